This design comes from an exercise in tuning for small area and a short achievable clock period on the open sky130 flow, not from production work. RTL that was checked went through simulation tests only; none was proved equivalent to the original. The runs stand in the order in which they began. Some may have run side by side, so a run need not build on the results above it, and the first need not be the original design. Some runs may be left out. An edit can pass the tests and still lose a function that they never use. No functional check of the RTL was part of runs 3, 4, 13, 20 and 21.

### design/flow/run.sh
#!/bin/bash
# synth_recipe.tcl (not shown) runs the flow's synth.tcl, then flattens the netlist and writes it again
# the make line also repeats each setting of config.mk as NAME=value (left out here)
make -C /OpenROAD-flow-scripts/flow DESIGN_CONFIG=/design/flow/config.mk WORK_HOME=/design/flow/orfs CLKGATE_MAP_FILE= SYNTH_SCRIPT=/design/flow/synth_recipe.tcl finish
### design/flow/config.mk
export PLATFORM = sky130hd
export DESIGN_NAME = wts_sound_core
export DESIGN_NICKNAME = wts_sound_core
export VERILOG_FILES = /design/flow/design.v
export SDC_FILE = /design/flow/constraint.sdc
export NUM_CORES = 4
export LEC_CHECK = 0
export CAP_MARGIN = 20
export CORE_MARGIN = 2
export CORE_UTILIZATION = 40
export SLEW_MARGIN = 20
### design/flow/constraint.sdc
create_clock -name core_clock -period 6.5 [get_ports {clk}]
set_input_delay 1.3000 -clock core_clock [delete_from_list [all_inputs] [get_ports {clk}]]
set_output_delay 1.3000 -clock core_clock [all_outputs]
set_load 0.01 [all_outputs]
### design/flow/design.v
package wts_timing_pkg;
	localparam int NUM_CH    = 5;   
	localparam int NUM_SLOTS = 6;   
	localparam int CPU_SLOT  = 5;   
	localparam int SLOT_W    = 3;   
endpackage
package wts_wave_pkg;
	localparam int SAMPLE_W = 8;               
	localparam int PHASE_W  = 5;               
	localparam int ID_W     = 3;               
	localparam int RAM_AW   = ID_W + PHASE_W;  
	localparam int VOL_W    = 4;    
	localparam int FREQ_W   = 12;   
	localparam int OUT_W    = 12;
	localparam int OUT_MID  = 2048;  
endpackage
`timescale 1ns/1ps
module wts_slot_arbiter (
	input  logic                               clk,
	input  logic                               nreset,
	input  logic [wts_wave_pkg::PHASE_W-1:0]   phase_addr,
	input  logic [wts_wave_pkg::RAM_AW-1:0]    cpu_addr,
	input  logic                               write_pending,
	output logic [wts_timing_pkg::SLOT_W-1:0]  slot,
	output logic                               cpu_grant,
	output logic [wts_wave_pkg::RAM_AW-1:0]    ram_addr,
	output logic                               ram_we,
	output logic                               play_valid,
	output logic [wts_timing_pkg::SLOT_W-1:0]  play_channel
);
	always_ff @(posedge clk) begin
		if (!nreset) begin
			slot <= '0;
		end else if (slot == wts_timing_pkg::SLOT_W'(wts_timing_pkg::NUM_SLOTS - 1)) begin
			slot <= '0;
		end else begin
			slot <= slot + 1'b1;
		end
	end
	assign cpu_grant = (slot == wts_timing_pkg::SLOT_W'(wts_timing_pkg::CPU_SLOT));
	assign ram_addr = cpu_grant ? cpu_addr
		: {slot[wts_wave_pkg::ID_W-1:0], phase_addr};
	assign ram_we   = cpu_grant & write_pending;
	always_ff @(posedge clk) begin
		if (!nreset) begin
			play_valid   <= 1'b0;
			play_channel <= '0;
		end else begin
			play_valid   <= ~cpu_grant;
			play_channel <= slot;
		end
	end
endmodule
`timescale 1ns/1ps
module wts_cpu_port (
	input  logic                                clk,
	input  logic                                nreset,
	input  logic [wts_wave_pkg::ID_W-1:0]       sram_id,
	input  logic [wts_wave_pkg::PHASE_W-1:0]    sram_a,
	input  logic [wts_wave_pkg::SAMPLE_W-1:0]   sram_d,
	input  logic                                sram_oe,
	input  logic                                sram_we,
	input  logic                                cpu_grant,
	input  logic [wts_wave_pkg::SAMPLE_W-1:0]   ram_q,
	output logic [wts_wave_pkg::RAM_AW-1:0]     cpu_addr,
	output logic [wts_wave_pkg::SAMPLE_W-1:0]   cpu_data,
	output logic                                write_pending,
	output logic [wts_wave_pkg::SAMPLE_W-1:0]   sram_q,
	output logic                                sram_q_en
);
	logic                              read_pending;
	logic [wts_wave_pkg::ID_W-1:0]     req_id;
	logic [wts_wave_pkg::PHASE_W-1:0]  req_a;
	logic                              strobe;
	assign strobe = sram_oe | sram_we;
	always_ff @(posedge clk) begin
		if (strobe) begin
			req_id   <= sram_id;
			req_a    <= sram_a;
			cpu_data <= sram_d;
		end
	end
	always_ff @(posedge clk) begin
		if (!nreset) begin
			read_pending  <= 1'b0;
			write_pending <= 1'b0;
		end else if (strobe) begin
			read_pending  <= sram_oe;
			write_pending <= sram_we;
		end else if (cpu_grant) begin
			read_pending  <= 1'b0;
			write_pending <= 1'b0;
		end
	end
	always_ff @(posedge clk) begin
		if (!nreset) begin
			sram_q_en <= 1'b0;
		end else begin
			sram_q_en <= cpu_grant & read_pending;
		end
	end
	assign cpu_addr = {req_id, req_a};
	assign sram_q   = ram_q;   
endmodule
`timescale 1ns/1ps
module wts_tone_generator (
	input  logic                              clk,
	input  logic                              nreset,
	input  logic [wts_timing_pkg::SLOT_W-1:0] slot,
	input  logic [wts_timing_pkg::NUM_CH-1:0] key_on,
	input  logic [wts_timing_pkg::NUM_CH*wts_wave_pkg::FREQ_W-1:0] reg_frequency_count,   
	output logic [wts_wave_pkg::PHASE_W-1:0]  phase_addr
);
	logic [wts_wave_pkg::PHASE_W-1:0] phase [wts_timing_pkg::NUM_CH];
	logic [wts_wave_pkg::FREQ_W-1:0]  count [wts_timing_pkg::NUM_CH];
	logic                             update_en;
	assign update_en = (slot < wts_timing_pkg::SLOT_W'(wts_timing_pkg::NUM_CH));
	always_ff @(posedge clk) begin
		if (!nreset) begin
			for (int i = 0; i < wts_timing_pkg::NUM_CH; i++) begin
				phase[i] <= '0;
				count[i] <= '0;
			end
		end else if (update_en) begin
			if (key_on[slot]) begin
				phase[slot] <= '0;   
				count[slot] <= reg_frequency_count[slot*wts_wave_pkg::FREQ_W +: wts_wave_pkg::FREQ_W];
			end else if (count[slot] == '0) begin
				count[slot] <= reg_frequency_count[slot*wts_wave_pkg::FREQ_W +: wts_wave_pkg::FREQ_W];
				phase[slot] <= phase[slot] + 1'b1;   
			end else begin
				count[slot] <= count[slot] - 1'b1;
			end
		end
	end
	assign phase_addr = update_en ? phase[slot] : '0;
endmodule
`timescale 1ns/1ps
module wts_wave_ram (
	input  logic                              clk,
	input  logic                              ram_we,
	input  logic [wts_wave_pkg::RAM_AW-1:0]   ram_addr,
	input  logic [wts_wave_pkg::SAMPLE_W-1:0] ram_wdata,
	output logic [wts_wave_pkg::SAMPLE_W-1:0] ram_q
);
	logic [wts_wave_pkg::SAMPLE_W-1:0] mem [2**wts_wave_pkg::RAM_AW];
	always_ff @(posedge clk) begin
		if (ram_we) begin
			mem[ram_addr] <= ram_wdata;
		end
		ram_q <= mem[ram_addr];   
	end
endmodule
`timescale 1ns/1ps
module wts_channel_mixer (
	input  logic                              clk,
	input  logic                              nreset,
	input  logic                              play_valid,
	input  logic [wts_timing_pkg::SLOT_W-1:0] play_channel,
	input  logic [wts_wave_pkg::SAMPLE_W-1:0] ram_q,
	input  logic [wts_timing_pkg::NUM_CH*wts_wave_pkg::VOL_W-1:0] reg_volume,   
	input  logic [wts_timing_pkg::NUM_CH*2-1:0] reg_enable,   
	output logic [wts_wave_pkg::OUT_W-1:0]    left_out,
	output logic [wts_wave_pkg::OUT_W-1:0]    right_out
);
	localparam int PROD_W = wts_wave_pkg::SAMPLE_W + wts_wave_pkg::VOL_W + 1;
	logic [wts_wave_pkg::VOL_W-1:0] ch_vol;
	logic [1:0]                     ch_en;
	logic signed [PROD_W-1:0]       product;
	logic signed [PROD_W-1:0]       contrib;
	logic [wts_wave_pkg::OUT_W-1:0] left_add;
	logic [wts_wave_pkg::OUT_W-1:0] right_add;
	logic [wts_wave_pkg::OUT_W-1:0] left_sum;
	logic [wts_wave_pkg::OUT_W-1:0] right_sum;
	assign ch_vol  = play_valid ? reg_volume[play_channel*wts_wave_pkg::VOL_W +: wts_wave_pkg::VOL_W] : '0;
	assign ch_en   = play_valid ? reg_enable[play_channel*2 +: 2] : 2'b00;
	assign product = $signed(ram_q) * $signed({1'b0, ch_vol});
	assign contrib = product >>> wts_wave_pkg::VOL_W;   
	assign left_add  = ch_en[1] ? contrib[wts_wave_pkg::OUT_W-1:0] : '0;
	assign right_add = ch_en[0] ? contrib[wts_wave_pkg::OUT_W-1:0] : '0;
	always_ff @(posedge clk) begin
		if (!nreset) begin
			left_sum  <= '0;
			right_sum <= '0;
			left_out  <= wts_wave_pkg::OUT_W'(wts_wave_pkg::OUT_MID);
			right_out <= wts_wave_pkg::OUT_W'(wts_wave_pkg::OUT_MID);
		end else if (play_valid) begin
			left_sum  <= left_sum + left_add;
			right_sum <= right_sum + right_add;
		end else begin
			left_out  <= left_sum + wts_wave_pkg::OUT_W'(wts_wave_pkg::OUT_MID);
			right_out <= right_sum + wts_wave_pkg::OUT_W'(wts_wave_pkg::OUT_MID);
			left_sum  <= '0;
			right_sum <= '0;
		end
	end
endmodule
`timescale 1ns/1ps
module wts_sound_core (
	input  logic                                clk,
	input  logic                                nreset,
	input  logic [wts_timing_pkg::NUM_CH-1:0]   key_on,
	input  logic [wts_timing_pkg::NUM_CH*wts_wave_pkg::FREQ_W-1:0] reg_frequency_count,   
	input  logic [wts_timing_pkg::NUM_CH*wts_wave_pkg::VOL_W-1:0]  reg_volume,            
	input  logic [wts_timing_pkg::NUM_CH*2-1:0]                    reg_enable,            
	input  logic [wts_wave_pkg::ID_W-1:0]       sram_id,
	input  logic [wts_wave_pkg::PHASE_W-1:0]    sram_a,
	input  logic [wts_wave_pkg::SAMPLE_W-1:0]   sram_d,
	input  logic                                sram_oe,
	input  logic                                sram_we,
	output logic [wts_wave_pkg::SAMPLE_W-1:0]   sram_q,
	output logic                                sram_q_en,
	output logic [wts_wave_pkg::OUT_W-1:0]      left_out,
	output logic [wts_wave_pkg::OUT_W-1:0]      right_out
);
	logic [wts_timing_pkg::SLOT_W-1:0]  slot;
	logic                               cpu_grant;
	logic [wts_wave_pkg::RAM_AW-1:0]    ram_addr;
	logic                               ram_we;
	logic [wts_wave_pkg::SAMPLE_W-1:0]  ram_q;
	logic                               play_valid;
	logic [wts_timing_pkg::SLOT_W-1:0]  play_channel;
	logic [wts_wave_pkg::PHASE_W-1:0]   phase_addr;
	logic [wts_wave_pkg::RAM_AW-1:0]    cpu_addr;
	logic [wts_wave_pkg::SAMPLE_W-1:0]  cpu_data;
	logic                               write_pending;
	wts_slot_arbiter u_slot_arbiter (
		.clk           (clk),
		.nreset        (nreset),
		.phase_addr    (phase_addr),
		.cpu_addr      (cpu_addr),
		.write_pending (write_pending),
		.slot          (slot),
		.cpu_grant     (cpu_grant),
		.ram_addr      (ram_addr),
		.ram_we        (ram_we),
		.play_valid    (play_valid),
		.play_channel  (play_channel)
	);
	wts_cpu_port u_cpu_port (
		.clk           (clk),
		.nreset        (nreset),
		.sram_id       (sram_id),
		.sram_a        (sram_a),
		.sram_d        (sram_d),
		.sram_oe       (sram_oe),
		.sram_we       (sram_we),
		.cpu_grant     (cpu_grant),
		.ram_q         (ram_q),
		.cpu_addr      (cpu_addr),
		.cpu_data      (cpu_data),
		.write_pending (write_pending),
		.sram_q        (sram_q),
		.sram_q_en     (sram_q_en)
	);
	wts_tone_generator u_tone_generator (
		.clk                 (clk),
		.nreset              (nreset),
		.slot                (slot),
		.key_on              (key_on),
		.reg_frequency_count (reg_frequency_count),
		.phase_addr          (phase_addr)
	);
	wts_wave_ram u_wave_ram (
		.clk       (clk),
		.ram_we    (ram_we),
		.ram_addr  (ram_addr),
		.ram_wdata (cpu_data),
		.ram_q     (ram_q)
	);
	wts_channel_mixer u_channel_mixer (
		.clk          (clk),
		.nreset       (nreset),
		.play_valid   (play_valid),
		.play_channel (play_channel),
		.ram_q        (ram_q),
		.reg_volume   (reg_volume),
		.reg_enable   (reg_enable),
		.left_out     (left_out),
		.right_out    (right_out)
	);
endmodule
==> results of run 1 <==
==> cell usage in the layout, fill, tap and decap left out, types with 13 or more instances in the layout <==
master / n
mux4_2: 75
a21oi_1: 47
a31oi_1: 132
xor2_1: 18
mux2i_1: 213
a311oi_1: 41
clkbuf_16: 224
buf_12: 48
and2_1: 30
dfxtp_1: 62
clkdlybuf4s50_1: 147
nor2b_1: 34
nor4_1: 13
inv_1: 77
nor2_1: 432
nor3_1: 60
xnor2_1: 23
and3_1: 112
a22oi_1: 18
nand4_1: 106
nand2_1: 1704
o21ai_0: 23
clkinv_2: 35
edfxtp_1: 2200
o211ai_1: 15
ha_1: 48
bufinv_16: 23
clkinv_1: 61
o2111ai_1: 14
conb_1: 51
nand3_1: 728
buf_4: 517
a32oi_1: 92
clkbuf_1: 43
a2111oi_0: 14
fa_1: 18
==> layout make-up <==
cell class / count / area share, %
flip-flops and latches: 2266 / 62.1
clock buffers: 275 / 5.39
well taps: 3026 / 3.49
multi-input cells: 4233 / 21.6
diodes: 1 / 0.00230
clock inverters: 147 / 1.35
inverters: 79 / 0.273
repair buffers: 713 / 5.84
==> per-stage QoR <==
stage / cell area (µm²) / hold slack (ns) / instances / util [%]
final: 109000 / 0.479 / 10700 / 47.1
after global routing: 109000 / 0.520 / 10700 / 47.1
after CTS: 109000 / 0.487 / 10700 / 47.1
after detailed placement: 101000 / 0.471 / 10300 / 43.9
after global placement: 101000 / 0.471 / 10300 / 43.9
after floorplan: 93000 / 0.451 / 7017 / -
==> path summary, 6_finish.rpt <==
check | end | slack [ns] | cells after the start
min | u_channel_mixer.right_out[11] | 0.48 | 2
min reg2reg | u_channel_mixer.right_out[11] | 0.48 | 2
max reg2reg | u_channel_mixer.left_sum[11] | 0.53 | 26
max | u_channel_mixer.left_sum[11] | 0.35 | 27
==> flip-flops by register name, indices dropped and copies added (netlist names), 3 cells and up <==
signal,flops
u_slot_arbiter.play_channel,3
u_cpu_port.cpu_data,8
u_channel_mixer.left_sum,12
u_cpu_port.req_a,5
u_cpu_port.req_id,3
u_channel_mixer.right_sum,12
u_tone_generator.count,96
u_wave_ram.ram_q,8
u_wave_ram.mem,2048
u_tone_generator.phase,40
u_channel_mixer.right_out,12
u_channel_mixer.left_out,12
u_slot_arbiter.slot,3
==> metal layers <==
metal  global-route usage (%)  routed length, µm  vias up
met3                     4.35              27300      556
met2                     37.3             132000     3232
met4                     9.75              12600        4
met5                        0                 27        -
met1                     32.8             114000    30800
li1                         -                  -    26800
==> cells by family after synthesis <==
logic type | count (synthesis)
buffers and inverters | 518
flip-flops | 2266
other | 1
AO/OA/AOI/OAI | 506
AND/OR/NAND/NOR | 3273
multiplexers | 296
XOR/XNOR | 41
adder cells (fa/ha/maj) | 66
==> what timing repair did <==
action                                  4_1_cts  5_1_grt
hold buffers                                  0        0
resized for setup                             0       12
setup buffers                                 0        1
endpoints found under the setup margin        0        5
==> worst max-delay path, stage by stage <==
cell and delay [ns]:
clkdlybuf4s50_1 0.40, mux4_2 0.46, nand2b_1 0.09, a21boi_1 0.11, buf_4 0.17, and2_1 0.15
ha_1 0.30, fa_1 0.49, inv_1 0.05, fa_1 0.47, inv_1 0.05, ha_1 0.29
and3_1 0.19, a21oi_1 0.16, buf_4 0.13, o211ai_1 0.12, buf_4 0.17, a31oi_1 0.19
xor2_1 0.28, nor2_1 0.08, ha_1 0.33, and3_1 0.18, a21oi_1 0.18, a31oi_1 0.14
xor2_1 0.19, xnor2_1 0.14, nor2_1 0.05
==> impl_metrics.ini, run 1 <==
[drt]
ant_nets = 0
via_per_inst = 5.71
drt-pass1-iter-count = 6
drt_wl_total_mm = 287
post_drt_wl_per_cell_um = 26.7
first_iter_violations = 8288
vias = 61400
drc = 0

[yosys]
ys_types = 77
synth_comb_area_leader = simple AND/OR/NAND/NOR gates
yosys_most_used_dff = edfxtp_1
synth-compound-area-share_pct = 3.98
yosys-top-cells-count = edfxtp_1, nand2_1, nand3_1
syn_avg_cell_area_um2 = 13.3
synth-simple-area-share_pct = 15.3
synth_edf_count = 2200
ys_top_cells_by_area = edfxtp_1, nand2_1, nand3_1
yosysMostFrequentCell = edfxtp_1
ys_seq_elements = 2266
yosys_warnings = 5
synth-xor-area-share_pct = 0.387
syn_inst = 6967
async_reset_ff_share_pct = 0
synthesis.area_um2 = 92800
synth_seq_area_share_pct = 72.6
synth_top_area_share_pct = 71.2
synthAdderAreaFrac_pct = 1.04
synth.area.mux_share_pct = 4.21
synth_area_leader_cell = edfxtp_1

[floorplan]
dieArea_um2 = 236000
initial_core_util_pct = 40.3
boundaryPins = 148
die_h_um = 486
coreArea_um2 = 230000
fp.dieW_um = 486
fp-row-count = 176

[clocking]
clkLatencyLatePin_ns = 0.89
path_clk_slew_ns = 0.06
clockRootBuffer = clkbuf_16
htree_num_levels = 4
clock-sinks = 2266
cts-buffers-inserted = 223
clockBufferDepth = 3
tritoncts = done

[worst_setup_path]
startpoint = reg_volume[15]
cp-end-kind = flip-flop
rr_startpoint = u_slot_arbiter.play_channel[0]
start_kind = primary input
crit_required_ns = 7.22
critPathKind = primary input to flip-flop
arrival_ns = 6.87
cp_max_fo = 6

[timing]
rsz0062_at_grt = false
finalSetupTns_ns = 0
setup_ws_ns = 0.354
period_minus_slack_ns = 6.15
final.period_utilization_pct = 94.6
finalSetupViolCount = 0
finClkSkew_ns = 0.0462
tightestPinTransition_ns = 1.22
slew_viol_final = 0
fmax_ghz = 0.163
max-slew-margin-rel_pct = 18.2
hold_viol_final = 0

[placed_design]
io_buffers = 147
gp_congestion = 0.903
dp_slack_ns = -0.817
dp_hpwl_mm = 179

[global_routing]
track_usage_pct = 23.8
grt_overflow = 0
grt_pass1_wl_mm = 415
grt_max_degree = 197
first_global_vias = 59000
antenna_found_initial = 5

[cells_and_area]
n_fill_cell = 20100
area_delta_synth_final_pct = 17.0
multi_input_area_um2 = 23400
final_nets = 7697
drive_gt1_share_pct = 13.1
regArea_um2 = 67400

[run]
cap_violations = 0

[worst_hold_path]
hp-class = flip-flop to flip-flop
worstHoldStart = u_channel_mixer.right_out[11]

[status]
status = complete, no violations
Power of run 1 is not shown: the default activity estimate is doubtful for this run.
==> run 2, diff against run 1 <==
--- a/design/flow/design.v
+++ b/design/flow/design.v
@@ -18,29 +18,27 @@
 module wts_slot_arbiter (
 	input  logic                               clk,
 	input  logic                               nreset,
-	input  logic [wts_wave_pkg::PHASE_W-1:0]   phase_addr,
-	input  logic [wts_wave_pkg::RAM_AW-1:0]    cpu_addr,
+	input  logic [wts_wave_pkg::PHASE_W-1:0]   phase_addr_next,
+	input  logic [wts_wave_pkg::RAM_AW-1:0]    cpu_addr_next,
 	input  logic                               write_pending,
 	output logic [wts_timing_pkg::SLOT_W-1:0]  slot,
+	output logic [wts_timing_pkg::SLOT_W-1:0]  slot_next,
 	output logic                               cpu_grant,
-	output logic [wts_wave_pkg::RAM_AW-1:0]    ram_addr,
+	output logic [wts_wave_pkg::RAM_AW-1:0]    rd_addr_next,
 	output logic                               ram_we,
 	output logic                               play_valid,
 	output logic [wts_timing_pkg::SLOT_W-1:0]  play_channel
 );
+	assign slot_next = !nreset ? '0
+		: (slot == wts_timing_pkg::SLOT_W'(wts_timing_pkg::NUM_SLOTS - 1)) ? '0
+		: slot + 1'b1;
 	always_ff @(posedge clk) begin
-		if (!nreset) begin
-			slot <= '0;
-		end else if (slot == wts_timing_pkg::SLOT_W'(wts_timing_pkg::NUM_SLOTS - 1)) begin
-			slot <= '0;
-		end else begin
-			slot <= slot + 1'b1;
-		end
+		slot <= slot_next;
 	end
 	assign cpu_grant = (slot == wts_timing_pkg::SLOT_W'(wts_timing_pkg::CPU_SLOT));
-	assign ram_addr = cpu_grant ? cpu_addr
-		: {slot[wts_wave_pkg::ID_W-1:0], phase_addr};
-	assign ram_we   = cpu_grant & write_pending;
+	assign rd_addr_next = (slot_next == wts_timing_pkg::SLOT_W'(wts_timing_pkg::CPU_SLOT)) ? cpu_addr_next
+		: {slot_next[wts_wave_pkg::ID_W-1:0], phase_addr_next};
+	assign ram_we = cpu_grant & write_pending;
 	always_ff @(posedge clk) begin
 		if (!nreset) begin
 			play_valid   <= 1'b0;
@@ -63,6 +61,7 @@
 	input  logic                                cpu_grant,
 	input  logic [wts_wave_pkg::SAMPLE_W-1:0]   ram_q,
 	output logic [wts_wave_pkg::RAM_AW-1:0]     cpu_addr,
+	output logic [wts_wave_pkg::RAM_AW-1:0]     cpu_addr_next,
 	output logic [wts_wave_pkg::SAMPLE_W-1:0]   cpu_data,
 	output logic                                write_pending,
 	output logic [wts_wave_pkg::SAMPLE_W-1:0]   sram_q,
@@ -99,7 +98,8 @@
 			sram_q_en <= cpu_grant & read_pending;
 		end
 	end
-	assign cpu_addr = {req_id, req_a};
+	assign cpu_addr      = {req_id, req_a};
+	assign cpu_addr_next = strobe ? {sram_id, sram_a} : {req_id, req_a};
 	assign sram_q   = ram_q;   
 endmodule
 `timescale 1ns/1ps
@@ -107,9 +107,10 @@
 	input  logic                              clk,
 	input  logic                              nreset,
 	input  logic [wts_timing_pkg::SLOT_W-1:0] slot,
+	input  logic [wts_timing_pkg::SLOT_W-1:0] slot_next,
 	input  logic [wts_timing_pkg::NUM_CH-1:0] key_on,
 	input  logic [wts_timing_pkg::NUM_CH*wts_wave_pkg::FREQ_W-1:0] reg_frequency_count,   
-	output logic [wts_wave_pkg::PHASE_W-1:0]  phase_addr
+	output logic [wts_wave_pkg::PHASE_W-1:0]  phase_addr_next
 );
 	logic [wts_wave_pkg::PHASE_W-1:0] phase [wts_timing_pkg::NUM_CH];
 	logic [wts_wave_pkg::FREQ_W-1:0]  count [wts_timing_pkg::NUM_CH];
@@ -133,22 +134,61 @@
 			end
 		end
 	end
-	assign phase_addr = update_en ? phase[slot] : '0;
+	assign phase_addr_next = (nreset && slot_next < wts_timing_pkg::SLOT_W'(wts_timing_pkg::NUM_CH))
+		? phase[slot_next] : '0;
 endmodule
 `timescale 1ns/1ps
 module wts_wave_ram (
 	input  logic                              clk,
-	input  logic                              ram_we,
-	input  logic [wts_wave_pkg::RAM_AW-1:0]   ram_addr,
+	input  logic [wts_wave_pkg::RAM_AW-1:0]   rd_addr_next,   
+	input  logic                              ram_we,         
+	input  logic [wts_wave_pkg::RAM_AW-1:0]   wr_addr,
 	input  logic [wts_wave_pkg::SAMPLE_W-1:0] ram_wdata,
 	output logic [wts_wave_pkg::SAMPLE_W-1:0] ram_q
 );
-	logic [wts_wave_pkg::SAMPLE_W-1:0] mem [2**wts_wave_pkg::RAM_AW];
+	localparam int AW        = wts_wave_pkg::RAM_AW;
+	localparam int DW        = wts_wave_pkg::SAMPLE_W;
+	localparam int DEPTH     = 2**AW;
+	localparam int PORT_STEP = 6;   
+	logic [DEPTH*DW-1:0] ring;      
+	logic [AW-1:0]       rot;       
+	logic [AW-1:0]       rd_pos;    
+	logic                rd_fwd;    
+	logic [AW-1:0]       wb_pos;    
+	logic [DW-1:0]       wb_data;
+	logic                wb_valid;
+	logic                wb_commit;
+	logic [AW-1:0]       rd_pos_next;
+	function automatic logic is_port(input logic [AW-1:0] pos);
+		is_port = (pos % PORT_STEP) == 0;
+	endfunction
+	assign wb_commit = wb_valid && is_port(wb_pos);
+	always_ff @(posedge clk) begin
+		for (int i = 0; i < DEPTH; i++) begin
+			if (is_port(AW'(i)) && wb_commit && wb_pos == AW'(i)) begin
+				ring[i*DW +: DW] <= wb_data;
+			end else begin
+				ring[i*DW +: DW] <= ring[((i + 1) % DEPTH)*DW +: DW];
+			end
+		end
+	end
+	assign rd_pos_next = rd_addr_next - rot - 1'b1;
 	always_ff @(posedge clk) begin
+		rot <= rot + 1'b1;
 		if (ram_we) begin
-			mem[ram_addr] <= ram_wdata;
+			wb_pos   <= wr_addr - rot - 2'd2;
+			wb_data  <= ram_wdata;
+			wb_valid <= 1'b1;
+			rd_fwd   <= (wr_addr == rd_addr_next);
+		end else begin
+			wb_pos   <= wb_pos - 1'b1;
+			wb_valid <= wb_valid && !wb_commit;
+			rd_fwd   <= wb_valid && !wb_commit && (wb_pos == rd_pos_next);
 		end
-		ram_q <= mem[ram_addr];   
+		rd_pos <= rd_pos_next;
+	end
+	always_ff @(posedge clk) begin
+		ram_q <= rd_fwd ? wb_data : ring[rd_pos*DW +: DW];
 	end
 endmodule
 `timescale 1ns/1ps
@@ -164,20 +204,30 @@
 	output logic [wts_wave_pkg::OUT_W-1:0]    right_out
 );
 	localparam int PROD_W = wts_wave_pkg::SAMPLE_W + wts_wave_pkg::VOL_W + 1;
-	logic [wts_wave_pkg::VOL_W-1:0] ch_vol;
-	logic [1:0]                     ch_en;
-	logic signed [PROD_W-1:0]       product;
-	logic signed [PROD_W-1:0]       contrib;
-	logic [wts_wave_pkg::OUT_W-1:0] left_add;
-	logic [wts_wave_pkg::OUT_W-1:0] right_add;
-	logic [wts_wave_pkg::OUT_W-1:0] left_sum;
-	logic [wts_wave_pkg::OUT_W-1:0] right_sum;
-	assign ch_vol  = play_valid ? reg_volume[play_channel*wts_wave_pkg::VOL_W +: wts_wave_pkg::VOL_W] : '0;
-	assign ch_en   = play_valid ? reg_enable[play_channel*2 +: 2] : 2'b00;
-	assign product = $signed(ram_q) * $signed({1'b0, ch_vol});
+	logic                            mix_valid;   
+	logic [wts_wave_pkg::SAMPLE_W-1:0] mix_q;
+	logic [wts_wave_pkg::VOL_W-1:0]  mix_vol;
+	logic [1:0]                      mix_en;
+	logic signed [PROD_W-1:0]        product;
+	logic signed [PROD_W-1:0]        contrib;
+	logic [wts_wave_pkg::OUT_W-1:0]  left_add;
+	logic [wts_wave_pkg::OUT_W-1:0]  right_add;
+	logic [wts_wave_pkg::OUT_W-1:0]  left_sum;
+	logic [wts_wave_pkg::OUT_W-1:0]  right_sum;
+	logic [wts_wave_pkg::OUT_W-1:0]  left_total;
+	logic [wts_wave_pkg::OUT_W-1:0]  right_total;
+	always_ff @(posedge clk) begin
+		mix_valid <= nreset & play_valid;
+		mix_q     <= ram_q;
+		mix_vol   <= reg_volume[play_channel*wts_wave_pkg::VOL_W +: wts_wave_pkg::VOL_W];
+		mix_en    <= reg_enable[play_channel*2 +: 2];
+	end
+	assign product = $signed(mix_q) * $signed({1'b0, mix_vol});
 	assign contrib = product >>> wts_wave_pkg::VOL_W;   
-	assign left_add  = ch_en[1] ? contrib[wts_wave_pkg::OUT_W-1:0] : '0;
-	assign right_add = ch_en[0] ? contrib[wts_wave_pkg::OUT_W-1:0] : '0;
+	assign left_add  = (mix_valid & mix_en[1]) ? contrib[wts_wave_pkg::OUT_W-1:0] : '0;
+	assign right_add = (mix_valid & mix_en[0]) ? contrib[wts_wave_pkg::OUT_W-1:0] : '0;
+	assign left_total  = left_sum + left_add;
+	assign right_total = right_sum + right_add;
 	always_ff @(posedge clk) begin
 		if (!nreset) begin
 			left_sum  <= '0;
@@ -185,11 +235,11 @@
 			left_out  <= wts_wave_pkg::OUT_W'(wts_wave_pkg::OUT_MID);
 			right_out <= wts_wave_pkg::OUT_W'(wts_wave_pkg::OUT_MID);
 		end else if (play_valid) begin
-			left_sum  <= left_sum + left_add;
-			right_sum <= right_sum + right_add;
+			left_sum  <= left_total;
+			right_sum <= right_total;
 		end else begin
-			left_out  <= left_sum + wts_wave_pkg::OUT_W'(wts_wave_pkg::OUT_MID);
-			right_out <= right_sum + wts_wave_pkg::OUT_W'(wts_wave_pkg::OUT_MID);
+			left_out  <= left_total + wts_wave_pkg::OUT_W'(wts_wave_pkg::OUT_MID);
+			right_out <= right_total + wts_wave_pkg::OUT_W'(wts_wave_pkg::OUT_MID);
 			left_sum  <= '0;
 			right_sum <= '0;
 		end
@@ -214,25 +264,28 @@
 	output logic [wts_wave_pkg::OUT_W-1:0]      right_out
 );
 	logic [wts_timing_pkg::SLOT_W-1:0]  slot;
+	logic [wts_timing_pkg::SLOT_W-1:0]  slot_next;
+	logic [wts_wave_pkg::RAM_AW-1:0]    rd_addr_next;
+	logic [wts_wave_pkg::RAM_AW-1:0]    cpu_addr_next;
 	logic                               cpu_grant;
-	logic [wts_wave_pkg::RAM_AW-1:0]    ram_addr;
 	logic                               ram_we;
 	logic [wts_wave_pkg::SAMPLE_W-1:0]  ram_q;
 	logic                               play_valid;
 	logic [wts_timing_pkg::SLOT_W-1:0]  play_channel;
-	logic [wts_wave_pkg::PHASE_W-1:0]   phase_addr;
+	logic [wts_wave_pkg::PHASE_W-1:0]   phase_addr_next;
 	logic [wts_wave_pkg::RAM_AW-1:0]    cpu_addr;
 	logic [wts_wave_pkg::SAMPLE_W-1:0]  cpu_data;
 	logic                               write_pending;
 	wts_slot_arbiter u_slot_arbiter (
 		.clk           (clk),
 		.nreset        (nreset),
-		.phase_addr    (phase_addr),
-		.cpu_addr      (cpu_addr),
+		.phase_addr_next (phase_addr_next),
+		.cpu_addr_next (cpu_addr_next),
 		.write_pending (write_pending),
 		.slot          (slot),
+		.slot_next     (slot_next),
 		.cpu_grant     (cpu_grant),
-		.ram_addr      (ram_addr),
+		.rd_addr_next  (rd_addr_next),
 		.ram_we        (ram_we),
 		.play_valid    (play_valid),
 		.play_channel  (play_channel)
@@ -248,6 +301,7 @@
 		.cpu_grant     (cpu_grant),
 		.ram_q         (ram_q),
 		.cpu_addr      (cpu_addr),
+		.cpu_addr_next (cpu_addr_next),
 		.cpu_data      (cpu_data),
 		.write_pending (write_pending),
 		.sram_q        (sram_q),
@@ -257,14 +311,16 @@
 		.clk                 (clk),
 		.nreset              (nreset),
 		.slot                (slot),
+		.slot_next           (slot_next),
 		.key_on              (key_on),
 		.reg_frequency_count (reg_frequency_count),
-		.phase_addr          (phase_addr)
+		.phase_addr_next     (phase_addr_next)
 	);
 	wts_wave_ram u_wave_ram (
 		.clk       (clk),
 		.ram_we    (ram_we),
-		.ram_addr  (ram_addr),
+		.rd_addr_next (rd_addr_next),
+		.wr_addr   (cpu_addr),
 		.ram_wdata (cpu_data),
 		.ram_q     (ram_q)
 	);
==> impl_metrics.ini, run 2 <==
[status]
status = complete, no violations

[clocking]
htree_num_levels = 4
clkLatencyLatePin_ns = 0.84
cts-buffers-inserted = 218
tritoncts = done
post_cts_resize_count = 0
clock-sinks = 2315
cts_setup_buffers = 0
clockBufferDepth = 3
path_clk_slew_ns = 0.06
clockRootBuffer = clkbuf_16
hold_buffers = 0

[drt]
drt-pass1-iter-count = 5
first_iter_violations = 2828
drt_wl_total_mm = 184
post_drt_wl_per_cell_um = 23.1
ant_nets = 0
via_per_inst = 5.28
vias = 42000
drc = 0

[worst_setup_path]
crit_chain = and2_1, ha_1, inv_1, fa_1, fa_1, inv_1, ha_1, nand4_1, o211ai_1, o41ai_1, o21ai_0, xnor2_1, nor2_1, ha_1, a21oi_1, nor2_1, nor2_1, inv_1, or3_1, and4b_1, a211oi_1
critPathKind = flip-flop to flip-flop
startpoint = u_channel_mixer.mix_vol[3]
rr_startpoint = u_channel_mixer.mix_vol[3]
crit_required_ns = 7.24
cp_max_fo = 8
path_buf_inv = 3
cp_top_family = adder cells
arrival_ns = 6.55
slowest_delay_ns = 0.62
cp-end-kind = flip-flop
start_kind = flip-flop
crit_slowest_cell = o41ai_1
rrSetupSlack_ns = 0.69

[global_routing]
grt_overflow = 0
grt_pass1_wl_mm = 279
track_usage_pct = 19.0
first_global_vias = 44000
antenna_found_initial = 5
grt_max_degree = 73

[cells_and_area]
final_cell_mix = dfxtp_1, mux4_2, mux2_2, nor2_1, clkbuf_16
final_design_area_no_fill_um2 = 88000
largest_register_ffs = 2048
drive_gt1_share_pct = 26.1
n_antenna_cell = 0
final_nets = 5491
reg_top3 = u_wave_ram.ring x2048, u_tone_generator.count x96, u_tone_generator.phase x40
area_delta_synth_final_pct = 16.4
final_common_cell = dfxtp_1
regMostFlops = u_wave_ram.ring

[yosys]
ys_seq_elements = 2315
synth_area_leader_cell = dfxtp_1
yosys-top-cells-count = dfxtp_1, mux4_2, mux2_2
syn_avg_cell_area_um2 = 15.0
yosysMostFrequentCell = dfxtp_1
synth-xor-area-share_pct = 0.892
synth_top_area_share_pct = 57.1
async_reset_ff_share_pct = 0
synth-simple-area-share_pct = 3.44
synth_seq_area_share_pct = 63.4
synth_comb_area_leader = multiplexers
yosys_most_used_dff = dfxtp_1
yosys_warnings = 5
synthesis.area_um2 = 75600
ys_types = 79
synth-compound-area-share_pct = 6.25
syn_inst = 5054
synth_edf_count = 160
synthAdderAreaFrac_pct = 1.70
ys_top_cells_by_area = dfxtp_1, mux4_2, edfxtp_1
synth.area.mux_share_pct = 22.2

[timing]
hold_slack_ns = 0.334
period_minus_slack_ns = 5.81
slew_viol_final = 0
setup_ws_ns = 0.691
hold_viol_final = 0
finalSetupViolCount = 0
max-slew-margin-rel_pct = 22.5
finClkSkew_ns = 0.0306
fmax_ghz = 0.172
finalSetupTns_ns = 0
final.period_utilization_pct = 89.4
rsz0062_at_grt = false
tightestPinTransition_ns = 1.16

[placed_design]
gp_congestion = 0.828
io_buffers = 147
place_area_um2 = 80400
dp_hpwl_mm = 117
dp_slack_ns = 0.762

[worst_hold_path]
worstHoldStart = u_wave_ram.ring[161]
hp-class = flip-flop to flip-flop

[floorplan]
fp.dieW_um = 439
die_h_um = 439
initial_core_util_pct = 40.3
boundaryPins = 148
dieArea_um2 = 192000
fp-row-count = 159
coreArea_um2 = 188000

[run]
cap_violations = 0
==> run 2: changes by cell type after synthesis, moves of 161 or more <==
cell and delta:
edfxtp_1 -2040, nand2_1 -1587, mux2i_1 -161, mux2_2 +348
mux4_2 +468, buf_2 -196, dfxtp_1 +2089, nand3_1 -694
nor2_1 -202
==> run 2: stage by stage <==
step / cells / utilization, %
3_3_place_gp: 7560 / 42.8
2_1_floorplan: 5104 / -
3_5_place_dp: 7560 / 42.8
4_1_cts: 7960 / 46.8
6_report: 7960 / 46.8
5_1_grt: 7960 / 46.8
==> run 2: worst register-to-register path: cells and delay by family, from the launching register on <==
family	cells	cell delay [ns]
buf+inv	3	0.15
flops	1	0.37
simple gates	7	1.27
xor+xnor	1	0.38
fa+ha+maj	5	2.04
compound gates	5	1.52
==> run 2: worst paths after layout <==
| check | endpoint | cells past startpoint |
|---|---|---|
| max | u_channel_mixer.right_out[11] | 21 |
| max reg2reg | u_channel_mixer.right_out[11] | 21 |
| min | u_wave_ram.ring[153] | 0 |
| min reg2reg | u_wave_ram.ring[153] | 0 |
==> run 2: area by class of cell <==
class,count,area (µm²)
fillers,16400,99800
multi-input cells,2371,26300
clock buffers,320,6470
well taps,2495,3120
inverters,126,473
clock inverters,80,1110
flip-flops and latches,2315,48000
repair buffers,253,2530
==> run 2: logic make-up after synthesis <==
group	Yosys count
AO/OA/AOI/OAI	642
adder cells (fa/ha/maj)	91
other	1
flip-flops	2315
multiplexers	950
AND/OR/NAND/NOR	560
buffers and inverters	418
XOR/XNOR	77
==> run 2: routing by layer <==
layer  wire, µm  up-vias  track usage [%]
li1           -    19200                -
met1      83300    21800             26.2
met2      89100      800             31.4
met3       7510      234             2.76
met4       4020        0             5.20
met5          0        -                0
Power of run 2 is not shown: the default activity estimate is doubtful for this run.
==> run 3, diff against run 2 <==
--- a/design/flow/design.v
+++ b/design/flow/design.v
@@ -13,6 +13,25 @@
 	localparam int FREQ_W   = 12;   
 	localparam int OUT_W    = 12;
 	localparam int OUT_MID  = 2048;  
+	function automatic logic [15:0] add16(input logic [15:0] a, input logic [15:0] b, input logic cin);
+		logic [15:0] p, g, gg, pp, gn, pn;
+		p = a ^ b;
+		g = a & b;
+		g[0] = g[0] | (p[0] & cin);
+		gg = g;
+		pp = p;
+		for (int d = 1; d < 16; d = d * 2) begin
+			gn = gg;
+			pn = pp;
+			for (int i = d; i < 16; i++) begin
+				gn[i] = gg[i] | (pp[i] & gg[i-d]);
+				pn[i] = pp[i] & pp[i-d];
+			end
+			gg = gn;
+			pp = pn;
+		end
+		add16 = p ^ {gg[14:0], cin};
+	endfunction
 endpackage
 `timescale 1ns/1ps
 module wts_slot_arbiter (
@@ -112,83 +131,125 @@
 	input  logic [wts_timing_pkg::NUM_CH*wts_wave_pkg::FREQ_W-1:0] reg_frequency_count,   
 	output logic [wts_wave_pkg::PHASE_W-1:0]  phase_addr_next
 );
-	logic [wts_wave_pkg::PHASE_W-1:0] phase [wts_timing_pkg::NUM_CH];
-	logic [wts_wave_pkg::FREQ_W-1:0]  count [wts_timing_pkg::NUM_CH];
+	localparam int NS = wts_timing_pkg::NUM_SLOTS;
+	logic [wts_wave_pkg::PHASE_W-1:0] phase [NS];
+	logic [wts_wave_pkg::FREQ_W-1:0]  count [NS];
 	logic                             update_en;
+	logic                             key;
+	logic [wts_wave_pkg::FREQ_W-1:0]  freq;
+	logic [wts_wave_pkg::PHASE_W-1:0] phase_upd;
+	logic [wts_wave_pkg::FREQ_W-1:0]  count_upd;
 	assign update_en = (slot < wts_timing_pkg::SLOT_W'(wts_timing_pkg::NUM_CH));
-	always_ff @(posedge clk) begin
-		if (!nreset) begin
-			for (int i = 0; i < wts_timing_pkg::NUM_CH; i++) begin
-				phase[i] <= '0;
-				count[i] <= '0;
-			end
+	assign key       = update_en && key_on[slot];
+	assign freq      = reg_frequency_count[slot*wts_wave_pkg::FREQ_W +: wts_wave_pkg::FREQ_W];
+	always_comb begin
+		phase_upd = phase[0];
+		count_upd = count[0];
+		if (key) begin
+			phase_upd = '0;   
+			count_upd = freq;
 		end else if (update_en) begin
-			if (key_on[slot]) begin
-				phase[slot] <= '0;   
-				count[slot] <= reg_frequency_count[slot*wts_wave_pkg::FREQ_W +: wts_wave_pkg::FREQ_W];
-			end else if (count[slot] == '0) begin
-				count[slot] <= reg_frequency_count[slot*wts_wave_pkg::FREQ_W +: wts_wave_pkg::FREQ_W];
-				phase[slot] <= phase[slot] + 1'b1;   
+			if (count[0] == '0) begin
+				count_upd = freq;
+				phase_upd = phase[0] + 1'b1;   
 			end else begin
-				count[slot] <= count[slot] - 1'b1;
+				count_upd = wts_wave_pkg::FREQ_W'(wts_wave_pkg::add16(16'(count[0]), 16'hffff, 1'b0));
 			end
 		end
 	end
+	always_ff @(posedge clk) begin
+		for (int i = 0; i < NS - 1; i++) begin
+			phase[i] <= nreset ? phase[i+1] : '0;
+			count[i] <= nreset ? count[i+1] : '0;
+		end
+		phase[NS-1] <= phase_upd;
+		count[NS-1] <= count_upd;
+	end
 	assign phase_addr_next = (nreset && slot_next < wts_timing_pkg::SLOT_W'(wts_timing_pkg::NUM_CH))
-		? phase[slot_next] : '0;
+		? phase[1] : '0;
 endmodule
 `timescale 1ns/1ps
 module wts_wave_ram (
 	input  logic                              clk,
 	input  logic [wts_wave_pkg::RAM_AW-1:0]   rd_addr_next,   
 	input  logic                              ram_we,         
-	input  logic [wts_wave_pkg::RAM_AW-1:0]   wr_addr,
+	input  logic [wts_wave_pkg::RAM_AW-1:0]   wr_addr,        
 	input  logic [wts_wave_pkg::SAMPLE_W-1:0] ram_wdata,
 	output logic [wts_wave_pkg::SAMPLE_W-1:0] ram_q
 );
 	localparam int AW        = wts_wave_pkg::RAM_AW;
 	localparam int DW        = wts_wave_pkg::SAMPLE_W;
 	localparam int DEPTH     = 2**AW;
+	localparam int HW        = AW / 2;
+	localparam int HN        = 2**HW;
 	localparam int PORT_STEP = 6;   
-	logic [DEPTH*DW-1:0] ring;      
-	logic [AW-1:0]       rot;       
-	logic [AW-1:0]       rd_pos;    
-	logic                rd_fwd;    
-	logic [AW-1:0]       wb_pos;    
+	localparam int NPORT     = (DEPTH + PORT_STEP - 1) / PORT_STEP;
+	logic [DEPTH*DW-1:0] ring;        
+	logic [AW-1:0]       rot;         
+	logic [HN-1:0]       rd_sel_lo;   
+	logic [HN-1:0]       rd_sel_hi;
+	logic [AW-1:0]       rd_pos;      
+	logic                rd_fwd;      
+	logic [AW-1:0]       wb_cnt;      
+	logic [AW-1:0]       wb_addr;
 	logic [DW-1:0]       wb_data;
 	logic                wb_valid;
+	logic [NPORT-1:0]    port_en;
 	logic                wb_commit;
 	logic [AW-1:0]       rd_pos_next;
-	function automatic logic is_port(input logic [AW-1:0] pos);
-		is_port = (pos % PORT_STEP) == 0;
-	endfunction
-	assign wb_commit = wb_valid && is_port(wb_pos);
+	always_comb begin
+		for (int j = 0; j < NPORT; j++) begin
+			port_en[j] = wb_valid && (wb_cnt == AW'(j * PORT_STEP + 2));
+		end
+	end
+	assign wb_commit = |port_en;
 	always_ff @(posedge clk) begin
 		for (int i = 0; i < DEPTH; i++) begin
-			if (is_port(AW'(i)) && wb_commit && wb_pos == AW'(i)) begin
+			if ((i % PORT_STEP) == 0 && port_en[i / PORT_STEP]) begin
 				ring[i*DW +: DW] <= wb_data;
 			end else begin
 				ring[i*DW +: DW] <= ring[((i + 1) % DEPTH)*DW +: DW];
 			end
 		end
 	end
-	assign rd_pos_next = rd_addr_next - rot - 1'b1;
+	assign rd_pos_next = AW'(wts_wave_pkg::add16(16'(rd_addr_next), 16'(~rot), 1'b0));
+	always_comb begin
+		rd_pos = '0;
+		for (int k = 0; k < HN; k++) begin
+			if (rd_sel_lo[k]) rd_pos[HW-1:0]  = rd_pos[HW-1:0] | HW'(k);
+			if (rd_sel_hi[k]) rd_pos[AW-1:HW] = rd_pos[AW-1:HW] | HW'(k);
+		end
+	end
 	always_ff @(posedge clk) begin
-		rot <= rot + 1'b1;
+		rot <= AW'(wts_wave_pkg::add16(16'(rot), 16'd1, 1'b0));
 		if (ram_we) begin
-			wb_pos   <= wr_addr - rot - 2'd2;
+			wb_cnt   <= rd_pos;
+			wb_addr  <= wr_addr;
 			wb_data  <= ram_wdata;
 			wb_valid <= 1'b1;
 			rd_fwd   <= (wr_addr == rd_addr_next);
 		end else begin
-			wb_pos   <= wb_pos - 1'b1;
+			wb_cnt   <= AW'(wts_wave_pkg::add16(16'(wb_cnt), 16'hffff, 1'b0));
 			wb_valid <= wb_valid && !wb_commit;
-			rd_fwd   <= wb_valid && !wb_commit && (wb_pos == rd_pos_next);
+			rd_fwd   <= wb_valid && !wb_commit && (wb_addr == rd_addr_next);
+		end
+		for (int k = 0; k < HN; k++) begin
+			rd_sel_lo[k] <= (rd_pos_next[HW-1:0] == HW'(k));
+			rd_sel_hi[k] <= (rd_pos_next[AW-1:HW] == HW'(k));
 		end
-		rd_pos <= rd_pos_next;
 	end
 	always_ff @(posedge clk) begin
-		ram_q <= rd_fwd ? wb_data : ring[rd_pos*DW +: DW];
+		logic [DW-1:0] grp;
+		logic [DW-1:0] rd_data;
+		rd_data = '0;
+		for (int j = 0; j < HN; j++) begin
+			grp = '0;
+			for (int k = 0; k < HN; k++) begin
+				grp = grp | (ring[(j*HN + k)*DW +: DW] & {DW{rd_sel_lo[k]}});
+			end
+			rd_data = rd_data | (grp & {DW{rd_sel_hi[j]}});
+		end
+		ram_q <= rd_fwd ? wb_data : rd_data;
 	end
 endmodule
 `timescale 1ns/1ps
@@ -203,43 +264,67 @@
 	output logic [wts_wave_pkg::OUT_W-1:0]    left_out,
 	output logic [wts_wave_pkg::OUT_W-1:0]    right_out
 );
-	localparam int PROD_W = wts_wave_pkg::SAMPLE_W + wts_wave_pkg::VOL_W + 1;
-	logic                            mix_valid;   
-	logic [wts_wave_pkg::SAMPLE_W-1:0] mix_q;
-	logic [wts_wave_pkg::VOL_W-1:0]  mix_vol;
-	logic [1:0]                      mix_en;
-	logic signed [PROD_W-1:0]        product;
-	logic signed [PROD_W-1:0]        contrib;
-	logic [wts_wave_pkg::OUT_W-1:0]  left_add;
-	logic [wts_wave_pkg::OUT_W-1:0]  right_add;
-	logic [wts_wave_pkg::OUT_W-1:0]  left_sum;
-	logic [wts_wave_pkg::OUT_W-1:0]  right_sum;
-	logic [wts_wave_pkg::OUT_W-1:0]  left_total;
-	logic [wts_wave_pkg::OUT_W-1:0]  right_total;
-	always_ff @(posedge clk) begin
-		mix_valid <= nreset & play_valid;
-		mix_q     <= ram_q;
-		mix_vol   <= reg_volume[play_channel*wts_wave_pkg::VOL_W +: wts_wave_pkg::VOL_W];
-		mix_en    <= reg_enable[play_channel*2 +: 2];
-	end
-	assign product = $signed(mix_q) * $signed({1'b0, mix_vol});
-	assign contrib = product >>> wts_wave_pkg::VOL_W;   
-	assign left_add  = (mix_valid & mix_en[1]) ? contrib[wts_wave_pkg::OUT_W-1:0] : '0;
-	assign right_add = (mix_valid & mix_en[0]) ? contrib[wts_wave_pkg::OUT_W-1:0] : '0;
-	assign left_total  = left_sum + left_add;
-	assign right_total = right_sum + right_add;
+	localparam int SW = wts_wave_pkg::SAMPLE_W;
+	localparam int VW = wts_wave_pkg::VOL_W;
+	localparam int OW = wts_wave_pkg::OUT_W;
+	logic [SW-1:0]   mix_q;     
+	logic [SW+1:0]   mix_q3;    
+	logic [VW-1:0]   mix_vl;    
+	logic [VW-1:0]   mix_vr;
+	logic [VW-1:0]   ch_vol;
+	logic [1:0]      ch_en;
+	logic [SW+1:0]   q3;
+	logic [OW-1:0]   left_sum;
+	logic [OW-1:0]   right_sum;
+	logic [OW-1:0]   left_total;
+	logic [OW-1:0]   right_total;
+	function automatic logic [OW-1:0] mix_add(input logic [OW-1:0] sum, input logic [SW-1:0] q,
+		input logic [SW+1:0] q3x, input logic [VW-1:0] vol);
+		logic [15:0] m1, m2, m3, a, b, c, s, cy, t;
+		m1 = 16'($signed(q));
+		m2 = m1 << 1;
+		m3 = 16'($signed(q3x));
+		case (vol[1:0])
+			2'd0: a = '0;
+			2'd1: a = m1;
+			2'd2: a = m2;
+			default: a = m3;
+		endcase
+		case (vol[3:2])
+			2'd0: b = '0;
+			2'd1: b = m1 << 2;
+			2'd2: b = m2 << 2;
+			default: b = m3 << 2;
+		endcase
+		c  = {sum, 4'b0};
+		s  = a ^ b ^ c;
+		cy = ((a & b) | (a & c) | (b & c)) << 1;
+		t  = wts_wave_pkg::add16(s, cy, 1'b0);
+		mix_add = t[15:4];
+	endfunction
+	assign ch_vol = reg_volume[play_channel*VW +: VW];
+	assign ch_en  = (nreset && play_valid) ? reg_enable[play_channel*2 +: 2] : 2'b00;
+	assign q3     = (SW+2)'(wts_wave_pkg::add16(16'($signed(ram_q)), 16'($signed(ram_q)) << 1, 1'b0));
+	always_ff @(posedge clk) begin
+		mix_q  <= ram_q;
+		mix_q3 <= q3;
+		mix_vl <= ch_en[1] ? ch_vol : '0;
+		mix_vr <= ch_en[0] ? ch_vol : '0;
+	end
+	assign left_total  = mix_add(left_sum, mix_q, mix_q3, mix_vl);
+	assign right_total = mix_add(right_sum, mix_q, mix_q3, mix_vr);
 	always_ff @(posedge clk) begin
 		if (!nreset) begin
 			left_sum  <= '0;
 			right_sum <= '0;
-			left_out  <= wts_wave_pkg::OUT_W'(wts_wave_pkg::OUT_MID);
-			right_out <= wts_wave_pkg::OUT_W'(wts_wave_pkg::OUT_MID);
+			left_out  <= OW'(wts_wave_pkg::OUT_MID);
+			right_out <= OW'(wts_wave_pkg::OUT_MID);
 		end else if (play_valid) begin
 			left_sum  <= left_total;
 			right_sum <= right_total;
 		end else begin
-			left_out  <= left_total + wts_wave_pkg::OUT_W'(wts_wave_pkg::OUT_MID);
-			right_out <= right_total + wts_wave_pkg::OUT_W'(wts_wave_pkg::OUT_MID);
+			left_out  <= left_total ^ OW'(wts_wave_pkg::OUT_MID);
+			right_out <= right_total ^ OW'(wts_wave_pkg::OUT_MID);
 			left_sum  <= '0;
 			right_sum <= '0;
 		end
==> impl_metrics.ini, run 3 <==
[floorplan]
coreArea_um2 = 172000
fp-row-count = 152
die_h_um = 419
fp.dieW_um = 419
boundaryPins = 148
initial_core_util_pct = 40.2
dieArea_um2 = 176000

[yosys]
yosys_warnings = 7
synth_top_area_share_pct = 66.4
async_reset_ff_share_pct = 0
ys_top_cells_by_area = dfxtp_1, mux2_2, a22o_1
ys_types = 68
syn_avg_cell_area_um2 = 13.2
synthesis.area_um2 = 69000
ys_seq_elements = 2322
yosys-top-cells-count = dfxtp_1, a22o_1, a221oi_1
synth_seq_area_share_pct = 67.8
yosysMostFrequentCell = dfxtp_1
yosys_most_used_dff = dfxtp_1
synth_edf_count = 32
syn_inst = 5232
synth_area_leader_cell = dfxtp_1

[clocking]
post_cts_resize_count = 0
path_clk_slew_ns = 0.06
clock-sinks = 2322
hold_buffers = 0
htree_num_levels = 4
clockRootBuffer = clkbuf_16
clockBufferDepth = 3
cts-buffers-inserted = 214
clkLatencyLatePin_ns = 0.86
cts_setup_buffers = 0
tritoncts = done

[timing]
hold_slack_ns = 0.271
finalSetupViolCount = 0
tightestPinTransition_ns = 1.19
slew_viol_final = 0
fmax_ghz = 0.229
period_minus_slack_ns = 4.36
finalSetupTns_ns = 0
finClkSkew_ns = 0.0767
final.period_utilization_pct = 67.1
hold_viol_final = 0
max-slew-margin-rel_pct = 20.7
setup_ws_ns = 2.14
rsz0062_at_grt = false

[run]
cap_violations = 0

[cells_and_area]
final_cell_mix = dfxtp_1, a22o_1, a221oi_1, mux2_2, clkbuf_16
regMostFlops = u_wave_ram.ring
postLayoutCoreUtil_pct = 46.8
drive_gt1_share_pct = 15.5
final_nets = 5528
area_delta_synth_final_pct = 16.5
reg_top3 = u_wave_ram.ring x2048, u_tone_generator.count x72, u_tone_generator.phase x30
largest_register_ffs = 2048
final_common_cell = dfxtp_1

[worst_setup_path]
cp_max_fo = 9
cp-end-kind = flip-flop
start_kind = primary input
arrival_ns = 5.03
crit_required_ns = 7.17
critPathKind = primary input to flip-flop

[global_routing]
use_met1_pct = 32.5
grt_max_degree = 96
met3_usage_pct = 4.15
grt_overflow = 0
grt_pass1_wl_mm = 305
track_usage_pct = 23.3
grtUsageMet2_pct = 35.9
first_global_vias = 44900
grt_busiest_layer = met2
antenna_found_initial = 5

[placed_design]
io_buffers = 147
dp_slack_ns = 1.34
dp_hpwl_mm = 124
gp_congestion = 0.879

[drt]
vias = 44900
post_drt_wl_per_cell_um = 26.8
first_iter_violations = 4490
drc = 0
drt_wl_total_mm = 210
drt-pass1-iter-count = 6
ant_nets = 0
via_per_inst = 5.74

[worst_hold_path]
hp-class = flip-flop to flip-flop

[status]
status = complete, no violations
==> run 3: final cells by class <==
class                           count  area (µm²)
Antenna cell                        3        7.51
Multi-Input combinational cell   2525       20700
Tap cell                         2310        2890
Sequential cell                  2322       46900
Timing Repair Buffer              234        2260
Inverter                           44         165
Fill cell                       15200       91200
Clock inverter                     80        1190
Clock buffer                      307        6250
==> run 3: routing by layer <==
layer	wire, µm	vias to the layer above
met5	14	-
met4	7360	2
met1	93000	22800
met2	93500	1881
met3	15600	384
li1	-	19800
==> run 3: path summary, 6_finish.rpt <==
path | startpoint | end | slack (ns) | cells after the start
max | sram_we | u_wave_ram.rd_sel_hi[11] | 2.14 | 14
min | u_wave_ram.ring[199] | u_wave_ram.ring[191] | 0.27 | 0
max reg2reg | u_channel_mixer.mix_vl[2] | u_channel_mixer.left_out[11] | 2.27 | 12
min reg2reg | u_wave_ram.ring[199] | u_wave_ram.ring[191] | 0.27 | 0
==> run 3: kinds of logic (layout without fill, tap and decap cells) <==
kind of cell    Yosys count  count (layout)  share of synthesized area (%)
simple gates            674             674                           5.20
mux                     413             413                           6.89
fa+ha+maj                72              72                           1.59
xor+xnor                 81              81                           1.03
compound gates         1285            1285                           15.3
buf+inv                 385             665                           2.17
flops                  2322            2322                           67.8
other cells               0               3                              0
==> run 3: metrics by stage <==
step / cells / cell area (µm²)
detailed placement: 7435 / 72900
finish: 7825 / 80400
global placement: 7434 / 72900
CTS: 7822 / 80300
global route: 7822 / 80300
floorplan: 5232 / 69000
==> run 3: critical path, cell delays in order <==
cell and delay, ns:
clkdlybuf4s50_1 0.45, nor2_2 0.56, mux2i_1 0.27, o22a_1 0.23
inv_1 0.10, ha_1 0.30, a21o_1 0.16, a21oi_1 0.29
o21bai_1 0.11, a21oi_1 0.32, o21bai_1 0.11, a21oi_1 0.25
xor2_1 0.47, nor2_1 0.10
Power of run 3 is not shown: the default activity estimate is doubtful for this run.
==> run 4, diff against run 3 <==
--- a/design/flow/config.mk
+++ b/design/flow/config.mk
@@ -8,4 +8,5 @@
 export CAP_MARGIN = 20
 export CORE_MARGIN = 2
 export CORE_UTILIZATION = 40
+export SETUP_SLACK_MARGIN = 3.6
 export SLEW_MARGIN = 20
==> impl_metrics.ini, run 4 <==
[clocking]
tritoncts = done
path_clk_slew_ns = 0.06
cts-buffers-inserted = 218
hold_buffers = 0
htree_num_levels = 4
clockRootBuffer = clkbuf_16
clockBufferDepth = 3
clkLatencyLatePin_ns = 0.86
clock-sinks = 2322

[yosys]
synth_comb_area_leader = compound AO/OA/AOI/OAI gates
synth-compound-area-share_pct = 15.3
synthAdderAreaFrac_pct = 1.59
yosysMostFrequentCell = dfxtp_1
synth_seq_area_share_pct = 67.8
ys_types = 68
synth-xor-area-share_pct = 1.03
synth_top_area_share_pct = 66.4
syn_avg_cell_area_um2 = 13.2
yosys_warnings = 7
synth_edf_count = 32
synthesis.area_um2 = 69000
async_reset_ff_share_pct = 0
yosys-top-cells-count = dfxtp_1, a22o_1, a221oi_1
ys_seq_elements = 2322
synth_area_leader_cell = dfxtp_1
ys_top_cells_by_area = dfxtp_1, mux2_2, a22o_1
synth-simple-area-share_pct = 5.20
synth.area.mux_share_pct = 6.89
yosys_most_used_dff = dfxtp_1
syn_inst = 5232

[worst_hold_path]
hp-class = flip-flop to flip-flop
worstHoldStart = u_wave_ram.ring[1819]

[worst_setup_path]
cp-end-kind = flip-flop
path_buf_inv = 0
rr_startpoint = u_channel_mixer.mix_vl[0]
critPathKind = flip-flop to flip-flop
arrival_ns = 4.19
slowest_delay_ns = 0.53
crit_slowest_cell = fa_1
crit_chain = mux2_4, a22o_1, fa_1, fa_2, a21o_1, a21oi_2, o21bai_2, a221oi_2, o21ai_2, o41ai_4, and3_1, nor3_1
startpoint = u_channel_mixer.mix_vl[0]
start_kind = flip-flop
cp_max_fo = 5
crit_required_ns = 7.23
cp_top_family = compound AO/OA/AOI/OAI gates

[timing]
finClkSkew_ns = 0.0708
finalSetupViolCount = 0
tightestPinTransition_ns = 1.12
fmax_ghz = 0.289
final.period_utilization_pct = 53.2
hold_viol_final = 0
max-slew-margin-rel_pct = 24.9
setup_ws_ns = 3.04
slew_viol_final = 0
finalSetupTns_ns = 0
rsz0062_at_grt = true
period_minus_slack_ns = 3.46

[floorplan]
die_h_um = 419
fp-row-count = 152
coreArea_um2 = 172000
initial_core_util_pct = 40.2
dieArea_um2 = 176000
fp.dieW_um = 419
boundaryPins = 148

[drt]
via_per_inst = 5.74
drt-pass1-iter-count = 6
drt_wl_total_mm = 218
post_drt_wl_per_cell_um = 27.5
vias = 45600
drc = 0
first_iter_violations = 4621
ant_nets = 0

[global_routing]
track_usage_pct = 23.7
grt_max_degree = 84
grt_pass1_wl_mm = 310
grt_overflow = 0
first_global_vias = 45700
antenna_found_initial = 14

[cells_and_area]
largest_register_ffs = 2048
reg_top3 = u_wave_ram.ring x2048, u_tone_generator.count x72, u_tone_generator.phase x30
area_delta_synth_final_pct = 19.4
regMostFlops = u_wave_ram.ring
final_nets = 5629
final_common_cell = dfxtp_1
final_cell_mix = dfxtp_1, a22o_1, a221oi_1, mux2_2, clkbuf_16
n_fill_cell = 15000
drive_gt1_share_pct = 19.3

[placed_design]
io_buffers = 147
dp_hpwl_mm = 121
gp_congestion = 0.854
dp_slack_ns = 1.79

[run]
cap_violations = 0

[status]
status = complete, no violations
==> run 4: cell counts after synthesis <==
Identical to the previous run, type by type.
==> run 4: kinds of logic (layout without fill, tap and decap cells) <==
| group | count (synthesis) | count (layout) |
|---|---|---|
| AOI/OAI and AO/OA | 1285 | 1285 |
| other | 0 | 6 |
| buffers and inverters | 385 | 780 |
| and+or+nand+nor | 674 | 674 |
| xor gates and xnor gates | 81 | 81 |
| adders and majority gates | 72 | 72 |
| muxes | 413 | 413 |
| DFF | 2322 | 2322 |
==> run 4: area by class of cell <==
type	instances	area (µm²)	share of cell area, %
Sequential cell	2322	46900	56.9
Multi-Input combinational cell	2525	21500	26.1
Clock buffer	325	6450	7.83
Timing Repair Buffer	331	3530	4.29
Tap cell	2310	2890	3.51
Clock inverter	80	943	1.15
Inverter	44	166	0.202
Antenna cell	6	15.0	0.0182
==> run 4: worst reg2reg max path: stages (launching register included) <==
cell and delay [ns]:
dfxtp_4 0.38, mux2_4 0.30, a22o_1 0.21, fa_1 0.53, fa_2 0.38, a21o_1 0.18
a21oi_2 0.18, o21bai_2 0.10, a221oi_2 0.33, o21ai_2 0.14, o41ai_4 0.34, and3_1 0.22
nor3_1 0.05
==> run 4: path summary, 6_finish.rpt <==
check / end / slack, ns / cells past startpoint
worst min-delay path: u_wave_ram.ring[1811] / 0.30 / 0
worst max register to register: u_channel_mixer.left_out[11] / 3.04 / 12
worst max-delay path: u_channel_mixer.left_out[11] / 3.04 / 12
worst min register to register: u_wave_ram.ring[1811] / 0.30 / 0
==> run 4: timing repair <==
| action | CTS | global route |
|---|---|---|
| setup buffers | 46 | 41 |
| pin swaps | 60 | 71 |
| endpoints found under the setup margin | 110 | 60 |
| resized for setup | 165 | 76 |
| endpoints found under the hold margin | 0 | 0 |
| cloned | 3 | 4 |
==> run 4: layer usage <==
metal / share of wire [%] / vias to the layer above / wire length (µm) / GRT usage, %
met5: 0.011 / - / 23 / 0
met3: 7.6 / 413 / 16700 / 4.02
met1: 44 / 23200 / 96500 / 33.3
met4: 3.7 / 4 / 7990 / 8.65
met2: 44 / 1912 / 96900 / 36.6
li1: - / 20100 / - / -
==> run 4: per-stage QoR <==
step                hold slack (ns)  instances  cell area, µm²  utilization, %
CTS                           0.305       7892           81500            47.5
finish                        0.302       7943           82400            48.0
detailed placement            0.336       7438           73100            42.6
global placement              0.332       7436           73100            42.6
global route                  0.322       7939           82400            48.0
floorplan                     0.331       5232           69200               -
Power of run 4 is not shown: the default activity estimate is doubtful for this run.
==> run 5, diff against run 4 <==
--- a/design/flow/design.v
+++ b/design/flow/design.v
@@ -37,26 +37,25 @@
 module wts_slot_arbiter (
 	input  logic                               clk,
 	input  logic                               nreset,
-	input  logic [wts_wave_pkg::PHASE_W-1:0]   phase_addr_next,
-	input  logic [wts_wave_pkg::RAM_AW-1:0]    cpu_addr_next,
+	input  logic [wts_wave_pkg::PHASE_W-1:0]   phase_next,
 	input  logic                               write_pending,
 	output logic [wts_timing_pkg::SLOT_W-1:0]  slot,
-	output logic [wts_timing_pkg::SLOT_W-1:0]  slot_next,
 	output logic                               cpu_grant,
-	output logic [wts_wave_pkg::RAM_AW-1:0]    rd_addr_next,
+	output logic                               next_is_cpu,    
+	output logic [wts_wave_pkg::RAM_AW-1:0]    play_addr_next,  
 	output logic                               ram_we,
 	output logic                               play_valid,
 	output logic [wts_timing_pkg::SLOT_W-1:0]  play_channel
 );
-	assign slot_next = !nreset ? '0
-		: (slot == wts_timing_pkg::SLOT_W'(wts_timing_pkg::NUM_SLOTS - 1)) ? '0
-		: slot + 1'b1;
+	logic [wts_timing_pkg::SLOT_W-1:0] slot_inc;
+	assign slot_inc = (slot == wts_timing_pkg::SLOT_W'(wts_timing_pkg::NUM_SLOTS - 1)) ? '0 : slot + 1'b1;
 	always_ff @(posedge clk) begin
-		slot <= slot_next;
+		slot <= nreset ? slot_inc : '0;
 	end
 	assign cpu_grant = (slot == wts_timing_pkg::SLOT_W'(wts_timing_pkg::CPU_SLOT));
-	assign rd_addr_next = (slot_next == wts_timing_pkg::SLOT_W'(wts_timing_pkg::CPU_SLOT)) ? cpu_addr_next
-		: {slot_next[wts_wave_pkg::ID_W-1:0], phase_addr_next};
+	assign next_is_cpu    = (slot_inc == wts_timing_pkg::SLOT_W'(wts_timing_pkg::CPU_SLOT));
+	assign play_addr_next = {slot_inc[wts_wave_pkg::ID_W-1:0],
+		(slot_inc < wts_timing_pkg::SLOT_W'(wts_timing_pkg::NUM_CH)) ? phase_next : wts_wave_pkg::PHASE_W'(0)};
 	assign ram_we = cpu_grant & write_pending;
 	always_ff @(posedge clk) begin
 		if (!nreset) begin
@@ -80,7 +79,7 @@
 	input  logic                                cpu_grant,
 	input  logic [wts_wave_pkg::SAMPLE_W-1:0]   ram_q,
 	output logic [wts_wave_pkg::RAM_AW-1:0]     cpu_addr,
-	output logic [wts_wave_pkg::RAM_AW-1:0]     cpu_addr_next,
+	output logic                                strobe,
 	output logic [wts_wave_pkg::SAMPLE_W-1:0]   cpu_data,
 	output logic                                write_pending,
 	output logic [wts_wave_pkg::SAMPLE_W-1:0]   sram_q,
@@ -89,7 +88,6 @@
 	logic                              read_pending;
 	logic [wts_wave_pkg::ID_W-1:0]     req_id;
 	logic [wts_wave_pkg::PHASE_W-1:0]  req_a;
-	logic                              strobe;
 	assign strobe = sram_oe | sram_we;
 	always_ff @(posedge clk) begin
 		if (strobe) begin
@@ -118,7 +116,6 @@
 		end
 	end
 	assign cpu_addr      = {req_id, req_a};
-	assign cpu_addr_next = strobe ? {sram_id, sram_a} : {req_id, req_a};
 	assign sram_q   = ram_q;   
 endmodule
 `timescale 1ns/1ps
@@ -126,10 +123,9 @@
 	input  logic                              clk,
 	input  logic                              nreset,
 	input  logic [wts_timing_pkg::SLOT_W-1:0] slot,
-	input  logic [wts_timing_pkg::SLOT_W-1:0] slot_next,
 	input  logic [wts_timing_pkg::NUM_CH-1:0] key_on,
 	input  logic [wts_timing_pkg::NUM_CH*wts_wave_pkg::FREQ_W-1:0] reg_frequency_count,   
-	output logic [wts_wave_pkg::PHASE_W-1:0]  phase_addr_next
+	output logic [wts_wave_pkg::PHASE_W-1:0]  phase_next   
 );
 	localparam int NS = wts_timing_pkg::NUM_SLOTS;
 	logic [wts_wave_pkg::PHASE_W-1:0] phase [NS];
@@ -165,15 +161,18 @@
 		phase[NS-1] <= phase_upd;
 		count[NS-1] <= count_upd;
 	end
-	assign phase_addr_next = (nreset && slot_next < wts_timing_pkg::SLOT_W'(wts_timing_pkg::NUM_CH))
-		? phase[1] : '0;
+	assign phase_next = phase[1];
 endmodule
 `timescale 1ns/1ps
 module wts_wave_ram (
 	input  logic                              clk,
-	input  logic [wts_wave_pkg::RAM_AW-1:0]   rd_addr_next,   
-	input  logic                              ram_we,         
-	input  logic [wts_wave_pkg::RAM_AW-1:0]   wr_addr,        
+	input  logic                              nreset,          
+	input  logic                              next_is_cpu,     
+	input  logic [wts_wave_pkg::RAM_AW-1:0]   play_addr_next,  
+	input  logic                              strobe,          
+	input  logic [wts_wave_pkg::RAM_AW-1:0]   in_addr,
+	input  logic                              ram_we,          
+	input  logic [wts_wave_pkg::RAM_AW-1:0]   wr_addr,         
 	input  logic [wts_wave_pkg::SAMPLE_W-1:0] ram_wdata,
 	output logic [wts_wave_pkg::SAMPLE_W-1:0] ram_q
 );
@@ -197,6 +196,8 @@
 	logic [NPORT-1:0]    port_en;
 	logic                wb_commit;
 	logic [AW-1:0]       rd_pos_next;
+	logic                rd_fwd_next;
+	logic                wb_keep;
 	always_comb begin
 		for (int j = 0; j < NPORT; j++) begin
 			port_en[j] = wb_valid && (wb_cnt == AW'(j * PORT_STEP + 2));
@@ -212,7 +213,31 @@
 			end
 		end
 	end
-	assign rd_pos_next = AW'(wts_wave_pkg::add16(16'(rd_addr_next), 16'(~rot), 1'b0));
+	function automatic logic [AW-1:0] pos_of(input logic [AW-1:0] addr, input logic [AW-1:0] r);
+		pos_of = AW'(wts_wave_pkg::add16(16'(addr), 16'(~r), 1'b0));
+	endfunction
+	assign wb_keep = wb_valid && !wb_commit;
+	function automatic logic fwd_of(input logic [AW-1:0] addr, input logic we, input logic [AW-1:0] waddr,
+		input logic keep, input logic [AW-1:0] baddr);
+		fwd_of = we ? (waddr == addr) : (keep && baddr == addr);
+	endfunction
+	always_comb begin
+		logic [AW-1:0] p_cpu;
+		logic          f_cpu;
+		p_cpu = strobe ? pos_of(in_addr, rot) : pos_of(wr_addr, rot);
+		f_cpu = strobe ? fwd_of(in_addr, ram_we, wr_addr, wb_keep, wb_addr)
+			: fwd_of(wr_addr, ram_we, wr_addr, wb_keep, wb_addr);
+		if (!nreset) begin
+			rd_pos_next = ~rot;
+			rd_fwd_next = fwd_of('0, ram_we, wr_addr, wb_keep, wb_addr);
+		end else if (next_is_cpu) begin
+			rd_pos_next = p_cpu;
+			rd_fwd_next = f_cpu;
+		end else begin
+			rd_pos_next = pos_of(play_addr_next, rot);
+			rd_fwd_next = fwd_of(play_addr_next, ram_we, wr_addr, wb_keep, wb_addr);
+		end
+	end
 	always_comb begin
 		rd_pos = '0;
 		for (int k = 0; k < HN; k++) begin
@@ -227,12 +252,11 @@
 			wb_addr  <= wr_addr;
 			wb_data  <= ram_wdata;
 			wb_valid <= 1'b1;
-			rd_fwd   <= (wr_addr == rd_addr_next);
 		end else begin
 			wb_cnt   <= AW'(wts_wave_pkg::add16(16'(wb_cnt), 16'hffff, 1'b0));
-			wb_valid <= wb_valid && !wb_commit;
-			rd_fwd   <= wb_valid && !wb_commit && (wb_addr == rd_addr_next);
+			wb_valid <= wb_keep;
 		end
+		rd_fwd <= rd_fwd_next;
 		for (int k = 0; k < HN; k++) begin
 			rd_sel_lo[k] <= (rd_pos_next[HW-1:0] == HW'(k));
 			rd_sel_hi[k] <= (rd_pos_next[AW-1:HW] == HW'(k));
@@ -267,35 +291,36 @@
 	localparam int SW = wts_wave_pkg::SAMPLE_W;
 	localparam int VW = wts_wave_pkg::VOL_W;
 	localparam int OW = wts_wave_pkg::OUT_W;
-	logic [SW-1:0]   mix_q;     
-	logic [SW+1:0]   mix_q3;    
-	logic [VW-1:0]   mix_vl;    
-	logic [VW-1:0]   mix_vr;
+	localparam int RW = SW + 2;   
+	logic [RW-1:0]   left_a;    
+	logic [RW-1:0]   left_b;    
+	logic [RW-1:0]   right_a;
+	logic [RW-1:0]   right_b;
 	logic [VW-1:0]   ch_vol;
 	logic [1:0]      ch_en;
-	logic [SW+1:0]   q3;
+	logic [VW-1:0]   vol_l;
+	logic [VW-1:0]   vol_r;
+	logic [RW-1:0]   q1;
+	logic [RW-1:0]   q2;
+	logic [RW-1:0]   q3;
 	logic [OW-1:0]   left_sum;
 	logic [OW-1:0]   right_sum;
 	logic [OW-1:0]   left_total;
 	logic [OW-1:0]   right_total;
-	function automatic logic [OW-1:0] mix_add(input logic [OW-1:0] sum, input logic [SW-1:0] q,
-		input logic [SW+1:0] q3x, input logic [VW-1:0] vol);
-		logic [15:0] m1, m2, m3, a, b, c, s, cy, t;
-		m1 = 16'($signed(q));
-		m2 = m1 << 1;
-		m3 = 16'($signed(q3x));
-		case (vol[1:0])
-			2'd0: a = '0;
-			2'd1: a = m1;
-			2'd2: a = m2;
-			default: a = m3;
-		endcase
-		case (vol[3:2])
-			2'd0: b = '0;
-			2'd1: b = m1 << 2;
-			2'd2: b = m2 << 2;
-			default: b = m3 << 2;
+	function automatic logic [RW-1:0] row(input logic [1:0] digit, input logic [RW-1:0] m1,
+		input logic [RW-1:0] m2, input logic [RW-1:0] m3);
+		case (digit)
+			2'd0: row = '0;
+			2'd1: row = m1;
+			2'd2: row = m2;
+			default: row = m3;
 		endcase
+	endfunction
+	function automatic logic [OW-1:0] mix_add(input logic [OW-1:0] sum, input logic [RW-1:0] a_row,
+		input logic [RW-1:0] b_row);
+		logic [15:0] a, b, c, s, cy, t;
+		a  = 16'($signed(a_row));
+		b  = 16'($signed(b_row)) << 2;
 		c  = {sum, 4'b0};
 		s  = a ^ b ^ c;
 		cy = ((a & b) | (a & c) | (b & c)) << 1;
@@ -304,15 +329,19 @@
 	endfunction
 	assign ch_vol = reg_volume[play_channel*VW +: VW];
 	assign ch_en  = (nreset && play_valid) ? reg_enable[play_channel*2 +: 2] : 2'b00;
-	assign q3     = (SW+2)'(wts_wave_pkg::add16(16'($signed(ram_q)), 16'($signed(ram_q)) << 1, 1'b0));
-	always_ff @(posedge clk) begin
-		mix_q  <= ram_q;
-		mix_q3 <= q3;
-		mix_vl <= ch_en[1] ? ch_vol : '0;
-		mix_vr <= ch_en[0] ? ch_vol : '0;
+	assign vol_l  = ch_en[1] ? ch_vol : '0;
+	assign vol_r  = ch_en[0] ? ch_vol : '0;
+	assign q1     = RW'($signed(ram_q));
+	assign q2     = q1 << 1;
+	assign q3     = RW'(wts_wave_pkg::add16(16'($signed(ram_q)), 16'($signed(ram_q)) << 1, 1'b0));
+	always_ff @(posedge clk) begin
+		left_a  <= row(vol_l[1:0], q1, q2, q3);
+		left_b  <= row(vol_l[3:2], q1, q2, q3);
+		right_a <= row(vol_r[1:0], q1, q2, q3);
+		right_b <= row(vol_r[3:2], q1, q2, q3);
 	end
-	assign left_total  = mix_add(left_sum, mix_q, mix_q3, mix_vl);
-	assign right_total = mix_add(right_sum, mix_q, mix_q3, mix_vr);
+	assign left_total  = mix_add(left_sum, left_a, left_b);
+	assign right_total = mix_add(right_sum, right_a, right_b);
 	always_ff @(posedge clk) begin
 		if (!nreset) begin
 			left_sum  <= '0;
@@ -349,28 +378,27 @@
 	output logic [wts_wave_pkg::OUT_W-1:0]      right_out
 );
 	logic [wts_timing_pkg::SLOT_W-1:0]  slot;
-	logic [wts_timing_pkg::SLOT_W-1:0]  slot_next;
-	logic [wts_wave_pkg::RAM_AW-1:0]    rd_addr_next;
-	logic [wts_wave_pkg::RAM_AW-1:0]    cpu_addr_next;
+	logic                               next_is_cpu;
+	logic [wts_wave_pkg::RAM_AW-1:0]    play_addr_next;
+	logic                               strobe;
 	logic                               cpu_grant;
 	logic                               ram_we;
 	logic [wts_wave_pkg::SAMPLE_W-1:0]  ram_q;
 	logic                               play_valid;
 	logic [wts_timing_pkg::SLOT_W-1:0]  play_channel;
-	logic [wts_wave_pkg::PHASE_W-1:0]   phase_addr_next;
+	logic [wts_wave_pkg::PHASE_W-1:0]   phase_next;
 	logic [wts_wave_pkg::RAM_AW-1:0]    cpu_addr;
 	logic [wts_wave_pkg::SAMPLE_W-1:0]  cpu_data;
 	logic                               write_pending;
 	wts_slot_arbiter u_slot_arbiter (
 		.clk           (clk),
 		.nreset        (nreset),
-		.phase_addr_next (phase_addr_next),
-		.cpu_addr_next (cpu_addr_next),
+		.phase_next    (phase_next),
 		.write_pending (write_pending),
 		.slot          (slot),
-		.slot_next     (slot_next),
 		.cpu_grant     (cpu_grant),
-		.rd_addr_next  (rd_addr_next),
+		.next_is_cpu   (next_is_cpu),
+		.play_addr_next (play_addr_next),
 		.ram_we        (ram_we),
 		.play_valid    (play_valid),
 		.play_channel  (play_channel)
@@ -386,7 +414,7 @@
 		.cpu_grant     (cpu_grant),
 		.ram_q         (ram_q),
 		.cpu_addr      (cpu_addr),
-		.cpu_addr_next (cpu_addr_next),
+		.strobe        (strobe),
 		.cpu_data      (cpu_data),
 		.write_pending (write_pending),
 		.sram_q        (sram_q),
@@ -396,15 +424,18 @@
 		.clk                 (clk),
 		.nreset              (nreset),
 		.slot                (slot),
-		.slot_next           (slot_next),
 		.key_on              (key_on),
 		.reg_frequency_count (reg_frequency_count),
-		.phase_addr_next     (phase_addr_next)
+		.phase_next          (phase_next)
 	);
 	wts_wave_ram u_wave_ram (
 		.clk       (clk),
 		.ram_we    (ram_we),
-		.rd_addr_next (rd_addr_next),
+		.nreset    (nreset),
+		.next_is_cpu (next_is_cpu),
+		.play_addr_next (play_addr_next),
+		.strobe    (strobe),
+		.in_addr   ({sram_id, sram_a}),
 		.wr_addr   (cpu_addr),
 		.ram_wdata (cpu_data),
 		.ram_q     (ram_q)
==> impl_metrics.ini, run 5 <==
[status]
status = complete, no violations

[clocking]
clockBufferDepth = 3
hold_buffers = 0
path_clk_slew_ns = 0.06
cts-buffers-inserted = 215
tritoncts = done
clkLatencyLatePin_ns = 0.85
htree_num_levels = 4
clockRootBuffer = clkbuf_16
clock-sinks = 2334

[floorplan]
initial_core_util_pct = 40.3
coreArea_um2 = 174000
die_h_um = 423
fp.dieW_um = 423
fp-row-count = 153
dieArea_um2 = 179000
boundaryPins = 148

[worst_setup_path]
startpoint = u_wave_ram.wb_cnt[3]
crit_cells = 8
crit_chain = or2_1, nor2_1, nand3_4, and4_1, nand4_1, nor4_4, o21ai_1, a2111oi_2
endpoint = u_wave_ram.rd_fwd
start_kind = flip-flop
critPathKind = flip-flop to flip-flop
rrSetupSlack_ns = 3.52
cp-end-kind = flip-flop
arrival_ns = 3.72
reg2reg_to = u_wave_ram.rd_fwd
cp_top_family = simple AND/OR/NAND/NOR gates
crit_required_ns = 7.24
rr_startpoint = u_wave_ram.wb_cnt[3]
crit_slowest_cell = dfxtp_1
cp_max_fo = 15
path_buf_inv = 0
slowest_delay_ns = 0.63
reg2reg_depth = 8

[timing]
rsz0062_at_grt = true
slew_viol_final = 0
tightestPinTransition_ns = 1.16
finClkSkew_ns = 0.0290
hold_slack_ns = 0.326
final.period_utilization_pct = 45.8
finalSetupTns_ns = 0
hold_viol_final = 0
fmax_ghz = 0.336
period_minus_slack_ns = 2.98
finalSetupViolCount = 0
max-slew-margin-rel_pct = 22.8

[yosys]
yosys-top-cells-count = dfxtp_1, a221oi_1, a22o_1
async_reset_ff_share_pct = 0
synth_area_leader_cell = dfxtp_1
yosys_warnings = 7
synth_edf_count = 32
syn_inst = 5495
ys_top_cells_by_area = dfxtp_1, a221oi_1, a22o_1
synth_seq_area_share_pct = 67.1
synthesis.area_um2 = 70100
ys_seq_elements = 2334
yosys_most_used_dff = dfxtp_1
ys_types = 83
syn_avg_cell_area_um2 = 12.8
yosysMostFrequentCell = dfxtp_1
synth_top_area_share_pct = 65.7

[drt]
drt_wl_total_mm = 235
via_per_inst = 5.86
post_drt_wl_per_cell_um = 28.6
drt-pass1-iter-count = 6
vias = 48200
drc = 0
ant_nets = 0
first_iter_violations = 5718

[global_routing]
first_global_vias = 47600
grt_pass1_wl_mm = 334
grt_max_degree = 80
track_usage_pct = 25.2
grt_overflow = 0
antenna_found_initial = 12

[cells_and_area]
final_nets = 5916
reg_top3 = u_wave_ram.ring x2048, u_tone_generator.count x72, u_tone_generator.phase x30
final_cell_mix = dfxtp_1, a22o_1, a221oi_1, mux2_2, a22oi_1
regMostFlops = u_wave_ram.ring
largest_register_ffs = 2048
area_delta_synth_final_pct = 19.8
drive_gt1_share_pct = 17.4
n_fill_cell = 15200
final_common_cell = dfxtp_1

[run]
cap_violations = 0

[placed_design]
dp_hpwl_mm = 128
io_buffers = 147
gp_congestion = 0.895

[worst_hold_path]
hp-class = flip-flop to flip-flop
[run 5: worst min path at each step]
stage                          startpoint  slack [ns]                     to  cells after the start
finish              u_wave_ram.ring[1651]        0.33  u_wave_ram.ring[1643]                      0
global route         u_wave_ram.ring[369]        0.33   u_wave_ram.ring[361]                      0
CTS                  u_wave_ram.ring[695]        0.33   u_wave_ram.ring[687]                      0
detailed placement  u_wave_ram.ring[1374]        0.34  u_wave_ram.ring[1366]                      0
global placement    u_wave_ram.ring[1244]        0.33  u_wave_ram.ring[1236]                      0
floorplan             u_wave_ram.ring[22]        0.33    u_wave_ram.ring[14]                      0
[run 5: metrics by stage]
stage	area [µm²]	instances	utilization (%)	setup WS [ns]
2_1_floorplan	70200	5495	-	3.25
3_3_place_gp	74200	7710	42.6	2.11
3_5_place_dp	74200	7710	42.6	2.08
4_1_cts	83300	8194	47.9	3.35
5_1_grt	84000	8224	48.3	3.38
6_report	84000	8229	48.3	3.52
[run 5: area by class of cell]
type	instances	area (µm²)	area share [%]
Inverter	41	170	0.203
Clock buffer	309	6210	7.39
Multi-Input combinational cell	2774	22200	26.4
Sequential cell	2334	47200	56.1
Timing Repair inverter	1	5.00	0.00596
Clock inverter	93	1300	1.54
Tap cell	2325	2910	3.46
Timing Repair Buffer	346	4050	4.82
Antenna cell	6	15.0	0.0179
[run 5: kinds of logic after synthesis]
group | synth area share, %
compound gates | 16.0
mux | 5.46
simple gates | 6.21
flops | 67.1
xor+xnor | 1.20
buf+inv | 2.14
fa+ha+maj | 1.87
[run 5: what timing repair did]
| item | in CTS | in global routing |
|---|---|---|
| pin swaps | 21 | 50 |
| gates resized for setup | 154 | 90 |
| setup endpoints to repair | 119 | 117 |
| gates cloned | 16 | 3 |
| setup buffers | 66 | 26 |
[run 5: per-layer routing]
metal	track usage [%]	vias to the layer above	part of all wire, %
li1	-	21000	-
met1	34.5	24400	43
met2	38.5	2325	44
met3	5.32	527	9.2
met4	10.6	8	4.3
met5	0	-	0.037
Power of run 5 is not shown: the default activity estimate is doubtful for this run.
==> run 6, diff against run 5 <==
--- a/design/flow/config.mk
+++ b/design/flow/config.mk
@@ -8,5 +8,7 @@
 export CAP_MARGIN = 20
 export CORE_MARGIN = 2
 export CORE_UTILIZATION = 40
+export CTS_CLUSTER_DIAMETER = 60
+export CTS_CLUSTER_SIZE = 30
 export SETUP_SLACK_MARGIN = 3.6
 export SLEW_MARGIN = 20
==> impl_metrics.ini, run 6 <==
[drt]
ant_nets = 0
drc = 0
drt-pass1-iter-count = 8
drt_wl_total_mm = 230
via_per_inst = 5.89
post_drt_wl_per_cell_um = 28.5
first_iter_violations = 5194
vias = 47400

[global_routing]
track_usage_pct = 24.7
grt_max_degree = 80
first_global_vias = 46400
grt_overflow = 0
grt_pass1_wl_mm = 327
antenna_found_initial = 15

[clocking]
htree_num_levels = 3
cts-buffers-inserted = 121
hold_buffers = 0
tritoncts = done
clkLatencyLatePin_ns = 0.81
path_clk_slew_ns = 0.12
clockRootBuffer = clkbuf_16
clock-sinks = 2334
clockBufferDepth = 3

[placed_design]
io_buffers = 147
dp_slack_ns = 2.08
dp_hpwl_mm = 128
gp_congestion = 0.895
dpl.cell_count = 7710

[yosys]
synth_top_area_share_pct = 65.7
async_reset_ff_share_pct = 0
synth_edf_count = 32
ys_seq_elements = 2334
yosys_most_used_dff = dfxtp_1
ys_top_cells_by_area = dfxtp_1, a221oi_1, a22o_1
synthesis.area_um2 = 70100
yosysMostFrequentCell = dfxtp_1
yosys_warnings = 7
syn_avg_cell_area_um2 = 12.8
yosys-top-cells-count = dfxtp_1, a221oi_1, a22o_1
synth_seq_area_share_pct = 67.1
ys_types = 83
synth_area_leader_cell = dfxtp_1
syn_inst = 5495

[timing]
period_minus_slack_ns = 2.99
finClkSkew_ns = 0.0560
finalSetupViolCount = 0
setup_ws_ns = 3.51
final.period_utilization_pct = 46.0
fmax_ghz = 0.335
hold_viol_final = 0
finalSetupTns_ns = 0
rsz0062_at_grt = true
tightestPinTransition_ns = 1.14
slew_viol_final = 0
max-slew-margin-rel_pct = 24.1

[floorplan]
dieArea_um2 = 179000
coreArea_um2 = 174000
initial_core_util_pct = 40.3
fp-row-count = 153
boundaryPins = 148
fp.dieW_um = 423
die_h_um = 423

[cells_and_area]
final_cells = 8050
drive_gt1_share_pct = 15.6
final_cell_mix = dfxtp_1, a22o_1, a221oi_1, mux2_2, a22oi_1
area_delta_synth_final_pct = 15.3
regMostFlops = u_wave_ram.ring
final_nets = 5824
final_common_cell = dfxtp_1
n_fill_cell = 15500
largest_register_ffs = 2048
reg_top3 = u_wave_ram.ring x2048, u_tone_generator.count x72, u_tone_generator.phase x30

[worst_setup_path]
cp_max_fo = 5
reg2reg_to = u_wave_ram.rd_fwd
start_kind = flip-flop
crit_required_ns = 7.19
rrSetupSlack_ns = 3.51
cp-end-kind = flip-flop
critPathKind = flip-flop to flip-flop
arrival_ns = 3.68
reg2reg_depth = 10
rr_startpoint = u_wave_ram.wb_cnt[0]

[worst_hold_path]
whs_path_depth = 0
worstHoldStart = u_wave_ram.ring[1370]
hp-class = flip-flop to flip-flop
hold_end = u_wave_ram.ring[1362]

[run]
cap_violations = 0

[status]
status = complete, no violations
[run 6: cell counts after synthesis]
No cell type changed its count.
[run 6: worst max path at each step]
stage / from / endpoint / slack (ns) / cells after the start
5_1_grt: u_wave_ram.wb_cnt[0] / u_wave_ram.rd_fwd / 3.40 / 10
3_3_place_gp: sram_we / u_wave_ram.rd_sel_hi[7] / 2.11 / 10
4_1_cts: u_wave_ram.wb_cnt[4] / u_wave_ram.rd_fwd / 3.39 / 8
6_report: u_wave_ram.wb_cnt[0] / u_wave_ram.rd_fwd / 3.51 / 10
2_1_floorplan: sram_a[1] / u_wave_ram.rd_sel_hi[0] / 3.25 / 9
3_5_place_dp: sram_we / u_wave_ram.rd_sel_hi[15] / 2.08 / 10
[run 6: repair_timing]
item / 4_1_cts / 5_1_grt
pin swaps: 18 / 58
hold endpoints to repair: 0 / 0
setup buffers: 66 / 33
endpoints found under the setup margin: 120 / 75
cloned: 13 / 1
resized for setup: 148 / 88
[run 6: metal layers]
layer / GRT usage [%] / routed length (µm) / up-vias
met4: 8.93 / 9340 / 14
met5: 0 / 106 / -
met3: 4.92 / 19600 / 458
li1: - / - / 20700
met1: 34.3 / 99300 / 24000
met2: 37.9 / 101000 / 2144
[run 6: kinds of logic after synthesis]
group	after synthesis	synth area share, %
muxes	328	5.46
adders and majority gates	88	1.87
buffers and inverters	387	2.14
AOI/OAI and AO/OA	1428	16.0
DFF	2334	67.1
xor gates and xnor gates	92	1.20
and+or+nand+nor	838	6.21
[run 6: layout make-up]
cell class / count / area, µm² / area share [%]
tap: 2325 / 2910 / 3.60
timing repair buffer: 348 / 3940 / 4.87
multi-input combinational: 2774 / 22200 / 27.4
antenna: 4 / 10.0 / 0.0124
inverter: 41 / 170 / 0.210
clock buffer: 132 / 3150 / 3.90
sequential: 2334 / 47200 / 58.3
timing repair inverter: 1 / 5.00 / 0.00619
clock inverter: 91 / 1340 / 1.66
[run 6: through the flow]
| stage | utilization [%] | hold slack [ns] | area (µm²) |
|---|---|---|---|
| after global routing | 46.5 | 0.319 | 80800 |
| after CTS | 46.1 | 0.321 | 80200 |
| final | 46.5 | 0.317 | 80900 |
| after detailed placement | 42.6 | 0.335 | 74200 |
| after floorplan | - | 0.331 | 70200 |
| after global placement | 42.6 | 0.332 | 74200 |
[run 6: critical path: stages (launching register included)]
cell and delay, ns:
dfxtp_2 0.37, inv_1 0.09, ha_1 0.27, and2_4 0.20
nand3_1 0.34, inv_1 0.13, o21ai_0 0.22, nand3_1 0.17
nor4_4 0.52, o21ai_1 0.17, a2111oi_2 0.38
Power of run 6 is not shown: the default activity estimate is doubtful for this run.
==> run 7, diff against run 6 <==
--- a/design/flow/design.v
+++ b/design/flow/design.v
@@ -194,16 +194,21 @@
 	logic [DW-1:0]       wb_data;
 	logic                wb_valid;
 	logic [NPORT-1:0]    port_en;
-	logic                wb_commit;
+	logic                wb_commit;   
+	logic [AW-1:0]       wb_cnt_next;
+	logic                wb_valid_next;
 	logic [AW-1:0]       rd_pos_next;
 	logic                rd_fwd_next;
 	logic                wb_keep;
+	function automatic logic at_port(input logic [AW-1:0] cnt);
+		at_port = 1'b0;
+		for (int j = 0; j < NPORT; j++) at_port = at_port | (cnt == AW'(j * PORT_STEP + 2));
+	endfunction
 	always_comb begin
 		for (int j = 0; j < NPORT; j++) begin
-			port_en[j] = wb_valid && (wb_cnt == AW'(j * PORT_STEP + 2));
+			port_en[j] = wb_commit && (wb_cnt == AW'(j * PORT_STEP + 2));
 		end
 	end
-	assign wb_commit = |port_en;
 	always_ff @(posedge clk) begin
 		for (int i = 0; i < DEPTH; i++) begin
 			if ((i % PORT_STEP) == 0 && port_en[i / PORT_STEP]) begin
@@ -216,7 +221,9 @@
 	function automatic logic [AW-1:0] pos_of(input logic [AW-1:0] addr, input logic [AW-1:0] r);
 		pos_of = AW'(wts_wave_pkg::add16(16'(addr), 16'(~r), 1'b0));
 	endfunction
-	assign wb_keep = wb_valid && !wb_commit;
+	assign wb_keep       = wb_valid && !wb_commit;
+	assign wb_cnt_next   = ram_we ? rd_pos : AW'(wts_wave_pkg::add16(16'(wb_cnt), 16'hffff, 1'b0));
+	assign wb_valid_next = ram_we || wb_keep;
 	function automatic logic fwd_of(input logic [AW-1:0] addr, input logic we, input logic [AW-1:0] waddr,
 		input logic keep, input logic [AW-1:0] baddr);
 		fwd_of = we ? (waddr == addr) : (keep && baddr == addr);
@@ -248,14 +255,12 @@
 	always_ff @(posedge clk) begin
 		rot <= AW'(wts_wave_pkg::add16(16'(rot), 16'd1, 1'b0));
 		if (ram_we) begin
-			wb_cnt   <= rd_pos;
 			wb_addr  <= wr_addr;
 			wb_data  <= ram_wdata;
-			wb_valid <= 1'b1;
-		end else begin
-			wb_cnt   <= AW'(wts_wave_pkg::add16(16'(wb_cnt), 16'hffff, 1'b0));
-			wb_valid <= wb_keep;
 		end
+		wb_cnt    <= wb_cnt_next;
+		wb_valid  <= wb_valid_next;
+		wb_commit <= wb_valid_next && at_port(wb_cnt_next);
 		rd_fwd <= rd_fwd_next;
 		for (int k = 0; k < HN; k++) begin
 			rd_sel_lo[k] <= (rd_pos_next[HW-1:0] == HW'(k));
--- a/design/flow/config.mk
+++ b/design/flow/config.mk
@@ -9,6 +9,6 @@
 export CORE_MARGIN = 2
 export CORE_UTILIZATION = 40
 export CTS_CLUSTER_DIAMETER = 60
-export CTS_CLUSTER_SIZE = 30
+export CTS_CLUSTER_SIZE = 20
 export SETUP_SLACK_MARGIN = 3.6
 export SLEW_MARGIN = 20
==> impl_metrics.ini, run 7 <==
[status]
status = complete, no violations

[worst_setup_path]
rrSetupSlack_ns = 3.57
start_kind = flip-flop
crit_required_ns = 7.22
cp_max_fo = 87
arrival_ns = 3.65
rr_startpoint = u_wave_ram.rd_sel_lo[0]
critPathKind = flip-flop to flip-flop
cp-end-kind = flip-flop
reg2reg_to = u_wave_ram.ram_q[5]
reg2reg_depth = 7

[floorplan]
fp.dieW_um = 423
initial_core_util_pct = 40.3
dieArea_um2 = 179000
fp-row-count = 153
boundaryPins = 148
die_h_um = 423
coreArea_um2 = 174000

[placed_design]
dp_hpwl_mm = 128
io_buffers = 147
place_area_um2 = 74200
gp_congestion = 0.897

[yosys]
ys_types = 78
synth_top_area_share_pct = 65.7
synth-xor-area-share_pct = 1.07
yosysMostFrequentCell = dfxtp_1
synth_area_leader_cell = dfxtp_1
synthesis.area_um2 = 70200
synth.area.mux_share_pct = 6.49
ys_top_cells_by_area = dfxtp_1, mux2_2, a221oi_1
synth-compound-area-share_pct = 15.6
yosys_warnings = 7
synthAdderAreaFrac_pct = 1.87
synth_edf_count = 32
ys_seq_elements = 2335
async_reset_ff_share_pct = 0
synth-simple-area-share_pct = 5.78
synth_seq_area_share_pct = 67.1
yosys_most_used_dff = dfxtp_1
yosys-top-cells-count = dfxtp_1, a221oi_1, a22o_1
syn_avg_cell_area_um2 = 13.0
synth_comb_area_leader = compound AO/OA/AOI/OAI gates
syn_inst = 5377

[cells_and_area]
final_design_area_no_fill_um2 = 80900
final_cell_mix = dfxtp_1, a221oi_1, a22o_1, mux2_2, a22oi_1
regMostFlops = u_wave_ram.ring
drive_gt1_share_pct = 16.7
final_nets = 5708
largest_register_ffs = 2048
regArea_um2 = 47200
area_delta_synth_final_pct = 15.2
postLayoutCoreUtil_pct = 46.5
final_common_cell = dfxtp_1
n_fill_cell = 15300
multi_input_area_um2 = 22400
reg_top3 = u_wave_ram.ring x2048, u_tone_generator.count x72, u_tone_generator.phase x30

[timing]
fmax_ghz = 0.341
finClkSkew_ns = 0.0371
period_minus_slack_ns = 2.93
max-slew-margin-rel_pct = 10.4
hold_viol_final = 0
finalSetupTns_ns = 0
slew_viol_final = 0
tightestPinTransition_ns = 1.34
finalSetupViolCount = 0
rsz0062_at_grt = true
final.period_utilization_pct = 45.1

[drt]
ant_nets = 0
via_per_inst = 5.88
first_iter_violations = 5061
drc = 0
drt_wl_total_mm = 225
vias = 46400
post_drt_wl_per_cell_um = 28.4
drt-pass1-iter-count = 7

[clocking]
path_clk_slew_ns = 0.09
clockRootBuffer = clkbuf_16
clkLatencyLatePin_ns = 0.83
cts-buffers-inserted = 148
tritoncts = done
clockBufferDepth = 3
clock-sinks = 2335
hold_buffers = 0
htree_num_levels = 4

[run]
cap_violations = 0

[worst_hold_path]
worstHoldStart = u_wave_ram.ring[805]
hold_end = u_wave_ram.ring[797]
whs_path_depth = 0
hp-class = flip-flop to flip-flop

[global_routing]
grt_pass1_wl_mm = 318
track_usage_pct = 24.0
grt_overflow = 0
first_global_vias = 45500
grt_max_degree = 95
antenna_found_initial = 12
## run 7: changes by cell type after synthesis, moves of 34 or more
cell and delta:
a22oi_1 -65, and2_1 +34, buf_1 -39, clkbuf_1 +42
mux2_2 +60, nand2_1 -73, nor2_1 -55, o21ai_0 -57
## run 7: repair_timing
item	4_1_cts	5_1_grt
pin swaps	46	87
cloned	8	3
setup buffers	39	45
setup endpoints to repair	87	66
gates resized for setup	187	106
## run 7: metrics by stage
stage / hold slack [ns] / setup WS [ns] / cells
global placement: 0.333 / 2.27 / 7585
CTS: 0.335 / 3.55 / 7849
finish: 0.333 / 3.57 / 7904
detailed placement: 0.336 / 2.28 / 7585
floorplan: 0.331 / 3.13 / 5377
global route: 0.343 / 3.47 / 7899
## run 7: how the worst max path moves through the flow
stage	depth (start not counted)	slack, ns	startpoint	to
after floorplan	10	3.13	sram_a[1]	u_wave_ram.rd_sel_hi[6]
after global placement	10	2.27	sram_a[1]	u_wave_ram.rd_sel_hi[14]
after detailed placement	10	2.28	sram_a[1]	u_wave_ram.rd_sel_hi[6]
after CTS	14	3.55	u_slot_arbiter.slot[0]	u_wave_ram.rd_sel_hi[14]
after global routing	13	3.47	u_slot_arbiter.slot[0]	u_wave_ram.rd_sel_hi[14]
final	7	3.57	u_wave_ram.rd_sel_lo[0]	u_wave_ram.ram_q[5]
## run 7: kinds of logic after synthesis
family,after synthesis
AO/OA/AOI/OAI,1344
XOR/XNOR,86
adder cells (fa/ha/maj),88
buffers and inverters,392
flip-flops,2335
multiplexers,389
AND/OR/NAND/NOR,743
## run 7: area by class of cell
type	count	share of cell area (%)
clock buffers	169	4.83
multi-input cells	2650	27.7
repair buffers	317	4.41
diodes	7	0.0217
inverters	53	0.262
flip-flops and latches	2335	58.3
well taps	2325	3.60
clock inverters	48	0.812
## run 7: metal layers
metal,vias to the layer above,global-route usage (%),share of wire (%)
li1,20400,-,-
met1,23700,33.3,44
met2,1954,37.3,45
met3,422,4.63,8.1
met4,8,8.30,3.3
met5,-,0,0.021
## run 7: worst max-delay path: stages, from the launching register on
cell      delay, ns
dfxtp_4        0.41
buf_12         0.29
a22o_1         0.30
a221oi_1       0.26
nand4_1        0.23
a22oi_1        0.67
nand4_1        0.28
o31a_1         0.33
Power of run 7 is not shown: the default activity estimate is doubtful for this run.
==> run 8, diff against run 7 <==
--- a/design/flow/config.mk
+++ b/design/flow/config.mk
@@ -7,8 +7,8 @@
 export LEC_CHECK = 0
 export CAP_MARGIN = 20
 export CORE_MARGIN = 2
-export CORE_UTILIZATION = 40
+export CORE_UTILIZATION = 65
 export CTS_CLUSTER_DIAMETER = 60
 export CTS_CLUSTER_SIZE = 20
-export SETUP_SLACK_MARGIN = 3.6
+export SETUP_SLACK_MARGIN = 3.8
 export SLEW_MARGIN = 20
==> impl_metrics.ini, run 8 <==
[timing]
finClkSkew_ns = 0.0354
max-slew-margin-rel_pct = 17.8
finalSetupTns_ns = 0
period_minus_slack_ns = 3.07
slew_viol_final = 0
fmax_ghz = 0.325
tightestPinTransition_ns = 1.23
final.period_utilization_pct = 47.3
rsz0062_at_grt = true
finalSetupViolCount = 0
hold_slack_ns = 0.328
hold_viol_final = 0

[status]
status = complete, no violations

[drt]
first_iter_violations = 6086
drc = 0
ant_nets = 0
via_per_inst = 6.82
vias = 47900
drt-pass1-iter-count = 8
post_drt_wl_per_cell_um = 31.7
drt_wl_total_mm = 223

[yosys]
synth_seq_area_share_pct = 67.1
yosys_most_used_dff = dfxtp_1
synth_area_leader_cell = dfxtp_1
ys_top_cells_by_area = dfxtp_1, mux2_2, a221oi_1
synth_edf_count = 32
ys_types = 78
syn_avg_cell_area_um2 = 13.0
async_reset_ff_share_pct = 0
yosysMostFrequentCell = dfxtp_1
yosys-top-cells-count = dfxtp_1, a221oi_1, a22o_1
synth_top_area_share_pct = 65.7
ys_seq_elements = 2335
syn_inst = 5377
synthesis.area_um2 = 70200
yosys_warnings = 7

[cells_and_area]
postLayoutCoreUtil_pct = 75.4
final_nets = 5785
n_fill_cell = 6953
final_cell_mix = dfxtp_1, a22o_1, a221oi_1, mux2_2, a22oi_1
final_cells = 7032
largest_register_ffs = 2048
reg_top3 = u_wave_ram.ring x2048, u_tone_generator.count x72, u_tone_generator.phase x30
drive_gt1_share_pct = 19.2
final_common_cell = dfxtp_1
area_delta_synth_final_pct = 15.0
regMostFlops = u_wave_ram.ring

[worst_setup_path]
critPathKind = primary input to flip-flop
reg2reg_to = u_wave_ram.rd_sel_hi[5]
start_kind = primary input
reg2reg_depth = 12
cp_max_fo = 8
crit_required_ns = 7.17
cp-end-kind = flip-flop
rrSetupSlack_ns = 3.46
arrival_ns = 3.75
rr_startpoint = u_wave_ram.rot[1]

[run]
cap_violations = 0

[global_routing]
grt_max_degree = 96
track_usage_pct = 38.6
antenna_found_initial = 13
grt_overflow = 0
grt_pass1_wl_mm = 314
first_global_vias = 46500

[floorplan]
dieArea_um2 = 111000
die_h_um = 333
fp.dieW_um = 333
initial_core_util_pct = 65.5
fp-row-count = 120
boundaryPins = 148
coreArea_um2 = 107000

[placed_design]
gp_congestion = 0.933
io_buffers = 147
dp_hpwl_mm = 125
dpl.cell_count = 6676

[worst_hold_path]
hp-class = flip-flop to flip-flop
worstHoldStart = u_wave_ram.ring[1723]
hold_end = u_wave_ram.ring[1715]
whs_path_depth = 0

[clocking]
clockBufferDepth = 3
path_clk_slew_ns = 0.08
htree_num_levels = 4
cts-buffers-inserted = 139
tritoncts = done
clkLatencyLatePin_ns = 0.79
clock-sinks = 2335
hold_buffers = 0
clockRootBuffer = clkbuf_16
[run 8: cell counts after synthesis]
Identical to the previous run, type by type.
[run 8: kinds of logic (layout without fill, tap and decap cells)]
logic type | count (synthesis) | count (layout) | share of synthesized area [%]
simple gates | 743 | 744 | 5.78
flops | 2335 | 2335 | 67.1
buf+inv | 392 | 639 | 2.11
other cells | 0 | 4 | 0
fa+ha+maj | 88 | 88 | 1.87
mux | 389 | 389 | 6.49
compound gates | 1344 | 1344 | 15.6
xor+xnor | 86 | 86 | 1.07
[run 8: metal layers]
layer  part of all wire [%]  GRT usage (%)  vias up
met4                    5.3           18.1        2
met3                     11           8.68      627
met5                 0.0049              0        -
met2                     43           57.5     2879
met1                     41           53.6    23900
li1                       -              -    20500
[run 8: layout make-up]
cell class | count | area (µm²) | share of cell area [%]
Clock buffer | 163 | 3750 | 4.64
Sequential cell | 2335 | 47200 | 58.5
Multi-Input combinational cell | 2651 | 22800 | 28.3
Inverter | 53 | 218 | 0.270
Tap cell | 1403 | 1760 | 2.18
Antenna cell | 4 | 10.0 | 0.0124
Clock inverter | 21 | 236 | 0.293
Timing Repair Buffer | 402 | 4720 | 5.85
[run 8: worst max path at each step]
stage	from	to	slack [ns]
after global placement	sram_a[1]	u_wave_ram.rd_sel_hi[7]	2.32
after floorplan	sram_a[1]	u_wave_ram.rd_sel_hi[6]	3.13
after global routing	u_wave_ram.rot[0]	u_wave_ram.rd_sel_hi[10]	3.27
after CTS	u_slot_arbiter.slot[0]	u_wave_ram.rd_sel_hi[14]	3.59
after detailed placement	sram_a[1]	u_wave_ram.rd_sel_hi[14]	2.25
final	sram_a[3]	u_wave_ram.rd_sel_hi[5]	3.43
[run 8: metrics by stage]
step                      worst slack (ns)  instance area [µm²]
after floorplan                       3.13                70300
after global placement                2.32                73100
after detailed placement              2.25                73100
after CTS                             3.59                79400
after global routing                  3.27                80700
final                                 3.43                80700
[run 8: critical path, cell delays in order]
cell and delay [ns]:
dlygate4sd2_1 0.29, ha_2 0.37, o21a_1 0.21, a2111oi_4 0.11
buf_4 0.15, nor4_1 0.39, nor3b_2 0.10, or3_4 0.36
and3_4 0.21, nor4_2 0.25
[run 8: repair_timing]
action                                  4_1_cts  5_1_grt
setup buffers                               109       39
endpoints found under the setup margin      148      179
resized for setup                           342      169
cloned                                       11        9
hold endpoints to repair                      0        0
pin swaps                                    77      130
Power of run 8 is not shown: the default activity estimate is doubtful for this run.
==> run 9, diff against run 8 <==
--- a/design/flow/config.mk
+++ b/design/flow/config.mk
@@ -7,8 +7,8 @@
 export LEC_CHECK = 0
 export CAP_MARGIN = 20
 export CORE_MARGIN = 2
-export CORE_UTILIZATION = 65
+export CORE_UTILIZATION = 40
 export CTS_CLUSTER_DIAMETER = 60
 export CTS_CLUSTER_SIZE = 20
-export SETUP_SLACK_MARGIN = 3.8
+export SETUP_SLACK_MARGIN = 3.4
 export SLEW_MARGIN = 20
==> impl_metrics.ini, run 9 <==
[timing]
slew_viol_final = 0
hold_viol_final = 0
hold_slack_ns = 0.327
rsz0062_at_grt = true
fmax_ghz = 0.317
max-slew-margin-rel_pct = 18.8
finalSetupViolCount = 0
tightestPinTransition_ns = 1.21
final.period_utilization_pct = 48.5
finClkSkew_ns = 0.0303
finalSetupTns_ns = 0
period_minus_slack_ns = 3.15

[yosys]
yosysMostFrequentCell = dfxtp_1
async_reset_ff_share_pct = 0
syn_avg_cell_area_um2 = 13.0
synth_seq_area_share_pct = 67.1
yosys_warnings = 7
synth_edf_count = 32
ys_seq_elements = 2335
yosys-top-cells-count = dfxtp_1, a221oi_1, a22o_1
ys_types = 78
yosys_most_used_dff = dfxtp_1
synth_area_leader_cell = dfxtp_1
ys_top_cells_by_area = dfxtp_1, mux2_2, a221oi_1
syn_inst = 5377
synth_top_area_share_pct = 65.7
synthesis.area_um2 = 70200

[cells_and_area]
final_nets = 5672
drive_gt1_share_pct = 14.9
final_common_cell = dfxtp_1
regMostFlops = u_wave_ram.ring
regArea_um2 = 47200
n_fill_cell = 15600
postLayoutCoreUtil_pct = 45.7
final_cell_mix = dfxtp_1, a221oi_1, a22o_1, mux2_2, a22oi_1
area_delta_synth_final_pct = 13.3
largest_register_ffs = 2048
multi_input_area_um2 = 22000
reg_top3 = u_wave_ram.ring x2048, u_tone_generator.count x72, u_tone_generator.phase x30

[worst_setup_path]
arrival_ns = 3.80
start_kind = flip-flop
cp_max_fo = 60
critPathKind = flip-flop to flip-flop
crit_required_ns = 7.15
cp-end-kind = flip-flop

[placed_design]
dp_hpwl_mm = 132
io_buffers = 147
gp_congestion = 0.887

[drt]
drt-pass1-iter-count = 6
via_per_inst = 5.83
ant_nets = 0
first_iter_violations = 4748
post_drt_wl_per_cell_um = 27.9
vias = 45800
drc = 0
drt_wl_total_mm = 219

[global_routing]
antenna_found_initial = 12
first_global_vias = 45400
grt_max_degree = 97
grt_overflow = 0
track_usage_pct = 23.6
grt_pass1_wl_mm = 314

[clocking]
htree_num_levels = 4
clkLatencyLatePin_ns = 0.81
hold_buffers = 0
clock-sinks = 2335
clockBufferDepth = 3
clockRootBuffer = clkbuf_16
tritoncts = done
path_clk_slew_ns = 0.08
cts-buffers-inserted = 144

[floorplan]
initial_core_util_pct = 40.3
fp.dieW_um = 423
fp-row-count = 153
boundaryPins = 148
dieArea_um2 = 179000
coreArea_um2 = 174000
die_h_um = 423

[status]
status = complete, no violations

[run]
cap_violations = 0

[worst_hold_path]
hp-class = flip-flop to flip-flop
## run 9: cell types whose count changed in the layout (fill, tap and decap cells not counted), moves of 13 or more
cell | previous run | this run
buf_4 | 139 | 104
a22oi_2 | 25 | 12
a221oi_1 | 392 | 440
buf_6 | 29 | 8
clkdlybuf4s50_1 | 108 | 130
o21ai_0 | 57 | 84
o21ai_1 | 27 | 9
a22oi_1 | 181 | 194
a221oi_2 | 49 | 3
buf_12 | 41 | 13
## run 9: stage by stage
step,instance area (µm²),setup slack [ns],std cells
2_1_floorplan,70200,3.12,5377
3_3_place_gp,74300,1.93,7605
3_5_place_dp,74300,1.83,7606
4_1_cts,79000,3.37,7822
5_1_grt,79500,3.38,7849
6_report,79500,3.35,7851
## run 9: kinds of logic after synthesis
logic type                 count (synthesis)  synth area share, %
DFF                                     2335                 67.1
AOI/OAI and AO/OA                       1344                 15.6
and+or+nand+nor                          743                 5.78
buffers and inverters                    392                 2.11
muxes                                    389                 6.49
adders and majority gates                 88                 1.87
xor gates and xnor gates                  86                 1.07
## run 9: final cells by class
type	count	share of cell area, %
Antenna cell	4	0.0126
Clock buffer	165	4.80
Clock inverter	34	0.530
Inverter	53	0.258
Multi-Input combinational cell	2650	27.7
Sequential cell	2335	59.3
Tap cell	2325	3.66
Timing Repair Buffer	285	3.67
## run 9: worst paths after layout
kind / startpoint / slack (ns) / cells after the start / end
setup / recovery: u_wave_ram.rd_sel_lo[8] / 3.35 / 7 / u_wave_ram.ram_q[3]
hold / removal: u_wave_ram.ring[650] / 0.33 / 0 / u_wave_ram.ring[642]
setup reg to reg: u_wave_ram.rd_sel_lo[8] / 3.35 / 7 / u_wave_ram.ram_q[3]
hold reg to reg: u_wave_ram.ring[650] / 0.33 / 0 / u_wave_ram.ring[642]
## run 9: per-layer routing
metal | up-vias | wire [µm] | track usage (%)
met5 | - | 34 | 0
li1 | 20200 | - | -
met1 | 23400 | 96100 | 32.7
met2 | 1783 | 98900 | 36.9
met3 | 344 | 16400 | 3.98
met4 | 6 | 7660 | 8.64
## run 9: critical path: stages, from the launching register on
cell      delay (ns)
dfxtp_4         0.57
buf_12          0.37
a22o_1          0.27
a221oi_1        0.31
nand4_1         0.36
a22oi_1         0.47
nand4_1         0.21
o31a_1          0.36
## run 9: repair_timing
action                     in CTS  in global routing
pin swaps                       9                 21
gates cloned                    4                  0
gates resized for setup        73                 70
setup buffers                  13                 25
setup endpoints to repair      59                 46
Power of run 9 is not shown: the default activity estimate is doubtful for this run.
==> run 10, diff against run 9 <==
--- a/design/flow/config.mk
+++ b/design/flow/config.mk
@@ -8,7 +8,8 @@
 export CAP_MARGIN = 20
 export CORE_MARGIN = 2
 export CORE_UTILIZATION = 40
+export CTS_BUF_LIST = sky130_fd_sc_hd__clkbuf_8
 export CTS_CLUSTER_DIAMETER = 60
-export CTS_CLUSTER_SIZE = 20
-export SETUP_SLACK_MARGIN = 3.4
+export CTS_CLUSTER_SIZE = 15
+export SETUP_SLACK_MARGIN = 3.6
 export SLEW_MARGIN = 20
==> impl_metrics.ini, run 10 <==
[status]
status = complete, no violations

[timing]
rsz0062_at_grt = true
period_minus_slack_ns = 2.99
tightestPinTransition_ns = 1.28
finalSetupViolCount = 0
max-slew-margin-rel_pct = 14.7
finClkSkew_ns = 0.0666
final.period_utilization_pct = 46.0
fmax_ghz = 0.335
hold_viol_final = 0
finalSetupTns_ns = 0
slew_viol_final = 0

[yosys]
yosysMostFrequentCell = dfxtp_1
synth_top_area_share_pct = 65.7
synth_edf_count = 32
yosys_warnings = 7
syn_avg_cell_area_um2 = 13.0
yosys_most_used_dff = dfxtp_1
synth_area_leader_cell = dfxtp_1
synth_seq_area_share_pct = 67.1
ys_seq_elements = 2335
ys_top_cells_by_area = dfxtp_1, mux2_2, a221oi_1
yosys-top-cells-count = dfxtp_1, a221oi_1, a22o_1
synthesis.area_um2 = 70200
syn_inst = 5377
ys_types = 78
async_reset_ff_share_pct = 0

[floorplan]
dieArea_um2 = 179000
fp-row-count = 153
boundaryPins = 148
die_h_um = 423
fp.dieW_um = 423
coreArea_um2 = 174000
initial_core_util_pct = 40.3

[placed_design]
io_buffers = 147
dp_hpwl_mm = 128
gp_congestion = 0.897

[drt]
via_per_inst = 5.86
ant_nets = 0
drt-pass1-iter-count = 6
drc = 0
vias = 46200
drt_wl_total_mm = 222
post_drt_wl_per_cell_um = 28.2
first_iter_violations = 4790

[cells_and_area]
multi_input_area_um2 = 22300
reg_top3 = u_wave_ram.ring x2048, u_tone_generator.count x72, u_tone_generator.phase x30
regMostFlops = u_wave_ram.ring
largest_register_ffs = 2048
final_common_cell = dfxtp_1
final_cell_mix = dfxtp_1, a221oi_1, a22o_1, mux2_2, a22oi_1
regArea_um2 = 47200
n_fill_cell = 15700
drive_gt1_share_pct = 16.9
area_delta_synth_final_pct = 12.0
final_nets = 5715

[clocking]
clock-sinks = 2335
clkLatencyLatePin_ns = 1.00
cts-buffers-inserted = 180
clockRootBuffer = clkbuf_8
clockBufferDepth = 3
path_clk_slew_ns = 0.09
tritoncts = done
htree_num_levels = 4
hold_buffers = 0

[global_routing]
grt_overflow = 0
track_usage_pct = 23.9
grt_max_degree = 95
antenna_found_initial = 16
first_global_vias = 45700
grt_pass1_wl_mm = 318

[worst_setup_path]
critPathKind = flip-flop to flip-flop
cp_max_fo = 24
arrival_ns = 3.80
crit_required_ns = 7.31
start_kind = flip-flop
cp-end-kind = flip-flop

[run]
cap_violations = 0

[worst_hold_path]
hp-class = flip-flop to flip-flop
[run 10: cell counts after synthesis]
No cell type changed its count.
[run 10: layout make-up]
class                      count  share of cell area, %
antenna                        5                 0.0159
clock buffer                 181                   3.17
clock inverter                42                  0.487
inverter                      53                  0.269
multi-input combinational   2650                   28.4
sequential                  2335                   60.1
tap                         2325                   3.70
timing repair buffer         292                   3.93
[run 10: per-stage QoR]
step	cells	utilization [%]	instance area [µm²]	hold WS, ns	setup WS (ns)
floorplan	5377	-	70300	0.331	3.13
global placement	7585	42.6	74200	0.333	2.27
detailed placement	7585	42.6	74200	0.336	2.28
CTS	7855	44.9	78000	0.319	3.59
global route	7882	45.2	78600	0.322	3.48
finish	7883	45.2	78600	0.319	3.51
[run 10: final timing paths]
kind	from	end	slack (ns)	depth (start not counted)
max	u_wave_ram.rd_sel_lo[9]	u_wave_ram.ram_q[0]	3.51	8
min	u_wave_ram.ring[849]	u_wave_ram.ring[841]	0.32	0
min reg2reg	u_wave_ram.ring[849]	u_wave_ram.ring[841]	0.32	0
max reg2reg	u_wave_ram.rd_sel_lo[9]	u_wave_ram.ram_q[0]	3.51	8
[run 10: logic make-up after synthesis]
kind of cell,count (synthesis),share of synthesized area [%]
DFF,2335,67.1
AOI/OAI and AO/OA,1344,15.6
and+or+nand+nor,743,5.78
buffers and inverters,392,2.11
muxes,389,6.49
adders and majority gates,88,1.87
xor gates and xnor gates,86,1.07
[run 10: worst max-delay path, stage by stage (launching register included)]
cell and delay (ns):
dfxtp_4 0.51, buf_16 0.26, buf_8 0.24, a22o_1 0.23, a221oi_1 0.27, nand4_1 0.40
a22oi_1 0.31, nand4_1 0.19, o31a_1 0.39
[run 10: routing by layer]
layer  wire [µm]  GRT usage (%)  part of all wire, %
met2       99100           37.0                   45
met3       18000           5.13                  8.1
met4        7990           9.00                  3.6
met1       97200           32.8                   44
met5          49              0                0.022
[run 10: timing repair]
action	4_1_cts	5_1_grt
resized for setup	278	81
gates cloned	7	0
setup buffers	40	23
setup endpoints to repair	87	63
pin swaps	20	56
Power of run 10 is not shown: the default activity estimate is doubtful for this run.
==> run 11, diff against run 10 <==
--- a/design/flow/config.mk
+++ b/design/flow/config.mk
@@ -9,7 +9,7 @@
 export CORE_MARGIN = 2
 export CORE_UTILIZATION = 40
 export CTS_BUF_LIST = sky130_fd_sc_hd__clkbuf_8
-export CTS_CLUSTER_DIAMETER = 60
-export CTS_CLUSTER_SIZE = 15
+export CTS_CLUSTER_DIAMETER = 50
+export CTS_CLUSTER_SIZE = 12
 export SETUP_SLACK_MARGIN = 3.6
 export SLEW_MARGIN = 20
==> impl_metrics.ini, run 11 <==
[cells_and_area]
drive_gt1_share_pct = 18.2
final_common_cell = dfxtp_1
postLayoutCoreUtil_pct = 45.9
final_cell_mix = dfxtp_1, a221oi_1, a22o_1, mux2_2, clkbuf_8
regArea_um2 = 47200
final_nets = 5776
largest_register_ffs = 2048
n_fill_cell = 15500
reg_top3 = u_wave_ram.ring x2048, u_tone_generator.count x72, u_tone_generator.phase x30
regMostFlops = u_wave_ram.ring
multi_input_area_um2 = 22400
area_delta_synth_final_pct = 13.8

[clocking]
hold_buffers = 0
cts-buffers-inserted = 221
clkLatencyLatePin_ns = 1.01
clockBufferDepth = 3
clock-sinks = 2335
htree_num_levels = 4
tritoncts = done
clockRootBuffer = clkbuf_8
path_clk_slew_ns = 0.08

[yosys]
async_reset_ff_share_pct = 0
ys_top_cells_by_area = dfxtp_1, mux2_2, a221oi_1
synth_seq_area_share_pct = 67.1
synth_top_area_share_pct = 65.7
yosys_most_used_dff = dfxtp_1
synth_area_leader_cell = dfxtp_1
syn_inst = 5377
ys_seq_elements = 2335
syn_avg_cell_area_um2 = 13.0
yosys_warnings = 7
synth_edf_count = 32
yosysMostFrequentCell = dfxtp_1
yosys-top-cells-count = dfxtp_1, a221oi_1, a22o_1
synthesis.area_um2 = 70200
ys_types = 78

[worst_setup_path]
crit_top_cell = nor2b_1
start_kind = flip-flop
arrival_ns = 3.77
cp_max_fo = 8
crit_chain = inv_1, ha_1, nor2b_1, nor2b_1, nand3_1, mux2_2
critPathKind = flip-flop to flip-flop
path_buf_inv = 1
crit_slowest_cell = nand3_1
slowest_delay_ns = 0.76
cp_top_family = simple AND/OR/NAND/NOR gates
crit_required_ns = 7.35
cp-end-kind = flip-flop

[placed_design]
gp_congestion = 0.897
dp_hpwl_mm = 128
io_buffers = 147

[timing]
max-slew-margin-rel_pct = 13.6
final.period_utilization_pct = 45.0
slew_viol_final = 0
finalSetupTns_ns = 0
finClkSkew_ns = 0.0766
finalSetupViolCount = 0
period_minus_slack_ns = 2.92
hold_viol_final = 0
rsz0062_at_grt = true
tightestPinTransition_ns = 1.29
fmax_ghz = 0.342

[drt]
post_drt_wl_per_cell_um = 28.6
via_per_inst = 5.89
drt-pass1-iter-count = 5
first_iter_violations = 4979
drc = 0
drt_wl_total_mm = 228
vias = 46800
ant_nets = 0

[floorplan]
coreArea_um2 = 174000
fp.dieW_um = 423
boundaryPins = 148
initial_core_util_pct = 40.3
die_h_um = 423
dieArea_um2 = 179000
fp-row-count = 153

[status]
status = complete, no violations

[global_routing]
track_usage_pct = 24.2
grt_pass1_wl_mm = 320
first_global_vias = 46200
grt_overflow = 0
grt_max_degree = 95
antenna_found_initial = 12

[run]
cap_violations = 0

[worst_hold_path]
hp-class = flip-flop to flip-flop
==> run 11: metal layers <==
layer	global-route usage (%)	vias up	share of wire, %
met1	33.0	23600	43
li1	-	20400	-
met3	5.40	517	9.2
met4	9.43	10	4.1
met2	37.2	2201	44
met5	0	-	0.030
==> run 11: path summary, 6_finish.rpt <==
path	from	endpoint	slack (ns)	cells after the start
setup / recovery	u_wave_ram.wb_cnt[0]	u_wave_ram.ring[817]	3.58	6
hold / removal	u_wave_ram.ring[1103]	u_wave_ram.ring[1095]	0.30	0
setup reg to reg	u_wave_ram.wb_cnt[0]	u_wave_ram.ring[817]	3.58	6
hold reg to reg	u_wave_ram.ring[1103]	u_wave_ram.ring[1095]	0.30	0
==> run 11: repair_timing <==
item                       CTS  global route
gates resized for setup    275           121
pin swaps                   29            82
hold endpoints to repair     0             0
cloned                       8             5
setup buffers               48            29
setup endpoints to repair   87            66
==> run 11: area by class of cell <==
class / instances / share of cell area (%)
diodes: 4 / 0.0125
clock buffers: 228 / 3.93
clock inverters: 44 / 0.620
inverters: 53 / 0.265
multi-input cells: 2650 / 28.1
flip-flops and latches: 2335 / 59.1
well taps: 2325 / 3.64
repair buffers: 312 / 4.39
==> run 11: kinds of logic (layout without fill, tap and decap cells) <==
family,after synthesis,in the layout,share of synthesized area (%)
flip-flops,2335,2335,67.1
AO/OA/AOI/OAI,1344,1344,15.6
AND/OR/NAND/NOR,743,743,5.78
buffers and inverters,392,637,2.11
multiplexers,389,389,6.49
adder cells (fa/ha/maj),88,88,1.87
XOR/XNOR,86,86,1.07
other,0,4,0
==> run 11: metrics by stage <==
step                hold slack [ns]  instance area (µm²)  setup slack, ns  instances
floorplan                     0.331                70300             3.13       5377
global placement              0.333                74200             2.27       7585
detailed placement            0.336                74200             2.28       7585
CTS                           0.290                78900             3.56       7913
global route                  0.301                79900             3.51       7950
finish                        0.304                79900             3.58       7951
Power of run 11 is not shown: the default activity estimate is doubtful for this run.
==> run 12, diff against run 11 <==
==> design/flow/flow/run.sh (new file) <==
#!/bin/bash
set -euo pipefail
bash standard.sh BUFFER_PORTS_ARGS="-buffer_cell sky130_fd_sc_hd__buf_2" finish > standard_flow.log 2>&1
==> design/flow/standard.sh (new file) <==
#!/bin/bash
# synth_recipe.tcl (not shown) runs the flow's synth.tcl, then flattens the netlist and writes it again
# the make line also repeats each setting of config.mk as NAME=value (left out here)
make -C /OpenROAD-flow-scripts/flow DESIGN_CONFIG=/design/flow/config.mk WORK_HOME=/design/flow/orfs CLKGATE_MAP_FILE= SYNTH_SCRIPT=/design/flow/synth_recipe.tcl "${@:-finish}"
--- a/design/flow/config.mk
+++ b/design/flow/config.mk
@@ -9,7 +9,7 @@
 export CORE_MARGIN = 2
 export CORE_UTILIZATION = 40
 export CTS_BUF_LIST = sky130_fd_sc_hd__clkbuf_8
-export CTS_CLUSTER_DIAMETER = 50
-export CTS_CLUSTER_SIZE = 12
+export CTS_CLUSTER_DIAMETER = 60
+export CTS_CLUSTER_SIZE = 15
 export SETUP_SLACK_MARGIN = 3.6
 export SLEW_MARGIN = 20
removed: design/flow/run.sh
==> impl_metrics.ini, run 12 <==
[status]
status = complete, no violations

[yosys]
synth_area_leader_cell = dfxtp_1
ys_types = 78
yosys_warnings = 7
ys_seq_elements = 2335
yosys-top-cells-count = dfxtp_1, a221oi_1, a22o_1
ys_top_cells_by_area = dfxtp_1, mux2_2, a221oi_1
syn_avg_cell_area_um2 = 13.0
yosys_most_used_dff = dfxtp_1
async_reset_ff_share_pct = 0
syn_inst = 5377
synth_edf_count = 32
synthesis.area_um2 = 70200
synth_seq_area_share_pct = 67.1
synth_top_area_share_pct = 65.7
yosysMostFrequentCell = dfxtp_1

[clocking]
tritoncts = done
path_clk_slew_ns = 0.10
clockBufferDepth = 3
clkLatencyLatePin_ns = 0.98
htree_num_levels = 4
clock-sinks = 2335
clockRootBuffer = clkbuf_8
cts-buffers-inserted = 180

[timing]
period_minus_slack_ns = 2.93
hold_slack_ns = 0.322
max-slew-margin-rel_pct = 24.4
tightestPinTransition_ns = 1.13
finalSetupTns_ns = 0
finClkSkew_ns = 0.0404
final.period_utilization_pct = 45.1
fmax_ghz = 0.341
finalSetupViolCount = 0
hold_viol_final = 0
slew_viol_final = 0
rsz0062_at_grt = true

[placed_design]
place_area_um2 = 73500
gp_congestion = 0.911
dp_hpwl_mm = 131
io_buffers = 147

[drt]
drc = 0
drt-pass1-iter-count = 7
ant_nets = 0
via_per_inst = 5.90
drt_wl_total_mm = 228
post_drt_wl_per_cell_um = 28.8
vias = 46800
first_iter_violations = 5308

[floorplan]
boundaryPins = 148
dieArea_um2 = 179000
die_h_um = 423
initial_core_util_pct = 40.3
fp.dieW_um = 423
coreArea_um2 = 174000
fp-row-count = 153

[worst_setup_path]
cp-end-kind = flip-flop
cp_max_fo = 8
crit_required_ns = 7.34
arrival_ns = 3.77
start_kind = flip-flop
critPathKind = flip-flop to flip-flop
startpoint = u_wave_ram.wb_cnt[0]
rr_startpoint = u_wave_ram.wb_cnt[0]

[global_routing]
grt_max_degree = 97
first_global_vias = 46400
antenna_found_initial = 12
grt_pass1_wl_mm = 323
grt_overflow = 0
track_usage_pct = 24.3

[worst_hold_path]
hp-class = flip-flop to flip-flop
worstHoldStart = u_wave_ram.ring[232]

[run]
cap_violations = 0

[cells_and_area]
multi_input_area_um2 = 22300
final_design_area_no_fill_um2 = 78500
final_nets = 5749
n_fill_cell = 15600
regMostFlops = u_wave_ram.ring
reg_top3 = u_wave_ram.ring x2048, u_tone_generator.count x72, u_tone_generator.phase x30
final_cell_mix = dfxtp_1, a221oi_1, a22o_1, mux2_2, a22oi_1
regArea_um2 = 47200
drive_gt1_share_pct = 19.4
final_common_cell = dfxtp_1
area_delta_synth_final_pct = 11.9
largest_register_ffs = 2048
run 12: cell count changes in the layout (fill, tap and decap cells not counted), moves of 6 or more:
cell / delta
dfxtp_2: -10
clkdlybuf4s50_1: -109
clkbuf_8: -43
dfxtp_1: +7
clkinvlp_4: +7
buf_4: +19
buf_2: +115
a22oi_2: -6
a22oi_1: +6
run 12: per-stage QoR:
stage	instances	worst slack [ns]	utilization, %
6_report	7922	3.57	45.1
3_3_place_gp	7595	2.54	42.2
3_5_place_dp	7595	2.51	42.2
5_1_grt	7919	3.47	45.1
2_1_floorplan	5377	3.13	-
4_1_cts	7868	3.52	44.5
run 12: critical path, cell delays in order, from the launching register on:
cell	delay (ns)
dfxtp_1	0.35
inv_1	0.10
ha_1	0.22
nor2b_1	0.31
nor2b_1	0.49
nand3_1	0.77
mux2_2	0.54
run 12: layout make-up:
class / instances / area share, %
clock buffers: 185 / 3.24
repair buffers: 326 / 3.76
flip-flops and latches: 2335 / 60.1
inverters: 53 / 0.263
clock inverters: 42 / 0.513
diodes: 6 / 0.0191
multi-input cells: 2650 / 28.4
well taps: 2325 / 3.70
run 12: cell families after synthesis:
group | synth area share [%]
adder cells (fa/ha/maj) | 1.87
AO/OA/AOI/OAI | 15.6
buffers and inverters | 2.11
multiplexers | 6.49
flip-flops | 67.1
XOR/XNOR | 1.07
AND/OR/NAND/NOR | 5.78
run 12: final timing paths:
kind	slack (ns)	cells after the start	to
setup reg to reg	3.57	6	u_wave_ram.ring[818]
setup / recovery	3.57	6	u_wave_ram.ring[818]
hold / removal	0.32	0	u_wave_ram.ring[224]
hold reg to reg	0.32	0	u_wave_ram.ring[224]
run 12: per-layer routing:
metal / GRT usage (%) / vias to the layer above / part of all wire (%)
met5: 0 / - / 0.027
met4: 10.5 / 10 / 4.3
met3: 5.14 / 489 / 8.8
met2: 37.4 / 2177 / 44
met1: 33.0 / 23700 / 43
li1: - / 20400 / -
run 12: repair_timing:
action	4_1_cts	5_1_grt
pin swaps	25	57
setup buffers	38	43
setup endpoints to repair	71	76
cloned	8	5
hold buffers	0	0
gates resized for setup	115	99
Power of run 12 is not shown: the default activity estimate is doubtful for this run.
==> run 13, diff against run 12 <==
--- a/design/flow/design.v
+++ b/design/flow/design.v
@@ -38,16 +38,19 @@
 	input  logic                               clk,
 	input  logic                               nreset,
 	input  logic [wts_wave_pkg::PHASE_W-1:0]   phase_next,
+	input  logic [wts_wave_pkg::PHASE_W-1:0]   phase_next2,
 	input  logic                               write_pending,
 	output logic [wts_timing_pkg::SLOT_W-1:0]  slot,
 	output logic                               cpu_grant,
 	output logic                               next_is_cpu,    
 	output logic [wts_wave_pkg::RAM_AW-1:0]    play_addr_next,  
+	output logic [wts_wave_pkg::RAM_AW-1:0]    play_addr_next2,  
 	output logic                               ram_we,
 	output logic                               play_valid,
 	output logic [wts_timing_pkg::SLOT_W-1:0]  play_channel
 );
 	logic [wts_timing_pkg::SLOT_W-1:0] slot_inc;
+	logic [wts_timing_pkg::SLOT_W-1:0] slot_inc2;
 	assign slot_inc = (slot == wts_timing_pkg::SLOT_W'(wts_timing_pkg::NUM_SLOTS - 1)) ? '0 : slot + 1'b1;
 	always_ff @(posedge clk) begin
 		slot <= nreset ? slot_inc : '0;
@@ -56,6 +59,9 @@
 	assign next_is_cpu    = (slot_inc == wts_timing_pkg::SLOT_W'(wts_timing_pkg::CPU_SLOT));
 	assign play_addr_next = {slot_inc[wts_wave_pkg::ID_W-1:0],
 		(slot_inc < wts_timing_pkg::SLOT_W'(wts_timing_pkg::NUM_CH)) ? phase_next : wts_wave_pkg::PHASE_W'(0)};
+	assign slot_inc2 = (slot_inc == wts_timing_pkg::SLOT_W'(wts_timing_pkg::NUM_SLOTS - 1)) ? '0 : slot_inc + 1'b1;
+	assign play_addr_next2 = {slot_inc2[wts_wave_pkg::ID_W-1:0],
+		(slot_inc2 < wts_timing_pkg::SLOT_W'(wts_timing_pkg::NUM_CH)) ? phase_next2 : wts_wave_pkg::PHASE_W'(0)};
 	assign ram_we = cpu_grant & write_pending;
 	always_ff @(posedge clk) begin
 		if (!nreset) begin
@@ -125,7 +131,8 @@
 	input  logic [wts_timing_pkg::SLOT_W-1:0] slot,
 	input  logic [wts_timing_pkg::NUM_CH-1:0] key_on,
 	input  logic [wts_timing_pkg::NUM_CH*wts_wave_pkg::FREQ_W-1:0] reg_frequency_count,   
-	output logic [wts_wave_pkg::PHASE_W-1:0]  phase_next   
+	output logic [wts_wave_pkg::PHASE_W-1:0]  phase_next,   
+	output logic [wts_wave_pkg::PHASE_W-1:0]  phase_next2   
 );
 	localparam int NS = wts_timing_pkg::NUM_SLOTS;
 	logic [wts_wave_pkg::PHASE_W-1:0] phase [NS];
@@ -161,7 +168,8 @@
 		phase[NS-1] <= phase_upd;
 		count[NS-1] <= count_upd;
 	end
-	assign phase_next = phase[1];
+	assign phase_next  = phase[1];
+	assign phase_next2 = phase[2];
 endmodule
 `timescale 1ns/1ps
 module wts_wave_ram (
@@ -169,6 +177,7 @@
 	input  logic                              nreset,          
 	input  logic                              next_is_cpu,     
 	input  logic [wts_wave_pkg::RAM_AW-1:0]   play_addr_next,  
+	input  logic [wts_wave_pkg::RAM_AW-1:0]   play_addr_next2,  
 	input  logic                              strobe,          
 	input  logic [wts_wave_pkg::RAM_AW-1:0]   in_addr,
 	input  logic                              ram_we,          
@@ -185,28 +194,33 @@
 	localparam int NPORT     = (DEPTH + PORT_STEP - 1) / PORT_STEP;
 	logic [DEPTH*DW-1:0] ring;        
 	logic [AW-1:0]       rot;         
+	logic [AW-1:0]       rot1;        
 	logic [HN-1:0]       rd_sel_lo;   
 	logic [HN-1:0]       rd_sel_hi;
-	logic [AW-1:0]       rd_pos;      
 	logic                rd_fwd;      
-	logic [AW-1:0]       wb_cnt;      
+	logic [HN-1:0]       wb_lo;       
+	logic [HN-1:0]       wb_hi;
+	logic [HN-1:0]       wb_lo_next;
+	logic [HN-1:0]       wb_hi_next;
+	logic [AW-1:0]       play_pos;    
 	logic [AW-1:0]       wb_addr;
 	logic [DW-1:0]       wb_data;
 	logic                wb_valid;
 	logic [NPORT-1:0]    port_en;
 	logic                wb_commit;   
-	logic [AW-1:0]       wb_cnt_next;
 	logic                wb_valid_next;
 	logic [AW-1:0]       rd_pos_next;
 	logic                rd_fwd_next;
 	logic                wb_keep;
-	function automatic logic at_port(input logic [AW-1:0] cnt);
+	function automatic logic at_port(input logic [HN-1:0] hi, input logic [HN-1:0] lo);
 		at_port = 1'b0;
-		for (int j = 0; j < NPORT; j++) at_port = at_port | (cnt == AW'(j * PORT_STEP + 2));
+		for (int j = 0; j < NPORT; j++) begin
+			at_port = at_port | (hi[(j * PORT_STEP + 2) / HN] & lo[(j * PORT_STEP + 2) % HN]);
+		end
 	endfunction
 	always_comb begin
 		for (int j = 0; j < NPORT; j++) begin
-			port_en[j] = wb_commit && (wb_cnt == AW'(j * PORT_STEP + 2));
+			port_en[j] = wb_commit && wb_hi[(j * PORT_STEP + 2) / HN] && wb_lo[(j * PORT_STEP + 2) % HN];
 		end
 	end
 	always_ff @(posedge clk) begin
@@ -222,7 +236,8 @@
 		pos_of = AW'(wts_wave_pkg::add16(16'(addr), 16'(~r), 1'b0));
 	endfunction
 	assign wb_keep       = wb_valid && !wb_commit;
-	assign wb_cnt_next   = ram_we ? rd_pos : AW'(wts_wave_pkg::add16(16'(wb_cnt), 16'hffff, 1'b0));
+	assign wb_lo_next    = ram_we ? rd_sel_lo : {wb_lo[0], wb_lo[HN-1:1]};
+	assign wb_hi_next    = ram_we ? rd_sel_hi : wb_lo[0] ? {wb_hi[0], wb_hi[HN-1:1]} : wb_hi;
 	assign wb_valid_next = ram_we || wb_keep;
 	function automatic logic fwd_of(input logic [AW-1:0] addr, input logic we, input logic [AW-1:0] waddr,
 		input logic keep, input logic [AW-1:0] baddr);
@@ -241,26 +256,22 @@
 			rd_pos_next = p_cpu;
 			rd_fwd_next = f_cpu;
 		end else begin
-			rd_pos_next = pos_of(play_addr_next, rot);
+			rd_pos_next = play_pos;
 			rd_fwd_next = fwd_of(play_addr_next, ram_we, wr_addr, wb_keep, wb_addr);
 		end
 	end
-	always_comb begin
-		rd_pos = '0;
-		for (int k = 0; k < HN; k++) begin
-			if (rd_sel_lo[k]) rd_pos[HW-1:0]  = rd_pos[HW-1:0] | HW'(k);
-			if (rd_sel_hi[k]) rd_pos[AW-1:HW] = rd_pos[AW-1:HW] | HW'(k);
-		end
-	end
 	always_ff @(posedge clk) begin
 		rot <= AW'(wts_wave_pkg::add16(16'(rot), 16'd1, 1'b0));
 		if (ram_we) begin
 			wb_addr  <= wr_addr;
 			wb_data  <= ram_wdata;
 		end
-		wb_cnt    <= wb_cnt_next;
+		wb_lo     <= wb_lo_next;
+		wb_hi     <= wb_hi_next;
 		wb_valid  <= wb_valid_next;
-		wb_commit <= wb_valid_next && at_port(wb_cnt_next);
+		wb_commit <= wb_valid_next && at_port(wb_hi_next, wb_lo_next);
+		play_pos  <= nreset ? pos_of(play_addr_next2, rot1) : pos_of(AW'(1 << wts_wave_pkg::PHASE_W), rot1);
+		rot1      <= AW'(wts_wave_pkg::add16(16'(rot), 16'd2, 1'b0));
 		rd_fwd <= rd_fwd_next;
 		for (int k = 0; k < HN; k++) begin
 			rd_sel_lo[k] <= (rd_pos_next[HW-1:0] == HW'(k));
@@ -385,6 +396,8 @@
 	logic [wts_timing_pkg::SLOT_W-1:0]  slot;
 	logic                               next_is_cpu;
 	logic [wts_wave_pkg::RAM_AW-1:0]    play_addr_next;
+	logic [wts_wave_pkg::RAM_AW-1:0]    play_addr_next2;
+	logic [wts_wave_pkg::PHASE_W-1:0]   phase_next2;
 	logic                               strobe;
 	logic                               cpu_grant;
 	logic                               ram_we;
@@ -399,11 +412,13 @@
 		.clk           (clk),
 		.nreset        (nreset),
 		.phase_next    (phase_next),
+		.phase_next2   (phase_next2),
 		.write_pending (write_pending),
 		.slot          (slot),
 		.cpu_grant     (cpu_grant),
 		.next_is_cpu   (next_is_cpu),
 		.play_addr_next (play_addr_next),
+		.play_addr_next2 (play_addr_next2),
 		.ram_we        (ram_we),
 		.play_valid    (play_valid),
 		.play_channel  (play_channel)
@@ -431,7 +446,8 @@
 		.slot                (slot),
 		.key_on              (key_on),
 		.reg_frequency_count (reg_frequency_count),
-		.phase_next          (phase_next)
+		.phase_next          (phase_next),
+		.phase_next2         (phase_next2)
 	);
 	wts_wave_ram u_wave_ram (
 		.clk       (clk),
@@ -439,6 +455,7 @@
 		.nreset    (nreset),
 		.next_is_cpu (next_is_cpu),
 		.play_addr_next (play_addr_next),
+		.play_addr_next2 (play_addr_next2),
 		.strobe    (strobe),
 		.in_addr   ({sram_id, sram_a}),
 		.wr_addr   (cpu_addr),
==> design/flow/run.sh (new file) <==
#!/bin/bash
# synth_recipe.tcl (not shown) runs the flow's synth.tcl, then flattens the netlist and writes it again
# the make line also repeats each setting of config.mk as NAME=value (left out here)
make -C /OpenROAD-flow-scripts/flow DESIGN_CONFIG=/design/flow/config.mk WORK_HOME=/design/flow/orfs CLKGATE_MAP_FILE= SYNTH_SCRIPT=/design/flow/synth_recipe.tcl finish
removed: design/flow/flow/run.sh
removed: design/flow/standard.sh
==> impl_metrics.ini, run 13 <==
[yosys]
yosys_most_used_dff = dfxtp_1
ys_top_cells_by_area = dfxtp_1, a22oi_1, mux2_2
async_reset_ff_share_pct = 0
yosys-top-cells-count = dfxtp_1, a22oi_1, mux2_2
synth_edf_count = 32
synth_seq_area_share_pct = 66.8
ys_types = 69
synth_top_area_share_pct = 65.5
syn_inst = 5675
syn_avg_cell_area_um2 = 12.6
synthesis.area_um2 = 71700
yosysMostFrequentCell = dfxtp_1
synth_area_leader_cell = dfxtp_1
ys_seq_elements = 2375
yosys_warnings = 7

[clocking]
clockRootBuffer = clkbuf_8
htree_num_levels = 4
clockBufferDepth = 3
tritoncts = done
hold_buffers = 0
clock-sinks = 2375
path_clk_slew_ns = 0.10
clkLatencyLatePin_ns = 1.02
cts-buffers-inserted = 184

[floorplan]
dieArea_um2 = 183000
fp-row-count = 155
fp.dieW_um = 427
coreArea_um2 = 178000
initial_core_util_pct = 40.2
die_h_um = 427
boundaryPins = 148

[cells_and_area]
n_fill_cell = 15900
regMostFlops = u_wave_ram.ring
largest_register_ffs = 2048
final_common_cell = dfxtp_1
drive_gt1_share_pct = 18.0
final_nets = 6113
multi_input_area_um2 = 22800
reg_top3 = u_wave_ram.ring x2048, u_tone_generator.count x72, u_tone_generator.phase x30
final_cell_mix = dfxtp_1, a22oi_1, mux2_2, nand3_1, a22o_1
regArea_um2 = 48000
area_delta_synth_final_pct = 14.0

[global_routing]
antenna_found_initial = 8
grtUsageMet2_pct = 37.7
met3_usage_pct = 4.12
grt_pass1_wl_mm = 322
first_global_vias = 47400
use_met1_pct = 32.4
grt_max_degree = 64
grt_overflow = 0
grt_busiest_layer = met2
track_usage_pct = 23.7

[worst_setup_path]
crit_required_ns = 7.38
reg2reg_to = u_wave_ram.ram_q[7]
crit_top_cell = nand4_1
cp-end-kind = flip-flop
crit_chain = buf_4, buf_6, a22o_1, a221oi_1, nand4_1, a22oi_2, nand4_1, o41a_1
rr_startpoint = u_wave_ram.rd_sel_lo[13]
start_kind = flip-flop
startpoint = u_wave_ram.rd_sel_lo[13]
rrSetupSlack_ns = 3.39
crit_slowest_cell = o41a_1
cp_max_fo = 22
slowest_delay_ns = 0.51
reg2reg_depth = 8
critPathKind = flip-flop to flip-flop
arrival_ns = 3.99
endpoint = u_wave_ram.ram_q[7]

[placed_design]
dp_hpwl_mm = 131
io_buffers = 147
gp_congestion = 0.875

[timing]
hold_viol_final = 0
finClkSkew_ns = 0.0613
final.period_utilization_pct = 47.8
slew_viol_final = 0
period_minus_slack_ns = 3.11
max-slew-margin-rel_pct = 21.1
fmax_ghz = 0.322
tightestPinTransition_ns = 1.18
rsz0062_at_grt = true
finalSetupTns_ns = 0
finalSetupViolCount = 0

[drt]
post_drt_wl_per_cell_um = 27.4
drc = 0
via_per_inst = 5.78
ant_nets = 0
drt_wl_total_mm = 228
vias = 48000
drt-pass1-iter-count = 6
first_iter_violations = 4835

[worst_hold_path]
hp-class = flip-flop to flip-flop
whs_path_depth = 0

[run]
cap_violations = 0

[status]
status = complete, no violations
-- run 13: kinds of logic after synthesis --
| group | count (synthesis) | share of synthesized area, % |
|---|---|---|
| muxes | 412 | 6.44 |
| xor gates and xnor gates | 84 | 1.03 |
| buffers and inverters | 399 | 2.48 |
| DFF | 2375 | 66.8 |
| AOI/OAI and AO/OA | 1428 | 15.1 |
| and+or+nand+nor | 890 | 6.39 |
| adders and majority gates | 87 | 1.81 |
-- run 13: through the flow --
step	setup slack [ns]	area [µm²]	utilization (%)	hold slack (ns)	instances
2_1_floorplan	3.53	71800	-	0.331	5675
3_3_place_gp	1.84	75400	42.3	0.332	7921
3_5_place_dp	1.87	75400	42.3	0.336	7921
4_1_cts	3.51	80000	44.9	0.307	8232
5_1_grt	3.40	81700	45.8	0.316	8313
6_report	3.39	81700	45.8	0.300	8314
-- run 13: area by class of cell --
cell class,count,area share [%]
Sequential cell,2375,58.8
Multi-Input combinational cell,2901,27.9
Timing Repair Buffer,401,5.70
Tap cell,2355,3.61
Clock buffer,186,3.14
Clock inverter,44,0.650
Inverter,47,0.241
Antenna cell,4,0.0123
Timing Repair inverter,1,0.00613
-- run 13: timing repair --
item                                   CTS  global route
cloned                                   8            17
setup buffers                           73            61
resized for setup                      363           149
setup endpoints to repair              100            54
pin swaps                               21            62
endpoints found under the hold margin    0             0
-- run 13: routing by layer --
layer  part of all wire [%]  up-vias
met5                  0.011        -
met4                    3.9        4
met3                    7.5      424
met2                     45     2005
met1                     43    24200
li1                       -    21400
-- run 13: how the worst min path moves through the flow --
stage          slack, ns                     to             startpoint
2_1_floorplan       0.33  u_wave_ram.ring[1017]  u_wave_ram.ring[1025]
3_5_place_dp        0.34  u_wave_ram.ring[1072]  u_wave_ram.ring[1080]
4_1_cts             0.31   u_wave_ram.ring[310]   u_wave_ram.ring[318]
5_1_grt             0.32   u_wave_ram.ring[310]   u_wave_ram.ring[318]
6_report            0.30   u_wave_ram.ring[205]   u_wave_ram.ring[213]
3_3_place_gp        0.33  u_wave_ram.ring[1327]  u_wave_ram.ring[1335]
-- run 13: critical path: cells and delay by family (launching register included) --
family                 cells  cell delay (ns)
AOI/OAI and AO/OA          4             1.32
buffers and inverters      2             0.34
DFF                        1             0.42
and+or+nand+nor            2             0.86
Power of run 13 is not shown: the default activity estimate is doubtful for this run.
==> run 14, diff against run 13 <==
==> design/flow/design.v: back to that of run 7 <==
==> design/flow/flow/run.sh (new file) <==
#!/bin/bash
set -euo pipefail
bash standard.sh \
	BUFFER_PORTS_ARGS="-buffer_cell sky130_fd_sc_hd__buf_2" \
	CTS_ARGS="-sink_clustering_enable -repair_clock_nets -sink_clustering_size 15 -sink_clustering_max_diameter 60 -buf_list sky130_fd_sc_hd__clkbuf_8 -dont_use_dummy_load" \
	finish > standard_flow.log 2>&1
==> design/flow/standard.sh (new file) <==
#!/bin/bash
# synth_recipe.tcl (not shown) runs the flow's synth.tcl, then flattens the netlist and writes it again
# the make line also repeats each setting of config.mk as NAME=value (left out here)
make -C /OpenROAD-flow-scripts/flow DESIGN_CONFIG=/design/flow/config.mk WORK_HOME=/design/flow/orfs CLKGATE_MAP_FILE= SYNTH_SCRIPT=/design/flow/synth_recipe.tcl "${@:-finish}"
removed: design/flow/run.sh
==> impl_metrics.ini, run 14 <==
[worst_setup_path]
arrival_ns = 3.75
cp_max_fo = 70
start_kind = flip-flop
slowest_delay_ns = 0.51
cp_top_family = compound AO/OA/AOI/OAI gates
path_buf_inv = 1
startpoint = u_wave_ram.rd_sel_lo[11]
crit_required_ns = 7.32
crit_slowest_cell = a22oi_2
cp-end-kind = flip-flop
crit_chain = buf_12, a22o_1, a221oi_1, nand4_1, a22oi_2, nand4_1, o31a_1
rr_startpoint = u_wave_ram.rd_sel_lo[11]
critPathKind = flip-flop to flip-flop
crit_top_cell = nand4_1

[floorplan]
fp.dieW_um = 423
fp-row-count = 153
coreArea_um2 = 174000
boundaryPins = 148
dieArea_um2 = 179000
initial_core_util_pct = 40.3
die_h_um = 423

[clocking]
cts-buffers-inserted = 180
clockRootBuffer = clkbuf_8
clockBufferDepth = 3
tritoncts = done
path_clk_slew_ns = 0.10
clkLatencyLatePin_ns = 0.97
htree_num_levels = 4
clock-sinks = 2335

[yosys]
ys_seq_elements = 2335
synthesis.area_um2 = 70200
async_reset_ff_share_pct = 0
yosys_most_used_dff = dfxtp_1
synth_top_area_share_pct = 65.7
ys_types = 78
yosysMostFrequentCell = dfxtp_1
ys_top_cells_by_area = dfxtp_1, mux2_2, a221oi_1
synth_area_leader_cell = dfxtp_1
yosys_warnings = 7
yosys-top-cells-count = dfxtp_1, a221oi_1, a22o_1
synth_seq_area_share_pct = 67.1
syn_avg_cell_area_um2 = 13.0
syn_inst = 5377
synth_edf_count = 32

[timing]
finalSetupViolCount = 0
period_minus_slack_ns = 2.94
finClkSkew_ns = 0.0829
slew_viol_final = 0
hold_slack_ns = 0.294
final.period_utilization_pct = 45.2
hold_viol_final = 0
max-slew-margin-rel_pct = 19.7
finalSetupTns_ns = 0
rsz0062_at_grt = true
fmax_ghz = 0.340
tightestPinTransition_ns = 1.20

[cells_and_area]
final_cell_mix = dfxtp_1, a221oi_1, a22o_1, mux2_2, a22oi_1
drive_gt1_share_pct = 18.7
regMostFlops = u_wave_ram.ring
final_common_cell = dfxtp_1
final_nets = 5728
largest_register_ffs = 2048
reg_top3 = u_wave_ram.ring x2048, u_tone_generator.count x72, u_tone_generator.phase x30
area_delta_synth_final_pct = 10.9

[placed_design]
io_buffers = 147
gp_congestion = 0.911
dp_hpwl_mm = 131

[drt]
drc = 0
ant_nets = 0
via_per_inst = 5.93
drt_wl_total_mm = 227
post_drt_wl_per_cell_um = 28.9
first_iter_violations = 5038
drt-pass1-iter-count = 6
vias = 46600

[global_routing]
first_global_vias = 46200
grt_max_degree = 97
antenna_found_initial = 13
grt_pass1_wl_mm = 322
track_usage_pct = 24.2
grt_overflow = 0

[run]
cap_violations = 0

[worst_hold_path]
hp-class = flip-flop to flip-flop
worstHoldStart = u_wave_ram.ring[232]

[status]
status = complete, no violations
## run 14: routing by layer
layer	vias to the layer above	GRT usage [%]	part of all wire [%]
li1	20300	-	-
met1	23600	32.7	43
met2	2145	37.6	44
met3	508	5.43	8.7
met4	8	9.65	4.1
met5	-	0	0.020
## run 14: final timing paths
kind	endpoint	slack, ns	cells after the start
max reg2reg	u_wave_ram.ram_q[6]	3.56	7
min reg2reg	u_wave_ram.ring[224]	0.29	0
min	u_wave_ram.ring[224]	0.29	0
max	u_wave_ram.ram_q[6]	3.56	7
## run 14: logic make-up after synthesis
| group | Yosys count | synth area share [%] |
|---|---|---|
| xor gates and xnor gates | 86 | 1.07 |
| AOI/OAI and AO/OA | 1344 | 15.6 |
| adders and majority gates | 88 | 1.87 |
| muxes | 389 | 6.49 |
| and+or+nand+nor | 743 | 5.78 |
| DFF | 2335 | 67.1 |
| buffers and inverters | 392 | 2.11 |
## run 14: cell type report
cell class | count | area, µm²
well taps | 2325 | 2910
flip-flops and latches | 2335 | 47200
diodes | 7 | 17.5
fillers | 15600 | 96200
multi-input cells | 2650 | 22300
inverters | 53 | 209
repair buffers | 305 | 2710
clock buffers | 180 | 2480
## run 14: stage by stage
| stage | instances | worst slack [ns] | area [µm²] | utilization (%) |
|---|---|---|---|---|
| 2_1_floorplan | 5377 | 3.13 | 70300 | - |
| 3_3_place_gp | 7595 | 2.54 | 73500 | 42.2 |
| 3_5_place_dp | 7595 | 2.51 | 73500 | 42.2 |
| 4_1_cts | 7814 | 3.60 | 76900 | 44.2 |
| 5_1_grt | 7851 | 3.47 | 77800 | 44.7 |
| 6_report | 7855 | 3.56 | 77800 | 44.7 |
## run 14: timing repair
item,in CTS,in global routing
setup buffers,31,30
pin swaps,26,55
gates cloned,8,4
hold buffers,0,0
gates resized for setup,109,104
endpoints found under the setup margin,75,75
Power of run 14 is not shown: the default activity estimate is doubtful for this run.
==> run 15, diff against run 14 <==
==> design/flow/flow/run.sh (replaced) <==
#!/bin/bash
set -euo pipefail
bash standard.sh \
	BUFFER_PORTS_ARGS="-buffer_cell sky130_fd_sc_hd__buf_2" \
	CTS_ARGS="-sink_clustering_enable -repair_clock_nets -sink_clustering_size 20 -sink_clustering_max_diameter 60 -buf_list sky130_fd_sc_hd__clkbuf_16 -dont_use_dummy_load" \
	finish > standard_flow.log 2>&1
==> impl_metrics.ini, run 15 <==
[worst_setup_path]
endpoint = u_wave_ram.ram_q[1]
cp_top_family = compound AO/OA/AOI/OAI gates
crit_cells = 7
reg2reg_to = u_wave_ram.ram_q[1]
startpoint = u_wave_ram.rd_sel_lo[13]
rrSetupSlack_ns = 3.53
crit_required_ns = 7.18
crit_top_cell = nand4_1
crit_chain = buf_12, a22o_1, a221oi_1, nand4_1, a22oi_1, nand4_1, o31a_1
crit_slowest_cell = a22oi_1
start_kind = flip-flop
cp-end-kind = flip-flop
slowest_delay_ns = 0.74
reg2reg_depth = 7
cp_max_fo = 53
path_buf_inv = 1
rr_startpoint = u_wave_ram.rd_sel_lo[13]
arrival_ns = 3.66
critPathKind = flip-flop to flip-flop

[status]
status = complete, no violations

[yosys]
yosysMostFrequentCell = dfxtp_1
yosys_most_used_dff = dfxtp_1
syn_avg_cell_area_um2 = 13.0
synth_top_area_share_pct = 65.7
yosys-top-cells-count = dfxtp_1, a221oi_1, a22o_1
syn_inst = 5377
ys_top_cells_by_area = dfxtp_1, mux2_2, a221oi_1
ys_types = 78
async_reset_ff_share_pct = 0
synthesis.area_um2 = 70200
yosys_warnings = 7
synth_area_leader_cell = dfxtp_1
synth_edf_count = 32
synth_seq_area_share_pct = 67.1
ys_seq_elements = 2335

[drt]
first_iter_violations = 5271
ant_nets = 0
drc = 0
drt-pass1-iter-count = 6
drt_wl_total_mm = 228
via_per_inst = 5.94
vias = 46500
post_drt_wl_per_cell_um = 29.2

[clocking]
clkLatencyLatePin_ns = 0.83
path_clk_slew_ns = 0.08
clockRootBuffer = clkbuf_16
hold_buffers = 0
clock-sinks = 2335
htree_num_levels = 4
tritoncts = done
clockBufferDepth = 3
cts-buffers-inserted = 149

[floorplan]
dieArea_um2 = 179000
fp-row-count = 153
die_h_um = 423
fp.dieW_um = 423
coreArea_um2 = 174000
boundaryPins = 148
initial_core_util_pct = 40.3

[cells_and_area]
n_fill_cell = 15500
regMostFlops = u_wave_ram.ring
final_nets = 5702
area_delta_synth_final_pct = 12.8
reg_top3 = u_wave_ram.ring x2048, u_tone_generator.count x72, u_tone_generator.phase x30
final_cell_mix = dfxtp_1, a221oi_1, a22o_1, mux2_2, a22oi_1
final_common_cell = dfxtp_1
drive_gt1_share_pct = 18.2
largest_register_ffs = 2048

[global_routing]
grt_max_degree = 97
antenna_found_initial = 10
first_global_vias = 45900
grt_pass1_wl_mm = 321
track_usage_pct = 24.2
grt_overflow = 0

[timing]
slew_viol_final = 0
hold_viol_final = 0
tightestPinTransition_ns = 1.17
finalSetupTns_ns = 0
fmax_ghz = 0.336
final.period_utilization_pct = 45.7
finalSetupViolCount = 0
rsz0062_at_grt = true
max-slew-margin-rel_pct = 21.8
finClkSkew_ns = 0.0655
period_minus_slack_ns = 2.97

[placed_design]
gp_congestion = 0.911
io_buffers = 147
dp_hpwl_mm = 131

[run]
cap_violations = 0

[worst_hold_path]
hp-class = flip-flop to flip-flop
## run 15: cell counts after synthesis
No cell type changed its count.
## run 15: worst min path at each step
stage                                     start                     to  slack (ns)  depth (start not counted)
final                      u_wave_ram.ring[465]   u_wave_ram.ring[457]        0.29                          0
after global routing       u_wave_ram.ring[465]   u_wave_ram.ring[457]        0.29                          0
after CTS                  u_wave_ram.ring[465]   u_wave_ram.ring[457]        0.30                          0
after detailed placement  u_wave_ram.ring[1855]  u_wave_ram.ring[1847]        0.34                          0
after global placement     u_wave_ram.ring[696]   u_wave_ram.ring[688]        0.33                          0
after floorplan             u_wave_ram.ring[22]    u_wave_ram.ring[14]        0.33                          0
## run 15: what timing repair did
item	4_1_cts	5_1_grt
gates resized for setup	109	96
gates cloned	8	7
setup buffers	27	36
setup endpoints to repair	72	69
pin swaps	27	64
## run 15: layer usage
layer	global-route usage [%]	part of all wire (%)
met5	0	0.021
met4	9.66	4.0
met3	4.92	8.6
met2	37.5	44
met1	33.1	43
## run 15: final cells by class
cell class	count	area (µm²)	area share [%]
Clock buffer	149	3730	4.71
Sequential cell	2335	47200	59.6
Tap cell	2325	2910	3.68
Timing Repair Buffer	310	2790	3.53
Inverter	53	205	0.259
Multi-Input combinational cell	2650	22300	28.2
Antenna cell	10	25.0	0.0316
## run 15: kinds of logic (layout without fill, tap and decap cells)
kind of cell | after synthesis | count (layout) | share of synthesized area (%)
DFF | 2335 | 2335 | 67.1
AOI/OAI and AO/OA | 1344 | 1344 | 15.6
and+or+nand+nor | 743 | 743 | 5.78
buffers and inverters | 392 | 512 | 2.11
muxes | 389 | 389 | 6.49
adders and majority gates | 88 | 88 | 1.87
xor gates and xnor gates | 86 | 86 | 1.07
other | 0 | 10 | 0
## run 15: per-stage QoR
step	setup slack (ns)	cell area [µm²]	util [%]	cells	hold slack (ns)
4_1_cts	3.55	78100	44.9	7779	0.298
3_5_place_dp	2.51	73500	42.2	7595	0.336
6_report	3.53	79100	45.5	7832	0.294
5_1_grt	3.42	79100	45.5	7824	0.295
2_1_floorplan	3.13	70300	-	5377	0.331
3_3_place_gp	2.54	73500	42.2	7595	0.333
Power of run 15 is not shown: the default activity estimate is doubtful for this run.
==> run 16, diff against run 15 <==
==> design/flow/flow/run.sh (replaced) <==
#!/bin/bash
set -euo pipefail
bash standard.sh \
	BUFFER_PORTS_ARGS="-buffer_cell sky130_fd_sc_hd__buf_2" \
	CTS_ARGS="-sink_clustering_enable -repair_clock_nets -sink_clustering_size 15 -sink_clustering_max_diameter 60 -buf_list sky130_fd_sc_hd__clkbuf_8 -dont_use_dummy_load" \
	finish > standard_flow.log 2>&1
--- a/design/flow/config.mk
+++ b/design/flow/config.mk
@@ -11,5 +11,5 @@
 export CTS_BUF_LIST = sky130_fd_sc_hd__clkbuf_8
 export CTS_CLUSTER_DIAMETER = 60
 export CTS_CLUSTER_SIZE = 15
-export SETUP_SLACK_MARGIN = 3.6
+export SETUP_SLACK_MARGIN = 3.8
 export SLEW_MARGIN = 20
==> impl_metrics.ini, run 16 <==
[status]
status = complete, no violations

[drt]
ant_nets = 0
via_per_inst = 5.95
top_layer_used = met5
post_drt_wl_per_cell_um = 29.6
met2_wirelength_mm = 105
wl_met1_mm = 100
drc = 0
met3_wirelength_mm = 20.9
drt_wl_total_mm = 236
first_iter_violations = 5419
drt-pass1-iter-count = 6
vias = 47500

[yosys]
async_reset_ff_share_pct = 0
ys_types = 78
synth_area_leader_cell = dfxtp_1
syn_avg_cell_area_um2 = 13.0
yosys_most_used_dff = dfxtp_1
yosysMostFrequentCell = dfxtp_1
synthesis.area_um2 = 70200
yosys_warnings = 7
synth_top_area_share_pct = 65.7
synth_seq_area_share_pct = 67.1
yosys-top-cells-count = dfxtp_1, a221oi_1, a22o_1
syn_inst = 5377
ys_seq_elements = 2335
synth_edf_count = 32
ys_top_cells_by_area = dfxtp_1, mux2_2, a221oi_1

[floorplan]
boundaryPins = 148
fp-row-count = 153
fp.dieW_um = 423
coreArea_um2 = 174000
initial_core_util_pct = 40.3
dieArea_um2 = 179000
die_h_um = 423

[clocking]
clock-sinks = 2335
cts-buffers-inserted = 180
tritoncts = done
clockBufferDepth = 3
hold_buffers = 0
htree_num_levels = 4
clkLatencyLatePin_ns = 0.96
path_clk_slew_ns = 0.09
clockRootBuffer = clkbuf_8

[placed_design]
dp_slack_ns = 2.51
dp_hpwl_mm = 129
io_buffers = 147
gp_congestion = 0.881
place_area_um2 = 73500

[cells_and_area]
regArea_um2 = 47200
final_cell_mix = dfxtp_1, a22o_1, a221oi_1, mux2_2, clkbuf_8
final_nets = 5864
n_fill_cell = 15400
reg_top3 = u_wave_ram.ring x2048, u_tone_generator.count x72, u_tone_generator.phase x30
multi_input_area_um2 = 23200
regMostFlops = u_wave_ram.ring
final_common_cell = dfxtp_1
drive_gt1_share_pct = 23.5
largest_register_ffs = 2048
final_design_area_no_fill_um2 = 80700
area_delta_synth_final_pct = 15.1

[timing]
max-slew-margin-rel_pct = 20.1
finalSetupTns_ns = 0
period_minus_slack_ns = 2.83
hold_viol_final = 0
hold_slack_ns = 0.273
final.period_utilization_pct = 43.6
finClkSkew_ns = 0.106
slew_viol_final = 0
rsz0062_at_grt = true
finalSetupViolCount = 0
tightestPinTransition_ns = 1.20
fmax_ghz = 0.353
setup_ws_ns = 3.67

[global_routing]
antenna_found_initial = 11
first_global_vias = 46500
grt_max_degree = 95
grt_pass1_wl_mm = 328
grt_overflow = 0
track_usage_pct = 24.8

[worst_setup_path]
start_kind = primary input
arrival_ns = 3.65
cp_max_fo = 8
crit_required_ns = 7.32
critPathKind = primary input to flip-flop
cp-end-kind = flip-flop

[worst_hold_path]
hp-class = flip-flop to flip-flop

[run]
cap_violations = 0
[run 16: cell types whose count changed in the layout (fill, tap and decap cells not counted), moves of 14 or more]
cell	delta
a221oi_2	+68
dfxtp_1	-26
clkbuf_8	+181
a221oi_1	-69
clkbuf_16	-144
a22oi_2	+18
o21ai_0	-15
dfxtp_2	+14
a22oi_1	-18
buf_4	+62
buf_12	+19
buf_6	+55
buf_2	-32
buf_16	+17
[run 16: metal layers]
layer  track usage (%)  up-vias
li1                  -    20600
met1              34.2    24200
met2              38.4     2243
met3              4.72      519
met4              9.70        4
met5                 0        -
[run 16: metrics by stage]
stage	utilization, %	instances
2_1_floorplan	-	5377
3_3_place_gp	42.3	7598
3_5_place_dp	42.3	7598
4_1_cts	45.4	7912
5_1_grt	46.4	7985
6_report	46.4	7985
[run 16: worst max-delay path, cell delays in order]
cell,delay [ns]
buf_2,0.14
ha_4,0.16
inv_2,0.06
fa_2,0.22
nor2b_1,0.06
o21ai_0,0.23
a21boi_1,0.16
o21a_1,0.21
or3_1,0.33
a21oi_2,0.26
o311ai_4,0.14
buf_12,0.20
a211oi_2,0.20
[run 16: layout make-up]
cell class,instances,area share [%]
Timing Repair Buffer,440,5.88
Sequential cell,2335,58.5
Clock buffer,180,3.07
Multi-Input combinational cell,2651,28.7
Inverter,53,0.273
Antenna cell,1,0.00310
Tap cell,2325,3.60
[run 16: path summary, 6_finish.rpt]
check,from,slack [ns],cells after the start,end
setup / recovery,sram_a[0],3.67,13,u_wave_ram.rd_sel_hi[9]
hold / removal,u_wave_ram.ring[160],0.27,0,u_wave_ram.ring[152]
setup reg to reg,u_wave_ram.rd_sel_lo[10],3.68,9,u_wave_ram.wb_commit
hold reg to reg,u_wave_ram.ring[160],0.27,0,u_wave_ram.ring[152]
[run 16: logic make-up (layout without fill, tap and decap cells)]
logic type	Yosys count	in the layout	share of synthesized area [%]
flops	2335	2335	67.1
compound gates	1344	1344	15.6
simple gates	743	744	5.78
buf+inv	392	673	2.11
mux	389	389	6.49
fa+ha+maj	88	88	1.87
xor+xnor	86	86	1.07
other cells	0	1	0
[run 16: what timing repair did]
item | CTS | global route
resized for setup | 329 | 199
endpoints found under the setup margin | 195 | 187
setup buffers | 117 | 56
pin swaps | 103 | 137
cloned | 17 | 16
Power of run 16 is not shown: the default activity estimate is doubtful for this run.
==> run 17, diff against run 16 <==
--- a/design/flow/config.mk
+++ b/design/flow/config.mk
@@ -11,5 +11,5 @@
 export CTS_BUF_LIST = sky130_fd_sc_hd__clkbuf_8
 export CTS_CLUSTER_DIAMETER = 60
 export CTS_CLUSTER_SIZE = 15
-export SETUP_SLACK_MARGIN = 3.8
+export SETUP_SLACK_MARGIN = 3.4
 export SLEW_MARGIN = 20
==> impl_metrics.ini, run 17 <==
[status]
status = complete, no violations

[global_routing]
grt_overflow = 0
antenna_found_initial = 15
grt_max_degree = 108
first_global_vias = 45200
track_usage_pct = 23.5
grt_pass1_wl_mm = 312

[worst_hold_path]
hp-class = flip-flop to flip-flop
worstHoldStart = u_wave_ram.ring[2014]

[yosys]
syn_avg_cell_area_um2 = 13.0
ys_top_cells_by_area = dfxtp_1, mux2_2, a221oi_1
yosys_warnings = 7
synthesis.area_um2 = 70200
yosys-top-cells-count = dfxtp_1, a221oi_1, a22o_1
synth_edf_count = 32
yosys_most_used_dff = dfxtp_1
synth_area_leader_cell = dfxtp_1
ys_types = 78
synth_top_area_share_pct = 65.7
synth_seq_area_share_pct = 67.1
syn_inst = 5377
yosysMostFrequentCell = dfxtp_1
ys_seq_elements = 2335
async_reset_ff_share_pct = 0

[drt]
wl_met1_mm = 94.7
ant_nets = 0
top_layer_used = met5
vias = 45700
drc = 0
via_per_inst = 5.84
drt-pass1-iter-count = 5
drt_wl_total_mm = 219
met2_wirelength_mm = 97.2
met3_wirelength_mm = 18.8
first_iter_violations = 4833
post_drt_wl_per_cell_um = 28.0

[run]
cap_violations = 0

[worst_setup_path]
startpoint = u_wave_ram.rd_sel_lo[13]
crit_required_ns = 7.23
critPathKind = flip-flop to flip-flop
rr_startpoint = u_wave_ram.rd_sel_lo[13]
start_kind = flip-flop
cp-end-kind = flip-flop
cp_max_fo = 33
arrival_ns = 3.85

[timing]
slew_viol_final = 0
period_minus_slack_ns = 3.12
tightestPinTransition_ns = 1.14
finalSetupTns_ns = 0
fmax_ghz = 0.321
setup_ws_ns = 3.38
finClkSkew_ns = 0.121
max-slew-margin-rel_pct = 23.9
rsz0062_at_grt = true
hold_viol_final = 0
final.period_utilization_pct = 48.0
finalSetupViolCount = 0

[clocking]
cts-buffers-inserted = 181
tritoncts = done
hold_buffers = 0
clkLatencyLatePin_ns = 0.98
htree_num_levels = 4
clockBufferDepth = 3
path_clk_slew_ns = 0.10
clockRootBuffer = clkbuf_8
clock-sinks = 2335

[floorplan]
fp-row-count = 153
fp.dieW_um = 423
boundaryPins = 148
coreArea_um2 = 174000
die_h_um = 423
initial_core_util_pct = 40.3
dieArea_um2 = 179000

[cells_and_area]
final_common_cell = dfxtp_1
regArea_um2 = 47100
drive_gt1_share_pct = 17.2
final_cell_mix = dfxtp_1, a221oi_1, a22o_1, mux2_2, a22oi_1
postLayoutCoreUtil_pct = 44.2
multi_input_area_um2 = 22000
reg_top3 = u_wave_ram.ring x2048, u_tone_generator.count x72, u_tone_generator.phase x30
final_nets = 5695
area_delta_synth_final_pct = 9.53
largest_register_ffs = 2048
n_fill_cell = 15800
regMostFlops = u_wave_ram.ring

[placed_design]
gp_congestion = 0.902
dp_slack_ns = 2.21
io_buffers = 147
dp_hpwl_mm = 130
==> run 17: changes by cell type in the layout (fill, tap and decap cells not counted), moves of 31 or more <==
| cell | before | now |
|---|---|---|
| buf_4 | 169 | 95 |
| a221oi_1 | 369 | 438 |
| a221oi_2 | 72 | 4 |
| buf_6 | 64 | 4 |
| a22oi_1 | 170 | 202 |
| a22oi_2 | 36 | 4 |
| buf_2 | 114 | 146 |
| dfxtp_1 | 2241 | 2272 |
| o21ai_0 | 54 | 85 |
==> run 17: per-layer routing <==
| layer | GRT usage [%] | up-vias |
|---|---|---|
| li1 | - | 20200 |
| met2 | 36.5 | 2043 |
| met3 | 4.87 | 394 |
| met1 | 32.0 | 23000 |
| met5 | 0 | - |
| met4 | 8.95 | 6 |
==> run 17: final timing paths <==
| kind | slack (ns) | depth (start not counted) | endpoint |
|---|---|---|---|
| setup / recovery | 3.38 | 7 | u_wave_ram.ram_q[3] |
| hold / removal | 0.27 | 0 | u_wave_ram.ring[2006] |
| setup reg to reg | 3.38 | 7 | u_wave_ram.ram_q[3] |
| hold reg to reg | 0.27 | 0 | u_wave_ram.ring[2006] |
==> run 17: worst max-delay path, stage by stage, from the launching register on <==
cell,delay (ns)
dfxtp_4,0.53
buf_4,0.42
a22o_1,0.28
a221oi_1,0.21
nand4_1,0.30
a22oi_1,0.61
nand4_1,0.18
o31a_1,0.36
==> run 17: kinds of logic after synthesis <==
family / synth area share (%)
AOI/OAI and AO/OA: 15.6
muxes: 6.49
DFF: 67.1
adders and majority gates: 1.87
xor gates and xnor gates: 1.07
buffers and inverters: 2.11
and+or+nand+nor: 5.78
==> run 17: area by class of cell <==
| type | instances | share of cell area (%) |
|---|---|---|
| Multi-Input combinational cell | 2650 | 28.6 |
| Inverter | 53 | 0.272 |
| Antenna cell | 5 | 0.0163 |
| Timing Repair Buffer | 271 | 2.68 |
| Clock buffer | 181 | 3.24 |
| Sequential cell | 2335 | 61.4 |
| Tap cell | 2325 | 3.79 |
==> run 17: what timing repair did <==
action	CTS	global route
pin swaps	5	19
resized for setup	48	67
setup buffers	6	26
endpoints found under the setup margin	37	55
cloned	2	3
==> run 17: per-stage QoR <==
stage / hold WS (ns) / area (µm²) / instances
after floorplan: 0.331 / 70200 / 5377
after global placement: 0.333 / 73400 / 7595
after detailed placement: 0.336 / 73400 / 7596
after CTS: 0.266 / 76200 / 7785
after global routing: 0.264 / 76800 / 7818
final: 0.268 / 76800 / 7820
Power of run 17 is not shown: the default activity estimate is doubtful for this run.
==> run 18, diff against run 17 <==
--- a/design/flow/config.mk
+++ b/design/flow/config.mk
@@ -8,8 +8,6 @@
 export CAP_MARGIN = 20
 export CORE_MARGIN = 2
 export CORE_UTILIZATION = 40
-export CTS_BUF_LIST = sky130_fd_sc_hd__clkbuf_8
-export CTS_CLUSTER_DIAMETER = 60
-export CTS_CLUSTER_SIZE = 15
-export SETUP_SLACK_MARGIN = 3.4
+export PLACE_DENSITY = 0.65
+export SETUP_SLACK_MARGIN = 3.6
 export SLEW_MARGIN = 20
==> impl_metrics.ini, run 18 <==
[floorplan]
coreArea_um2 = 174000
dieArea_um2 = 179000
initial_core_util_pct = 40.3
fp.dieW_um = 423
die_h_um = 423
fp-row-count = 153
boundaryPins = 148

[status]
status = complete, no violations

[placed_design]
dp_hpwl_mm = 127
gp_congestion = 0.924
io_buffers = 147

[drt]
ant_nets = 0
drc = 0
drt_wl_total_mm = 222
via_per_inst = 5.93
vias = 46700
post_drt_wl_per_cell_um = 28.2
first_iter_violations = 5264
drt-pass1-iter-count = 8

[cells_and_area]
multi_input_area_um2 = 22300
final_common_cell = dfxtp_1
largest_register_ffs = 2048
drive_gt1_share_pct = 18.7
reg_top3 = u_wave_ram.ring x2048, u_tone_generator.count x72, u_tone_generator.phase x30
area_delta_synth_final_pct = 11.0
final_nets = 5742
regArea_um2 = 47200
n_fill_cell = 15600
regMostFlops = u_wave_ram.ring
final_cell_mix = dfxtp_1, a22o_1, a221oi_1, mux2_2, a22oi_1

[timing]
fmax_ghz = 0.335
tightestPinTransition_ns = 1.14
slew_viol_final = 0
finClkSkew_ns = 0.132
max-slew-margin-rel_pct = 23.6
finalSetupTns_ns = 0
rsz0062_at_grt = true
period_minus_slack_ns = 2.98
final.period_utilization_pct = 45.9
hold_viol_final = 0
finalSetupViolCount = 0

[yosys]
syn_inst = 5377
synthesis.area_um2 = 70200
async_reset_ff_share_pct = 0
yosys_most_used_dff = dfxtp_1
synth_edf_count = 32
yosys_warnings = 7
ys_types = 78
ys_seq_elements = 2335
yosys-top-cells-count = dfxtp_1, a221oi_1, a22o_1
synth_area_leader_cell = dfxtp_1
ys_top_cells_by_area = dfxtp_1, mux2_2, a221oi_1
syn_avg_cell_area_um2 = 13.0
yosysMostFrequentCell = dfxtp_1
synth_seq_area_share_pct = 67.1
synth_top_area_share_pct = 65.7

[global_routing]
antenna_found_initial = 11
track_usage_pct = 23.1
grt_max_degree = 108
first_global_vias = 45900
grt_pass1_wl_mm = 311
grt_overflow = 0

[clocking]
clkLatencyLatePin_ns = 0.97
hold_buffers = 0
path_clk_slew_ns = 0.09
clockBufferDepth = 3
htree_num_levels = 4
clock-sinks = 2335
tritoncts = done
clockRootBuffer = clkbuf_8
cts-buffers-inserted = 177

[worst_setup_path]
cp_max_fo = 39
crit_required_ns = 7.23
reg2reg_to = u_wave_ram.ram_q[3]
start_kind = flip-flop
cp-end-kind = flip-flop
rrSetupSlack_ns = 3.52
arrival_ns = 3.71
reg2reg_depth = 7
rr_startpoint = u_wave_ram.rd_sel_lo[13]
critPathKind = flip-flop to flip-flop

[run]
cap_violations = 0

[worst_hold_path]
hp-class = flip-flop to flip-flop
worstHoldStart = u_wave_ram.ring[833]
whs_path_depth = 0
hold_end = u_wave_ram.ring[825]
[run 18: timing repair]
| item | CTS | global route |
|---|---|---|
| cloned | 3 | 8 |
| setup endpoints to repair | 60 | 66 |
| gates resized for setup | 102 | 104 |
| setup buffers | 38 | 43 |
| pin swaps | 21 | 60 |
[run 18: logic make-up (layout without fill, tap and decap cells)]
family | Yosys count | count (layout) | share of synthesized area (%)
buffers and inverters | 392 | 552 | 2.11
xor gates and xnor gates | 86 | 86 | 1.07
DFF | 2335 | 2335 | 67.1
adders and majority gates | 88 | 88 | 1.87
other | 0 | 6 | 0
AOI/OAI and AO/OA | 1344 | 1344 | 15.6
and+or+nand+nor | 743 | 743 | 5.78
muxes | 389 | 389 | 6.49
[run 18: worst max-delay path by stage]
stage,from,to,slack [ns],cells after the start
global placement,u_slot_arbiter.slot[2],u_wave_ram.rd_sel_hi[4],2.55,12
floorplan,sram_a[1],u_wave_ram.rd_sel_hi[6],3.13,10
global route,u_channel_mixer.right_b[2],u_channel_mixer.right_out[10],3.49,10
finish,u_wave_ram.rd_sel_lo[13],u_wave_ram.ram_q[3],3.52,7
detailed placement,u_slot_arbiter.slot[2],u_wave_ram.rd_sel_hi[15],2.49,12
CTS,u_slot_arbiter.slot[0],u_wave_ram.wb_commit,3.60,9
[run 18: metal layers]
metal	global-route usage (%)	wire length, µm	part of all wire (%)
met5	0	29	0.013
met1	31.2	93000	42
met2	35.4	97200	44
met4	11.1	11000	4.9
met3	4.67	20300	9.2
[run 18: per-stage QoR]
step                      instances  setup slack (ns)  instance area (µm²)  util, %  hold slack (ns)
after floorplan                5377              3.13                70300        -            0.331
after global placement         7593              2.55                73500     42.2            0.332
after detailed placement       7593              2.49                73500     42.2            0.336
after CTS                      7811              3.60                76700     44.1            0.291
after global routing           7864              3.49                77900     44.7            0.306
final                          7868              3.52                77900     44.8            0.295
[run 18: critical path, stage by stage (launching register included)]
cell and delay (ns):
dfxtp_4 0.51, buf_16 0.27, a22o_1 0.26, a221oi_1 0.25, nand4_1 0.30, a22oi_2 0.46
nand4_1 0.21, o31a_1 0.43
[run 18: cell type report]
type	count	area share [%]
diodes	6	0.0193
clock buffers	177	3.13
inverters	53	0.262
multi-input cells	2650	28.6
flip-flops and latches	2335	60.6
well taps	2325	3.74
repair buffers	322	3.70
Power of run 18 is not shown: the default activity estimate is doubtful for this run.
==> run 19, diff against run 18 <==
--- a/design/flow/config.mk
+++ b/design/flow/config.mk
@@ -7,7 +7,6 @@
 export LEC_CHECK = 0
 export CAP_MARGIN = 20
 export CORE_MARGIN = 2
-export CORE_UTILIZATION = 40
-export PLACE_DENSITY = 0.65
+export CORE_UTILIZATION = 55
 export SETUP_SLACK_MARGIN = 3.6
 export SLEW_MARGIN = 20
==> impl_metrics.ini, run 19 <==
[status]
status = complete, no violations

[cells_and_area]
regMostFlops = u_wave_ram.ring
final_cells = 7217
reg_top3 = u_wave_ram.ring x2048, u_tone_generator.count x72, u_tone_generator.phase x30
drive_gt1_share_pct = 18.9
final_nets = 5755
largest_register_ffs = 2048
final_common_cell = dfxtp_1
area_delta_synth_final_pct = 9.86
final_cell_mix = dfxtp_1, a221oi_1, a22o_1, mux2_2, a22oi_1

[yosys]
syn_avg_cell_area_um2 = 13.0
synth-simple-area-share_pct = 5.78
ys_types = 78
synth_area_leader_cell = dfxtp_1
yosys-top-cells-count = dfxtp_1, a221oi_1, a22o_1
synth-xor-area-share_pct = 1.07
synth_seq_area_share_pct = 67.1
synth_edf_count = 32
synth.area.mux_share_pct = 6.49
synth_top_area_share_pct = 65.7
synthAdderAreaFrac_pct = 1.87
syn_inst = 5377
yosys_most_used_dff = dfxtp_1
synthesis.area_um2 = 70200
yosys_warnings = 7
ys_seq_elements = 2335
async_reset_ff_share_pct = 0
ys_top_cells_by_area = dfxtp_1, mux2_2, a221oi_1
synth-compound-area-share_pct = 15.6
yosysMostFrequentCell = dfxtp_1
synth_comb_area_leader = compound AO/OA/AOI/OAI gates

[global_routing]
track_usage_pct = 33.0
first_global_vias = 45400
grt_overflow = 0
antenna_found_initial = 15
grt_max_degree = 66
grt_pass1_wl_mm = 316

[drt]
via_per_inst = 6.41
ant_nets = 0
drt_wl_total_mm = 222
post_drt_wl_per_cell_um = 30.8
drc = 0
drt-pass1-iter-count = 6
vias = 46300
first_iter_violations = 4820

[timing]
period_minus_slack_ns = 3.01
final.period_utilization_pct = 46.3
tightestPinTransition_ns = 1.19
finalSetupViolCount = 0
fmax_ghz = 0.332
slew_viol_final = 0
finalSetupTns_ns = 0
rsz0062_at_grt = true
max-slew-margin-rel_pct = 20.6
hold_viol_final = 0
finClkSkew_ns = 0.0713

[worst_setup_path]
path_buf_inv = 0
cp_top_family = simple AND/OR/NAND/NOR gates
cp-end-kind = flip-flop
rr_startpoint = u_wave_ram.wb_cnt[7]
rrSetupSlack_ns = 3.49
crit_slowest_cell = nand3_1
crit_chain = nor2b_1, nand3_1, mux2_2
cp_max_fo = 12
arrival_ns = 3.80
critPathKind = flip-flop to flip-flop
start_kind = flip-flop
startpoint = u_wave_ram.wb_cnt[7]
crit_required_ns = 7.29
slowest_delay_ns = 0.90

[clocking]
clock-sinks = 2335
clkLatencyLatePin_ns = 0.95
tritoncts = done
cts-buffers-inserted = 179
path_clk_slew_ns = 0.10
clockRootBuffer = clkbuf_8
htree_num_levels = 4
clockBufferDepth = 3

[floorplan]
fp.dieW_um = 361
fp-row-count = 131
initial_core_util_pct = 55.2
die_h_um = 361
coreArea_um2 = 127000
boundaryPins = 148
dieArea_um2 = 130000

[placed_design]
dp_hpwl_mm = 128
io_buffers = 147
dpl.cell_count = 6937
gp_congestion = 0.887

[worst_hold_path]
hp-class = flip-flop to flip-flop
worstHoldStart = u_wave_ram.ring[1771]

[run]
cap_violations = 0
run 19: worst paths after layout:
kind,cells after the start,endpoint
setup / recovery,3,u_wave_ram.ring[1159]
hold / removal,0,u_wave_ram.ring[1763]
setup reg to reg,3,u_wave_ram.ring[1159]
hold reg to reg,0,u_wave_ram.ring[1763]
run 19: area by class of cell:
class | count | area, µm²
diodes | 5 | 12.5
multi-input cells | 2650 | 22300
clock buffers | 179 | 2460
well taps | 1662 | 2080
fillers | 10100 | 49900
inverters | 53 | 206
flip-flops and latches | 2335 | 47200
repair buffers | 333 | 2870
run 19: per-layer routing:
| metal | GRT usage [%] | vias up | share of wire (%) |
|---|---|---|---|
| met2 | 50.8 | 2000 | 44 |
| met4 | 10.4 | 8 | 3.1 |
| met5 | 0 | - | 0.028 |
| met1 | 47.4 | 23600 | 44 |
| li1 | - | 20300 | - |
| met3 | 5.81 | 397 | 8.5 |
run 19: cells by family after synthesis:
group                    count (synthesis)
multiplexers                           389
AND/OR/NAND/NOR                        743
adder cells (fa/ha/maj)                 88
buffers and inverters                  392
AO/OA/AOI/OAI                         1344
XOR/XNOR                                86
flip-flops                            2335
run 19: repair_timing:
item                       in CTS  in global routing
gates cloned                    6                  0
hold buffers                    0                  0
setup endpoints to repair      76                 92
pin swaps                      17                 38
resized for setup             106                 94
setup buffers                  52                 38
run 19: worst register-to-register path, stage by stage, from the launching register on:
cell and delay (ns):
dfxtp_1 0.64, nor2b_1 0.74, nand3_1 0.91, mux2_2 0.60
run 19: stage by stage:
step | setup slack, ns | cell area, µm² | hold slack [ns] | util [%]
finish | 3.49 | 77100 | 0.297 | 60.7
global route | 3.46 | 77100 | 0.296 | 60.7
CTS | 3.49 | 76300 | 0.289 | 60.0
detailed placement | 2.47 | 72700 | 0.336 | 57.2
global placement | 2.57 | 72700 | 0.332 | 57.2
floorplan | 3.13 | 70300 | 0.331 | -
Power of run 19 is not shown: the default activity estimate is doubtful for this run.
==> run 20, diff against run 19 <==
--- a/design/flow/design.v
+++ b/design/flow/design.v
@@ -186,6 +186,7 @@
 	logic [DEPTH*DW-1:0] ring;        
 	logic [AW-1:0]       rot;         
 	logic [HN-1:0]       rd_sel_lo;   
+	logic [HN-1:0]       rd_sel_lo2;  
 	logic [HN-1:0]       rd_sel_hi;
 	logic [AW-1:0]       rd_pos;      
 	logic                rd_fwd;      
@@ -204,6 +205,12 @@
 		at_port = 1'b0;
 		for (int j = 0; j < NPORT; j++) at_port = at_port | (cnt == AW'(j * PORT_STEP + 2));
 	endfunction
+	function automatic logic at_port_sel(input logic [HN-1:0] hi, input logic [HN-1:0] lo);
+		at_port_sel = 1'b0;
+		for (int j = 0; j < NPORT; j++) begin
+			at_port_sel = at_port_sel | (hi[(j * PORT_STEP + 2) / HN] & lo[(j * PORT_STEP + 2) % HN]);
+		end
+	endfunction
 	always_comb begin
 		for (int j = 0; j < NPORT; j++) begin
 			port_en[j] = wb_commit && (wb_cnt == AW'(j * PORT_STEP + 2));
@@ -260,10 +267,11 @@
 		end
 		wb_cnt    <= wb_cnt_next;
 		wb_valid  <= wb_valid_next;
-		wb_commit <= wb_valid_next && at_port(wb_cnt_next);
+		wb_commit <= ram_we ? at_port_sel(rd_sel_hi, rd_sel_lo) : (wb_keep && at_port(wb_cnt_next));
 		rd_fwd <= rd_fwd_next;
 		for (int k = 0; k < HN; k++) begin
-			rd_sel_lo[k] <= (rd_pos_next[HW-1:0] == HW'(k));
+			rd_sel_lo[k]  <= (rd_pos_next[HW-1:0] == HW'(k));
+			rd_sel_lo2[k] <= (rd_pos_next[HW-1:0] == HW'(k));
 			rd_sel_hi[k] <= (rd_pos_next[AW-1:HW] == HW'(k));
 		end
 	end
@@ -274,7 +282,7 @@
 		for (int j = 0; j < HN; j++) begin
 			grp = '0;
 			for (int k = 0; k < HN; k++) begin
-				grp = grp | (ring[(j*HN + k)*DW +: DW] & {DW{rd_sel_lo[k]}});
+				grp = grp | (ring[(j*HN + k)*DW +: DW] & {DW{(j < HN / 2) ? rd_sel_lo[k] : rd_sel_lo2[k]}});
 			end
 			rd_data = rd_data | (grp & {DW{rd_sel_hi[j]}});
 		end
--- a/design/flow/config.mk
+++ b/design/flow/config.mk
@@ -7,6 +7,9 @@
 export LEC_CHECK = 0
 export CAP_MARGIN = 20
 export CORE_MARGIN = 2
-export CORE_UTILIZATION = 55
+export CORE_UTILIZATION = 40
+export CTS_BUF_LIST = sky130_fd_sc_hd__clkbuf_8
+export CTS_CLUSTER_DIAMETER = 60
+export CTS_CLUSTER_SIZE = 15
 export SETUP_SLACK_MARGIN = 3.6
 export SLEW_MARGIN = 20
==> impl_metrics.ini, run 20 <==
[cells_and_area]
postLayoutCoreUtil_pct = 44.5
final_design_area_no_fill_um2 = 77600
regMostFlops = u_wave_ram.ring
reg_top3 = u_wave_ram.ring x2048, u_tone_generator.count x72, u_tone_generator.phase x30
final_nets = 5824
final_cell_mix = dfxtp_1, a221oi_1, a22o_1, mux2_2, a22oi_1
regArea_um2 = 47200
n_fill_cell = 16000
drive_gt1_share_pct = 18.3
multi_input_area_um2 = 22100
final_common_cell = dfxtp_1
area_delta_synth_final_pct = 10.5
largest_register_ffs = 2048

[timing]
max-slew-margin-rel_pct = 21.3
fmax_ghz = 0.326
finalSetupTns_ns = 0
period_minus_slack_ns = 3.07
hold_viol_final = 0
slew_viol_final = 0
final.period_utilization_pct = 47.3
setup_ws_ns = 3.43
finClkSkew_ns = 0.127
finalSetupViolCount = 0
tightestPinTransition_ns = 1.18
rsz0062_at_grt = true

[yosys]
synthesis.area_um2 = 70200
synth_edf_count = 32
syn_avg_cell_area_um2 = 12.9
yosysMostFrequentCell = dfxtp_1
synth_top_area_share_pct = 65.6
ys_top_cells_by_area = dfxtp_1, mux2_2, a221oi_1
synth_area_leader_cell = dfxtp_1
yosys-top-cells-count = dfxtp_1, a22oi_1, a221oi_1
yosys_warnings = 7
ys_types = 81
synth_seq_area_share_pct = 67.0
async_reset_ff_share_pct = 0
ys_seq_elements = 2335
yosys_most_used_dff = dfxtp_1
syn_inst = 5442

[worst_setup_path]
start_kind = flip-flop
arrival_ns = 3.91
critPathKind = flip-flop to flip-flop
cp_max_fo = 55
reg2reg_to = u_wave_ram.ram_q[5]
reg2reg_depth = 8
rrSetupSlack_ns = 3.43
cp-end-kind = flip-flop
crit_required_ns = 7.34
rr_startpoint = u_wave_ram.rd_sel_lo2[15]

[placed_design]
gp_congestion = 0.890
io_buffers = 147
dp_hpwl_mm = 134
place_area_um2 = 73700
dp_slack_ns = 2.39

[global_routing]
met3_usage_pct = 4.16
grt_busiest_layer = met2
track_usage_pct = 23.8
grtUsageMet2_pct = 36.1
first_global_vias = 46600
grt_max_degree = 80
use_met1_pct = 33.6
antenna_found_initial = 12
grt_overflow = 0
grt_pass1_wl_mm = 318

[floorplan]
boundaryPins = 148
fp-row-count = 153
fp.dieW_um = 423
initial_core_util_pct = 40.3
coreArea_um2 = 174000
dieArea_um2 = 179000
die_h_um = 423

[clocking]
clockRootBuffer = clkbuf_8
htree_num_levels = 4
tritoncts = done
path_clk_slew_ns = 0.09
clock-sinks = 2335
clockBufferDepth = 3
clkLatencyLatePin_ns = 1.01
cts-buffers-inserted = 181

[worst_hold_path]
worstHoldStart = u_wave_ram.ring[477]
hp-class = flip-flop to flip-flop
whs_path_depth = 0
hold_end = u_wave_ram.ring[469]

[run]
cap_violations = 0

[status]
status = complete, no violations

[drt]
first_iter_violations = 5086
ant_nets = 0
via_per_inst = 5.89
vias = 46900
post_drt_wl_per_cell_um = 27.9
drt-pass1-iter-count = 6
drt_wl_total_mm = 222
drc = 0
-- run 20: cell types whose count changed after synthesis, sizes merged, moves of 27 or more --
| cell | previous run | this run |
|---|---|---|
| a22oi | 206 | 357 |
| a221oi | 443 | 356 |
| a22o | 434 | 354 |
| clkbuf | 266 | 216 |
| buf | 73 | 122 |
| nor2 | 127 | 174 |
| nand3 | 79 | 106 |
-- run 20: area by class of cell --
type                       count  area share [%]
antenna                       10          0.0322
clock buffer                 181            3.21
inverter                      48           0.240
multi-input combinational   2721            28.5
sequential                  2335            60.8
tap                         2325            3.75
timing repair buffer         334            3.43
-- run 20: cell families after synthesis --
family                   share of synthesized area [%]
AND/OR/NAND/NOR                                   6.11
buffers and inverters                             2.16
multiplexers                                      6.44
flip-flops                                        67.0
XOR/XNOR                                          1.13
AO/OA/AOI/OAI                                     15.3
adder cells (fa/ha/maj)                           1.87
-- run 20: worst max-delay path by stage --
stage	cells after the start	slack (ns)	startpoint	endpoint
5_1_grt	3	3.38	u_wave_ram.wb_cnt[5]	u_wave_ram.ring[295]
3_5_place_dp	10	2.39	sram_we	u_wave_ram.rd_sel_lo2[3]
3_3_place_gp	10	2.37	sram_we	u_wave_ram.rd_sel_lo2[2]
2_1_floorplan	12	3.33	sram_a[0]	u_wave_ram.rd_sel_hi[1]
4_1_cts	8	3.39	u_wave_ram.rd_sel_lo2[14]	u_wave_ram.ram_q[5]
6_report	8	3.43	u_wave_ram.rd_sel_lo2[15]	u_wave_ram.ram_q[5]
-- run 20: critical path, cell delays in order (launching register included) --
cell	delay, ns
dfxtp_4	0.52
buf_12	0.28
a22o_1	0.27
a221oi_1	0.21
nand3_1	0.10
o21ai_1	0.25
nand4_1	0.36
or4_1	0.61
mux2_2	0.27
-- run 20: layer usage --
metal / share of wire, % / wire [µm]
met5: 0.0095 / 21
met4: 4.0 / 8920
met3: 8.2 / 18100
met2: 43 / 96300
met1: 44 / 98600
-- run 20: through the flow --
| step | hold slack, ns | instances |
|---|---|---|
| floorplan | 0.331 | 5442 |
| global placement | 0.332 | 7691 |
| detailed placement | 0.336 | 7691 |
| CTS | 0.279 | 7903 |
| global route | 0.291 | 7946 |
| finish | 0.283 | 7954 |
-- run 20: timing repair --
action                                  4_1_cts  5_1_grt
endpoints found under the setup margin      141      152
hold buffers                                  0        0
resized for setup                           114       72
pin swaps                                    31       44
setup buffers                                31       40
Power of run 20 is not shown: the default activity estimate is doubtful for this run.
==> run 21, diff against run 20 <==
--- a/design/flow/design.v
+++ b/design/flow/design.v
@@ -186,7 +186,7 @@
 	logic [DEPTH*DW-1:0] ring;        
 	logic [AW-1:0]       rot;         
 	logic [HN-1:0]       rd_sel_lo;   
-	logic [HN-1:0]       rd_sel_lo2;  
+	logic [HN-1:0]       rd_hi;       
 	logic [HN-1:0]       rd_sel_hi;
 	logic [AW-1:0]       rd_pos;      
 	logic                rd_fwd;      
@@ -256,7 +256,7 @@
 		rd_pos = '0;
 		for (int k = 0; k < HN; k++) begin
 			if (rd_sel_lo[k]) rd_pos[HW-1:0]  = rd_pos[HW-1:0] | HW'(k);
-			if (rd_sel_hi[k]) rd_pos[AW-1:HW] = rd_pos[AW-1:HW] | HW'(k);
+			if (rd_hi[k]) rd_pos[AW-1:HW] = rd_pos[AW-1:HW] | HW'(k);
 		end
 	end
 	always_ff @(posedge clk) begin
@@ -267,12 +267,12 @@
 		end
 		wb_cnt    <= wb_cnt_next;
 		wb_valid  <= wb_valid_next;
-		wb_commit <= ram_we ? at_port_sel(rd_sel_hi, rd_sel_lo) : (wb_keep && at_port(wb_cnt_next));
+		wb_commit <= ram_we ? at_port_sel(rd_hi, rd_sel_lo) : (wb_keep && at_port(wb_cnt_next));
 		rd_fwd <= rd_fwd_next;
 		for (int k = 0; k < HN; k++) begin
 			rd_sel_lo[k]  <= (rd_pos_next[HW-1:0] == HW'(k));
-			rd_sel_lo2[k] <= (rd_pos_next[HW-1:0] == HW'(k));
-			rd_sel_hi[k] <= (rd_pos_next[AW-1:HW] == HW'(k));
+			rd_hi[k]      <= (rd_pos_next[AW-1:HW] == HW'(k));
+			rd_sel_hi[k] <= (rd_pos_next[AW-1:HW] == HW'(k)) && !rd_fwd_next;   
 		end
 	end
 	always_ff @(posedge clk) begin
@@ -282,11 +282,11 @@
 		for (int j = 0; j < HN; j++) begin
 			grp = '0;
 			for (int k = 0; k < HN; k++) begin
-				grp = grp | (ring[(j*HN + k)*DW +: DW] & {DW{(j < HN / 2) ? rd_sel_lo[k] : rd_sel_lo2[k]}});
+				grp = grp | (ring[(j*HN + k)*DW +: DW] & {DW{rd_sel_lo[k]}});
 			end
 			rd_data = rd_data | (grp & {DW{rd_sel_hi[j]}});
 		end
-		ram_q <= rd_fwd ? wb_data : rd_data;
+		ram_q <= rd_data | (wb_data & {DW{rd_fwd}});
 	end
 endmodule
 `timescale 1ns/1ps
==> impl_metrics.ini, run 21 <==
[drt]
vias = 48200
drc = 0
drt-pass1-iter-count = 6
via_per_inst = 6.00
ant_nets = 0
post_drt_wl_per_cell_um = 29.7
first_iter_violations = 5572
drt_wl_total_mm = 239

[worst_setup_path]
reg2reg_depth = 9
critPathKind = flip-flop to flip-flop
crit_required_ns = 7.26
cp_max_fo = 20
arrival_ns = 3.81
start_kind = flip-flop
cp-end-kind = flip-flop

[yosys]
synth_seq_area_share_pct = 67.0
synth-xor-area-share_pct = 0.991
ys_types = 82
synthAdderAreaFrac_pct = 1.85
ys_seq_elements = 2351
synth_edf_count = 32
ys_top_cells_by_area = dfxtp_1, a221oi_1, a22o_1
async_reset_ff_share_pct = 0
syn_avg_cell_area_um2 = 13.0
yosys_most_used_dff = dfxtp_1
synth-compound-area-share_pct = 15.6
synth.area.mux_share_pct = 6.39
yosysMostFrequentCell = dfxtp_1
synth_area_leader_cell = dfxtp_1
yosys-top-cells-count = dfxtp_1, a221oi_1, a22o_1
synth-simple-area-share_pct = 6.03
yosys_warnings = 7
synth_top_area_share_pct = 65.6
synth_comb_area_leader = compound AO/OA/AOI/OAI gates
syn_inst = 5439
synthesis.area_um2 = 70700

[placed_design]
dpl.cell_count = 7667
io_buffers = 147
gp_congestion = 0.884
dp_hpwl_mm = 128
dp_slack_ns = 2.43

[clocking]
cts-buffers-inserted = 182
tritoncts = done
path_clk_slew_ns = 0.10
clockBufferDepth = 3
clockRootBuffer = clkbuf_8
hold_buffers = 0
clkLatencyLatePin_ns = 0.96
htree_num_levels = 4
clock-sinks = 2351

[timing]
rsz0062_at_grt = true
hold_slack_ns = 0.271
fmax_ghz = 0.328
slew_viol_final = 0
period_minus_slack_ns = 3.04
max-slew-margin-rel_pct = 24.7
setup_ws_ns = 3.46
finalSetupTns_ns = 0
final.period_utilization_pct = 46.8
hold_viol_final = 0
finalSetupViolCount = 0
finClkSkew_ns = 0.147
tightestPinTransition_ns = 1.12

[floorplan]
initial_core_util_pct = 40.2
fp.dieW_um = 425
boundaryPins = 148
coreArea_um2 = 176000
fp-row-count = 154
die_h_um = 425
dieArea_um2 = 180000

[global_routing]
antenna_found_initial = 15
use_met1_pct = 35.5
track_usage_pct = 25.5
grt_max_degree = 91
grt_overflow = 0
grt_pass1_wl_mm = 338
met3_usage_pct = 4.50
first_global_vias = 47100
grt_busiest_layer = met2
grtUsageMet2_pct = 39.2

[cells_and_area]
drive_gt1_share_pct = 21.2
final_common_cell = dfxtp_1
final_cells = 8048
largest_register_ffs = 2048
area_delta_synth_final_pct = 14.2
final_cell_mix = dfxtp_1, a22o_1, a221oi_1, mux2_2, clkbuf_8
reg_top3 = u_wave_ram.ring x2048, u_tone_generator.count x72, u_tone_generator.phase x30
regMostFlops = u_wave_ram.ring
final_nets = 5910

[run]
cap_violations = 0

[status]
status = complete, no violations

[worst_hold_path]
whs_path_depth = 0
hp-class = flip-flop to flip-flop
-- run 21: changes by cell type in the layout (fill, tap and decap cells not counted), moves of 28 or more --
cell,previous run,this run
a221oi_1,356,427
a221oi_2,0,35
a22oi_1,340,158
nand3_1,100,66
a22o_1,354,453
bufbuf_16,0,28
-- run 21: repair_timing --
item / CTS / global route
endpoints found under the hold margin: 0 / 0
gates resized for setup: 239 / 88
setup buffers: 126 / 31
setup endpoints to repair: 111 / 150
gates cloned: 35 / 4
pin swaps: 83 / 65
-- run 21: critical path, cell delays in order, from the launching register on --
cell	delay, ns
dfxtp_4	0.42
buf_4	0.20
clkbuf_16	0.25
a22o_1	0.23
a221oi_1	0.20
nand3_1	0.09
o21ai_0	0.60
nand4_1	0.16
a221oi_1	0.41
nand3b_1	0.32
-- run 21: per-layer routing --
layer | part of all wire, % | wire length [µm]
met5 | 0.014 | 34
met4 | 4.2 | 9930
met3 | 8.9 | 21300
met2 | 44 | 106000
met1 | 43 | 102000
-- run 21: final timing paths --
check	start	slack, ns	end
min	u_wave_ram.ring[1408]	0.27	u_wave_ram.ring[1400]
min reg2reg	u_wave_ram.ring[1408]	0.27	u_wave_ram.ring[1400]
max	u_wave_ram.rd_sel_lo[12]	3.46	u_wave_ram.ram_q[5]
max reg2reg	u_wave_ram.rd_sel_lo[12]	3.46	u_wave_ram.ram_q[5]
-- run 21: cells by family after synthesis --
| logic type | count (synthesis) |
|---|---|
| adders and majority gates | 88 |
| xor gates and xnor gates | 80 |
| DFF | 2351 |
| buffers and inverters | 386 |
| and+or+nand+nor | 798 |
| AOI/OAI and AO/OA | 1349 |
| muxes | 387 |
-- run 21: cell type report --
class,instances,area (µm²)
fill,15700,95100
sequential,2351,47500
multi-input combinational,2705,23000
timing repair buffer,421,4730
tap,2340,2930
clock buffer,182,2500
inverter,45,184
antenna,3,7.51
timing repair inverter,1,5.00
-- run 21: metrics by stage --
stage                     utilization, %  cell area, µm²
final                               45.9           80800
after global routing                45.9           80800
after CTS                           45.5           80100
after detailed placement            42.1           74100
after global placement              42.1           74100
after floorplan                        -           70900
Power of run 21 is not shown: the default activity estimate is doubtful for this run.
==> run 22, diff against run 21 <==
--- a/design/flow/design.v
+++ b/design/flow/design.v
@@ -186,7 +186,6 @@
 	logic [DEPTH*DW-1:0] ring;        
 	logic [AW-1:0]       rot;         
 	logic [HN-1:0]       rd_sel_lo;   
-	logic [HN-1:0]       rd_hi;       
 	logic [HN-1:0]       rd_sel_hi;
 	logic [AW-1:0]       rd_pos;      
 	logic                rd_fwd;      
@@ -205,12 +204,6 @@
 		at_port = 1'b0;
 		for (int j = 0; j < NPORT; j++) at_port = at_port | (cnt == AW'(j * PORT_STEP + 2));
 	endfunction
-	function automatic logic at_port_sel(input logic [HN-1:0] hi, input logic [HN-1:0] lo);
-		at_port_sel = 1'b0;
-		for (int j = 0; j < NPORT; j++) begin
-			at_port_sel = at_port_sel | (hi[(j * PORT_STEP + 2) / HN] & lo[(j * PORT_STEP + 2) % HN]);
-		end
-	endfunction
 	always_comb begin
 		for (int j = 0; j < NPORT; j++) begin
 			port_en[j] = wb_commit && (wb_cnt == AW'(j * PORT_STEP + 2));
@@ -256,7 +249,7 @@
 		rd_pos = '0;
 		for (int k = 0; k < HN; k++) begin
 			if (rd_sel_lo[k]) rd_pos[HW-1:0]  = rd_pos[HW-1:0] | HW'(k);
-			if (rd_hi[k]) rd_pos[AW-1:HW] = rd_pos[AW-1:HW] | HW'(k);
+			if (rd_sel_hi[k]) rd_pos[AW-1:HW] = rd_pos[AW-1:HW] | HW'(k);
 		end
 	end
 	always_ff @(posedge clk) begin
@@ -267,12 +260,11 @@
 		end
 		wb_cnt    <= wb_cnt_next;
 		wb_valid  <= wb_valid_next;
-		wb_commit <= ram_we ? at_port_sel(rd_hi, rd_sel_lo) : (wb_keep && at_port(wb_cnt_next));
+		wb_commit <= wb_valid_next && at_port(wb_cnt_next);
 		rd_fwd <= rd_fwd_next;
 		for (int k = 0; k < HN; k++) begin
-			rd_sel_lo[k]  <= (rd_pos_next[HW-1:0] == HW'(k));
-			rd_hi[k]      <= (rd_pos_next[AW-1:HW] == HW'(k));
-			rd_sel_hi[k] <= (rd_pos_next[AW-1:HW] == HW'(k)) && !rd_fwd_next;   
+			rd_sel_lo[k] <= (rd_pos_next[HW-1:0] == HW'(k));
+			rd_sel_hi[k] <= (rd_pos_next[AW-1:HW] == HW'(k));
 		end
 	end
 	always_ff @(posedge clk) begin
@@ -286,7 +278,7 @@
 			end
 			rd_data = rd_data | (grp & {DW{rd_sel_hi[j]}});
 		end
-		ram_q <= rd_data | (wb_data & {DW{rd_fwd}});
+		ram_q <= rd_fwd ? wb_data : rd_data;
 	end
 endmodule
 `timescale 1ns/1ps
==> design/flow/config.mk (replaced) <==
export PLATFORM = sky130hd
export DESIGN_NAME = wts_sound_core
export DESIGN_NICKNAME = wts_sound_core
export VERILOG_FILES = /design/flow/design.v
export SDC_FILE = /design/flow/constraint.sdc
export NUM_CORES = 4
export LEC_CHECK = 0
export CAP_MARGIN = 5
export CORE_MARGIN = 2
export CORE_UTILIZATION = 40
export SETUP_SLACK_MARGIN = 3.6
export SLEW_MARGIN = 5
==> impl_metrics.ini, run 22 <==
[worst_setup_path]
crit_chain = buf_12, a22o_1, a221oi_1, nand4_1, a22oi_2, nand4_1, o31a_1
crit_top_cell = nand4_1
critPathKind = flip-flop to flip-flop
start_kind = flip-flop
cp-end-kind = flip-flop
arrival_ns = 3.75
crit_required_ns = 7.32
crit_slowest_cell = a22oi_2
slowest_delay_ns = 0.51
cp_max_fo = 70

[global_routing]
first_global_vias = 46200
antenna_found_initial = 13
grt_pass1_wl_mm = 322
grt_overflow = 0
track_usage_pct = 24.2
grt_max_degree = 97

[cells_and_area]
postLayoutCoreUtil_pct = 44.7
final_cells = 7855
reg_top3 = u_wave_ram.ring x2048, u_tone_generator.count x72, u_tone_generator.phase x30
largest_register_ffs = 2048
regMostFlops = u_wave_ram.ring
drive_gt1_share_pct = 18.7
final_cell_mix = dfxtp_1, a221oi_1, a22o_1, mux2_2, a22oi_1
area_delta_synth_final_pct = 10.9
final_nets = 5728
final_common_cell = dfxtp_1

[yosys]
syn_avg_cell_area_um2 = 13.0
yosys_most_used_dff = dfxtp_1
async_reset_ff_share_pct = 0
synthesis.area_um2 = 70200
yosys-top-cells-count = dfxtp_1, a221oi_1, a22o_1
synth_edf_count = 32
ys_types = 78
synth_top_area_share_pct = 65.7
yosys_warnings = 7
ys_seq_elements = 2335
synth_area_leader_cell = dfxtp_1
synth_seq_area_share_pct = 67.1
ys_top_cells_by_area = dfxtp_1, mux2_2, a221oi_1
yosysMostFrequentCell = dfxtp_1
syn_inst = 5377

[clocking]
clockBufferDepth = 3
clockRootBuffer = clkbuf_8
clock-sinks = 2335
clkLatencyLatePin_ns = 0.97
cts-buffers-inserted = 180
tritoncts = done
htree_num_levels = 4
path_clk_slew_ns = 0.10
hold_buffers = 0

[timing]
finalSetupTns_ns = 0
slew_viol_final = 0
fmax_ghz = 0.340
max-slew-margin-rel_pct = 19.7
final.period_utilization_pct = 45.2
finClkSkew_ns = 0.0829
hold_slack_ns = 0.294
period_minus_slack_ns = 2.94
hold_viol_final = 0
rsz0062_at_grt = true
tightestPinTransition_ns = 1.20
finalSetupViolCount = 0

[floorplan]
fp-row-count = 153
dieArea_um2 = 179000
die_h_um = 423
initial_core_util_pct = 40.3
boundaryPins = 148
fp.dieW_um = 423
coreArea_um2 = 174000

[placed_design]
dp_hpwl_mm = 131
io_buffers = 147
gp_congestion = 0.911
dpl.cell_count = 7595

[drt]
via_per_inst = 5.93
drc = 0
drt_wl_total_mm = 227
drt-pass1-iter-count = 6
vias = 46600
first_iter_violations = 5038
post_drt_wl_per_cell_um = 28.9
ant_nets = 0

[status]
status = complete, no violations

[run]
cap_violations = 0

[worst_hold_path]
hp-class = flip-flop to flip-flop
-- run 22: final cells by class --
type / count / area [µm²]
Fill cell: 15600 / 96200
Sequential cell: 2335 / 47200
Multi-Input combinational cell: 2650 / 22300
Tap cell: 2325 / 2910
Timing Repair Buffer: 305 / 2710
Clock buffer: 180 / 2480
Inverter: 53 / 209
Antenna cell: 7 / 17.5
-- run 22: worst max-delay path, delay by kind of cell, from the launching register on --
kind / cells / cell delay [ns]
AO/OA/AOI/OAI: 4 / 1.39
buffers and inverters: 1 / 0.32
flip-flops: 1 / 0.49
AND/OR/NAND/NOR: 2 / 0.57
-- run 22: cells by family after synthesis --
| group | count (synthesis) | synth area share (%) |
|---|---|---|
| mux | 389 | 6.49 |
| flops | 2335 | 67.1 |
| fa+ha+maj | 88 | 1.87 |
| xor+xnor | 86 | 1.07 |
| buf+inv | 392 | 2.11 |
| simple gates | 743 | 5.78 |
| compound gates | 1344 | 15.6 |
-- run 22: routing by layer --
metal  GRT usage [%]  vias up  routed length (µm)
met3            5.43      508               19800
met4            9.65        8                9370
met1            32.7    23600               97500
met2            37.6     2145              101000
li1                -    20300                   -
met5               0        -                  46
-- run 22: what timing repair did --
action / in CTS / in global routing
resized for setup: 109 / 105
hold endpoints to repair: 0 / 0
gates cloned: 8 / 4
pin swaps: 26 / 55
setup buffers: 31 / 30
endpoints found under the setup margin: 75 / 83
-- run 22: through the flow --
| stage | setup slack [ns] | cell area (µm²) |
|---|---|---|
| after floorplan | 3.13 | 70300 |
| after CTS | 3.60 | 76900 |
| after global routing | 3.47 | 77800 |
| final | 3.56 | 77800 |
| after detailed placement | 2.51 | 73500 |
| after global placement | 2.54 | 73500 |
-- run 22: path summary, 6_finish.rpt --
path	from	endpoint	slack, ns	cells past startpoint
max	u_wave_ram.rd_sel_lo[11]	u_wave_ram.ram_q[6]	3.56	7
min	u_wave_ram.ring[232]	u_wave_ram.ring[224]	0.29	0
max reg2reg	u_wave_ram.rd_sel_lo[11]	u_wave_ram.ram_q[6]	3.56	7
min reg2reg	u_wave_ram.ring[232]	u_wave_ram.ring[224]	0.29	0
Power of run 22 is not shown: the default activity estimate is doubtful for this run.

[what the ideal ports hide]
The results above use ideal ports. As a check the final layouts listed here were re-extracted and re-timed, cells and wires unchanged. Step 1, drivers: a clkbuf_16 drives clk and a buf_2 each remaining input, both assumed. Step 2 also shifts input and output timing later by t, the mid clock arrival at the registers, as if the neighbouring blocks saw the same clock. Three values: ideal ports, drivers, drivers and shift; two values: the first two.
| run | shift t [ns] | setup slack, ns | latest minus earliest clock arrival (ns) | slew at the worst register clock pin (ns) | worst slew at a driven data input, ns |
|---|---|---|---|---|---|
| run 1 | 0.958 | 0.354 / 0.424 / -0.534 | 0.054 / 0.054 | 0.07 / 0.07 | 0.09 |
| run 2 | 0.907 | 0.691 / 0.691 / 0.691 | 0.037 / 0.037 | 0.07 / 0.07 | 0.08 |
| run 3 | 0.908 | 2.141 / 2.200 / 1.292 | 0.077 / 0.078 | 0.07 / 0.07 | 0.08 |
| run 4 | 0.910 | 3.041 / 3.041 / 2.552 | 0.073 / 0.074 | 0.07 / 0.07 | 0.09 |
| run 5 | 0.921 | 3.521 / 3.521 / 2.799 | 0.039 / 0.039 | 0.07 / 0.07 | 0.13 |
| run 6 | 0.875 | 3.513 / 3.513 / 2.840 | 0.064 / 0.065 | 0.12 / 0.12 | 0.12 |
| run 7 | 0.883 | 3.569 / 3.569 / 2.774 | 0.041 / 0.041 | 0.09 / 0.09 | 0.13 |
| run 8 | 0.853 | 3.427 / 3.461 / 2.633 | 0.036 / 0.036 | 0.09 / 0.09 | 0.08 |
| run 9 | 0.878 | 3.349 / 3.349 / 2.619 | 0.038 / 0.038 | 0.09 / 0.09 | 0.12 |
| run 10 | 1.050 | 3.511 / 3.511 / 2.655 | 0.068 / 0.068 | 0.10 / 0.10 | 0.13 |
| run 11 | 1.048 | 3.577 / 3.572 / 2.683 | 0.081 / 0.081 | 0.09 / 0.09 | 0.14 |
| run 12 | 1.027 | 3.566 / 3.566 / 2.616 | 0.060 / 0.059 | 0.10 / 0.10 | 0.10 |
| run 13 | 1.056 | 3.392 / 3.392 / 2.736 | 0.082 / 0.081 | 0.11 / 0.11 | 0.12 |
| run 14 | 1.000 | 3.562 / 3.562 / 2.613 | 0.123 / 0.123 | 0.10 / 0.10 | 0.11 |
| run 15 | 0.867 | 3.528 / 3.528 / 2.755 | 0.093 / 0.093 | 0.09 / 0.09 | 0.11 |
| run 16 | 1.016 | 3.667 / 3.617 / 2.678 | 0.139 / 0.139 | 0.11 / 0.11 | 0.08 |
| run 17 | 0.992 | 3.381 / 3.381 / 2.525 | 0.122 / 0.122 | 0.10 / 0.10 | 0.09 |
| run 18 | 0.995 | 3.517 / 3.517 / 2.678 | 0.138 / 0.138 | 0.10 / 0.10 | 0.11 |
| run 19 | 0.988 | 3.489 / 3.489 / 2.765 | 0.093 / 0.093 | 0.10 / 0.10 | 0.05 |
| run 20 | 1.023 | 3.428 / 3.428 / 2.954 | 0.128 / 0.127 | 0.10 / 0.10 | 0.12 |
| run 21 | 0.979 | 3.456 / 3.456 / 2.626 | 0.151 / 0.151 | 0.10 / 0.10 | 0.10 |
| run 22 | 1.000 | 3.562 / 3.562 / 2.613 | 0.123 / 0.123 | 0.10 / 0.10 | 0.11 |
Met with ideal ports but missed after step 2: setup timing in run 1. For run 16, which loses most, drivers alone change the setup slack by -0.050 ns; drivers and shift together by -0.989 ns.
